Context: an optimization exercise on an open-source flow, tuned for small area, a short achievable clock period and few clock cycles per item. The choices shown serve that exercise and are no tape-out recipe.
Only simulation tests tie the RTL to the original design; equivalence was not proved.
Runs are listed by start time; runs that overlapped did not see each other's results, and the first one shown may already differ from the original design.
The series may have gaps, and a smaller design here may also do less where the tests do not look.
Power is estimated from default activity; no workload was simulated.

===== design/flow/design.v =====
package tlg_pkg;
    localparam int SAMPLE_W = 16;
    localparam int HP_W     = 20;
    localparam int SEL_W    = 2;
    localparam int PHASE_W  = 21;
    localparam int WAVE_W   = 32;
    localparam int NUM_W    = 33;
    localparam int PROD_W   = 47;
    localparam int CNT_W    = 6;
    localparam logic signed [34:0] Q_ONE       = 35'sd1073741824;
    localparam logic signed [34:0] SMOOTH_STEP = 35'sd21474836;
    localparam logic [NUM_W-1:0]   TWO_Q_ONE   = 33'h0_8000_0000;
    localparam logic [HP_W-1:0]  HP_RESET  = 20'd22050;
    localparam logic CFG_HALF_PERIOD = 1'b0;
    localparam logic CFG_WAVE_SEL    = 1'b1;
    localparam logic [SEL_W-1:0] WAVE_SQUARE   = 2'd0;
    localparam logic [SEL_W-1:0] WAVE_TRIANGLE = 2'd1;
    localparam logic [SEL_W-1:0] WAVE_PARABOLA = 2'd2;
    typedef enum logic [2:0] {
        ST_IDLE,
        ST_DIV_TRI,
        ST_PAR_START,
        ST_DIV_PAR,
        ST_MUL,
        ST_OUT
    } tlg_state_t;
    function automatic logic signed [WAVE_W-1:0] clamp_q(input logic signed [34:0] v);
        logic signed [34:0] r;
        begin
            if (v > Q_ONE)
            begin
                r = Q_ONE;
            end
            else if (v < -Q_ONE)
            begin
                r = -Q_ONE;
            end
            else
            begin
                r = v;
            end
            clamp_q = r[WAVE_W-1:0];
        end
    endfunction
endpackage
module tlg_div (
    input  logic                       clk,
    input  logic                       rst_n,
    input  logic                       start,
    input  logic [tlg_pkg::NUM_W-1:0]  dividend,
    input  logic [tlg_pkg::HP_W-1:0]   divisor,
    output logic                       done,
    output logic [tlg_pkg::NUM_W-1:0]  quotient
);
    logic                busy_reg;
    logic [tlg_pkg::CNT_W-1:0]    cnt_reg;
    logic [tlg_pkg::NUM_W-1:0]    quot_reg;
    logic [tlg_pkg::HP_W-1:0]     rem_reg;
    logic [tlg_pkg::HP_W-1:0]     den_reg;
    logic [tlg_pkg::HP_W:0]       rem_sh;
    logic [tlg_pkg::HP_W+1:0]     diff;
    logic [tlg_pkg::HP_W-1:0]     rem_next;
    logic                qbit;
    always_comb
    begin
        rem_sh = {rem_reg, quot_reg[tlg_pkg::NUM_W-1]};
        diff   = {1'b0, rem_sh} - {2'b00, den_reg};
        qbit   = ~diff[tlg_pkg::HP_W+1];
        rem_next = qbit ? diff[tlg_pkg::HP_W-1:0] : rem_sh[tlg_pkg::HP_W-1:0];
    end
    always_ff @(posedge clk or negedge rst_n)
    begin
        if (!rst_n)
        begin
            busy_reg <= 1'b0;
            cnt_reg  <= '0;
            quot_reg <= '0;
            rem_reg  <= '0;
            den_reg  <= '0;
        end
        else if (start)
        begin
            busy_reg <= 1'b1;
            cnt_reg  <= tlg_pkg::CNT_W'(tlg_pkg::NUM_W);
            quot_reg <= dividend;
            rem_reg  <= '0;
            den_reg  <= divisor;
        end
        else if (busy_reg)
        begin
            if (cnt_reg != '0)
            begin
                cnt_reg  <= cnt_reg - 1'b1;
                quot_reg <= {quot_reg[tlg_pkg::NUM_W-2:0], qbit};
                rem_reg  <= rem_next;
            end
            else
            begin
                busy_reg <= 1'b0;
            end
        end
    end
    assign done     = busy_reg && (cnt_reg == '0);
    assign quotient = quot_reg;
endmodule
module tremolo_lfo_gain (
    input  logic                           clk,
    input  logic                           rst_n,
    input  logic                           s_axis_tvalid,
    output logic                           s_axis_tready,
    input  logic [15:0]                    s_axis_tdata,    
    output logic                           m_axis_tvalid,
    input  logic                           m_axis_tready,
    output logic [15:0]                    m_axis_tdata,    
    input  logic                           cfg_we,
    input  logic                           cfg_index,
    input  logic [tlg_pkg::HP_W-1:0]       cfg_data
);
    tlg_pkg::tlg_state_t                state_reg, state_next;
    logic [tlg_pkg::HP_W-1:0]           hp_reg;
    logic [tlg_pkg::SEL_W-1:0]          wsel_reg;
    logic [tlg_pkg::PHASE_W-1:0]        phase_reg, phase_next;
    logic                      sqpos_reg, sqpos_next;
    logic signed [tlg_pkg::WAVE_W-1:0]  smooth_reg, smooth_next;
    logic signed [tlg_pkg::WAVE_W-1:0]  tri_reg, tri_next;
    logic signed [tlg_pkg::WAVE_W-1:0]  par_reg, par_next;
    logic signed [tlg_pkg::SAMPLE_W-1:0] samp_reg;
    logic [tlg_pkg::PROD_W-1:0]         prod_reg;
    logic [tlg_pkg::SAMPLE_W-1:0]       out_reg;
    logic                      out_valid_reg;
    logic                      in_acc;
    logic                      out_load;
    logic [tlg_pkg::HP_W-1:0]           hp_eff;
    logic                      flip;
    logic signed [34:0]        sq_wide;
    logic signed [34:0]        smooth_sum;
    logic signed [34:0]        q_signed;
    logic signed [34:0]        tri_sum;
    logic signed [34:0]        par_sum;
    logic [tlg_pkg::WAVE_W-2:0]         tri_abs;
    logic signed [tlg_pkg::WAVE_W-1:0]  wave;
    logic signed [tlg_pkg::WAVE_W:0]    wave_off;
    logic [tlg_pkg::WAVE_W-1:0]         gain;
    logic [tlg_pkg::SAMPLE_W-1:0]       samp_abs;
    logic [47:0]               prod_full;
    logic [tlg_pkg::SAMPLE_W-1:0]       mag;
    logic                      div_start;
    logic [tlg_pkg::NUM_W-1:0]          div_dividend;
    logic                      div_done;
    logic [tlg_pkg::NUM_W-1:0]          div_quot;
    tlg_div u_div (
        .clk      (clk),
        .rst_n    (rst_n),
        .start    (div_start),
        .dividend (div_dividend),
        .divisor  (hp_eff),
        .done     (div_done),
        .quotient (div_quot)
    );
    assign s_axis_tready = (state_reg == tlg_pkg::ST_IDLE);
    assign in_acc        = s_axis_tvalid && s_axis_tready;
    assign hp_eff        = (hp_reg == '0) ? tlg_pkg::HP_W'(1) : hp_reg;
    assign flip          = phase_reg > {1'b0, hp_eff};
    assign tri_abs       = tri_reg[tlg_pkg::WAVE_W-1] ? (tlg_pkg::WAVE_W-1)'(-tri_reg) : tri_reg[tlg_pkg::WAVE_W-2:0];
    assign div_start     = in_acc || (state_reg == tlg_pkg::ST_PAR_START);
    assign div_dividend  = (state_reg == tlg_pkg::ST_IDLE) ? tlg_pkg::TWO_Q_ONE : {tri_abs, 2'b00};
    assign q_signed      = $signed({2'b00, div_quot});
    assign mag           = prod_reg[tlg_pkg::PROD_W-1:tlg_pkg::PROD_W-tlg_pkg::SAMPLE_W];
    always_comb
    begin
        state_next  = state_reg;
        phase_next  = phase_reg;
        sqpos_next  = sqpos_reg;
        smooth_next = smooth_reg;
        tri_next    = tri_reg;
        par_next    = par_reg;
        out_load    = 1'b0;
        sq_wide     = '0;
        smooth_sum  = '0;
        tri_sum     = '0;
        par_sum     = '0;
        wave        = smooth_reg;
        wave_off    = '0;
        gain        = '0;
        samp_abs    = '0;
        prod_full   = '0;
        case (state_reg)
            tlg_pkg::ST_IDLE:
            begin
                if (in_acc)
                begin
                    sqpos_next = flip ? ~sqpos_reg : sqpos_reg;
                    phase_next = (flip ? tlg_pkg::PHASE_W'(0) : phase_reg) + 1'b1;
                    sq_wide    = sqpos_next ? tlg_pkg::Q_ONE : -tlg_pkg::Q_ONE;
                    if (sq_wide > 35'(smooth_reg))
                    begin
                        smooth_sum = 35'(smooth_reg) + tlg_pkg::SMOOTH_STEP;
                    end
                    else if (sq_wide < 35'(smooth_reg))
                    begin
                        smooth_sum = 35'(smooth_reg) - tlg_pkg::SMOOTH_STEP;
                    end
                    else
                    begin
                        smooth_sum = 35'(smooth_reg);
                    end
                    smooth_next = tlg_pkg::clamp_q(smooth_sum);
                    state_next  = tlg_pkg::ST_DIV_TRI;
                end
            end
            tlg_pkg::ST_DIV_TRI:
            begin
                if (div_done)
                begin
                    tri_sum    = 35'(tri_reg) + (sqpos_reg ? q_signed : -q_signed);
                    tri_next   = tlg_pkg::clamp_q(tri_sum);
                    state_next = tlg_pkg::ST_PAR_START;
                end
            end
            tlg_pkg::ST_PAR_START:
            begin
                state_next = tlg_pkg::ST_DIV_PAR;
            end
            tlg_pkg::ST_DIV_PAR:
            begin
                if (div_done)
                begin
                    par_sum    = 35'(par_reg) + (tri_reg[tlg_pkg::WAVE_W-1] ? -q_signed : q_signed);
                    par_next   = tlg_pkg::clamp_q(par_sum);
                    state_next = tlg_pkg::ST_MUL;
                end
            end
            tlg_pkg::ST_MUL:
            begin
                case (wsel_reg)
                    tlg_pkg::WAVE_TRIANGLE: wave = tri_reg;
                    tlg_pkg::WAVE_PARABOLA: wave = par_reg;
                    default:       wave = smooth_reg;
                endcase
                wave_off   = 33'(wave) + tlg_pkg::Q_ONE[tlg_pkg::WAVE_W:0];
                gain       = wave_off[tlg_pkg::WAVE_W-1:0];
                samp_abs   = samp_reg[tlg_pkg::SAMPLE_W-1] ? tlg_pkg::SAMPLE_W'(-samp_reg) : samp_reg;
                prod_full  = 48'(samp_abs) * 48'(gain);
                state_next = tlg_pkg::ST_OUT;
            end
            tlg_pkg::ST_OUT:
            begin
                if (!out_valid_reg || m_axis_tready)
                begin
                    out_load   = 1'b1;
                    state_next = tlg_pkg::ST_IDLE;
                end
            end
            default:
            begin
                state_next = tlg_pkg::ST_IDLE;
            end
        endcase
    end
    always_ff @(posedge clk or negedge rst_n)
    begin
        if (!rst_n)
        begin
            state_reg     <= tlg_pkg::ST_IDLE;
            hp_reg        <= tlg_pkg::HP_RESET;
            wsel_reg      <= tlg_pkg::WAVE_PARABOLA;
            phase_reg     <= '0;
            sqpos_reg     <= 1'b1;
            smooth_reg    <= tlg_pkg::Q_ONE[tlg_pkg::WAVE_W-1:0];
            tri_reg       <= -tlg_pkg::Q_ONE[tlg_pkg::WAVE_W-1:0];
            par_reg       <= '0;
            out_valid_reg <= 1'b0;
        end
        else
        begin
            state_reg  <= state_next;
            phase_reg  <= phase_next;
            sqpos_reg  <= sqpos_next;
            smooth_reg <= smooth_next;
            tri_reg    <= tri_next;
            par_reg    <= par_next;
            if (cfg_we)
            begin
                case (cfg_index)
                    tlg_pkg::CFG_HALF_PERIOD: hp_reg   <= cfg_data;
                    tlg_pkg::CFG_WAVE_SEL:    wsel_reg <= cfg_data[tlg_pkg::SEL_W-1:0];
                    default:         hp_reg   <= hp_reg;
                endcase
            end
            if (out_load)
            begin
                out_valid_reg <= 1'b1;
            end
            else if (m_axis_tready)
            begin
                out_valid_reg <= 1'b0;
            end
        end
    end
    always_ff @(posedge clk)
    begin
        if (in_acc)
        begin
            samp_reg <= $signed(s_axis_tdata);
        end
        if (state_reg == tlg_pkg::ST_MUL)
        begin
            prod_reg <= prod_full[tlg_pkg::PROD_W-1:0];
        end
        if (out_load)
        begin
            out_reg <= samp_reg[tlg_pkg::SAMPLE_W-1] ? tlg_pkg::SAMPLE_W'(-mag) : mag;
        end
    end
    assign m_axis_tvalid = out_valid_reg;
    assign m_axis_tdata  = out_reg;
endmodule

===== design/flow/run.sh =====
#!/bin/bash
# synth_recipe.tcl (not shown) runs the flow's synth.tcl, then flattens the netlist and writes it again
# the make line also repeats each setting of config.mk as NAME=value (left out here)
make -C /OpenROAD-flow-scripts/flow DESIGN_CONFIG=/design/flow/config.mk WORK_HOME=/design/flow/orfs CLKGATE_MAP_FILE= SYNTH_SCRIPT=/design/flow/synth_recipe.tcl finish

===== design/flow/config.mk =====
export PLATFORM = sky130hd
export DESIGN_NAME = tremolo_lfo_gain
export DESIGN_NICKNAME = tremolo_lfo_gain
export VERILOG_FILES = /design/flow/design.v
export SDC_FILE = /design/flow/constraint.sdc
export NUM_CORES = 4
export LEC_CHECK = 0
export CAP_MARGIN = 20
export CORE_MARGIN = 2
export CORE_UTILIZATION = 40
export PLACE_DENSITY = 0.6
export SLEW_MARGIN = 20

===== design/flow/constraint.sdc =====
create_clock -name core_clock -period 10.0 [get_ports {clk}]
set_input_delay 2.0000 -clock core_clock [delete_from_list [all_inputs] [get_ports {clk}]]
set_output_delay 2.0000 -clock core_clock [all_outputs]
set_load 0.01 [all_outputs]

==> results by group, run 1 <==
Status
  • Status: no timing/DRC/antenna violations

Finish
  • Area Overhead vs Synth: 8.938%
  • Commonest non-fill, non-tap cell in the layout: nand2_1
  • Share of cells above drive strength 1: 4.690%
  • Max reg flops: 33
  • Antenna cells: 0
  • Most frequent cells in the layout: nand2_1 (665), inv_1 (592), fa_1 (419)
  • Fin nets: between 4000 and 5000

Clock network
  • CTS resizes: 0
  • CTS tree: done
  • CTS Buffer Depth: 3
  • CTS H-tree lvls: 2
  • Hold buffer count at cts: 0
  • Worst-path clk slew: 70 ps
  • Postcts setup bufs: 0
  • Root Buffer: clkbuf_16
  • # clock sinks: 270
  • Clock latency (worst-skew pair): about 600 ps
  • Total CTS buffers: 36

STA
  • Slew margin rel.: 23.52%
  • Sum Neg Setup Slack: 0 ps
  • Hold Violations, Final: 0
  • Slew @ Worst Pin: 1140 ps
  • Final Max Tran Viols: 0
  • Tmin final: 9194 ps
  • Final Setup Violations: 0
  • Skew final: just over 50 ps
  • RSZ-0062 raised after global routing: false
  • Max Fclk: 108.8 MHz
  • Fin crit share: roughly 92%

Setup path
  • Crit path max-delay cell type: or4_1
  • Setup Crit Path Kind: flop to flop
  • Cell mode on critical path: fa_1
  • CP max FO: 19
  • Reg-to-reg startpoint: samp_reg[6]$_DFFE_PP_
  • CP Data Required Time: 10300 ps
  • FF-to-FF path depth: 28
  • Setup crit start kind: flop
  • Slowest Stage Delay on Critical Path: 620 ps
  • RR Endpoint: prod_reg[43]$_DFFE_PN_
  • CP Data Arrival Time: 9490 ps
  • Reg2reg setup slack: a little over 800 ps
  • Endpoint type of the worst setup path: flop

Drt
  • Via Count: 28840
  • TritonRoute pass-1 iters: 6
  • WL per Instance: 19.15 µm
  • Remaining routing DRC violations: 0
  • Wirelength, routed: 102000 µm
  • Initial DRC Count: between 2000 and 2500
  • Post-DRT Antenna Nets: 0
  • Routed vias/inst: ~5.4

Synthesis
  • Post-synth EDFFs: between 40 and 50
  • Syn Inst Count: 4177
  • Asr flop ratio synth: 82.22%
  • Synth cell types: 83
  • Post-Syn Nets: ~5000
  • Post-synthesis sequential area ratio: 19.76%
  • Yosys reg bits: 270
  • Synth Warn #: 2
  • Synth Cell Area: 35490 µm²
  • Syn avg cell area: 8.496 µm²
  • Ys flop type: dfrtp_1

Min path
  • WHS Endpoint: u_div.den_reg[2]$_DFFE_PN0N_
  • Worst min path class: flop to flop
  • Worst hold start: u_div.den_reg[2]$_DFFE_PN0N_
  • Worst hold stages: 2

Floorplan
  • Initial Utilization: 40.28%
  • Core area: 88100 µm²
  • Top Ports: 60
  • Die Wd: between 300 and 400 µm
  • Die area: 91110 µm²
  • Vert. Die Dim: 301.9 µm
  • Row cnt: 109

GRT
  • First-pass GRT wire length: 163100 µm
  • All-layer global routing usage: 22.74%
  • GRT overflow: 0
  • Vias in the first global route: 28920
  • Largest net degree at the start of global routing: 99
  • Initial antenna violation count: 0

Placement
  • Gpl congestion: 0.9494
  • HPWL after detailed placement: between 70000 and 80000 µm
  • Number of port buffers: 59

Job
  • Number of max-cap violations: 0
## critical path, delay by kind of cell (launching register included)
kind | cells | cell delay, ps
simple gates | 7 | 2080
fa+ha+maj | 7 | 3360
mux | 1 | 200
xor+xnor | 1 | 600
flops | 1 | 480
buf+inv | 6 | 780
compound gates | 6 | 1390
## per-stage QoR
| stage | cells | utilization [%] | hold slack [ps] | setup WS [ps] | instance area, µm² |
|---|---|---|---|---|---|
| 3_3_place_gp | 5258 | 42.41 | 467.3 | 994.4 | 37370 |
| 3_5_place_dp | 5258 | 42.41 | 472.4 | 888.0 | 37370 |
| 6_report | 5323 | 43.88 | 482.1 | 806.4 | 38660 |
| 5_1_grt | 5323 | 43.88 | 510.6 | 285.6 | 38660 |
| 4_1_cts | 5323 | 43.86 | 486.4 | 813.8 | 38640 |
| 2_1_floorplan | 4177 | - | 449.8 | 1540 | 35490 |
## synthesized netlist by cell type (all sizes together) (18+ instances only)
library cell  count  area [µm²]
inv             592        2222
mux2i            57       570.6
and3             31       193.9
a22o             24       210.2
clkbuf          189       709.4
o22ai            40       250.2
nor3             60       300.3
nand2b           42       262.8
nand4            34       212.7
a21o             65       488.0
ha              233        2915
nand2           665        2496
nor2            248       938.4
nor2b            29       181.4
a21oi           141       705.7
o21ai           217        1086
nor4             24       150.1
xor2            104       910.9
or2              18       112.6
nand3            44       220.2
buf              25       122.6
a22oi            34       255.2
o21a             31       232.7
fa              419        8388
xnor2           164        1436
edfxtp           48        1441
dfrtp           211        5280
or3              37       236.5
and2             92       575.6
a211oi           23       172.7
o31ai            41       321.6
## kinds of logic (layout without fill, tap and decap cells)
kind of cell	Yosys count	after routing	share of synthesized area [%]
buffers and inverters	806	787	8.607
XOR/XNOR	268	268	6.614
flip-flops	270	270	19.76
AO/OA/AOI/OAI	743	743	13.61
AND/OR/NAND/NOR	1375	1375	17.76
multiplexers	63	63	1.798
adder cells (fa/ha/maj)	652	652	31.85
## cell type report
class                   instances  area, µm²
clock buffers                  51       1007
clock inverters                14      271.5
fillers                      8763      49440
inverters                     592       2222
multi-input cells            3101      25560
flip-flops and latches        270       7010
well taps                    1165       1458
repair buffers                130       1129
## per-layer routing
metal,share of wire (%),track usage [%],vias up,wire (µm)
met4,3.3,6.942,0,3378
met3,5.5,2.938,152,5652
met2,47,38.08,808,47880
li1,-,-,13590,-
met1,44,30.73,14280,45040
met5,0,0,-,0
## worst max path at each step
stage | from | to | slack, ps | depth (start not counted)
detailed placement | samp_reg[6]$_DFFE_PP_ | prod_reg[43]$_DFFE_PN_ | 890 | 28
finish | samp_reg[6]$_DFFE_PP_ | prod_reg[43]$_DFFE_PN_ | 810 | 28
global placement | samp_reg[0]$_DFFE_PP_ | prod_reg[43]$_DFFE_PN_ | 990 | 31
floorplan | samp_reg[6]$_DFFE_PP_ | prod_reg[43]$_DFFE_PN_ | 1540 | 25
global route | samp_reg[0]$_DFFE_PP_ | prod_reg[43]$_DFFE_PN_ | 290 | 29
CTS | samp_reg[6]$_DFFE_PP_ | prod_reg[43]$_DFFE_PN_ | 810 | 28
Testbench counts, summed over its fixed seeds: cycles 691,224, items 9,600.
Power of run 1 is not shown: the default activity estimate is doubtful for this run.
==> run 2, diff against run 1 <==
==> design/flow/design.v (replaced) <==
package tlg_pkg;
    localparam int SAMPLE_W = 16;
    localparam int HP_W     = 20;
    localparam int SEL_W    = 2;
    localparam int PHASE_W  = 21;
    localparam int WAVE_W   = 32;    
    localparam int QF_W     = 34;    
    localparam int C_W      = 33;    
    localparam int A_W      = 34;    
    localparam int CNT_W    = 6;
    localparam int PROD_W   = 47;
    localparam logic [WAVE_W-1:0] U_TOP       = 32'h8000_0000;    
    localparam logic [WAVE_W-1:0] U_MID       = 32'h4000_0000;    
    localparam logic [WAVE_W-1:0] SMOOTH_STEP = 32'd21474836;
    localparam logic [HP_W-1:0]  HP_RESET  = 20'd22050;
    localparam logic [C_W-1:0]   C_RESET   = 33'd194783;          
    localparam logic [HP_W-1:0]  D_RESET   = 20'd2146;            
    localparam logic [A_W-1:0]   A_RESET   = 34'd17;             
    localparam logic [HP_W-1:0]  B_RESET   = 20'd14714;           
    localparam logic [QF_W-1:0]  QF_RESET  = 34'h3_fffd_0720;     
    localparam logic [HP_W-1:0]  RF_RESET  = 20'd19904;
    localparam logic [PROD_W-1:0] BOOTH_K  = 47'h5556_0000_0000;
    localparam logic CFG_HALF_PERIOD = 1'b0;
    localparam logic CFG_WAVE_SEL    = 1'b1;
    localparam logic [SEL_W-1:0] WAVE_TRIANGLE = 2'd1;
    localparam logic [SEL_W-1:0] WAVE_PARABOLA = 2'd2;
endpackage
module tlg_div (
    input  logic [tlg_pkg::HP_W-1:0] rem,
    input  logic                     bit_in,
    input  logic [tlg_pkg::HP_W-1:0] divisor,
    output logic [tlg_pkg::HP_W-1:0] rem_next,
    output logic                     qbit
);
    logic [tlg_pkg::HP_W:0]   rem_sh;
    logic [tlg_pkg::HP_W+1:0] diff;
    always_comb
    begin
        rem_sh   = {rem, bit_in};
        diff     = {1'b0, rem_sh} - {2'b00, divisor};
        qbit     = ~diff[tlg_pkg::HP_W+1];
        rem_next = qbit ? diff[tlg_pkg::HP_W-1:0] : rem_sh[tlg_pkg::HP_W-1:0];
    end
endmodule
module tremolo_lfo_gain (
    input  logic                           clk,
    input  logic                           rst_n,
    input  logic                           s_axis_tvalid,
    output logic                           s_axis_tready,
    input  logic [15:0]                    s_axis_tdata,    
    output logic                           m_axis_tvalid,
    input  logic                           m_axis_tready,
    output logic [15:0]                    m_axis_tdata,    
    input  logic                           cfg_we,
    input  logic                           cfg_index,
    input  logic [tlg_pkg::HP_W-1:0]       cfg_data
);
    localparam int HW = tlg_pkg::HP_W;
    localparam int WW = tlg_pkg::WAVE_W;
    localparam int PW = tlg_pkg::PROD_W;
    logic [HW-1:0]               h_reg;
    logic [tlg_pkg::SEL_W-1:0]   sel_reg;
    logic                        busy_reg;
    logic [tlg_pkg::CNT_W-1:0]   cnt_reg;
    logic [tlg_pkg::C_W-1:0]     c_reg;
    logic [HW-1:0]               d_reg;
    logic [tlg_pkg::A_W-1:0]     a_reg;
    logic [HW-1:0]               b_reg;
    logic                        hp_wr;
    logic                        sel_wr;
    logic [HW-1:0]               cfg_h;
    logic                        d1_step;
    logic                        d2_step;
    logic                        d3_step;
    logic                        fix1;
    logic                        fix2;
    logic                        blk_next;
    assign hp_wr   = cfg_we && (cfg_index == tlg_pkg::CFG_HALF_PERIOD);
    assign sel_wr  = cfg_we && (cfg_index == tlg_pkg::CFG_WAVE_SEL);
    assign cfg_h   = (cfg_data == '0) ? HW'(1) : cfg_data;
    assign d1_step = busy_reg && (cnt_reg <= 6'd32);
    assign d2_step = busy_reg && (cnt_reg <= 6'd33);
    assign d3_step = busy_reg && (cnt_reg >= 6'd1) && (cnt_reg <= 6'd34);
    assign fix1    = busy_reg && (cnt_reg == 6'd34);
    assign fix2    = busy_reg && (cnt_reg == 6'd35);
    assign blk_next = hp_wr || (busy_reg && (cnt_reg < 6'd34));
    logic              s_ready_reg;
    logic              vs_reg;
    logic [15:0]       xs_reg;
    logic              v1_reg;
    logic              v2_reg;
    logic              vm_reg;
    logic              out_valid_reg;
    logic [15:0]       x1_reg;
    logic [15:0]       x2_reg;
    logic [15:0]       out_reg;
    logic              stall;
    logic              acc;
    logic              item_in;
    logic              adv1;
    logic              adv2;
    logic              vs_next;
    logic [15:0]       x_in;
    assign stall   = out_valid_reg && !m_axis_tready;
    assign acc     = s_axis_tvalid && s_ready_reg;
    assign item_in = vs_reg || acc;
    assign adv1    = item_in && !stall;
    assign adv2    = v1_reg && !stall;
    assign vs_next = stall && item_in;
    assign x_in    = vs_reg ? xs_reg : s_axis_tdata;
    logic [tlg_pkg::PHASE_W-1:0] phase_reg;
    logic                        fl_reg;       
    logic                        sqpos_reg;
    logic [WW-1:0]               ut_reg;       
    logic [WW-1:0]               us_reg;       
    logic [HW-1:0]               rf_reg;
    logic                        cy_reg;
    logic                        evhi_reg;
    logic                        evlo_reg;
    logic                        dir;
    logic [HW+1:0]               ph_diff;
    logic                        ph_ge;
    logic                        ph_gt;
    logic [tlg_pkg::PHASE_W-1:0] phase_new;
    logic [WW-1:0]               k1;
    logic [WW:0]                 t_sum;
    logic                        t_hi;
    logic                        t_lo;
    logic [WW-1:0]               ut_new;
    logic [WW:0]                 s_sum;
    logic [WW-1:0]               us_new;
    logic                        up1;
    logic [HW-1:0]               bx;
    logic [HW+1:0]               op_b;
    logic [HW+1:0]               op_h;
    logic [HW+1:0]               r_a;
    logic [HW+1:0]               r_b;
    logic                        r_sel;
    logic [HW-1:0]               rf_inc;
    logic [HW-1:0]               rf_hd;
    logic [HW-1:0]               rf_l1;
    assign dir       = sqpos_reg ^ fl_reg;
    assign ph_diff   = {1'b0, phase_reg} - {2'b00, h_reg};
    assign ph_ge     = !ph_diff[HW+1];
    assign ph_gt     = ph_ge && (ph_diff[HW:0] != '0);
    assign phase_new = fl_reg ? tlg_pkg::PHASE_W'(1) : phase_reg + 1'b1;
    assign k1     = c_reg[tlg_pkg::C_W-1:1];
    assign t_sum  = {1'b0, ut_reg} + (dir ? {1'b0, k1} : ~{1'b0, k1}) + {{WW{1'b0}}, !dir};
    assign t_hi   = dir && (t_sum[WW] || t_sum[WW-1]);
    assign t_lo   = !dir && t_sum[WW];
    assign ut_new = t_hi ? tlg_pkg::U_TOP : (t_lo ? '0 : t_sum[WW-1:0]);
    assign s_sum  = {1'b0, us_reg} + (dir ? {1'b0, tlg_pkg::SMOOTH_STEP} : ~{1'b0, tlg_pkg::SMOOTH_STEP})
                    + {{WW{1'b0}}, !dir};
    assign us_new = dir ? ((s_sum[WW] || s_sum[WW-1]) ? tlg_pkg::U_TOP : s_sum[WW-1:0])
                        : (s_sum[WW] ? '0 : s_sum[WW-1:0]);
    assign up1    = fix1 ? 1'b0 : dir;
    assign bx     = fix1 ? d_reg : b_reg;
    assign op_b   = up1 ? {2'b00, bx} : ~{2'b00, bx};
    assign op_h   = up1 ? ~{2'b00, h_reg} : {2'b00, h_reg};
    assign r_a    = {2'b00, rf_reg} + op_b + {{(HW+1){1'b0}}, !up1};
    assign r_b    = {2'b00, rf_reg} + op_b + op_h + (HW+2)'(1);
    assign r_sel  = up1 ? !r_b[HW+1] : r_a[HW+1];
    assign rf_inc = r_sel ? r_b[HW-1:0] : r_a[HW-1:0];
    assign rf_hd  = (d_reg == '0) ? '0 : (h_reg - d_reg);
    assign rf_l1  = t_hi ? d_reg : (t_lo ? rf_hd : rf_inc);
    logic [tlg_pkg::QF_W-1:0]    qf_reg;
    logic [WW-1:0]               p_reg;        
    logic                        q_x0;
    logic [tlg_pkg::QF_W-1:0]    q_x;
    logic [tlg_pkg::QF_W:0]      q_y;
    logic                        q_cin;
    logic [tlg_pkg::QF_W-1:0]    qf_new;
    logic                        corr;
    logic [tlg_pkg::QF_W:0]      p_sum;
    logic [WW-1:0]               p_new;
    assign q_x0   = !fix2 && (evhi_reg || evlo_reg);
    assign q_x    = q_x0 ? '0 : qf_reg;
    assign q_y    = fix2     ? ~{2'b00, c_reg} :
                    evhi_reg ?  {2'b00, c_reg} :
                    evlo_reg ? ~{2'b00, c_reg} :
                    sqpos_reg ? {1'b0, a_reg} : ~{1'b0, a_reg};
    assign q_cin  = fix2     ? !cy_reg :
                    evhi_reg ? 1'b0 :
                    evlo_reg ? (d_reg == '0) :
                    sqpos_reg ? cy_reg : !cy_reg;
    assign qf_new = q_x + q_y[tlg_pkg::QF_W-1:0] + {{(tlg_pkg::QF_W-1){1'b0}}, q_cin};
    assign corr   = !ut_reg[WW-1] && !ut_reg[WW-2] && (rf_reg != '0);
    assign p_sum  = {3'b000, p_reg} + {q_x[tlg_pkg::QF_W-1], q_x} + q_y
                    + {{tlg_pkg::QF_W{1'b0}}, q_cin} + {{tlg_pkg::QF_W{1'b0}}, corr};
    assign p_new  = p_sum[tlg_pkg::QF_W] ? '0 :
                    ((p_sum[tlg_pkg::QF_W-1:WW-1] != '0) ? tlg_pkg::U_TOP : p_sum[WW-1:0]);
    logic [HW-1:0] d1_rem;
    logic          d1_q;
    logic [HW-1:0] d2_rem;
    logic          d2_q;
    logic [HW-1:0] d3_rem;
    logic          d3_q;
    tlg_div u_div1 (
        .rem      (d_reg),
        .bit_in   (cnt_reg == '0),
        .divisor  (h_reg),
        .rem_next (d1_rem),
        .qbit     (d1_q)
    );
    tlg_div u_div2 (
        .rem      (rf_reg),
        .bit_in   (qf_reg[tlg_pkg::QF_W-1]),
        .divisor  (h_reg),
        .rem_next (d2_rem),
        .qbit     (d2_q)
    );
    tlg_div u_div3 (
        .rem      (b_reg),
        .bit_in   ((cnt_reg <= 6'd32) ? c_reg[0] : 1'b0),
        .divisor  (h_reg),
        .rem_next (d3_rem),
        .qbit     (d3_q)
    );
    logic [WW-1:0]  g;
    logic [15:0]    xm;
    logic           vin_m;
    logic [PW-1:0]  rows [0:8];
    logic [PW-1:0]  ms_reg;
    logic [PW-1:0]  mc_reg;
    logic [PW-1:0]  fin;
    assign g     = (sel_reg == tlg_pkg::WAVE_PARABOLA) ? p_reg :
                   (sel_reg == tlg_pkg::WAVE_TRIANGLE) ? ut_reg : us_reg;
    assign xm    = (sel_reg == tlg_pkg::WAVE_PARABOLA) ? x2_reg : x1_reg;
    assign vin_m = (sel_reg == tlg_pkg::WAVE_PARABOLA) ? v2_reg : v1_reg;
    always_comb
    begin
        logic       b0, b1, b2;
        logic       one, two;
        logic [32:0] mag;
        logic [32:0] lo_bits;
        logic [PW-1:0] r;
        logic        neg_prev;
        neg_prev = 1'b0;
        for (int j = 0; j < 8; j++)
        begin
            b2  = xm[2*j+1];
            b1  = xm[2*j];
            b0  = (j == 0) ? 1'b0 : xm[2*j-1];
            one = b1 ^ b0;
            two = (b2 & !b1 & !b0) | (!b2 & b1 & b0);
            mag = one ? {1'b0, g} : (two ? {g, 1'b0} : 33'd0);
            lo_bits = mag ^ {33{b2}};
            r = PW'({!b2, lo_bits}) << (2*j);
            if (j > 0)
            begin
                r[2*j-2] = neg_prev;
            end
            rows[j] = r;
            neg_prev = b2;
        end
        rows[8] = tlg_pkg::BOOTH_K | (xm[15] ? PW'(47'h0000_8000_3fff) : PW'(0));
    end
    logic [PW-1:0] s0, c0, s1, c1, s2, c2, s3, c3, s4, c4, s5, c5, s6, c6;
    always_comb
    begin
        s0 = rows[0] ^ rows[1] ^ rows[2];
        c0 = ((rows[0] & rows[1]) | (rows[0] & rows[2]) | (rows[1] & rows[2])) << 1;
        s1 = rows[3] ^ rows[4] ^ rows[5];
        c1 = ((rows[3] & rows[4]) | (rows[3] & rows[5]) | (rows[4] & rows[5])) << 1;
        s2 = rows[6] ^ rows[7] ^ rows[8];
        c2 = ((rows[6] & rows[7]) | (rows[6] & rows[8]) | (rows[7] & rows[8])) << 1;
        s3 = s0 ^ c0 ^ s1;
        c3 = ((s0 & c0) | (s0 & s1) | (c0 & s1)) << 1;
        s4 = c1 ^ s2 ^ c2;
        c4 = ((c1 & s2) | (c1 & c2) | (s2 & c2)) << 1;
        s5 = s3 ^ c3 ^ s4;
        c5 = ((s3 & c3) | (s3 & s4) | (c3 & s4)) << 1;
        s6 = s5 ^ c5 ^ c4;
        c6 = ((s5 & c5) | (s5 & c4) | (c5 & c4)) << 1;
    end
    assign fin = ms_reg + mc_reg;
    always_ff @(posedge clk or negedge rst_n)
    begin
        if (!rst_n)
        begin
            h_reg         <= tlg_pkg::HP_RESET;
            sel_reg       <= tlg_pkg::WAVE_PARABOLA;
            busy_reg      <= 1'b0;
            cnt_reg       <= '0;
            c_reg         <= tlg_pkg::C_RESET;
            d_reg         <= tlg_pkg::D_RESET;
            a_reg         <= tlg_pkg::A_RESET;
            b_reg         <= tlg_pkg::B_RESET;
            s_ready_reg   <= 1'b1;
            vs_reg        <= 1'b0;
            v1_reg        <= 1'b0;
            v2_reg        <= 1'b0;
            vm_reg        <= 1'b0;
            out_valid_reg <= 1'b0;
            phase_reg     <= '0;
            fl_reg        <= 1'b0;
            sqpos_reg     <= 1'b1;
            ut_reg        <= '0;
            us_reg        <= tlg_pkg::U_TOP;
            rf_reg        <= tlg_pkg::RF_RESET;
            cy_reg        <= 1'b0;
            evhi_reg      <= 1'b0;
            evlo_reg      <= 1'b0;
            qf_reg        <= tlg_pkg::QF_RESET;
            p_reg         <= tlg_pkg::U_MID;
        end
        else
        begin
            if (hp_wr)
            begin
                h_reg <= cfg_h;
            end
            if (sel_wr)
            begin
                sel_reg <= cfg_data[tlg_pkg::SEL_W-1:0];
            end
            if (hp_wr)
            begin
                busy_reg <= 1'b1;
                cnt_reg  <= '0;
            end
            else if (busy_reg)
            begin
                cnt_reg <= cnt_reg + 1'b1;
                if (cnt_reg == 6'd35)
                begin
                    busy_reg <= 1'b0;
                end
            end
            if (hp_wr)
            begin
                c_reg <= '0;
                d_reg <= '0;
            end
            else if (d1_step)
            begin
                c_reg <= {c_reg[tlg_pkg::C_W-2:0], d1_q};
                d_reg <= d1_rem;
            end
            if (hp_wr)
            begin
                a_reg <= '0;
                b_reg <= '0;
            end
            else if (d3_step)
            begin
                a_reg <= {a_reg[tlg_pkg::A_W-2:0], d3_q};
                b_reg <= d3_rem;
            end
            s_ready_reg <= !vs_next && !blk_next;
            vs_reg      <= vs_next;
            if (!stall)
            begin
                v1_reg        <= item_in;
                v2_reg        <= v1_reg;
                vm_reg        <= vin_m;
                out_valid_reg <= vm_reg;
            end
            if (adv1)
            begin
                phase_reg <= phase_new;
                fl_reg    <= !fl_reg && ph_ge;
                sqpos_reg <= dir;
                ut_reg    <= ut_new;
                us_reg    <= us_new;
                evhi_reg  <= t_hi;
                evlo_reg  <= t_lo;
            end
            else
            begin
                fl_reg    <= ph_gt;
            end
            if (hp_wr)
            begin
                rf_reg <= '0;
            end
            else if (d2_step)
            begin
                rf_reg <= d2_rem;
            end
            else if (fix1)
            begin
                rf_reg <= rf_inc;
                cy_reg <= r_sel;
            end
            else if (adv1)
            begin
                rf_reg <= rf_l1;
                cy_reg <= r_sel;
            end
            if (hp_wr)
            begin
                qf_reg <= {ut_reg, 2'b00};
            end
            else if (d2_step)
            begin
                qf_reg <= {qf_reg[tlg_pkg::QF_W-2:0], d2_q};
            end
            else if (fix2 || adv2)
            begin
                qf_reg <= qf_new;
            end
            if (adv2)
            begin
                p_reg <= p_new;
            end
        end
    end
    always_ff @(posedge clk)
    begin
        if (stall && acc)
        begin
            xs_reg <= s_axis_tdata;
        end
        if (!stall)
        begin
            x1_reg  <= x_in;
            x2_reg  <= x1_reg;
            ms_reg  <= s6;
            mc_reg  <= c6;
            out_reg <= fin[PW-1:PW-16];
        end
    end
    assign s_axis_tready = s_ready_reg;
    assign m_axis_tvalid = out_valid_reg;
    assign m_axis_tdata  = out_reg;
endmodule
==> results by group, run 2 <==
Clock network
  • CTS tree: done
  • Hold buffer count at cts: 0
  • Root Buffer: clkbuf_16
  • Clock latency (worst-skew pair): ~730 ps
  • CTS resizes: 0
  • # clock sinks: 472
  • Total CTS buffers: 59
  • CTS H-tree lvls: 2
  • CTS Buffer Depth: 3
  • Worst-path clk slew: 60 ps
  • Postcts setup bufs: 0

Setup path
  • Reg-to-reg startpoint: cnt_reg[2]$_DFFE_PN0P_
  • RR Endpoint: rf_reg[19]$_DFFE_PN0P_
  • Setup crit start kind: flop
  • Crit path buf inv count: 3
  • Endpoint type of the worst setup path: flop
  • CP delay by family, top: compound AO/OA/AOI/OAI gates
  • FF-to-FF path depth: 23
  • Setup Crit Path Kind: flop to flop
  • CP Data Required Time: 10540 ps
  • Slowest Stage Delay on Critical Path: 920 ps
  • CP max FO: 31
  • Crit path max-delay cell type: nand4_1
  • Critical path cell sequence: nor3_1, nand4_1, buf_4, o21ai_0, ha_1, o211ai_1, nand2_1, o211a_1, nor3_1, inv_1, ha_1, o21a_1, o21ai_0, o21bai_1, a22oi_1, a31oi_1, nand4_1, a31oi_1, o21ai_2, buf_4, a2bb2o_1, o32ai_1, a31oi_1
  • CP Data Arrival Time: 8110 ps
  • Reg2reg setup slack: 2430 ps
  • Cell mode on critical path: a31oi_1

GRT
  • First-pass GRT wire length: 257600 µm
  • Largest net degree at the start of global routing: 163
  • Vias in the first global route: 45030
  • GRT overflow: 0
  • Initial antenna violation count: 2
  • All-layer global routing usage: between 20% and 30%

Drt
  • Highest Signal Layer: met5
  • WL per Instance: 21.05 µm
  • Remaining routing DRC violations: 0
  • Via Count: 47530
  • TritonRoute pass-1 iters: 7
  • Met2 Wirelength: 70580 µm
  • Routed vias/inst: 6.106
  • Wire length on met3: approximately 13000 µm
  • Wirelength, routed: 163900 µm
  • Initial DRC Count: 5279
  • M1 WL: 75450 µm
  • Post-DRT Antenna Nets: 0

Synthesis
  • Synth top area share: roughly 12%
  • Most common cell in the netlist: o21ai_0
  • Yosys reg bits: approximately 470
  • Post-Syn Nets: about 7000
  • Post-synthesis sequential area ratio: 24.51%
  • Ys flop type: dfrtp_1
  • Synth cell types: 92
  • Asr flop ratio synth: 67.37%
  • Syn Inst Count: 6338
  • Synth Cell Area: 51670 µm²
  • Commonest cells post-synth: o21ai_0 (647), a21oi_1 (635), nand2_1 (575)
  • Post-synth EDFFs: approximately 150
  • Synth Warn #: 4
  • Syn avg cell area: 8.152 µm²
  • Largest area contributor in the synthesized netlist: dfrtp_1
  • Top cells by area, synth: dfrtp_1 (12%), ha_1 (9.4%), fa_1 (9.2%)

Min path
  • Worst min path class: flop to flop
  • Worst hold stages: 0
  • Worst hold start: x1_reg[5]$_DFFE_PN_
  • WHS Endpoint: x2_reg[5]$_DFFE_PN_

Floorplan
  • Row cnt: 131
  • Die area: 132100 µm²
  • Vert. Die Dim: between 300 and 400 µm
  • Top Ports: 60
  • Core area: between 100000 and 150000 µm²
  • Die Wd: 363.4 µm
  • Initial Utilization: roughly two fifths

Status
  • Status: no timing/DRC/antenna violations

STA
  • Tmin final: approximately 7600 ps
  • Post-route worst setup slack: approximately 2400 ps
  • Hold Violations, Final: 0
  • Skew final: about 59 ps
  • Sum Neg Setup Slack: 0 ps
  • Worst hold slack: 438.7 ps
  • Slew margin rel.: between 20% and 30%
  • Final Max Tran Viols: 0
  • Final Setup Violations: 0
  • RSZ-0062 raised after global routing: false
  • Fin crit share: 75.69%
  • Slew @ Worst Pin: 1146 ps
  • Max Fclk: 132.1 MHz

Finish
  • Area Overhead vs Synth: 7.675%
  • Commonest non-fill, non-tap cell in the layout: a21oi_1
  • Layout Utilization: 43.51%
  • Share of cells above drive strength 1: 6.322%
  • Fin nets: ~6700
  • # fillers: 12620
  • Multi-input gate area: about 36000 µm²
  • Most frequent cells in the layout: a21oi_1 (634), o21ai_0 (625), nand2_1 (572)
  • Reg area: 12660 µm²

Placement
  • HPWL after detailed placement: ~120000 µm
  • Dpl ws: ~2600 ps
  • Number of port buffers: 59
  • Gpl congestion: just over 0.9

Job
  • Number of max-cap violations: 0
## run 2: cell types whose count changed after synthesis, moves of 65 or more
cell and delta:
nand2_1 -90, xnor2_1 +65, o22ai_1 +173, o221ai_1 +146, clkbuf_1 +261, and2_1 -71, o21ai_0 +469, fa_1 -181
a21oi_1 +494, ha_1 +155, inv_1 -110, nor2_1 +78, edfxtp_1 +106
## run 2: metrics by stage
stage | std cells | cell area (µm²)
floorplan | 6338 | 51670
global placement | 7673 | 53510
detailed placement | 7675 | 53540
CTS | 7783 | 55610
global route | 7783 | 55630
finish | 7784 | 55630
## run 2: area by class of cell
| cell class | count | area share [%] |
|---|---|---|
| inverter | 485 | 3.281 |
| antenna | 1 | 0.004498 |
| tap | 1662 | 3.738 |
| sequential | 472 | 22.77 |
| clock inverter | 35 | 0.8727 |
| multi-input combinational | 4885 | 63.82 |
| timing repair buffer | 171 | 2.663 |
| clock buffer | 73 | 2.856 |
## run 2: kinds of logic after synthesis
| family | synth area share (%) |
|---|---|
| mux | 2.032 |
| buf+inv | 7.185 |
| fa+ha+maj | 18.62 |
| compound gates | 29.77 |
| flops | 24.51 |
| xor+xnor | 5.679 |
| simple gates | 12.21 |
## run 2: worst max path at each step
stage / startpoint / slack (ps) / cells past startpoint / end
floorplan: m_axis_tready / 3090 / 9 / qf_reg[33]$_DFFE_PN1P_
global placement: cnt_reg[2]$_DFFE_PN0P_ / 2670 / 25 / rf_reg[19]$_DFFE_PN0P_
detailed placement: cnt_reg[2]$_DFFE_PN0P_ / 2570 / 23 / rf_reg[19]$_DFFE_PN0P_
CTS: cnt_reg[2]$_DFFE_PN0P_ / 2530 / 23 / rf_reg[19]$_DFFE_PN0P_
global route: cnt_reg[2]$_DFFE_PN0P_ / 1840 / 22 / rf_reg[19]$_DFFE_PN0P_
finish: cnt_reg[2]$_DFFE_PN0P_ / 2430 / 23 / rf_reg[19]$_DFFE_PN0P_
## run 2: per-layer routing
layer | vias to the layer above | GRT usage [%]
met3 | 310 | 3.554
li1 | 22490 | -
met1 | 22690 | 35.11
met2 | 2042 | 37.05
met4 | 2 | 7.290
met5 | - | 0
Testbench counts for the RTL of run 2, summed over its fixed seeds: cycles 10,494, items 9,600.
Power of run 2 is left out: the tool's default activity adds up to more than one toggle a clock period on the data nets, which glitch-free logic cannot reach.
==> run 3, diff against run 2 <==
--- a/design/flow/config.mk
+++ b/design/flow/config.mk
@@ -5,8 +5,11 @@
 export SDC_FILE = /design/flow/constraint.sdc
 export NUM_CORES = 4
 export LEC_CHECK = 0
+export ABC_CLOCK_PERIOD_IN_PS = 3000
 export CAP_MARGIN = 20
 export CORE_MARGIN = 2
 export CORE_UTILIZATION = 40
 export PLACE_DENSITY = 0.6
+export SETUP_SLACK_MARGIN = 5
 export SLEW_MARGIN = 20
+export TNS_END_PERCENT = 100
==> results by group, run 3 <==
Status
  • Status: no timing/DRC/antenna violations

GRT
  • All-layer global routing usage: 26.43%
  • Largest net degree at the start of global routing: approximately 160
  • Initial antenna violation count: 3
  • First-pass GRT wire length: 276900 µm
  • GRT overflow: 0
  • Vias in the first global route: 46580

Floorplan
  • Initial Utilization: 40.41%
  • Top Ports: 60
  • Core area: around 130000 µm²
  • Row cnt: 131
  • Die Wd: 363.4 µm
  • Vert. Die Dim: 363.4 µm
  • Die area: about 130000 µm²

Setup path
  • Critical path cell sequence: ha_1, nand4_1, buf_4, buf_6, o21ai_2, buf_8, nand2_1, inv_1, fa_1, inv_2, fa_2, fa_2, nor2b_4, o2111ai_4, a21boi_4, o2111ai_2, a21o_1, a211o_1, nand2_2, o22ai_2, mux2_4, nor2b_4, buf_12, a32o_1
  • Endpoint type of the worst setup path: flop
  • Slowest Stage Delay on Critical Path: 490 ps
  • CP delay by family, top: adder cells
  • Crit path buf inv count: 6
  • CP Data Arrival Time: 5980 ps
  • Setup Crit Path Kind: flop to flop
  • Setup crit start kind: flop
  • FF-to-FF path depth: 24
  • Crit path max-delay cell type: fa_1
  • CP Depth: 24
  • CP max FO: 34
  • CP Data Required Time: 10550 ps

Synthesis
  • Post-Syn Nets: 7006
  • Syn avg cell area: 8.152 µm²
  • Ys flop type: dfrtp_1
  • Asr flop ratio synth: 67.37%
  • Top cells by area, synth: dfrtp_1 (12%), ha_1 (9.4%), fa_1 (9.2%)
  • Yosys reg bits: 472
  • Most common cell in the netlist: o21ai_0
  • Syn Inst Count: 6338
  • Synth Warn #: 4
  • Synth Cell Area: 51670 µm²
  • Largest area contributor in the synthesized netlist: dfrtp_1
  • Synth cell types: 92
  • Post-synth EDFFs: 154
  • Post-synthesis sequential area ratio: 24.51%
  • Synth top area share: between 10% and 20%
  • Commonest cells post-synth: o21ai_0 (647), a21oi_1 (635), nand2_1 (575)

STA
  • Max Fclk: 184.2 MHz
  • Post-route worst setup slack: 4572 ps
  • Final Max Tran Viols: 0
  • Final Setup Violations: 0
  • Skew final: roughly 29 ps
  • Fin crit share: 54.28%
  • RSZ-0062 raised after global routing: true
  • Slew @ Worst Pin: between 900 and 1000 ps
  • Sum Neg Setup Slack: 0 ps
  • Tmin final: 5428 ps
  • Hold Violations, Final: 0
  • Worst hold slack: 463.8 ps
  • Slew margin rel.: approximately a third

Clock network
  • Hold buffer count at cts: 0
  • Worst-path clk slew: ~60 ps
  • # clock sinks: 472
  • CTS tree: done
  • CTS Buffer Depth: 3
  • Total CTS buffers: 59
  • Root Buffer: clkbuf_16
  • CTS H-tree lvls: 2
  • Clock latency (worst-skew pair): 690 ps

Finish
  • Fin nets: 6916
  • Layout Cells excl Fill: approximately 8000
  • Area Overhead vs Synth: 16.20%
  • Commonest non-fill, non-tap cell in the layout: a21oi_1
  • Most frequent cells in the layout: a21oi_1 (608), nand2_1 (555), o21ai_0 (543)
  • Antenna cells: 0
  • Share of cells above drive strength 1: between 10% and 20%

Placement
  • Cells after DPL: approximately 7700
  • Gpl congestion: 0.9292
  • Dpl ws: 3363 ps
  • Number of port buffers: between 50 and 60
  • HPWL after detailed placement: 122700 µm

Drt
  • Wirelength, routed: 184300 µm
  • Post-DRT Antenna Nets: 0
  • Met2 Wirelength: 80950 µm
  • Highest Signal Layer: met5
  • WL per Instance: 23.16 µm
  • TritonRoute pass-1 iters: 8
  • Wire length on met3: about 17000 µm
  • Routed vias/inst: 6.260
  • Initial DRC Count: 5767
  • Via Count: 49820
  • Remaining routing DRC violations: 0
  • M1 WL: 76920 µm

Min path
  • Worst min path class: flop to flop
  • Worst hold stages: 0

Job
  • Number of max-cap violations: 0
[run 3: cell types whose count changed in the layout (fill, tap and decap cells not counted), sizes merged, moves of 2 or more]
| cell | previous run | this run |
|---|---|---|
| buf | 113 | 256 |
| clkbuf | 73 | 87 |
| bufbuf | 0 | 10 |
| mux2 | 39 | 42 |
| clkinvlp | 4 | 6 |
| or2 | 15 | 17 |
[run 3: worst register-to-register path, stage by stage, from the launching register on]
cell and delay, ps:
dfrtp_2 450, ha_1 260, nand4_1 150, buf_4 140
buf_6 120, o21ai_2 70, buf_8 180, nand2_1 160
inv_1 70, fa_1 490, inv_2 40, fa_2 410
fa_2 440, nor2b_4 160, o2111ai_4 160, a21boi_4 210
o2111ai_2 180, a21o_1 260, a211o_1 300, nand2_2 100
o22ai_2 90, mux2_4 340, nor2b_4 140, buf_12 150
a32o_1 270
[run 3: worst paths after layout]
check / from / end / slack (ps)
worst max-delay path: cnt_reg[0]$_DFFE_PN0P_ / p_reg[3]$_DFFE_PN0P_ / 4570
worst min-delay path: x1_reg[0]$_DFFE_PN_ / x2_reg[0]$_DFFE_PN_ / 460
worst max register to register: cnt_reg[0]$_DFFE_PN0P_ / p_reg[3]$_DFFE_PN0P_ / 4570
worst min register to register: x1_reg[0]$_DFFE_PN_ / x2_reg[0]$_DFFE_PN_ / 460
max in group asynchronous: rst_n / sel_reg[0]$_DFFE_PN0P_ / 6600
min in group asynchronous: rst_n / phase_reg[2]$_DFFE_PN0P_ / 1310
[run 3: through the flow]
| step | utilization, % | cell area [µm²] |
|---|---|---|
| 6_report | 46.96 | 60030 |
| 5_1_grt | 46.96 | 60030 |
| 4_1_cts | 45.40 | 58050 |
| 3_5_place_dp | 42.07 | 53790 |
| 3_3_place_gp | 42.06 | 53780 |
| 2_1_floorplan | - | 52200 |
[run 3: final cells by class]
cell class,instances,area [µm²]
clock buffer,75,1607
clock inverter,35,457.9
fill,12170,67810
inverter,485,1851
multi-input combinational,4893,37440
sequential,472,12670
tap,1662,2079
timing repair buffer,336,3920
timing repair inverter,1,5.005
[run 3: layer usage]
metal / vias up / global-route usage [%]
met1: 23830 / 35.88
li1: 22880 / -
met5: - / 0
met3: 550 / 5.505
met2: 2561 / 41.29
met4: 4 / 9.942
[run 3: cells by family after synthesis]
kind of cell | synth area share (%)
AO/OA/AOI/OAI | 29.77
AND/OR/NAND/NOR | 12.21
buffers and inverters | 7.185
adder cells (fa/ha/maj) | 18.62
flip-flops | 24.51
XOR/XNOR | 5.679
multiplexers | 2.032
[run 3: repair_timing]
action                                  CTS  global route
resized for setup                       254           258
endpoints found under the setup margin  215           182
cloned                                   25            16
setup buffers                            70            62
pin swaps                                57           117
Power of run 3 is left out for the same reason.
==> run 4, diff against run 3 <==
==> design/flow/design.v (replaced) <==
package tlg_pkg;
    localparam int SAMPLE_W = 16;
    localparam int HP_W     = 20;
    localparam int SEL_W    = 2;
    localparam int PHASE_W  = 21;
    localparam int WAVE_W   = 32;    
    localparam int QF_W     = 34;    
    localparam int C_W      = 33;    
    localparam int A_W      = 34;    
    localparam int CNT_W    = 6;
    localparam int PROD_W   = 47;
    localparam logic [WAVE_W-1:0] U_TOP       = 32'h8000_0000;    
    localparam logic [WAVE_W-1:0] U_MID       = 32'h4000_0000;    
    localparam logic [WAVE_W-1:0] SMOOTH_STEP = 32'd21474836;
    localparam logic [HP_W-1:0]  HP_RESET  = 20'd22050;
    localparam logic [C_W-1:0]   C_RESET   = 33'd194783;          
    localparam logic [HP_W-1:0]  D_RESET   = 20'd2146;            
    localparam logic [A_W-1:0]   A_RESET   = 34'd17;             
    localparam logic [HP_W-1:0]  B_RESET   = 20'd14714;           
    localparam logic [QF_W-1:0]  QF_RESET  = 34'h3_fffd_0720;     
    localparam logic [HP_W-1:0]  RF_RESET  = 20'd19904;
    localparam logic [PROD_W-1:0] BOOTH_K  = 47'h5556_0000_0000;
    localparam logic CFG_HALF_PERIOD = 1'b0;
    localparam logic CFG_WAVE_SEL    = 1'b1;
    localparam logic [SEL_W-1:0] WAVE_TRIANGLE = 2'd1;
    localparam logic [SEL_W-1:0] WAVE_PARABOLA = 2'd2;
endpackage
module tlg_div (
    input  logic [tlg_pkg::HP_W-1:0] rem,
    input  logic                     bit_in,
    input  logic [tlg_pkg::HP_W-1:0] divisor,
    output logic [tlg_pkg::HP_W-1:0] rem_next,
    output logic                     qbit
);
    logic [tlg_pkg::HP_W:0]   rem_sh;
    logic [tlg_pkg::HP_W+1:0] diff;
    always_comb
    begin
        rem_sh   = {rem, bit_in};
        diff     = {1'b0, rem_sh} - {2'b00, divisor};
        qbit     = ~diff[tlg_pkg::HP_W+1];
        rem_next = qbit ? diff[tlg_pkg::HP_W-1:0] : rem_sh[tlg_pkg::HP_W-1:0];
    end
endmodule
module tremolo_lfo_gain (
    input  logic                           clk,
    input  logic                           rst_n,
    input  logic                           s_axis_tvalid,
    output logic                           s_axis_tready,
    input  logic [15:0]                    s_axis_tdata,    
    output logic                           m_axis_tvalid,
    input  logic                           m_axis_tready,
    output logic [15:0]                    m_axis_tdata,    
    input  logic                           cfg_we,
    input  logic                           cfg_index,
    input  logic [tlg_pkg::HP_W-1:0]       cfg_data
);
    localparam int HW = tlg_pkg::HP_W;
    localparam int WW = tlg_pkg::WAVE_W;
    localparam int PW = tlg_pkg::PROD_W;
    localparam int QW = tlg_pkg::QF_W;
    logic [HW-1:0]               h_reg;
    logic [tlg_pkg::SEL_W-1:0]   sel_reg;
    logic                        busy_reg;
    logic [tlg_pkg::CNT_W-1:0]   cnt_reg;
    logic                        init_reg;     
    logic                        d1_reg;
    logic                        d1b_reg;      
    logic                        d2_reg;
    logic                        d3_reg;
    logic                        d3b_reg;      
    logic                        fix1_reg;
    logic                        fix2_reg;
    logic [tlg_pkg::C_W-1:0]     c_reg;
    logic [HW-1:0]               d_reg;
    logic [tlg_pkg::A_W-1:0]     a_reg;
    logic [HW-1:0]               b_reg;
    logic                        hp_wr;
    logic                        sel_wr;
    logic [HW-1:0]               cfg_h;
    logic                        start;
    logic                        busy_next;
    logic [tlg_pkg::CNT_W-1:0]   cnt_next;
    logic                        blk_next;
    logic                        sel2;
    logic                        sel1;
    assign hp_wr     = cfg_we && (cfg_index == tlg_pkg::CFG_HALF_PERIOD);
    assign sel_wr    = cfg_we && (cfg_index == tlg_pkg::CFG_WAVE_SEL);
    assign cfg_h     = (cfg_data == '0) ? HW'(1) : cfg_data;
    assign start     = hp_wr || init_reg;
    assign busy_next = start || (busy_reg && (cnt_reg != 6'd35));
    assign cnt_next  = start ? '0 : (cnt_reg + 1'b1);
    assign blk_next  = start || (busy_reg && (cnt_reg < 6'd34));
    assign sel2      = (sel_reg == tlg_pkg::WAVE_PARABOLA);
    assign sel1      = (sel_reg == tlg_pkg::WAVE_TRIANGLE);
    logic              s_ready_reg;
    logic              v1_reg;
    logic              v2_reg;
    logic              vop_reg;
    logic              vm_reg;
    logic              out_valid_reg;
    logic              o2_valid_reg;
    logic [15:0]       x1_reg;
    logic [15:0]       x2_reg;
    logic [15:0]       out_reg;
    logic [15:0]       o2_reg;
    logic              stall;
    logic              adv1;
    logic              adv2;
    logic              adv3;
    logic              pop;
    logic              o2_valid_next;
    assign stall   = o2_valid_reg;
    assign adv1    = s_axis_tvalid && s_ready_reg;
    assign adv2    = v1_reg && !stall;
    assign adv3    = v2_reg && !stall;
    assign pop     = out_valid_reg && m_axis_tready;
    assign o2_valid_next = o2_valid_reg ? !pop : (vm_reg && out_valid_reg && !pop);
    logic [tlg_pkg::PHASE_W-1:0] phase_reg;
    logic                        fl_reg;       
    logic                        sqpos_reg;
    logic                        dir_reg;      
    logic                        ndir_reg;     
    logic [WW:0]                 k1op_reg;     
    logic [WW-1:0]               ut_reg;       
    logic [WW-1:0]               us_reg;       
    logic [HW-1:0]               rf_reg;
    logic                        cy_reg;
    logic                        evhi_reg;
    logic                        evlo_reg;
    logic                        dir;
    logic [HW+1:0]               ph_diff;
    logic                        ph_ge;
    logic                        ph_gt;
    logic                        fl_next;
    logic                        dir_next;
    logic [tlg_pkg::PHASE_W-1:0] phase_new;
    logic [WW-1:0]               k1;
    logic [WW:0]                 t_sum;
    logic                        t_hi;
    logic                        t_lo;
    logic [WW-1:0]               ut_new;
    logic [WW:0]                 s_sum;
    logic [WW-1:0]               us_new;
    logic                        up1;
    logic [HW-1:0]               bx;
    logic [HW+1:0]               op_b;
    logic [HW+1:0]               op_h;
    logic [HW+1:0]               r_a;
    logic [HW+1:0]               r_b;
    logic                        r_sel;
    logic [HW-1:0]               rf_inc;
    logic [HW-1:0]               rf_hd;
    logic [HW-1:0]               rf_l1;
    assign dir       = dir_reg;
    assign ph_diff   = {1'b0, phase_reg} - {2'b00, h_reg};
    assign ph_ge     = !ph_diff[HW+1];
    assign ph_gt     = ph_ge && (ph_diff[HW:0] != '0);
    assign phase_new = fl_reg ? tlg_pkg::PHASE_W'(1) : phase_reg + 1'b1;
    assign fl_next   = adv1 ? (!fl_reg && ph_ge) : ph_gt;
    assign dir_next  = (adv1 ? dir_reg : sqpos_reg) ^ fl_next;
    assign k1     = c_reg[tlg_pkg::C_W-1:1];
    assign t_sum  = {1'b0, ut_reg} + k1op_reg + {{WW{1'b0}}, !dir};
    assign t_hi   = dir && (t_sum[WW] || t_sum[WW-1]);
    assign t_lo   = !dir && t_sum[WW];
    assign ut_new = t_hi ? tlg_pkg::U_TOP : (t_lo ? '0 : t_sum[WW-1:0]);
    assign s_sum  = {1'b0, us_reg} + (ndir_reg ? ~{1'b0, tlg_pkg::SMOOTH_STEP} : {1'b0, tlg_pkg::SMOOTH_STEP})
                    + {{WW{1'b0}}, ndir_reg};
    assign us_new = !ndir_reg ? ((s_sum[WW] || s_sum[WW-1]) ? tlg_pkg::U_TOP : s_sum[WW-1:0])
                              : (s_sum[WW] ? '0 : s_sum[WW-1:0]);
    assign up1    = fix1_reg ? 1'b0 : dir;
    assign bx     = fix1_reg ? d_reg : b_reg;
    assign op_b   = up1 ? {2'b00, bx} : ~{2'b00, bx};
    assign op_h   = up1 ? ~{2'b00, h_reg} : {2'b00, h_reg};
    assign r_a    = {2'b00, rf_reg} + op_b + {{(HW+1){1'b0}}, !up1};
    assign r_b    = {2'b00, rf_reg} + op_b + op_h + (HW+2)'(1);
    assign r_sel  = up1 ? !r_b[HW+1] : r_a[HW+1];
    assign rf_inc = r_sel ? r_b[HW-1:0] : r_a[HW-1:0];
    assign rf_hd  = (d_reg == '0) ? '0 : (h_reg - d_reg);
    assign rf_l1  = t_hi ? d_reg : (t_lo ? rf_hd : rf_inc);
    logic [QW-1:0]               qf_reg;
    logic                        corr_reg;     
    logic [WW-1:0]               p_reg;        
    logic                        q_x0;
    logic [QW-1:0]               q_x;
    logic [QW-1:0]               q_y;
    logic                        q_cin;
    logic [QW-1:0]               qf_new;
    logic [QW:0]                 p_sum;
    logic [WW-1:0]               p_new;
    assign q_x0   = !fix2_reg && (evhi_reg || evlo_reg);
    assign q_x    = q_x0 ? '0 : qf_reg;
    assign q_y    = fix2_reg  ? ~{1'b0, c_reg} :
                    evhi_reg  ?  {1'b0, c_reg} :
                    evlo_reg  ? ~{1'b0, c_reg} :
                    sqpos_reg ?  a_reg : ~a_reg;
    assign q_cin  = fix2_reg  ? !cy_reg :
                    evhi_reg  ? 1'b0 :
                    evlo_reg  ? (d_reg == '0) :
                    sqpos_reg ? cy_reg : !cy_reg;
    assign qf_new = q_x + q_y + {{(QW-1){1'b0}}, q_cin};
    assign p_sum  = {3'b000, p_reg} + {qf_reg[QW-1], qf_reg} + {{QW{1'b0}}, corr_reg};
    assign p_new  = p_sum[QW] ? '0 :
                    ((p_sum[QW-1:WW-1] != '0) ? tlg_pkg::U_TOP : p_sum[WW-1:0]);
    logic [HW-1:0] d1_rem;
    logic          d1_q;
    logic [HW-1:0] d2_rem;
    logic          d2_q;
    logic [HW-1:0] d3_rem;
    logic          d3_q;
    tlg_div u_div1 (
        .rem      (d_reg),
        .bit_in   (d1b_reg),
        .divisor  (h_reg),
        .rem_next (d1_rem),
        .qbit     (d1_q)
    );
    tlg_div u_div2 (
        .rem      (rf_reg),
        .bit_in   (qf_reg[QW-1]),
        .divisor  (h_reg),
        .rem_next (d2_rem),
        .qbit     (d2_q)
    );
    tlg_div u_div3 (
        .rem      (b_reg),
        .bit_in   (d3b_reg && c_reg[0]),
        .divisor  (h_reg),
        .rem_next (d3_rem),
        .qbit     (d3_q)
    );
    logic [WW-1:0]  gop_reg;
    logic [15:0]    xop_reg;
    logic [PW-1:0]  ms_reg;
    logic [PW-1:0]  mc_reg;
    logic [PW-1:0]  rows [0:8];
    logic [PW-1:0]  fin;
    logic [15:0]    res;
    always_comb
    begin
        logic       b0, b1, b2;
        logic       one, two;
        logic [32:0] mag;
        logic [32:0] lo_bits;
        logic [PW-1:0] r;
        logic        neg_prev;
        neg_prev = 1'b0;
        for (int j = 0; j < 8; j++)
        begin
            b2  = xop_reg[2*j+1];
            b1  = xop_reg[2*j];
            b0  = (j == 0) ? 1'b0 : xop_reg[2*j-1];
            one = b1 ^ b0;
            two = (b2 & !b1 & !b0) | (!b2 & b1 & b0);
            mag = one ? {1'b0, gop_reg} : (two ? {gop_reg, 1'b0} : 33'd0);
            lo_bits = mag ^ {33{b2}};
            r = PW'({!b2, lo_bits}) << (2*j);
            if (j > 0)
            begin
                r[2*j-2] = neg_prev;
            end
            rows[j] = r;
            neg_prev = b2;
        end
        rows[8] = tlg_pkg::BOOTH_K | (xop_reg[15] ? PW'(47'h0000_8000_3fff) : PW'(0));
    end
    logic [PW-1:0] s0, c0, s1, c1, s2, c2, s3, c3, s4, c4, s5, c5, s6, c6;
    always_comb
    begin
        s0 = rows[0] ^ rows[1] ^ rows[2];
        c0 = ((rows[0] & rows[1]) | (rows[0] & rows[2]) | (rows[1] & rows[2])) << 1;
        s1 = rows[3] ^ rows[4] ^ rows[5];
        c1 = ((rows[3] & rows[4]) | (rows[3] & rows[5]) | (rows[4] & rows[5])) << 1;
        s2 = rows[6] ^ rows[7] ^ rows[8];
        c2 = ((rows[6] & rows[7]) | (rows[6] & rows[8]) | (rows[7] & rows[8])) << 1;
        s3 = s0 ^ c0 ^ s1;
        c3 = ((s0 & c0) | (s0 & s1) | (c0 & s1)) << 1;
        s4 = c1 ^ s2 ^ c2;
        c4 = ((c1 & s2) | (c1 & c2) | (s2 & c2)) << 1;
        s5 = s3 ^ c3 ^ s4;
        c5 = ((s3 & c3) | (s3 & s4) | (c3 & s4)) << 1;
        s6 = s5 ^ c5 ^ c4;
        c6 = ((s5 & c5) | (s5 & c4) | (c5 & c4)) << 1;
    end
    assign fin = ms_reg + mc_reg;
    assign res = fin[PW-1:PW-16];
    always_ff @(posedge clk or negedge rst_n)
    begin
        if (!rst_n)
        begin
            h_reg         <= tlg_pkg::HP_RESET;
            sel_reg       <= tlg_pkg::WAVE_PARABOLA;
            busy_reg      <= 1'b0;
            cnt_reg       <= '0;
            init_reg      <= 1'b1;
            d1_reg        <= 1'b0;
            d1b_reg       <= 1'b0;
            d2_reg        <= 1'b0;
            d3_reg        <= 1'b0;
            d3b_reg       <= 1'b0;
            fix1_reg      <= 1'b0;
            fix2_reg      <= 1'b0;
            s_ready_reg   <= 1'b0;
            v1_reg        <= 1'b0;
            v2_reg        <= 1'b0;
            vop_reg       <= 1'b0;
            vm_reg        <= 1'b0;
            out_valid_reg <= 1'b0;
            o2_valid_reg  <= 1'b0;
            phase_reg     <= '0;
            fl_reg        <= 1'b0;
            sqpos_reg     <= 1'b1;
            dir_reg       <= 1'b1;
            ndir_reg      <= 1'b0;
            ut_reg        <= '0;
            us_reg        <= tlg_pkg::U_TOP;
            evhi_reg      <= 1'b0;
            evlo_reg      <= 1'b0;
            p_reg         <= tlg_pkg::U_MID;
        end
        else
        begin
            if (hp_wr)
            begin
                h_reg <= cfg_h;
            end
            if (sel_wr)
            begin
                sel_reg <= cfg_data[tlg_pkg::SEL_W-1:0];
            end
            init_reg <= 1'b0;
            busy_reg <= busy_next;
            if (start || busy_reg)
            begin
                cnt_reg <= cnt_next;
            end
            d1_reg   <= busy_next && (cnt_next <= 6'd32);
            d1b_reg  <= start;
            d2_reg   <= busy_next && (cnt_next <= 6'd33);
            d3_reg   <= busy_next && (cnt_next >= 6'd1) && (cnt_next <= 6'd34);
            d3b_reg  <= busy_next && (cnt_next <= 6'd32);
            fix1_reg <= busy_next && (cnt_next == 6'd34);
            fix2_reg <= busy_next && (cnt_next == 6'd35);
            s_ready_reg  <= !o2_valid_next && !blk_next;
            o2_valid_reg <= o2_valid_next;
            if (!stall)
            begin
                v1_reg  <= adv1;
                v2_reg  <= v1_reg;
                vop_reg <= sel2 ? v2_reg : v1_reg;
                vm_reg  <= vop_reg;
                if (!out_valid_reg || pop)
                begin
                    out_valid_reg <= vm_reg;
                end
            end
            else if (pop)
            begin
                out_valid_reg <= 1'b1;
            end
            if (adv3)
            begin
                p_reg <= p_new;
            end
            fl_reg   <= fl_next;
            dir_reg  <= dir_next;
            ndir_reg <= !dir_next;
            if (adv1)
            begin
                phase_reg <= phase_new;
                sqpos_reg <= dir;
                ut_reg    <= ut_new;
                us_reg    <= us_new;
                evhi_reg  <= t_hi;
                evlo_reg  <= t_lo;
            end
        end
    end
    always_ff @(posedge clk)
    begin
        if (start)
        begin
            c_reg <= '0;
            d_reg <= '0;
        end
        else if (d1_reg)
        begin
            c_reg <= {c_reg[tlg_pkg::C_W-2:0], d1_q};
            d_reg <= d1_rem;
        end
        if (start)
        begin
            a_reg <= '0;
            b_reg <= '0;
        end
        else if (d3_reg)
        begin
            a_reg <= {a_reg[tlg_pkg::A_W-2:0], d3_q};
            b_reg <= d3_rem;
        end
        k1op_reg <= dir_next ? {1'b0, k1} : ~{1'b0, k1};
        if (start)
        begin
            rf_reg <= '0;
        end
        else if (d2_reg)
        begin
            rf_reg <= d2_rem;
        end
        else if (fix1_reg)
        begin
            rf_reg <= rf_inc;
            cy_reg <= r_sel;
        end
        else if (adv1)
        begin
            rf_reg <= rf_l1;
            cy_reg <= r_sel;
        end
        if (start)
        begin
            qf_reg <= {ut_reg, 2'b00};
        end
        else if (d2_reg)
        begin
            qf_reg <= {qf_reg[QW-2:0], d2_q};
        end
        else if (fix2_reg || adv2)
        begin
            qf_reg <= qf_new;
        end
        if (adv2)
        begin
            corr_reg <= !ut_reg[WW-1] && !ut_reg[WW-2] && (rf_reg != '0);
        end
        if (adv1)
        begin
            x1_reg <= s_axis_tdata;
        end
        if (!stall)
        begin
            x2_reg  <= x1_reg;
            if (sel2)
            begin
                gop_reg <= p_new;
                xop_reg <= x2_reg;
            end
            else
            begin
                gop_reg <= sel1 ? ut_reg : us_reg;
                xop_reg <= x1_reg;
            end
            ms_reg <= s6;
            mc_reg <= c6;
        end
        if (!stall && (!out_valid_reg || pop))
        begin
            out_reg <= res;
        end
        else if (stall && pop)
        begin
            out_reg <= o2_reg;
        end
        if (!stall && out_valid_reg && !pop)
        begin
            o2_reg <= res;
        end
    end
    assign s_axis_tready = s_ready_reg;
    assign m_axis_tvalid = out_valid_reg;
    assign m_axis_tdata  = out_reg;
endmodule
--- a/design/flow/config.mk
+++ b/design/flow/config.mk
@@ -5,7 +5,6 @@
 export SDC_FILE = /design/flow/constraint.sdc
 export NUM_CORES = 4
 export LEC_CHECK = 0
-export ABC_CLOCK_PERIOD_IN_PS = 3000
 export CAP_MARGIN = 20
 export CORE_MARGIN = 2
 export CORE_UTILIZATION = 40
==> results by group, run 4 <==
Clock network
  • CTS Buffer Depth: 3
  • Root Buffer: clkbuf_16
  • Worst-path clk slew: roughly 60 ps
  • Clock latency (worst-skew pair): 690 ps
  • CTS H-tree lvls: 3
  • CTS tree: done
  • # clock sinks: 564
  • Total CTS buffers: 71

Min path
  • Worst hold stages: 0
  • Worst min path class: flop to flop

Synthesis
  • Yosys reg bits: 564
  • Most common cell in the netlist: nand2_1
  • Synth Cell Area: between 50000 and 60000 µm²
  • Syn Inst Count: 6854
  • Largest area contributor in the synthesized netlist: edfxtp_1
  • Ys flop type: edfxtp_1
  • Synth cell types: 108
  • Top cells by area, synth: edfxtp_1 (13%), ha_1 (8.5%), fa_1 (7.4%)
  • Syn avg cell area: between 8 and 9 µm²
  • Post-synth EDFFs: 236
  • Commonest cells post-synth: nand2_1 (727), a21oi_1 (664), nor2_1 (571)
  • Asr flop ratio synth: 29.43%
  • Post-synthesis sequential area ratio: 25.91%
  • Post-Syn Nets: 7482
  • Synth Warn #: 3
  • Synth top area share: 12.67%

Finish
  • Antenna cells: 0
  • Area Overhead vs Synth: 10.18%
  • Fin nets: between 7000 and 8000
  • Commonest non-fill, non-tap cell in the layout: nand2_1
  • Layout Utilization: around 44%
  • Layout Cells excl Fill: 8560
  • Most frequent cells in the layout: nand2_1 (720), a21oi_1 (644), nor2_1 (557)
  • Share of cells above drive strength 1: 7.914%

Setup path
  • CP Data Required Time: about 11000 ps
  • Crit path buf inv count: 4
  • CP Data Arrival Time: roughly 5700 ps
  • CP Depth: 25
  • Crit path max-delay cell type: dfstp_4
  • Slowest Stage Delay on Critical Path: approximately 680 ps
  • FF-to-FF path depth: 25
  • Endpoint type of the worst setup path: flop
  • Setup crit start kind: flop
  • CP max FO: 7
  • Setup Crit Path Kind: flop to flop
  • CP delay by family, top: compound AO/OA/AOI/OAI gates

Power
  • Worst VDD drop: 232.3 µV
  • Pint: 9.262 mW
  • Clock power frac: 16.0%
  • Sequential power share: 20.8%
  • Psw: 7.315 mW
  • Share of total power in combinational logic: 63.2%
  • Switching Fraction: 44.13%
  • Pwr/cell area: 268.9 nW/µm²
  • Leakage: 25.76 nW

STA
  • Skew final: 40.82 ps
  • Fin crit share: 50.87%
  • Tmin final: between 5000 and 6000 ps
  • Final Max Tran Viols: 0
  • Final Setup Violations: 0
  • Sum Neg Setup Slack: 0 ps
  • Slew @ Worst Pin: around 1100 ps
  • Hold Violations, Final: 0
  • Max Fclk: 196.6 MHz
  • Slew margin rel.: 25.95%
  • RSZ-0062 raised after global routing: true

Drt
  • WL per Instance: roughly 20 µm
  • Routed vias/inst: 5.827
  • TritonRoute pass-1 iters: 6
  • Via Count: roughly 50000
  • Remaining routing DRC violations: 0
  • Post-DRT Antenna Nets: 0
  • Initial DRC Count: 4463
  • Wirelength, routed: roughly 170000 µm

Floorplan
  • Core area: 139200 µm²
  • Row cnt: 137
  • Die area: 142900 µm²
  • Initial Utilization: 40.20%
  • Vert. Die Dim: 378.0 µm
  • Top Ports: 60
  • Die Wd: 378.0 µm

Placement
  • Number of port buffers: 59
  • HPWL after detailed placement: between 100000 and 150000 µm
  • Cells after DPL: 8374
  • Gpl congestion: 0.9467

GRT
  • Initial antenna violation count: 0
  • Vias in the first global route: 45950
  • First-pass GRT wire length: between 200000 and 300000 µm
  • All-layer global routing usage: 23.18%
  • Largest net degree at the start of global routing: 161
  • GRT overflow: 0

Job
  • Number of max-cap violations: 0

Status
  • Status: no timing/DRC/antenna violations
==> run 4: worst paths after layout <==
| check | from | end | slack [ps] |
|---|---|---|---|
| worst max-delay path | dir_reg$_DFF_PN1_ | rf_reg[13]$_SDFFE_PP0P_ | 4910 |
| worst min-delay path | x1_reg[1]$_DFFE_PP_ | x2_reg[1]$_DFFE_PN_ | 450 |
| worst max register to register | dir_reg$_DFF_PN1_ | rf_reg[13]$_SDFFE_PP0P_ | 4910 |
| worst min register to register | x1_reg[1]$_DFFE_PP_ | x2_reg[1]$_DFFE_PN_ | 450 |
| max in group asynchronous | rst_n | us_reg[10]$_DFFE_PN0P_ | 7270 |
| min in group asynchronous | rst_n | phase_reg[16]$_DFFE_PN0P_ | 1290 |
==> run 4: metrics by stage <==
stage	worst slack, ps	hold WS, ps	instance area (µm²)	power [mW]
after global routing	4688	455.3	61640	17.93
final	4913	447.6	61640	16.58
after CTS	4983	447.8	60810	15.90
after floorplan	5001	422.2	56000	10.25
after global placement	4056	431.1	57870	12.51
after detailed placement	3980	435.2	57870	12.69
==> run 4: power groups by stage <==
stage | clock [mW] | combinational (mW) | sequential, mW
after global routing | 2.80 | 11.6 | 3.49
final | 2.65 | 10.5 | 3.45
after detailed placement | 0 | 9.20 | 3.49
after floorplan | 0 | 6.86 | 3.39
after CTS | 2.72 | 9.73 | 3.45
after global placement | 0 | 9.03 | 3.48
==> run 4: logic make-up (layout without fill, tap and decap cells) <==
| logic type | count (synthesis) | count (layout) | share of synthesized area [%] |
|---|---|---|---|
| AND/OR/NAND/NOR | 1900 | 1900 | 15.18 |
| adder cells (fa/ha/maj) | 707 | 707 | 18.05 |
| flip-flops | 564 | 564 | 25.91 |
| XOR/XNOR | 384 | 384 | 6.798 |
| multiplexers | 171 | 171 | 3.158 |
| AO/OA/AOI/OAI | 2209 | 2209 | 24.67 |
| buffers and inverters | 918 | 748 | 6.226 |
| other | 1 | 1 | 0.006703 |
==> run 4: worst reg2reg max path, stage by stage, from the launching register on <==
cell and delay [ps]:
dfstp_4 680, xnor2_2 130, nor2_2 50, a21oi_2 150
ha_2 220, inv_2 40, fa_2 350, and2b_2 290
o21a_4 160, o22a_1 170, xnor2_2 140, inv_2 100
ha_4 300, o21ai_2 70, a21oi_4 170, o221ai_2 130
a31oi_1 230, nor2_2 100, o211ai_1 150, o2111ai_2 190
a211oi_4 330, buf_6 190, buf_16 150, mux2i_2 210
o22ai_1 90, o21a_1 190
==> run 4: timing repair <==
action                     in CTS  in global routing
cloned                          1                  1
gates resized for setup        75                124
setup endpoints to repair      83                148
setup buffers                  31                 24
pin swaps                      26                 58
hold endpoints to repair        0                  0
hold buffers                    0                  0
==> run 4: final cells by class <==
class,instances,area (µm²)
multi-input cells,5372,38940
fillers,13790,77550
clock inverters,33,387.9
well taps,1876,2347
flip-flops and latches,564,14520
clock buffers,95,1937
inverters,398,1505
repair buffers,222,2003
==> run 4: metal layers <==
layer  part of all wire [%]  vias to the layer above  global-route usage, %
met1                     46                    23800                  33.41
li1                       -                    24070                      -
met5                  0.031                        -                      0
met4                    2.7                        2                  6.217
met3                    7.4                      250                  3.751
met2                     44                     1754                  35.75
Testbench counts for the RTL of run 4, summed over its fixed seeds: cycles 10,518, items 9,600.
==> run 5, diff against run 4 <==
--- a/design/flow/config.mk
+++ b/design/flow/config.mk
@@ -5,6 +5,7 @@
 export SDC_FILE = /design/flow/constraint.sdc
 export NUM_CORES = 4
 export LEC_CHECK = 0
+export ABC_AREA = 1
 export CAP_MARGIN = 20
 export CORE_MARGIN = 2
 export CORE_UTILIZATION = 40
==> results by group, run 5 <==
Synthesis
  • Asr flop ratio synth: a little under 30%
  • Syn Inst Count: 6634
  • Synth top area share: 13.98%
  • Multiplexer share of the synthesized area: 0%
  • Largest area contributor in the synthesized netlist: edfxtp_1
  • Synth Cell Area: ~51000 µm²
  • Fraction of the mapped netlist area in simple logic gates: 17.48%
  • Compound-Gate Fraction of Synth Area: around a fifth
  • Ys flop type: edfxtp_1
  • Synth Warn #: 3
  • Post-Syn Nets: between 7000 and 8000
  • Top cells by area, synth: edfxtp_1 (14%), ha_1 (9.4%), nand2_1 (9.2%)
  • Post-synth EDFFs: between 200 and 250
  • Commonest cells post-synth: nand2_1 (1246), inv_1 (843), a21oi_1 (595)
  • Yosys reg bits: 564
  • Largest family of logic cells by synthesized area: compound AO/OA/AOI/OAI gates
  • Post-synthesis sequential area ratio: approximately 29%
  • Synth cell types: a little over 60
  • Adder-cell area share of the yosys netlist: 17.53%
  • Most common cell in the netlist: nand2_1
  • Syn avg cell area: 7.641 µm²
  • Xor-xnor portion of the synthesized cell area: 8.488%

Clock network
  • CTS Buffer Depth: 3
  • Clock latency (worst-skew pair): 660 ps
  • Hold buffer count at cts: 0
  • Worst-path clk slew: ~60 ps
  • CTS tree: done
  • CTS H-tree lvls: 3
  • # clock sinks: 564
  • Total CTS buffers: 71
  • Root Buffer: clkbuf_16

Setup path
  • CP Data Required Time: 10530 ps
  • Crit path from: s_axis_tvalid
  • Reg2reg setup slack: 5160 ps
  • CP Capture Point: rf_reg[2]$_SDFFE_PP0P_
  • RR Endpoint: rf_reg[0]$_SDFFE_PP0P_
  • FF-to-FF path depth: 27
  • Setup crit start kind: input pin
  • Reg-to-reg startpoint: dir_reg$_DFF_PN1_
  • Setup Crit Path Kind: input pin to flop
  • CP max FO: 46
  • Endpoint type of the worst setup path: flop
  • CP Data Arrival Time: 5380 ps

Placement
  • HPWL after detailed placement: 123100 µm
  • Cell Area, Placed: between 50000 and 60000 µm²
  • Number of port buffers: 59
  • Dpl ws: 3487 ps
  • Gpl congestion: 0.9662

STA
  • Final Setup Violations: 0
  • Hold Violations, Final: 0
  • Sum Neg Setup Slack: 0 ps
  • Final Max Tran Viols: 0
  • Tmin final: 4847 ps
  • Max Fclk: ~210 MHz
  • Slew margin rel.: 26.62%
  • RSZ-0062 raised after global routing: true
  • Fin crit share: 48.47%
  • Slew @ Worst Pin: ~1100 ps
  • Post-route worst setup slack: 5153 ps
  • Skew final: 30.22 ps

Finish
  • Final Instance Area: 56330 µm²
  • Most frequent cells in the layout: nand2_1 (1213), inv_1 (825), a21oi_1 (574)
  • Fin nets: 7211
  • Area Overhead vs Synth: 11.11%
  • # fillers: 12550
  • Commonest non-fill, non-tap cell in the layout: nand2_1
  • Share of cells above drive strength 1: 6.520%

Drt
  • Via Count: about 46000
  • Remaining routing DRC violations: 0
  • Initial DRC Count: 4529
  • Post-DRT Antenna Nets: 0
  • Wirelength, routed: ~160000 µm
  • Routed vias/inst: around 5.5
  • TritonRoute pass-1 iters: 6
  • WL per Instance: slightly below 20 µm

Floorplan
  • Die Wd: 360.0 µm
  • Top Ports: 60
  • Die area: about 130000 µm²
  • Initial Utilization: 40.32%
  • Row cnt: 130
  • Core area: around 130000 µm²
  • Vert. Die Dim: 360.0 µm

GRT
  • All-layer global routing usage: 24.39%
  • Initial antenna violation count: 1
  • First-pass GRT wire length: 251800 µm
  • Largest net degree at the start of global routing: 105
  • Vias in the first global route: 43230
  • GRT overflow: 0

Power
  • Leakage: 25.52 nW
  • Pint: 8.642 mW
  • Switching Fraction: 46.42%
  • Clock power frac: between 15 and 20%
  • Worst VDD drop: 175.5 µV
  • Pwr/cell area: around 290 nW/µm²
  • Sequential power share: 23.1%
  • Share of total power in combinational logic: 60.9%
  • Psw: 7.488 mW

Status
  • Status: no timing/DRC/antenna violations

Min path
  • Worst min path class: flop to flop

Job
  • Number of max-cap violations: 0
## run 5: cell count changes in the layout (fill, tap and decap cells not counted), moves of 116 or more
| cell | change |
|---|---|
| a21o_1 | -116 |
| xor2_1 | +243 |
| nand3_1 | +141 |
| o22ai_1 | +120 |
| inv_1 | +454 |
| nand2_1 | +493 |
| nor2_1 | -130 |
| mux2i_1 | -122 |
| maj3_1 | -121 |
## run 5: area by class of cell
type,count,area [µm²],share of cell area (%)
clock inverters,36,355.3,0.6309
inverters,860,3251,5.771
repair inverters,2,15.01,0.02666
diodes,1,2.502,0.004443
multi-input cells,4917,32620,57.91
clock buffers,95,1949,3.461
repair buffers,167,1558,2.766
flip-flops and latches,564,14510,25.76
well taps,1650,2064,3.665
## run 5: kinds of logic after synthesis
| kind of cell | after synthesis |
|---|---|
| buffers and inverters | 1154 |
| other | 1 |
| flip-flops | 564 |
| XOR/XNOR | 487 |
| AND/OR/NAND/NOR | 2142 |
| AO/OA/AOI/OAI | 1700 |
| adder cells (fa/ha/maj) | 586 |
## run 5: metrics by stage
step | utilization (%) | std cells | power [mW] | hold slack [ps]
after global placement | 41.92 | 8099 | 13.05 | 434.0
after CTS | 44.03 | 8246 | 15.96 | 449.4
after global routing | 44.80 | 8291 | 17.70 | 457.2
after detailed placement | 41.92 | 8099 | 13.22 | 433.4
after floorplan | - | 6634 | 10.39 | 426.8
final | 44.80 | 8292 | 16.13 | 448.0
## run 5: power by group through the flow
stage               Sequential [mW]  Clock, mW  Combinational (mW)
floorplan                      3.63          0                6.76
global placement               3.75          0                9.30
detailed placement             3.75          0                9.47
CTS                            3.71       2.65                9.60
global route                   3.76       2.74                11.2
finish                         3.72       2.58                9.82
## run 5: worst min path at each step
stage                              startpoint  depth (start not counted)  slack, ps                  end
after floorplan           x1_reg[0]$_DFFE_PP_                          0        430  x2_reg[0]$_DFFE_PN_
after global placement    x1_reg[5]$_DFFE_PP_                          0        430  x2_reg[5]$_DFFE_PN_
after detailed placement  x1_reg[1]$_DFFE_PP_                          0        430  x2_reg[1]$_DFFE_PN_
after CTS                 x1_reg[1]$_DFFE_PP_                          0        450  x2_reg[1]$_DFFE_PN_
after global routing      x1_reg[0]$_DFFE_PP_                          0        460  x2_reg[0]$_DFFE_PN_
final                     x1_reg[3]$_DFFE_PP_                          0        450  x2_reg[3]$_DFFE_PN_
## run 5: timing repair
| item | in CTS | in global routing |
|---|---|---|
| setup buffers | 14 | 42 |
| gates cloned | 2 | 2 |
| resized for setup | 45 | 149 |
| pin swaps | 7 | 38 |
| endpoints found under the setup margin | 56 | 103 |
## run 5: critical path: stages
cell and delay (ps):
clkdlybuf4s50_1 470, nand2_2 370, buf_4 420, clkinv_2 90, buf_4 500, nor2_1 130, nor2_1 670, inv_1 210
a21oi_1 340, nor2_1 80
## run 5: per-layer routing
| layer | GRT usage (%) | routed length, µm |
|---|---|---|
| met5 | 0 | 11 |
| met4 | 7.596 | 5075 |
| met2 | 37.29 | 70160 |
| met1 | 35.73 | 77080 |
| met3 | 2.959 | 10290 |
==> run 6, diff against run 5 <==
==> design/flow/flow/run.sh (new file) <==
#!/bin/bash
set -euo pipefail
MARGIN=${MARGIN:-6.5}
sed -e "s/SETUP_SLACK_MARGIN=[^ ]*/SETUP_SLACK_MARGIN=${MARGIN}/" standard.sh > standard_margin.sh
grep -q "SETUP_SLACK_MARGIN=${MARGIN}" standard_margin.sh
bash standard_margin.sh > flow_make.log 2>&1
==> design/flow/standard.sh (new file) <==
#!/bin/bash
# synth_recipe.tcl (not shown) runs the flow's synth.tcl, then flattens the netlist and writes it again
# the make line also repeats each setting of config.mk as NAME=value (left out here)
make -C /OpenROAD-flow-scripts/flow DESIGN_CONFIG=/design/flow/config.mk WORK_HOME=/design/flow/orfs CLKGATE_MAP_FILE= SYNTH_SCRIPT=/design/flow/synth_recipe.tcl "${@:-finish}"
removed: design/flow/run.sh
==> results by group, run 6 <==
Setup path
  • FF-to-FF path depth: 30
  • Slowest Stage Delay on Critical Path: 690 ps
  • RR Endpoint: rf_reg[0]$_SDFFE_PP0P_
  • CP Data Arrival Time: roughly 5300 ps
  • Setup crit start kind: flop
  • Endpoint type of the worst setup path: flop
  • Setup Crit Path Kind: flop to flop
  • Reg-to-reg startpoint: dir_reg$_DFF_PN1_
  • CP Data Required Time: ~11000 ps
  • Cell mode on critical path: nand2_4
  • Crit path max-delay cell type: dfstp_4
  • CP max FO: 7
  • Reg2reg setup slack: 5210 ps

Drt
  • Wirelength, routed: 185700 µm
  • Post-DRT Antenna Nets: 0
  • Remaining routing DRC violations: 0
  • Routed vias/inst: 5.696
  • WL per Instance: ~22 µm
  • TritonRoute pass-1 iters: 7
  • Via Count: slightly below 50000
  • Initial DRC Count: 4878

Floorplan
  • Die Wd: 360.0 µm
  • Top Ports: 60
  • Row cnt: 130
  • Core area: 125700 µm²
  • Initial Utilization: 40.32%
  • Vert. Die Dim: ~360 µm
  • Die area: 129600 µm²

GRT
  • All-layer global routing usage: 27.30%
  • Largest net degree at the start of global routing: 78
  • GRT overflow: 0
  • First-pass GRT wire length: 277000 µm
  • Initial antenna violation count: 1
  • Vias in the first global route: 46580

STA
  • Final Setup Violations: 0
  • Skew final: 29.56 ps
  • Max Fclk: 208.7 MHz
  • Fin crit share: 47.91%
  • Tmin final: 4791 ps
  • Slew margin rel.: 30.39%
  • RSZ-0062 raised after global routing: true
  • Hold Violations, Final: 0
  • Final Max Tran Viols: 0
  • Slew @ Worst Pin: approximately 1000 ps
  • Sum Neg Setup Slack: 0 ps

Finish
  • Commonest non-fill, non-tap cell in the layout: nand2_1
  • Area Overhead vs Synth: 25.78%
  • Final Instance Area: 63760 µm²
  • Fin nets: 7482
  • Most frequent cells in the layout: nand2_1 (1159), inv_1 (736), a21oi_1 (544)
  • Antenna cells: 0
  • Share of cells above drive strength 1: a little under a fifth
  • # fillers: between 10000 and 15000

Placement
  • Cell Area, Placed: 53270 µm²
  • HPWL after detailed placement: between 100000 and 150000 µm
  • Gpl congestion: 0.9424
  • Number of port buffers: 59

Min path
  • Worst min path class: flop to flop
  • Worst hold start: x1_reg[1]$_DFFE_PP_
  • WHS Endpoint: x2_reg[1]$_DFFE_PN_
  • Worst hold stages: 0

Synthesis
  • Synth top area share: 13.98%
  • Multiplexer share of the synthesized area: 0%
  • Largest family of logic cells by synthesized area: compound AO/OA/AOI/OAI gates
  • Synth Warn #: 3
  • Most common cell in the netlist: nand2_1
  • Synth cell types: 62
  • Asr flop ratio synth: 29.43%
  • Post-synthesis sequential area ratio: between 20 and 30%
  • Post-synth EDFFs: 236
  • Ys flop type: edfxtp_1
  • Commonest cells post-synth: nand2_1 (1246), inv_1 (843), a21oi_1 (595)
  • Post-Syn Nets: 7262
  • Xor-xnor portion of the synthesized cell area: 8.488%
  • Synth Cell Area: 50690 µm²
  • Fraction of the mapped netlist area in simple logic gates: roughly 17%
  • Compound-Gate Fraction of Synth Area: 19.26%
  • Syn avg cell area: 7.641 µm²
  • Yosys reg bits: 564
  • Largest area contributor in the synthesized netlist: edfxtp_1
  • Top cells by area, synth: edfxtp_1 (14%), ha_1 (9.4%), nand2_1 (9.2%)
  • Adder-cell area share of the yosys netlist: 17.53%
  • Syn Inst Count: 6634

Power
  • Leakage: around 28 nW
  • Worst VDD drop: around 190 µV
  • Pwr/cell area: 280.5 nW/µm²

Clock network
  • # clock sinks: 564
  • Total CTS buffers: 73
  • CTS tree: done
  • CTS H-tree lvls: 3
  • Clock latency (worst-skew pair): 670 ps
  • Worst-path clk slew: approximately 60 ps
  • CTS Buffer Depth: 3
  • Root Buffer: clkbuf_16

Status
  • Status: no timing/DRC/antenna violations

Job
  • Number of max-cap violations: 0
run 6: cell types whose count changed in the layout (fill, tap and decap cells not counted), sizes merged, moves of 11 or more:
cell | before | now
bufbuf | 1 | 12
dlygate4sd2 | 0 | 18
clkinvlp | 9 | 21
inv | 858 | 844
clkbuf | 96 | 111
clkdlybuf4s50 | 58 | 40
buf | 107 | 339
run 6: power by group:
group          switching [mW]  total, mW  internal, mW
logic                    6.79       11.4          4.64
clock network            1.11       2.71          1.60
registers               0.323       3.74          3.42
run 6: cell type report:
cell class                 instances  area, µm²  share of cell area [%]
clock buffer                     105       2131                   3.342
clock inverter                    30      315.3                  0.4945
inverter                         860       3435                   5.386
multi-input combinational       4934      36360                   57.02
sequential                       564      14540                   22.80
tap                             1650       2064                   3.238
timing repair buffer             415       4860                   7.622
timing repair inverter             6      65.06                  0.1020
run 6: what timing repair did:
item,4_1_cts,5_1_grt
gates cloned,45,7
endpoints found under the setup margin,485,387
setup buffers,211,67
hold buffers,0,0
resized for setup,819,284
pin swaps,230,179
run 6: worst max path at each step:
stage / startpoint / end / slack [ps] / depth (start not counted)
2_1_floorplan: fix1_reg$_DFF_PN0_ / rf_reg[0]$_SDFFE_PP0P_ / 5760 / 32
3_3_place_gp: dir_reg$_DFF_PN1_ / rf_reg[16]$_SDFFE_PP0P_ / 4000 / 29
3_5_place_dp: dir_reg$_DFF_PN1_ / rf_reg[16]$_SDFFE_PP0P_ / 4010 / 30
4_1_cts: dir_reg$_DFF_PN1_ / rf_reg[0]$_SDFFE_PP0P_ / 5320 / 30
5_1_grt: dir_reg$_DFF_PN1_ / rf_reg[16]$_SDFFE_PP0P_ / 5010 / 31
6_report: dir_reg$_DFF_PN1_ / rf_reg[0]$_SDFFE_PP0P_ / 5210 / 30
run 6: per-layer routing:
metal | wire (µm) | GRT usage (%)
met1 | 79270 | 37.36
met2 | 83000 | 42.98
met4 | 8785 | 11.57
met5 | 92 | 0.4070
met3 | 14550 | 3.957
run 6: per-stage QoR:
stage / power (mW) / setup slack, ps / cells / hold slack, ps / utilization (%)
floorplan: 10.51 / 5758 / 6634 / 426.8 / -
global placement: 13.23 / 3998 / 8099 / 434.0 / 42.37
detailed placement: 13.33 / 4005 / 8099 / 436.6 / 42.37
CTS: 17.35 / 5317 / 8490 / 449.4 / 49.13
global route: 19.46 / 5010 / 8564 / 451.8 / 50.71
finish: 17.88 / 5209 / 8564 / 452.6 / 50.71
run 6: cells by family (layout without fill, tap and decap cells):
kind of cell / Yosys count / count (layout)
AO/OA/AOI/OAI: 1700 / 1705
XOR/XNOR: 487 / 487
adder cells (fa/ha/maj): 586 / 586
buffers and inverters: 1154 / 1416
flip-flops: 564 / 564
other: 1 / 1
AND/OR/NAND/NOR: 2142 / 2155
run 6: critical path: cells and delay by family (launching register included):
family                     cells  cell delay (ps)
buffers and inverters          5              570
AOI/OAI and AO/OA              4              790
DFF                            1              690
xor gates and xnor gates       2              190
and+or+nand+nor               16             1480
adders and majority gates      3              930
==> run 7, diff against run 6 <==
--- a/design/flow/design.v
+++ b/design/flow/design.v
@@ -90,7 +90,7 @@
     assign start     = hp_wr || init_reg;
     assign busy_next = start || (busy_reg && (cnt_reg != 6'd35));
     assign cnt_next  = start ? '0 : (cnt_reg + 1'b1);
-    assign blk_next  = start || (busy_reg && (cnt_reg < 6'd34));
+    assign blk_next  = start || (busy_reg && (cnt_reg < 6'd35));
     assign sel2      = (sel_reg == tlg_pkg::WAVE_PARABOLA);
     assign sel1      = (sel_reg == tlg_pkg::WAVE_TRIANGLE);
     logic              s_ready_reg;
@@ -119,9 +119,11 @@
     logic [tlg_pkg::PHASE_W-1:0] phase_reg;
     logic                        fl_reg;       
     logic                        sqpos_reg;
-    logic                        dir_reg;      
     logic                        ndir_reg;     
     logic [WW:0]                 k1op_reg;     
+    logic [HW+1:0]               bop_reg;      
+    logic [HW+1:0]               bhop_reg;     
+    logic                        ucin_reg;     
     logic [WW-1:0]               ut_reg;       
     logic [WW-1:0]               us_reg;       
     logic [HW-1:0]               rf_reg;
@@ -142,8 +144,9 @@
     logic [WW-1:0]               ut_new;
     logic [WW:0]                 s_sum;
     logic [WW-1:0]               us_new;
-    logic                        up1;
-    logic [HW-1:0]               bx;
+    logic                        fix1_nx;
+    logic                        up_nx;
+    logic [HW-1:0]               bx_nx;
     logic [HW+1:0]               op_b;
     logic [HW+1:0]               op_h;
     logic [HW+1:0]               r_a;
@@ -152,13 +155,13 @@
     logic [HW-1:0]               rf_inc;
     logic [HW-1:0]               rf_hd;
     logic [HW-1:0]               rf_l1;
-    assign dir       = dir_reg;
+    assign dir       = !ndir_reg;
     assign ph_diff   = {1'b0, phase_reg} - {2'b00, h_reg};
     assign ph_ge     = !ph_diff[HW+1];
     assign ph_gt     = ph_ge && (ph_diff[HW:0] != '0);
     assign phase_new = fl_reg ? tlg_pkg::PHASE_W'(1) : phase_reg + 1'b1;
     assign fl_next   = adv1 ? (!fl_reg && ph_ge) : ph_gt;
-    assign dir_next  = (adv1 ? dir_reg : sqpos_reg) ^ fl_next;
+    assign dir_next  = (adv1 ? dir : sqpos_reg) ^ fl_next;
     assign k1     = c_reg[tlg_pkg::C_W-1:1];
     assign t_sum  = {1'b0, ut_reg} + k1op_reg + {{WW{1'b0}}, !dir};
     assign t_hi   = dir && (t_sum[WW] || t_sum[WW-1]);
@@ -168,13 +171,14 @@
                     + {{WW{1'b0}}, ndir_reg};
     assign us_new = !ndir_reg ? ((s_sum[WW] || s_sum[WW-1]) ? tlg_pkg::U_TOP : s_sum[WW-1:0])
                               : (s_sum[WW] ? '0 : s_sum[WW-1:0]);
-    assign up1    = fix1_reg ? 1'b0 : dir;
-    assign bx     = fix1_reg ? d_reg : b_reg;
-    assign op_b   = up1 ? {2'b00, bx} : ~{2'b00, bx};
-    assign op_h   = up1 ? ~{2'b00, h_reg} : {2'b00, h_reg};
-    assign r_a    = {2'b00, rf_reg} + op_b + {{(HW+1){1'b0}}, !up1};
-    assign r_b    = {2'b00, rf_reg} + op_b + op_h + (HW+2)'(1);
-    assign r_sel  = up1 ? !r_b[HW+1] : r_a[HW+1];
+    assign fix1_nx = busy_next && (cnt_next == 6'd34);
+    assign up_nx   = fix1_nx ? 1'b0 : dir_next;
+    assign bx_nx   = fix1_nx ? d_reg : b_reg;
+    assign op_b    = up_nx ? {2'b00, bx_nx} : ~{2'b00, bx_nx};
+    assign op_h    = up_nx ? ~{2'b00, h_reg} : {2'b00, h_reg};
+    assign r_a     = {2'b00, rf_reg} + bop_reg + {{(HW+1){1'b0}}, ucin_reg};
+    assign r_b     = {2'b00, rf_reg} + bhop_reg;
+    assign r_sel   = ucin_reg ? r_a[HW+1] : !r_b[HW+1];
     assign rf_inc = r_sel ? r_b[HW-1:0] : r_a[HW-1:0];
     assign rf_hd  = (d_reg == '0) ? '0 : (h_reg - d_reg);
     assign rf_l1  = t_hi ? d_reg : (t_lo ? rf_hd : rf_inc);
@@ -230,16 +234,33 @@
         .qbit     (d3_q)
     );
     logic [WW-1:0]  gop_reg;
-    logic [15:0]    xop_reg;
+    logic [7:0]     bone_reg;     
+    logic [7:0]     btwo_reg;     
+    logic [7:0]     bneg_reg;     
+    logic [15:0]    xsel;
+    logic [7:0]     bone;
+    logic [7:0]     btwo;
     logic [PW-1:0]  ms_reg;
     logic [PW-1:0]  mc_reg;
     logic [PW-1:0]  rows [0:8];
     logic [PW-1:0]  fin;
     logic [15:0]    res;
+    assign xsel = sel2 ? x2_reg : x1_reg;
     always_comb
     begin
-        logic       b0, b1, b2;
-        logic       one, two;
+        logic b0, b1, b2;
+        for (int j = 0; j < 8; j++)
+        begin
+            b2      = xsel[2*j+1];
+            b1      = xsel[2*j];
+            b0      = (j == 0) ? 1'b0 : xsel[2*j-1];
+            bone[j] = b1 ^ b0;
+            btwo[j] = (b2 & !b1 & !b0) | (!b2 & b1 & b0);
+        end
+    end
+    always_comb
+    begin
+        logic       b2;
         logic [32:0] mag;
         logic [32:0] lo_bits;
         logic [PW-1:0] r;
@@ -247,12 +268,8 @@
         neg_prev = 1'b0;
         for (int j = 0; j < 8; j++)
         begin
-            b2  = xop_reg[2*j+1];
-            b1  = xop_reg[2*j];
-            b0  = (j == 0) ? 1'b0 : xop_reg[2*j-1];
-            one = b1 ^ b0;
-            two = (b2 & !b1 & !b0) | (!b2 & b1 & b0);
-            mag = one ? {1'b0, gop_reg} : (two ? {gop_reg, 1'b0} : 33'd0);
+            b2  = bneg_reg[j];
+            mag = bone_reg[j] ? {1'b0, gop_reg} : (btwo_reg[j] ? {gop_reg, 1'b0} : 33'd0);
             lo_bits = mag ^ {33{b2}};
             r = PW'({!b2, lo_bits}) << (2*j);
             if (j > 0)
@@ -262,7 +279,7 @@
             rows[j] = r;
             neg_prev = b2;
         end
-        rows[8] = tlg_pkg::BOOTH_K | (xop_reg[15] ? PW'(47'h0000_8000_3fff) : PW'(0));
+        rows[8] = tlg_pkg::BOOTH_K | (bneg_reg[7] ? PW'(47'h0000_8000_3fff) : PW'(0));
     end
     logic [PW-1:0] s0, c0, s1, c1, s2, c2, s3, c3, s4, c4, s5, c5, s6, c6;
     always_comb
@@ -310,7 +327,6 @@
             phase_reg     <= '0;
             fl_reg        <= 1'b0;
             sqpos_reg     <= 1'b1;
-            dir_reg       <= 1'b1;
             ndir_reg      <= 1'b0;
             ut_reg        <= '0;
             us_reg        <= tlg_pkg::U_TOP;
@@ -339,7 +355,7 @@
             d2_reg   <= busy_next && (cnt_next <= 6'd33);
             d3_reg   <= busy_next && (cnt_next >= 6'd1) && (cnt_next <= 6'd34);
             d3b_reg  <= busy_next && (cnt_next <= 6'd32);
-            fix1_reg <= busy_next && (cnt_next == 6'd34);
+            fix1_reg <= fix1_nx;
             fix2_reg <= busy_next && (cnt_next == 6'd35);
             s_ready_reg  <= !o2_valid_next && !blk_next;
             o2_valid_reg <= o2_valid_next;
@@ -363,7 +379,6 @@
                 p_reg <= p_new;
             end
             fl_reg   <= fl_next;
-            dir_reg  <= dir_next;
             ndir_reg <= !dir_next;
             if (adv1)
             begin
@@ -399,6 +414,9 @@
             b_reg <= d3_rem;
         end
         k1op_reg <= dir_next ? {1'b0, k1} : ~{1'b0, k1};
+        bop_reg  <= op_b;
+        bhop_reg <= op_b + op_h + (HW+2)'(1);
+        ucin_reg <= !up_nx;
         if (start)
         begin
             rf_reg <= '0;
@@ -440,15 +458,12 @@
         if (!stall)
         begin
             x2_reg  <= x1_reg;
-            if (sel2)
-            begin
-                gop_reg <= p_new;
-                xop_reg <= x2_reg;
-            end
-            else
+            gop_reg  <= sel2 ? p_new : (sel1 ? ut_reg : us_reg);
+            bone_reg <= bone;
+            btwo_reg <= btwo;
+            for (int j = 0; j < 8; j++)
             begin
-                gop_reg <= sel1 ? ut_reg : us_reg;
-                xop_reg <= x1_reg;
+                bneg_reg[j] <= xsel[2*j+1];
             end
             ms_reg <= s6;
             mc_reg <= c6;
==> design/flow/run.sh (new file) <==
#!/bin/bash
# synth_recipe.tcl (not shown) runs the flow's synth.tcl, then flattens the netlist and writes it again
# the make line also repeats each setting of config.mk as NAME=value (left out here)
make -C /OpenROAD-flow-scripts/flow DESIGN_CONFIG=/design/flow/config.mk WORK_HOME=/design/flow/orfs CLKGATE_MAP_FILE= SYNTH_SCRIPT=/design/flow/synth_recipe.tcl finish
removed: design/flow/flow/run.sh
removed: design/flow/standard.sh
==> results by group, run 7 <==
GRT
  • Met3 Use GR: 3.431%
  • GRT busiest layer: met2
  • Initial antenna violation count: 2
  • First-pass GRT wire length: 266000 µm
  • All-layer global routing usage: 25.83%
  • Met2 usage: 40.88%
  • Met1 usage: 35.90%
  • Largest net degree at the start of global routing: 70
  • Vias in the first global route: roughly 44000
  • GRT overflow: 0

Synthesis
  • Asr flop ratio synth: 26.87%
  • Post-synth EDFFs: 244
  • Yosys reg bits: 614
  • Syn avg cell area: 7.840 µm²
  • Syn Inst Count: 6588
  • Post-synthesis sequential area ratio: a little under a third
  • Compound-Gate Fraction of Synth Area: about 18%
  • Xor-xnor portion of the synthesized cell area: 9.089%
  • Ys flop type: edfxtp_1
  • Synth cell types: 68
  • Most common cell in the netlist: nand2_1
  • Top cells by area, synth: edfxtp_1 (14%), nand2_1 (10%), ha_1 (9.6%)
  • Fraction of the mapped netlist area in simple logic gates: between 10% and 20%
  • Post-Syn Nets: 7234
  • Synth Cell Area: approximately 52000 µm²
  • Multiplexer share of the synthesized area: 0.1793%
  • Synth Warn #: 3
  • Largest area contributor in the synthesized netlist: edfxtp_1
  • Largest family of logic cells by synthesized area: compound AO/OA/AOI/OAI gates
  • Commonest cells post-synth: nand2_1 (1372), inv_1 (775), a21oi_1 (590)
  • Synth top area share: 14.19%
  • Adder-cell area share of the yosys netlist: about 18%

Clock network
  • Root Buffer: clkbuf_16
  • Clock latency (worst-skew pair): 690 ps
  • Hold buffer count at cts: 0
  • Worst-path clk slew: 50 ps
  • CTS tree: done
  • Total CTS buffers: 78
  • CTS H-tree lvls: 3
  • # clock sinks: 614
  • CTS Buffer Depth: 3

STA
  • Sum Neg Setup Slack: 0 ps
  • Slew margin rel.: 27.77%
  • Worst hold slack: approximately 450 ps
  • Max Fclk: slightly above 200 MHz
  • Fin crit share: 49.18%
  • Final Max Tran Viols: 0
  • Skew final: 30.99 ps
  • Slew @ Worst Pin: approximately 1100 ps
  • Post-route worst setup slack: 5082 ps
  • Tmin final: 4918 ps
  • RSZ-0062 raised after global routing: true
  • Final Setup Violations: 0
  • Hold Violations, Final: 0

Drt
  • WL per Instance: 20.76 µm
  • Via Count: around 46000
  • Routed vias/inst: 5.559
  • TritonRoute pass-1 iters: 6
  • Initial DRC Count: 4608
  • Wirelength, routed: about 170000 µm
  • Remaining routing DRC violations: 0
  • Post-DRT Antenna Nets: 0

Setup path
  • RR Endpoint: bhop_reg[15]$_DFF_P_
  • CP Data Arrival Time: 5470 ps
  • Crit path max-delay cell type: ha_1
  • Cell mode on critical path: nand2_2
  • CP Data Required Time: approximately 11000 ps
  • Crit path buf inv count: 7
  • Setup Crit Path Kind: input pin to flop
  • Slowest Stage Delay on Critical Path: about 310 ps
  • Endpoint type of the worst setup path: flop
  • Reg2reg setup slack: ~5000 ps
  • Reg-to-reg startpoint: h_reg[17]$_DFFE_PN0P_
  • CP Depth: 28
  • CP max FO: 7
  • CP delay by family, top: simple AND/OR/NAND/NOR gates
  • FF-to-FF path depth: 30
  • Setup crit start kind: input pin

Floorplan
  • Core area: 127800 µm²
  • Die area: ~130000 µm²
  • Initial Utilization: between 40 and 50%
  • Die Wd: 363.3 µm
  • Vert. Die Dim: 363.3 µm
  • Top Ports: 60
  • Row cnt: 131

Status
  • Status: no timing/DRC/antenna violations

Min path
  • WHS Endpoint: x2_reg[0]$_DFFE_PN_
  • Worst hold start: x1_reg[0]$_DFFE_PP_
  • Worst min path class: flop to flop
  • Worst hold stages: 0

Finish
  • Fin nets: roughly 7300
  • # fillers: 12610
  • Multi-input gate area: 32560 µm²
  • Area Overhead vs Synth: 13.03%
  • Share of cells above drive strength 1: 8.149%
  • Most frequent cells in the layout: nand2_1 (1351), inv_1 (747), a21oi_1 (581)
  • Reg area: 15590 µm²
  • Commonest non-fill, non-tap cell in the layout: nand2_1

Power
  • Sequential power share: about a quarter
  • Switching Fraction: 45.32%
  • Worst VDD drop: between 150 and 200 µV
  • Share of total power in combinational logic: 57.1%
  • Pwr/cell area: 287.4 nW/µm²
  • Clock power frac: 18.7%
  • Pint: 9.174 mW
  • Psw: 7.605 mW
  • Leakage: 27.05 nW

Job
  • Number of max-cap violations: 0

Placement
  • Dpl ws: 2310 ps
  • Number of port buffers: 59
  • Gpl congestion: 0.9446
  • HPWL after detailed placement: 125200 µm
-- run 7: cell count changes after synthesis, moves of 43 or more --
cell / before / now
nand2_1: 1246 / 1372
nor2_1: 446 / 327
nand3_1: 272 / 164
o211ai_1: 163 / 57
inv_1: 843 / 775
xor2_1: 392 / 444
dfxtp_1: 162 / 205
-- run 7: power groups by stage --
stage / clock, mW / combinational [mW] / sequential (mW)
floorplan: 0 / 6.55 / 3.88
global placement: 0 / 9.03 / 4.09
detailed placement: 0 / 9.22 / 4.09
CTS: 3.19 / 9.39 / 4.05
global route: 3.29 / 10.9 / 4.09
finish: 3.13 / 9.59 / 4.06
-- run 7: cells by family (layout without fill, tap and decap cells) --
kind of cell               count (synthesis)  in the layout
adders and majority gates                604            604
other                                      1              3
AOI/OAI and AO/OA                       1679           1679
and+or+nand+nor                         2070           2079
xor gates and xnor gates                 536            536
muxes                                      9              9
DFF                                      614            614
buffers and inverters                   1075           1178
-- run 7: per-layer routing --
| layer | vias to the layer above | routed length, µm |
|---|---|---|
| met3 | 302 | 12190 |
| met1 | 22100 | 77420 |
| met5 | - | 0 |
| met2 | 1794 | 77080 |
| li1 | 22300 | - |
| met4 | 0 | 6925 |
-- run 7: repair_timing --
| item | CTS | global route |
|---|---|---|
| cloned | 14 | 2 |
| setup endpoints to repair | 102 | 72 |
| gates resized for setup | 75 | 101 |
| pin swaps | 27 | 49 |
| setup buffers | 52 | 54 |
-- run 7: area by class of cell --
class                   count  share of cell area (%)
repair inverters            2                 0.02143
repair buffers            235                   3.804
well taps                1662                   3.562
multi-input cells        4908                   55.76
diodes                      2                0.008573
clock inverters            44                   1.093
flip-flops and latches    614                   26.71
clock buffers             100                   3.763
inverters                 797                   5.274
-- run 7: worst max-delay path by stage --
stage                                      from              endpoint  slack (ps)
after global routing       h_reg[1]$_DFFE_PN1P_  bhop_reg[15]$_DFF_P_        4910
after CTS                 h_reg[11]$_DFFE_PN0P_  bhop_reg[18]$_DFF_P_        5000
after global placement                   cfg_we  bhop_reg[14]$_DFF_P_        2370
after detailed placement                 cfg_we  bhop_reg[18]$_DFF_P_        2310
final                                 cfg_index  bhop_reg[15]$_DFF_P_        5080
after floorplan                   s_axis_tvalid   bhop_reg[9]$_DFF_P_        5000
-- run 7: per-stage QoR --
step                total power, mW  instance area (µm²)  util [%]  cells
floorplan                     10.44                51700         -   6588
global placement              13.11                53770     42.06   8095
detailed placement            13.31                53770     42.06   8095
CTS                           16.63                57580     45.04   8305
global route                  18.29                58380     45.66   8363
finish                        16.78                58380     45.66   8364
Testbench counts for the RTL of run 7, summed over its fixed seeds: cycles 10,542, items 9,600.
==> run 8, diff against run 7 <==
--- a/design/flow/design.v
+++ b/design/flow/design.v
@@ -64,6 +64,8 @@
     logic                        busy_reg;
     logic [tlg_pkg::CNT_W-1:0]   cnt_reg;
     logic                        init_reg;     
+    logic [2:0]                  pre_reg;      
+    logic                        sh4_reg;
     logic                        d1_reg;
     logic                        d1b_reg;      
     logic                        d2_reg;
@@ -79,6 +81,10 @@
     logic                        sel_wr;
     logic [HW-1:0]               cfg_h;
     logic                        start;
+    logic [HW-1:0]               h_src;
+    logic [2:0]                  g_skip;       
+    logic [2:0]                  pre_next;
+    logic                        act_next;
     logic                        busy_next;
     logic [tlg_pkg::CNT_W-1:0]   cnt_next;
     logic                        blk_next;
@@ -88,9 +94,15 @@
     assign sel_wr    = cfg_we && (cfg_index == tlg_pkg::CFG_WAVE_SEL);
     assign cfg_h     = (cfg_data == '0) ? HW'(1) : cfg_data;
     assign start     = hp_wr || init_reg;
+    assign h_src     = hp_wr ? cfg_h : h_reg;
+    assign g_skip    = 3'((h_src[HW-1:4] != '0)) + 3'((h_src[HW-1:8] != '0))
+                     + 3'((h_src[HW-1:12] != '0)) + 3'((h_src[HW-1:16] != '0));
+    assign pre_next  = start ? g_skip : ((pre_reg != '0) ? (pre_reg - 1'b1) : '0);
     assign busy_next = start || (busy_reg && (cnt_reg != 6'd35));
-    assign cnt_next  = start ? '0 : (cnt_reg + 1'b1);
-    assign blk_next  = start || (busy_reg && (cnt_reg < 6'd35));
+    assign cnt_next  = start ? {1'b0, g_skip, 2'b00} :
+                       ((pre_reg != '0) ? cnt_reg : (cnt_reg + 1'b1));
+    assign act_next  = busy_next && (pre_next == '0);
+    assign blk_next  = start || (busy_reg && (cnt_reg < 6'd34));
     assign sel2      = (sel_reg == tlg_pkg::WAVE_PARABOLA);
     assign sel1      = (sel_reg == tlg_pkg::WAVE_TRIANGLE);
     logic              s_ready_reg;
@@ -119,11 +131,9 @@
     logic [tlg_pkg::PHASE_W-1:0] phase_reg;
     logic                        fl_reg;       
     logic                        sqpos_reg;
+    logic                        dir_reg;      
     logic                        ndir_reg;     
     logic [WW:0]                 k1op_reg;     
-    logic [HW+1:0]               bop_reg;      
-    logic [HW+1:0]               bhop_reg;     
-    logic                        ucin_reg;     
     logic [WW-1:0]               ut_reg;       
     logic [WW-1:0]               us_reg;       
     logic [HW-1:0]               rf_reg;
@@ -144,9 +154,8 @@
     logic [WW-1:0]               ut_new;
     logic [WW:0]                 s_sum;
     logic [WW-1:0]               us_new;
-    logic                        fix1_nx;
-    logic                        up_nx;
-    logic [HW-1:0]               bx_nx;
+    logic                        up1;
+    logic [HW-1:0]               bx;
     logic [HW+1:0]               op_b;
     logic [HW+1:0]               op_h;
     logic [HW+1:0]               r_a;
@@ -155,13 +164,13 @@
     logic [HW-1:0]               rf_inc;
     logic [HW-1:0]               rf_hd;
     logic [HW-1:0]               rf_l1;
-    assign dir       = !ndir_reg;
+    assign dir       = dir_reg;
     assign ph_diff   = {1'b0, phase_reg} - {2'b00, h_reg};
     assign ph_ge     = !ph_diff[HW+1];
     assign ph_gt     = ph_ge && (ph_diff[HW:0] != '0);
     assign phase_new = fl_reg ? tlg_pkg::PHASE_W'(1) : phase_reg + 1'b1;
     assign fl_next   = adv1 ? (!fl_reg && ph_ge) : ph_gt;
-    assign dir_next  = (adv1 ? dir : sqpos_reg) ^ fl_next;
+    assign dir_next  = (adv1 ? dir_reg : sqpos_reg) ^ fl_next;
     assign k1     = c_reg[tlg_pkg::C_W-1:1];
     assign t_sum  = {1'b0, ut_reg} + k1op_reg + {{WW{1'b0}}, !dir};
     assign t_hi   = dir && (t_sum[WW] || t_sum[WW-1]);
@@ -171,14 +180,13 @@
                     + {{WW{1'b0}}, ndir_reg};
     assign us_new = !ndir_reg ? ((s_sum[WW] || s_sum[WW-1]) ? tlg_pkg::U_TOP : s_sum[WW-1:0])
                               : (s_sum[WW] ? '0 : s_sum[WW-1:0]);
-    assign fix1_nx = busy_next && (cnt_next == 6'd34);
-    assign up_nx   = fix1_nx ? 1'b0 : dir_next;
-    assign bx_nx   = fix1_nx ? d_reg : b_reg;
-    assign op_b    = up_nx ? {2'b00, bx_nx} : ~{2'b00, bx_nx};
-    assign op_h    = up_nx ? ~{2'b00, h_reg} : {2'b00, h_reg};
-    assign r_a     = {2'b00, rf_reg} + bop_reg + {{(HW+1){1'b0}}, ucin_reg};
-    assign r_b     = {2'b00, rf_reg} + bhop_reg;
-    assign r_sel   = ucin_reg ? r_a[HW+1] : !r_b[HW+1];
+    assign up1    = fix1_reg ? 1'b0 : dir;
+    assign bx     = fix1_reg ? d_reg : b_reg;
+    assign op_b   = up1 ? {2'b00, bx} : ~{2'b00, bx};
+    assign op_h   = up1 ? ~{2'b00, h_reg} : {2'b00, h_reg};
+    assign r_a    = {2'b00, rf_reg} + op_b + {{(HW+1){1'b0}}, !up1};
+    assign r_b    = {2'b00, rf_reg} + op_b + op_h + (HW+2)'(1);
+    assign r_sel  = up1 ? !r_b[HW+1] : r_a[HW+1];
     assign rf_inc = r_sel ? r_b[HW-1:0] : r_a[HW-1:0];
     assign rf_hd  = (d_reg == '0) ? '0 : (h_reg - d_reg);
     assign rf_l1  = t_hi ? d_reg : (t_lo ? rf_hd : rf_inc);
@@ -234,33 +242,16 @@
         .qbit     (d3_q)
     );
     logic [WW-1:0]  gop_reg;
-    logic [7:0]     bone_reg;     
-    logic [7:0]     btwo_reg;     
-    logic [7:0]     bneg_reg;     
-    logic [15:0]    xsel;
-    logic [7:0]     bone;
-    logic [7:0]     btwo;
+    logic [15:0]    xop_reg;
     logic [PW-1:0]  ms_reg;
     logic [PW-1:0]  mc_reg;
     logic [PW-1:0]  rows [0:8];
     logic [PW-1:0]  fin;
     logic [15:0]    res;
-    assign xsel = sel2 ? x2_reg : x1_reg;
     always_comb
     begin
-        logic b0, b1, b2;
-        for (int j = 0; j < 8; j++)
-        begin
-            b2      = xsel[2*j+1];
-            b1      = xsel[2*j];
-            b0      = (j == 0) ? 1'b0 : xsel[2*j-1];
-            bone[j] = b1 ^ b0;
-            btwo[j] = (b2 & !b1 & !b0) | (!b2 & b1 & b0);
-        end
-    end
-    always_comb
-    begin
-        logic       b2;
+        logic       b0, b1, b2;
+        logic       one, two;
         logic [32:0] mag;
         logic [32:0] lo_bits;
         logic [PW-1:0] r;
@@ -268,8 +259,12 @@
         neg_prev = 1'b0;
         for (int j = 0; j < 8; j++)
         begin
-            b2  = bneg_reg[j];
-            mag = bone_reg[j] ? {1'b0, gop_reg} : (btwo_reg[j] ? {gop_reg, 1'b0} : 33'd0);
+            b2  = xop_reg[2*j+1];
+            b1  = xop_reg[2*j];
+            b0  = (j == 0) ? 1'b0 : xop_reg[2*j-1];
+            one = b1 ^ b0;
+            two = (b2 & !b1 & !b0) | (!b2 & b1 & b0);
+            mag = one ? {1'b0, gop_reg} : (two ? {gop_reg, 1'b0} : 33'd0);
             lo_bits = mag ^ {33{b2}};
             r = PW'({!b2, lo_bits}) << (2*j);
             if (j > 0)
@@ -279,7 +274,7 @@
             rows[j] = r;
             neg_prev = b2;
         end
-        rows[8] = tlg_pkg::BOOTH_K | (bneg_reg[7] ? PW'(47'h0000_8000_3fff) : PW'(0));
+        rows[8] = tlg_pkg::BOOTH_K | (xop_reg[15] ? PW'(47'h0000_8000_3fff) : PW'(0));
     end
     logic [PW-1:0] s0, c0, s1, c1, s2, c2, s3, c3, s4, c4, s5, c5, s6, c6;
     always_comb
@@ -310,6 +305,8 @@
             busy_reg      <= 1'b0;
             cnt_reg       <= '0;
             init_reg      <= 1'b1;
+            pre_reg       <= '0;
+            sh4_reg       <= 1'b0;
             d1_reg        <= 1'b0;
             d1b_reg       <= 1'b0;
             d2_reg        <= 1'b0;
@@ -327,6 +324,7 @@
             phase_reg     <= '0;
             fl_reg        <= 1'b0;
             sqpos_reg     <= 1'b1;
+            dir_reg       <= 1'b1;
             ndir_reg      <= 1'b0;
             ut_reg        <= '0;
             us_reg        <= tlg_pkg::U_TOP;
@@ -350,13 +348,15 @@
             begin
                 cnt_reg <= cnt_next;
             end
-            d1_reg   <= busy_next && (cnt_next <= 6'd32);
-            d1b_reg  <= start;
-            d2_reg   <= busy_next && (cnt_next <= 6'd33);
-            d3_reg   <= busy_next && (cnt_next >= 6'd1) && (cnt_next <= 6'd34);
+            pre_reg  <= pre_next;
+            sh4_reg  <= busy_next && (pre_next != '0);
+            d1_reg   <= act_next && (cnt_next <= 6'd32);
+            d1b_reg  <= act_next && (cnt_next == '0);
+            d2_reg   <= act_next && (cnt_next <= 6'd33);
+            d3_reg   <= act_next && (cnt_next >= 6'd1) && (cnt_next <= 6'd34);
             d3b_reg  <= busy_next && (cnt_next <= 6'd32);
-            fix1_reg <= fix1_nx;
-            fix2_reg <= busy_next && (cnt_next == 6'd35);
+            fix1_reg <= act_next && (cnt_next == 6'd34);
+            fix2_reg <= act_next && (cnt_next == 6'd35);
             s_ready_reg  <= !o2_valid_next && !blk_next;
             o2_valid_reg <= o2_valid_next;
             if (!stall)
@@ -379,6 +379,7 @@
                 p_reg <= p_new;
             end
             fl_reg   <= fl_next;
+            dir_reg  <= dir_next;
             ndir_reg <= !dir_next;
             if (adv1)
             begin
@@ -396,7 +397,8 @@
         if (start)
         begin
             c_reg <= '0;
-            d_reg <= '0;
+            d_reg <= {4'b0000, (g_skip == 3'd4), 3'b000, (g_skip == 3'd3), 3'b000,
+                      (g_skip == 3'd2), 3'b000, (g_skip == 3'd1), 3'b000};
         end
         else if (d1_reg)
         begin
@@ -414,13 +416,14 @@
             b_reg <= d3_rem;
         end
         k1op_reg <= dir_next ? {1'b0, k1} : ~{1'b0, k1};
-        bop_reg  <= op_b;
-        bhop_reg <= op_b + op_h + (HW+2)'(1);
-        ucin_reg <= !up_nx;
         if (start)
         begin
             rf_reg <= '0;
         end
+        else if (sh4_reg)
+        begin
+            rf_reg <= {rf_reg[HW-5:0], qf_reg[QW-1:QW-4]};
+        end
         else if (d2_reg)
         begin
             rf_reg <= d2_rem;
@@ -439,6 +442,10 @@
         begin
             qf_reg <= {ut_reg, 2'b00};
         end
+        else if (sh4_reg)
+        begin
+            qf_reg <= {qf_reg[QW-5:0], 4'b0000};
+        end
         else if (d2_reg)
         begin
             qf_reg <= {qf_reg[QW-2:0], d2_q};
@@ -458,12 +465,15 @@
         if (!stall)
         begin
             x2_reg  <= x1_reg;
-            gop_reg  <= sel2 ? p_new : (sel1 ? ut_reg : us_reg);
-            bone_reg <= bone;
-            btwo_reg <= btwo;
-            for (int j = 0; j < 8; j++)
+            if (sel2)
+            begin
+                gop_reg <= p_new;
+                xop_reg <= x2_reg;
+            end
+            else
             begin
-                bneg_reg[j] <= xsel[2*j+1];
+                gop_reg <= sel1 ? ut_reg : us_reg;
+                xop_reg <= x1_reg;
             end
             ms_reg <= s6;
             mc_reg <= c6;
==> results by group, run 8 <==
Placement
  • HPWL after detailed placement: 127700 µm
  • Gpl congestion: between 0.9 and 1
  • Number of port buffers: slightly below 60

STA
  • Fin crit share: 49.21%
  • Slew margin rel.: 23.44%
  • Hold Violations, Final: 0
  • Tmin final: 4921 ps
  • RSZ-0062 raised after global routing: true
  • Slew @ Worst Pin: 1146 ps
  • Final Max Tran Viols: 0
  • Skew final: 30.43 ps
  • Max Fclk: 203.2 MHz
  • Final Setup Violations: 0
  • Sum Neg Setup Slack: 0 ps

Setup path
  • Setup Crit Path Kind: flop to flop
  • FF-to-FF path depth: 24
  • Setup crit start kind: flop
  • Cell mode on critical path: nand2_1
  • CP max FO: 8
  • CP Data Required Time: ~11000 ps
  • Critical path cell sequence: buf_4, clkbuf_16, xor2_1, o21ai_0, ha_1, nand2_1, nor2_1, nand2_1, nand2_1, a31oi_1, nand3_1, xor2_2, ha_1, nor3_4, nand2_8, buf_4, nand4_1, nand2_1, nand2_1, nand2_1, o21bai_1, nand2_1, nand2_1, a21oi_2
  • CP Data Arrival Time: between 5000 and 6000 ps
  • Endpoint type of the worst setup path: flop
  • Slowest Stage Delay on Critical Path: 640 ps
  • Crit path max-delay cell type: dfstp_4

Synthesis
  • Syn avg cell area: 7.726 µm²
  • Adder-cell area share of the yosys netlist: 17.39%
  • Fraction of the mapped netlist area in simple logic gates: 18.03%
  • Largest area contributor in the synthesized netlist: edfxtp_1
  • Asr flop ratio synth: 30.05%
  • Compound-Gate Fraction of Synth Area: 19.16%
  • Xor-xnor portion of the synthesized cell area: 8.307%
  • Synth Cell Area: roughly 51000 µm²
  • Top cells by area, synth: edfxtp_1 (14%), nand2_1 (9.4%), ha_1 (9.4%)
  • Post-synthesis sequential area ratio: 28.52%
  • Post-Syn Nets: 7289
  • Most common cell in the netlist: nand2_1
  • Synth cell types: 72
  • Syn Inst Count: 6656
  • Post-synth EDFFs: 240
  • Yosys reg bits: about 570
  • Largest family of logic cells by synthesized area: compound AO/OA/AOI/OAI gates
  • Multiplexer share of the synthesized area: 0%
  • Synth top area share: between 10 and 15%
  • Synth Warn #: 3
  • Ys flop type: edfxtp_1
  • Commonest cells post-synth: nand2_1 (1290), inv_1 (831), a21oi_1 (565)

Status
  • Status: no timing/DRC/antenna violations

Drt
  • TritonRoute pass-1 iters: 6
  • WL per Instance: 20.59 µm
  • Post-DRT Antenna Nets: 0
  • Routed vias/inst: 5.633
  • Remaining routing DRC violations: 0
  • Initial DRC Count: about 4700
  • Wirelength, routed: 171600 µm
  • Via Count: 46960

Floorplan
  • Die area: roughly 130000 µm²
  • Core area: 127500 µm²
  • Vert. Die Dim: 362.5 µm
  • Top Ports: 60
  • Row cnt: 131
  • Initial Utilization: around 40%
  • Die Wd: roughly 360 µm

Job
  • Number of max-cap violations: 0

Clock network
  • Clock latency (worst-skew pair): 680 ps
  • CTS Buffer Depth: 3
  • # clock sinks: 569
  • Hold buffer count at cts: 0
  • CTS tree: done
  • Root Buffer: clkbuf_16
  • Total CTS buffers: between 60 and 70
  • CTS H-tree lvls: 3
  • Worst-path clk slew: 60 ps

Finish
  • Most frequent cells in the layout: nand2_1 (1267), inv_1 (809), a21oi_1 (552)
  • Share of cells above drive strength 1: under 10%
  • # fillers: 12690
  • Reg area: 14670 µm²
  • Commonest non-fill, non-tap cell in the layout: nand2_1
  • Multi-input gate area: 33330 µm²
  • Fin nets: 7247
  • Area Overhead vs Synth: 11.81%

GRT
  • Vias in the first global route: between 40000 and 50000
  • Largest net degree at the start of global routing: 90
  • All-layer global routing usage: 25.35%
  • Initial antenna violation count: 2
  • GRT overflow: 0
  • First-pass GRT wire length: 261100 µm

Min path
  • Worst hold stages: 0
  • Worst min path class: flop to flop
[run 8: area by class of cell]
type / instances / share of cell area (%)
Multi-Input combinational cell: 4942 / 57.96
Tap cell: 1662 / 3.617
Timing Repair inverter: 4 / 0.04787
Clock inverter: 33 / 0.7595
Timing Repair Buffer: 179 / 2.968
Clock buffer: 95 / 3.458
Inverter: 849 / 5.656
Antenna cell: 2 / 0.008705
Sequential cell: 569 / 25.52
[run 8: stage by stage]
stage	worst slack (ps)	hold slack, ps	util [%]	cell area, µm²	instances
2_1_floorplan	5002	426.8	-	51440	6656
3_3_place_gp	3827	431.2	41.88	53400	8129
3_5_place_dp	3737	437.3	41.88	53400	8129
4_1_cts	4998	450.7	44.22	56390	8282
5_1_grt	4899	455.2	45.08	57490	8333
6_report	5079	447.2	45.09	57500	8335
[run 8: cells by family (layout without fill, tap and decap cells)]
| logic type | count (synthesis) | count (layout) |
|---|---|---|
| AND/OR/NAND/NOR | 2171 | 2178 |
| AO/OA/AOI/OAI | 1685 | 1686 |
| buffers and inverters | 1153 | 1160 |
| adder cells (fa/ha/maj) | 591 | 591 |
| flip-flops | 569 | 569 |
| XOR/XNOR | 486 | 486 |
| other | 1 | 3 |
[run 8: repair_timing]
action / 4_1_cts / 5_1_grt
gates resized for setup: 76 / 160
pin swaps: 20 / 54
setup endpoints to repair: 105 / 163
setup buffers: 15 / 45
cloned: 10 / 6
[run 8: worst max-delay path: cells and delay by family, from the launching register on]
family / cells / cell delay, ps
flops: 1 / 640
compound gates: 4 / 1050
fa+ha+maj: 2 / 750
xor+xnor: 2 / 320
buf+inv: 3 / 470
simple gates: 13 / 1600
[run 8: worst paths after layout]
path	endpoint	slack, ps	from
max	rf_reg[14]$_SDFFE_PP0P_	5080	dir_reg$_DFF_PN1_
min	x2_reg[8]$_DFFE_PN_	450	x1_reg[8]$_DFFE_PP_
max reg2reg	rf_reg[14]$_SDFFE_PP0P_	5080	dir_reg$_DFF_PN1_
min reg2reg	x2_reg[8]$_DFFE_PN_	450	x1_reg[8]$_DFFE_PP_
max in group asynchronous	sh4_reg$_DFF_PN0_	6520	rst_n
min in group asynchronous	us_reg[5]$_DFFE_PN0P_	1330	rst_n
[run 8: per-layer routing]
metal / routed length [µm] / vias to the layer above / global-route usage [%] / share of wire [%]
met1: 78470 / 22430 / 36.43 / 46
met3: 12910 / 295 / 3.755 / 7.5
met5: 0 / - / 0 / 0
met2: 73930 / 1699 / 38.57 / 43
li1: - / 22530 / - / -
met4: 6277 / 0 / 8.990 / 3.7
Testbench counts for the RTL of run 8, summed over its fixed seeds: cycles 10,320, items 9,600.
Power of run 8 is not shown: the default activity estimate is doubtful for this run.
==> run 9, diff against run 8 <==
--- a/design/flow/config.mk
+++ b/design/flow/config.mk
@@ -8,8 +8,8 @@
 export ABC_AREA = 1
 export CAP_MARGIN = 20
 export CORE_MARGIN = 2
-export CORE_UTILIZATION = 40
-export PLACE_DENSITY = 0.6
+export CORE_UTILIZATION = 55
+export PLACE_DENSITY = 0.7
 export SETUP_SLACK_MARGIN = 5
 export SLEW_MARGIN = 20
 export TNS_END_PERCENT = 100
==> results by group, run 9 <==
Synthesis
  • Synth cell types: 72
  • Post-synth EDFFs: 240
  • Post-synthesis sequential area ratio: between 20% and 30%
  • Ys flop type: edfxtp_1
  • Top cells by area, synth: edfxtp_1 (14%), nand2_1 (9.4%), ha_1 (9.4%)
  • Synth Cell Area: roughly 51000 µm²
  • Largest area contributor in the synthesized netlist: edfxtp_1
  • Synth top area share: 14.02%
  • Commonest cells post-synth: nand2_1 (1290), inv_1 (831), a21oi_1 (565)
  • Syn Inst Count: around 6700
  • Synth Warn #: 3
  • Most common cell in the netlist: nand2_1
  • Post-Syn Nets: 7289
  • Asr flop ratio synth: 30.05%
  • Syn avg cell area: 7.726 µm²
  • Yosys reg bits: 569

GRT
  • Largest net degree at the start of global routing: 81
  • GRT overflow: 0
  • First-pass GRT wire length: roughly 250000 µm
  • Vias in the first global route: about 43000
  • Initial antenna violation count: 1
  • All-layer global routing usage: 33.66%

STA
  • Worst hold slack: 443.7 ps
  • RSZ-0062 raised after global routing: true
  • Final Setup Violations: 0
  • Tmin final: 4930 ps
  • Max Fclk: 202.8 MHz
  • Hold Violations, Final: 0
  • Slew margin rel.: a little under a quarter
  • Final Max Tran Viols: 0
  • Fin crit share: 49.30%
  • Sum Neg Setup Slack: 0 ps
  • Slew @ Worst Pin: about 1200 ps
  • Skew final: 47.61 ps

Floorplan
  • Row cnt: 112
  • Initial Utilization: 55.26%
  • Die Wd: approximately 310 µm
  • Vert. Die Dim: between 300 and 400 µm
  • Die area: 95960 µm²
  • Top Ports: 60
  • Core area: about 93000 µm²

Min path
  • Worst min path class: flop to flop
  • Worst hold stages: 0

Clock network
  • CTS Buffer Depth: 3
  • Total CTS buffers: 68
  • Root Buffer: clkbuf_16
  • Worst-path clk slew: about 70 ps
  • Clock latency (worst-skew pair): 670 ps
  • CTS H-tree lvls: 3
  • # clock sinks: around 570
  • CTS tree: done

Placement
  • Gpl congestion: between 0.9 and 1
  • Cell Area, Placed: 52880 µm²
  • Number of port buffers: approximately 60
  • HPWL after detailed placement: 124300 µm
  • Cells after DPL: just under 8000

Setup path
  • CP Data Arrival Time: between 5000 and 6000 ps
  • Endpoint type of the worst setup path: flop
  • CP max FO: 5
  • Setup crit start kind: input pin
  • CP Data Required Time: 10480 ps
  • FF-to-FF path depth: 22
  • Setup Crit Path Kind: input pin to flop

Drt
  • Initial DRC Count: 5305
  • Post-DRT Antenna Nets: 0
  • WL per Instance: 21.03 µm
  • TritonRoute pass-1 iters: 6
  • Routed vias/inst: 6.004
  • Remaining routing DRC violations: 0
  • Wirelength, routed: 166700 µm
  • Via Count: 47600

Status
  • Status: no timing/DRC/antenna violations

Finish
  • Most frequent cells in the layout: nand2_1 (1267), inv_1 (805), a21oi_1 (553)
  • Area Overhead vs Synth: 11.27%
  • Layout Cells excl Fill: 7929
  • Fin nets: 7256
  • Commonest non-fill, non-tap cell in the layout: nand2_1
  • Final Instance Area: 57220 µm²
  • Share of cells above drive strength 1: 8.720%

Job
  • Number of max-cap violations: 0
## run 9: cell count changes in the layout (fill, tap and decap cells not counted), sizes merged, moves of 3 or more
cell      delta
buf         +19
clkinv       -6
clkbuf       +5
clkinvlp     -5
nand2        -3
## run 9: per-stage QoR
step                      worst slack, ps  utilization, %
after global routing                 4971           61.49
after detailed placement             3322           56.83
after floorplan                      5002               -
after CTS                            5002           60.09
after global placement               3328           56.82
final                                5070           61.49
## run 9: routing by layer
layer  up-vias  GRT usage, %  part of all wire (%)
met4         2         9.797                   3.2
met3       271         6.141                    10
met1     22680         49.88                    44
li1      22510             -                     -
met5         -             0                 0.014
met2      2144         49.91                    43
## run 9: logic make-up (layout without fill, tap and decap cells)
| logic type | after synthesis | count (layout) | synth area share [%] |
|---|---|---|---|
| buffers and inverters | 1153 | 1169 | 8.582 |
| other | 1 | 2 | 0.007293 |
| DFF | 569 | 569 | 28.52 |
| adders and majority gates | 591 | 591 | 17.39 |
| xor gates and xnor gates | 486 | 486 | 8.307 |
| and+or+nand+nor | 2171 | 2173 | 18.03 |
| AOI/OAI and AO/OA | 1685 | 1685 | 19.16 |
## run 9: layout make-up
cell class	count	area [µm²]
Fill cell	8348	35830
Clock inverter	22	295.3
Sequential cell	569	14670
Timing Repair Buffer	197	1914
Clock buffer	99	2003
Timing Repair inverter	2	12.51
Inverter	849	3228
Multi-Input combinational cell	4936	33520
Antenna cell	1	2.502
Tap cell	1254	1569
## run 9: worst max-delay path: stages
cell and delay [ps]:
clkdlybuf4s15_1 190, inv_2 50, nor2_4 270, buf_12 160, buf_16 120, o21ai_0 120, nor4_2 460, nand3_1 130
ha_1 310, xnor2_1 130, ha_2 230, ha_4 290, inv_2 50, nor2_4 110, inv_2 60, buf_4 130
buf_4 120, buf_4 120, buf_4 140, o32ai_1 210
## run 9: repair_timing
action | in CTS | in global routing
resized for setup | 98 | 188
hold buffers | 0 | 0
setup buffers | 27 | 47
pin swaps | 24 | 72
gates cloned | 6 | 4
setup endpoints to repair | 106 | 137
## run 9: final timing paths
check                                     from                       to  slack, ps
max                                     cfg_we      d_reg[11]$_DFFE_PP_       5070
min                        x1_reg[6]$_DFFE_PP_      x2_reg[6]$_DFFE_PN_        440
max reg2reg                  dir_reg$_DFF_PN1_  rf_reg[16]$_SDFFE_PP0P_       5120
min reg2reg                x1_reg[6]$_DFFE_PP_      x2_reg[6]$_DFFE_PN_        440
max in group asynchronous                rst_n       fix1_reg$_DFF_PN0_       6480
min in group asynchronous                rst_n    ut_reg[3]$_DFFE_PN0P_       1340
Power of run 9 is not shown: the default activity estimate is doubtful for this run.
==> run 10, diff against run 9 <==
==> design/flow/design.v: back to that of run 4 <==
--- a/design/flow/config.mk
+++ b/design/flow/config.mk
@@ -8,8 +8,9 @@
 export ABC_AREA = 1
 export CAP_MARGIN = 20
 export CORE_MARGIN = 2
-export CORE_UTILIZATION = 55
-export PLACE_DENSITY = 0.7
+export CORE_UTILIZATION = 40
+export CTS_BUF_LIST = sky130_fd_sc_hd__clkbuf_4 sky130_fd_sc_hd__clkbuf_8
+export PLACE_DENSITY = 0.6
 export SETUP_SLACK_MARGIN = 5
 export SLEW_MARGIN = 20
 export TNS_END_PERCENT = 100
==> results by group, run 10 <==
Synthesis
  • Post-synth EDFFs: 236
  • Asr flop ratio synth: between 20% and 30%
  • Synth cell types: 62
  • Synth top area share: between 10% and 20%
  • Commonest cells post-synth: nand2_1 (1246), inv_1 (843), a21oi_1 (595)
  • Syn avg cell area: ~7.6 µm²
  • Ys flop type: edfxtp_1
  • Synth Cell Area: 50690 µm²
  • Syn Inst Count: 6634
  • Post-synthesis sequential area ratio: 28.60%
  • Largest area contributor in the synthesized netlist: edfxtp_1
  • Post-Syn Nets: 7262
  • Synth Warn #: 3
  • Yosys reg bits: ~560
  • Top cells by area, synth: edfxtp_1 (14%), ha_1 (9.4%), nand2_1 (9.2%)
  • Most common cell in the netlist: nand2_1

Clock network
  • CTS tree: done
  • CTS Buffer Depth: 3
  • Worst-path clk slew: 60 ps
  • Clock latency (worst-skew pair): 820 ps
  • # clock sinks: 564
  • Total CTS buffers: about 100
  • Hold buffer count at cts: 0
  • Root Buffer: clkbuf_8
  • CTS H-tree lvls: 3

STA
  • Tmin final: 4792 ps
  • Skew final: 47.32 ps
  • Slew @ Worst Pin: 1089 ps
  • Max Fclk: 208.7 MHz
  • Final Setup Violations: 0
  • Slew margin rel.: 27.42%
  • Hold Violations, Final: 0
  • RSZ-0062 raised after global routing: true
  • Sum Neg Setup Slack: 0 ps
  • Final Max Tran Viols: 0
  • Fin crit share: 47.92%

Job
  • Number of max-cap violations: 0

Floorplan
  • Initial Utilization: around two fifths
  • Core area: 125700 µm²
  • Vert. Die Dim: 360.0 µm
  • Row cnt: 130
  • Die Wd: 360.0 µm
  • Top Ports: 60
  • Die area: 129600 µm²

Setup path
  • Cell mode on critical path: fa_1
  • Endpoint type of the worst setup path: flop
  • Reg-to-reg startpoint: xop_reg[3]$_DFFE_PN_
  • Reg2reg setup slack: 5210 ps
  • Critical path cell sequence: buf_4, nor2_1, nor2_2, clkinvlp_4, o22ai_1, xor2_1, fa_1, inv_1, fa_1, fa_1, inv_1, fa_1
  • CP Depth: 12
  • Crit path max-delay cell type: fa_1
  • CP delay by family, top: adder cells
  • Crit path buf inv count: 4
  • FF-to-FF path depth: 12
  • Setup crit start kind: flop
  • CP Data Required Time: 10560 ps
  • Slowest Stage Delay on Critical Path: 550 ps
  • RR Endpoint: ms_reg[25]$_DFFE_PN_
  • CP max FO: 35
  • Setup Crit Path Kind: flop to flop
  • CP Data Arrival Time: 5350 ps

Finish
  • # fillers: about 13000
  • Commonest non-fill, non-tap cell in the layout: nand2_1
  • Fin nets: just over 7000
  • Layout Utilization: about 45%
  • Area Overhead vs Synth: 11.27%
  • Most frequent cells in the layout: nand2_1 (1213), inv_1 (826), a21oi_1 (576)
  • Final Instance Area: about 56000 µm²
  • Share of cells above drive strength 1: 7.552%

GRT
  • Vias in the first global route: 43390
  • Initial antenna violation count: 2
  • GRT overflow: 0
  • All-layer global routing usage: between 20% and 30%
  • Largest net degree at the start of global routing: 105
  • First-pass GRT wire length: 252400 µm

Placement
  • Cell Area, Placed: 52710 µm²
  • HPWL after detailed placement: approximately 120000 µm
  • Gpl congestion: ~0.97
  • Number of port buffers: a little under 60

Status
  • Status: no timing/DRC/antenna violations

Power
  • Pwr Total: 16.12 mW
  • Pwr/cell area: 285.7 nW/µm²
  • Leakage: around 26 nW
  • Worst VDD drop: between 150 and 200 µV

Min path
  • Worst hold start: x1_reg[1]$_DFFE_PP_
  • Worst min path class: flop to flop
  • Worst hold stages: 0
  • WHS Endpoint: x2_reg[1]$_DFFE_PN_

Drt
  • WL per Instance: 19.54 µm
  • Remaining routing DRC violations: 0
  • Initial DRC Count: 4227
  • Routed vias/inst: about 5.5
  • Post-DRT Antenna Nets: 0
  • Wirelength, routed: 163200 µm
  • Via Count: 45990
  • TritonRoute pass-1 iters: 6
-- run 10: final cells by class --
class | count | area (µm²) | area share (%)
well taps | 1650 | 2064 | 3.660
repair inverters | 2 | 15.01 | 0.02662
inverters | 860 | 3251 | 5.763
flip-flops and latches | 564 | 14510 | 25.73
repair buffers | 165 | 1543 | 2.735
diodes | 3 | 7.507 | 0.01331
multi-input cells | 4917 | 32650 | 57.89
clock buffers | 144 | 1851 | 3.281
clock inverters | 48 | 510.5 | 0.9050
-- run 10: logic make-up after synthesis --
group	Yosys count	share of synthesized area, %
and+or+nand+nor	2142	17.48
AOI/OAI and AO/OA	1700	19.26
buffers and inverters	1154	8.631
adders and majority gates	586	17.53
DFF	564	28.60
xor gates and xnor gates	487	8.488
other	1	0.007398
-- run 10: worst max path at each step --
stage,start,end,slack (ps)
global route,xop_reg[1]$_DFFE_PN_,ms_reg[15]$_DFFE_PN_,4950
CTS,dir_reg$_DFF_PN1_,rf_reg[16]$_SDFFE_PP0P_,5000
detailed placement,dir_reg$_DFF_PN1_,rf_reg[16]$_SDFFE_PP0P_,3490
finish,xop_reg[3]$_DFFE_PN_,ms_reg[25]$_DFFE_PN_,5210
global placement,dir_reg$_DFF_PN1_,rf_reg[16]$_SDFFE_PP0P_,3500
floorplan,dir_reg$_DFF_PN1_,rf_reg[2]$_SDFFE_PP0P_,5010
-- run 10: worst reg2reg max path, delay by kind of cell (launching register included) --
kind	cells	cell delay (ps)
buffers and inverters	4	1090
AOI/OAI and AO/OA	1	330
DFF	1	330
and+or+nand+nor	2	620
adders and majority gates	4	2080
xor gates and xnor gates	1	110
-- run 10: where the power goes --
group | total [mW] | internal, mW | switching (mW)
Clock | 2.56 | 1.44 | 1.11
Sequential | 3.72 | 3.41 | 0.309
Combinational | 9.84 | 3.75 | 6.09
-- run 10: per-stage QoR --
stage | std cells | hold WS, ps | worst slack [ps]
2_1_floorplan | 6634 | 426.8 | 5014
3_3_place_gp | 8099 | 434.0 | 3504
3_5_place_dp | 8099 | 433.4 | 3487
4_1_cts | 8306 | 448.5 | 4996
5_1_grt | 8352 | 459.5 | 4953
6_report | 8353 | 447.2 | 5208
-- run 10: metal layers --
metal	track usage, %	vias to the layer above	part of all wire [%]
met5	0	-	0.0074
met4	7.744	2	3.0
met3	3.406	249	6.6
met2	37.46	1501	43
met1	35.60	21810	47
li1	-	22430	-
-- run 10: repair_timing --
item | in CTS | in global routing
pin swaps | 6 | 40
setup endpoints to repair | 56 | 104
cloned | 2 | 2
setup buffers | 13 | 41
resized for setup | 41 | 150
Testbench counts for the RTL of run 10, summed over its fixed seeds: cycles 10,518, items 9,600.
==> run 11, diff against run 10 <==
--- a/design/flow/design.v
+++ b/design/flow/design.v
@@ -64,6 +64,8 @@
     logic                        busy_reg;
     logic [tlg_pkg::CNT_W-1:0]   cnt_reg;
     logic                        init_reg;     
+    logic [2:0]                  pre_reg;      
+    logic                        sh4_reg;
     logic                        d1_reg;
     logic                        d1b_reg;      
     logic                        d2_reg;
@@ -79,6 +81,10 @@
     logic                        sel_wr;
     logic [HW-1:0]               cfg_h;
     logic                        start;
+    logic [HW-1:0]               h_src;
+    logic [2:0]                  g_skip;       
+    logic [2:0]                  pre_next;
+    logic                        act_next;
     logic                        busy_next;
     logic [tlg_pkg::CNT_W-1:0]   cnt_next;
     logic                        blk_next;
@@ -88,9 +94,15 @@
     assign sel_wr    = cfg_we && (cfg_index == tlg_pkg::CFG_WAVE_SEL);
     assign cfg_h     = (cfg_data == '0) ? HW'(1) : cfg_data;
     assign start     = hp_wr || init_reg;
+    assign h_src     = hp_wr ? cfg_h : h_reg;
+    assign g_skip    = 3'((h_src[HW-1:4] != '0)) + 3'((h_src[HW-1:8] != '0))
+                     + 3'((h_src[HW-1:12] != '0)) + 3'((h_src[HW-1:16] != '0));
+    assign pre_next  = start ? g_skip : ((pre_reg != '0) ? (pre_reg - 1'b1) : '0);
     assign busy_next = start || (busy_reg && (cnt_reg != 6'd35));
-    assign cnt_next  = start ? '0 : (cnt_reg + 1'b1);
-    assign blk_next  = start || (busy_reg && (cnt_reg < 6'd34));
+    assign cnt_next  = start ? {1'b0, g_skip, 2'b00} :
+                       ((pre_reg != '0) ? cnt_reg : (cnt_reg + 1'b1));
+    assign act_next  = busy_next && (pre_next == '0);
+    assign blk_next  = start || (busy_reg && (cnt_reg < 6'd35));
     assign sel2      = (sel_reg == tlg_pkg::WAVE_PARABOLA);
     assign sel1      = (sel_reg == tlg_pkg::WAVE_TRIANGLE);
     logic              s_ready_reg;
@@ -119,9 +131,11 @@
     logic [tlg_pkg::PHASE_W-1:0] phase_reg;
     logic                        fl_reg;       
     logic                        sqpos_reg;
-    logic                        dir_reg;      
     logic                        ndir_reg;     
     logic [WW:0]                 k1op_reg;     
+    logic [HW+1:0]               bop_reg;      
+    logic [HW+1:0]               bhop_reg;     
+    logic                        ucin_reg;     
     logic [WW-1:0]               ut_reg;       
     logic [WW-1:0]               us_reg;       
     logic [HW-1:0]               rf_reg;
@@ -142,8 +156,9 @@
     logic [WW-1:0]               ut_new;
     logic [WW:0]                 s_sum;
     logic [WW-1:0]               us_new;
-    logic                        up1;
-    logic [HW-1:0]               bx;
+    logic                        fix1_nx;
+    logic                        up_nx;
+    logic [HW-1:0]               bx_nx;
     logic [HW+1:0]               op_b;
     logic [HW+1:0]               op_h;
     logic [HW+1:0]               r_a;
@@ -152,13 +167,13 @@
     logic [HW-1:0]               rf_inc;
     logic [HW-1:0]               rf_hd;
     logic [HW-1:0]               rf_l1;
-    assign dir       = dir_reg;
+    assign dir       = !ndir_reg;
     assign ph_diff   = {1'b0, phase_reg} - {2'b00, h_reg};
     assign ph_ge     = !ph_diff[HW+1];
     assign ph_gt     = ph_ge && (ph_diff[HW:0] != '0);
     assign phase_new = fl_reg ? tlg_pkg::PHASE_W'(1) : phase_reg + 1'b1;
     assign fl_next   = adv1 ? (!fl_reg && ph_ge) : ph_gt;
-    assign dir_next  = (adv1 ? dir_reg : sqpos_reg) ^ fl_next;
+    assign dir_next  = (adv1 ? dir : sqpos_reg) ^ fl_next;
     assign k1     = c_reg[tlg_pkg::C_W-1:1];
     assign t_sum  = {1'b0, ut_reg} + k1op_reg + {{WW{1'b0}}, !dir};
     assign t_hi   = dir && (t_sum[WW] || t_sum[WW-1]);
@@ -168,13 +183,14 @@
                     + {{WW{1'b0}}, ndir_reg};
     assign us_new = !ndir_reg ? ((s_sum[WW] || s_sum[WW-1]) ? tlg_pkg::U_TOP : s_sum[WW-1:0])
                               : (s_sum[WW] ? '0 : s_sum[WW-1:0]);
-    assign up1    = fix1_reg ? 1'b0 : dir;
-    assign bx     = fix1_reg ? d_reg : b_reg;
-    assign op_b   = up1 ? {2'b00, bx} : ~{2'b00, bx};
-    assign op_h   = up1 ? ~{2'b00, h_reg} : {2'b00, h_reg};
-    assign r_a    = {2'b00, rf_reg} + op_b + {{(HW+1){1'b0}}, !up1};
-    assign r_b    = {2'b00, rf_reg} + op_b + op_h + (HW+2)'(1);
-    assign r_sel  = up1 ? !r_b[HW+1] : r_a[HW+1];
+    assign fix1_nx = busy_reg && !start && (cnt_reg == 6'd33);
+    assign up_nx   = fix1_nx ? 1'b0 : dir_next;
+    assign bx_nx   = fix1_nx ? d_reg : b_reg;
+    assign op_b    = up_nx ? {2'b00, bx_nx} : ~{2'b00, bx_nx};
+    assign op_h    = {2'b00, bx_nx} - {2'b00, h_reg};
+    assign r_a     = {2'b00, rf_reg} + bop_reg + {{(HW+1){1'b0}}, ucin_reg};
+    assign r_b     = {2'b00, rf_reg} + bhop_reg + {{(HW+1){1'b0}}, ucin_reg};
+    assign r_sel   = ucin_reg ? r_a[HW+1] : !r_b[HW+1];
     assign rf_inc = r_sel ? r_b[HW-1:0] : r_a[HW-1:0];
     assign rf_hd  = (d_reg == '0) ? '0 : (h_reg - d_reg);
     assign rf_l1  = t_hi ? d_reg : (t_lo ? rf_hd : rf_inc);
@@ -230,16 +246,33 @@
         .qbit     (d3_q)
     );
     logic [WW-1:0]  gop_reg;
-    logic [15:0]    xop_reg;
+    logic [7:0]     bone_reg;     
+    logic [7:0]     btwo_reg;     
+    logic [7:0]     bneg_reg;     
+    logic [15:0]    xsel;
+    logic [7:0]     bone;
+    logic [7:0]     btwo;
     logic [PW-1:0]  ms_reg;
     logic [PW-1:0]  mc_reg;
     logic [PW-1:0]  rows [0:8];
     logic [PW-1:0]  fin;
     logic [15:0]    res;
+    assign xsel = sel2 ? x2_reg : x1_reg;
     always_comb
     begin
-        logic       b0, b1, b2;
-        logic       one, two;
+        logic b0, b1, b2;
+        for (int j = 0; j < 8; j++)
+        begin
+            b2      = xsel[2*j+1];
+            b1      = xsel[2*j];
+            b0      = (j == 0) ? 1'b0 : xsel[2*j-1];
+            bone[j] = b1 ^ b0;
+            btwo[j] = (b2 & !b1 & !b0) | (!b2 & b1 & b0);
+        end
+    end
+    always_comb
+    begin
+        logic       b2;
         logic [32:0] mag;
         logic [32:0] lo_bits;
         logic [PW-1:0] r;
@@ -247,12 +280,8 @@
         neg_prev = 1'b0;
         for (int j = 0; j < 8; j++)
         begin
-            b2  = xop_reg[2*j+1];
-            b1  = xop_reg[2*j];
-            b0  = (j == 0) ? 1'b0 : xop_reg[2*j-1];
-            one = b1 ^ b0;
-            two = (b2 & !b1 & !b0) | (!b2 & b1 & b0);
-            mag = one ? {1'b0, gop_reg} : (two ? {gop_reg, 1'b0} : 33'd0);
+            b2  = bneg_reg[j];
+            mag = bone_reg[j] ? {1'b0, gop_reg} : (btwo_reg[j] ? {gop_reg, 1'b0} : 33'd0);
             lo_bits = mag ^ {33{b2}};
             r = PW'({!b2, lo_bits}) << (2*j);
             if (j > 0)
@@ -262,7 +291,7 @@
             rows[j] = r;
             neg_prev = b2;
         end
-        rows[8] = tlg_pkg::BOOTH_K | (xop_reg[15] ? PW'(47'h0000_8000_3fff) : PW'(0));
+        rows[8] = tlg_pkg::BOOTH_K | (bneg_reg[7] ? PW'(47'h0000_8000_3fff) : PW'(0));
     end
     logic [PW-1:0] s0, c0, s1, c1, s2, c2, s3, c3, s4, c4, s5, c5, s6, c6;
     always_comb
@@ -293,6 +322,8 @@
             busy_reg      <= 1'b0;
             cnt_reg       <= '0;
             init_reg      <= 1'b1;
+            pre_reg       <= '0;
+            sh4_reg       <= 1'b0;
             d1_reg        <= 1'b0;
             d1b_reg       <= 1'b0;
             d2_reg        <= 1'b0;
@@ -310,7 +341,6 @@
             phase_reg     <= '0;
             fl_reg        <= 1'b0;
             sqpos_reg     <= 1'b1;
-            dir_reg       <= 1'b1;
             ndir_reg      <= 1'b0;
             ut_reg        <= '0;
             us_reg        <= tlg_pkg::U_TOP;
@@ -334,13 +364,15 @@
             begin
                 cnt_reg <= cnt_next;
             end
-            d1_reg   <= busy_next && (cnt_next <= 6'd32);
-            d1b_reg  <= start;
-            d2_reg   <= busy_next && (cnt_next <= 6'd33);
-            d3_reg   <= busy_next && (cnt_next >= 6'd1) && (cnt_next <= 6'd34);
+            pre_reg  <= pre_next;
+            sh4_reg  <= busy_next && (pre_next != '0);
+            d1_reg   <= act_next && (cnt_next <= 6'd32);
+            d1b_reg  <= act_next && (cnt_next == '0);
+            d2_reg   <= act_next && (cnt_next <= 6'd33);
+            d3_reg   <= act_next && (cnt_next >= 6'd1) && (cnt_next <= 6'd34);
             d3b_reg  <= busy_next && (cnt_next <= 6'd32);
-            fix1_reg <= busy_next && (cnt_next == 6'd34);
-            fix2_reg <= busy_next && (cnt_next == 6'd35);
+            fix1_reg <= fix1_nx;
+            fix2_reg <= act_next && (cnt_next == 6'd35);
             s_ready_reg  <= !o2_valid_next && !blk_next;
             o2_valid_reg <= o2_valid_next;
             if (!stall)
@@ -363,7 +395,6 @@
                 p_reg <= p_new;
             end
             fl_reg   <= fl_next;
-            dir_reg  <= dir_next;
             ndir_reg <= !dir_next;
             if (adv1)
             begin
@@ -381,7 +412,8 @@
         if (start)
         begin
             c_reg <= '0;
-            d_reg <= '0;
+            d_reg <= {4'b0000, (g_skip == 3'd4), 3'b000, (g_skip == 3'd3), 3'b000,
+                      (g_skip == 3'd2), 3'b000, (g_skip == 3'd1), 3'b000};
         end
         else if (d1_reg)
         begin
@@ -399,10 +431,17 @@
             b_reg <= d3_rem;
         end
         k1op_reg <= dir_next ? {1'b0, k1} : ~{1'b0, k1};
+        bop_reg  <= op_b;
+        bhop_reg <= up_nx ? op_h : ~op_h;
+        ucin_reg <= !up_nx;
         if (start)
         begin
             rf_reg <= '0;
         end
+        else if (sh4_reg)
+        begin
+            rf_reg <= {rf_reg[HW-5:0], qf_reg[QW-1:QW-4]};
+        end
         else if (d2_reg)
         begin
             rf_reg <= d2_rem;
@@ -421,6 +460,10 @@
         begin
             qf_reg <= {ut_reg, 2'b00};
         end
+        else if (sh4_reg)
+        begin
+            qf_reg <= {qf_reg[QW-5:0], 4'b0000};
+        end
         else if (d2_reg)
         begin
             qf_reg <= {qf_reg[QW-2:0], d2_q};
@@ -440,15 +483,12 @@
         if (!stall)
         begin
             x2_reg  <= x1_reg;
-            if (sel2)
-            begin
-                gop_reg <= p_new;
-                xop_reg <= x2_reg;
-            end
-            else
+            gop_reg  <= sel2 ? p_new : (sel1 ? ut_reg : us_reg);
+            bone_reg <= bone;
+            btwo_reg <= btwo;
+            for (int j = 0; j < 8; j++)
             begin
-                gop_reg <= sel1 ? ut_reg : us_reg;
-                xop_reg <= x1_reg;
+                bneg_reg[j] <= xsel[2*j+1];
             end
             ms_reg <= s6;
             mc_reg <= c6;
==> design/flow/flow/run.sh (new file) <==
#!/bin/bash
set -euo pipefail
MARGIN=${MARGIN:-6.0}
sed -e "s/SETUP_SLACK_MARGIN=[^ ]*/SETUP_SLACK_MARGIN=${MARGIN}/" standard.sh > standard_margin.sh
grep -q "SETUP_SLACK_MARGIN=${MARGIN}" standard_margin.sh
bash standard_margin.sh > flow_make.log 2>&1
==> design/flow/standard.sh (new file) <==
#!/bin/bash
# synth_recipe.tcl (not shown) runs the flow's synth.tcl, then flattens the netlist and writes it again
# the make line also repeats each setting of config.mk as NAME=value (left out here)
make -C /OpenROAD-flow-scripts/flow DESIGN_CONFIG=/design/flow/config.mk WORK_HOME=/design/flow/orfs CLKGATE_MAP_FILE= SYNTH_SCRIPT=/design/flow/synth_recipe.tcl "${@:-finish}"
removed: design/flow/run.sh
==> results by group, run 11 <==
Status
  • Status: no timing/DRC/antenna violations

Clock network
  • Total CTS buffers: approximately 120
  • Hold buffer count at cts: 0
  • Worst-path clk slew: 60 ps
  • CTS Buffer Depth: 3
  • CTS H-tree lvls: 3
  • # clock sinks: 619
  • CTS tree: done
  • Clock latency (worst-skew pair): 910 ps
  • Root Buffer: clkbuf_8

Power
  • Psw: around 8.4 mW
  • Clock power frac: roughly 17%
  • Pint: 9.294 mW
  • Sequential power share: 23.4%
  • Leakage: about 30 nW
  • Worst VDD drop: approximately 160 µV
  • Pwr Total: 17.65 mW
  • Switching Fraction: 47.35%
  • Share of total power in combinational logic: 59.6%
  • Pwr/cell area: approximately 280 nW/µm²

Finish
  • Fin nets: 8222
  • Share of cells above drive strength 1: 9.765%
  • Most frequent cells in the layout: nand2_1 (1698), inv_1 (934), a21oi_1 (585)
  • Commonest non-fill, non-tap cell in the layout: nand2_1
  • Layout Cells excl Fill: about 9500
  • Area Overhead vs Synth: 14.39%

Placement
  • Dpl ws: 3293 ps
  • Gpl congestion: 1.032
  • Cells after DPL: 9113
  • Number of port buffers: 59
  • HPWL after detailed placement: around 150000 µm

Drt
  • Post-DRT Antenna Nets: 0
  • Remaining routing DRC violations: 0
  • TritonRoute pass-1 iters: 8
  • Via Count: around 54000
  • Routed vias/inst: 5.699
  • Wirelength, routed: 209100 µm
  • WL per Instance: 22.09 µm
  • Initial DRC Count: approximately 5700

STA
  • Sum Neg Setup Slack: 0 ps
  • Hold Violations, Final: 0
  • RSZ-0062 raised after global routing: true
  • Slew margin rel.: roughly 18%
  • Skew final: 94.37 ps
  • Max Fclk: 234.1 MHz
  • Final Setup Violations: 0
  • Post-route worst setup slack: 5729 ps
  • Fin crit share: 42.71%
  • Worst hold slack: 449.6 ps
  • Final Max Tran Viols: 0
  • Tmin final: between 4000 and 5000 ps
  • Slew @ Worst Pin: around 1200 ps

Min path
  • Worst min path class: flop to flop

Floorplan
  • Row cnt: 136
  • Die Wd: 377.3 µm
  • Initial Utilization: 40.44%
  • Top Ports: 60
  • Core area: roughly 140000 µm²
  • Die area: 142400 µm²
  • Vert. Die Dim: around 380 µm

Synthesis
  • Syn avg cell area: between 7 and 8 µm²
  • Top cells by area, synth: edfxtp_1 (13%), nand2_1 (12%), ha_1 (9.1%)
  • Yosys reg bits: 619
  • Synth Warn #: 3
  • Synth Cell Area: 55740 µm²
  • Most common cell in the netlist: nand2_1
  • Post-synth EDFFs: 248
  • Synth top area share: 13.36%
  • Asr flop ratio synth: 27.46%
  • Ys flop type: edfxtp_1
  • Synth cell types: 61
  • Syn Inst Count: 7495
  • Post-Syn Nets: roughly 8200
  • Post-synthesis sequential area ratio: 28.24%
  • Largest area contributor in the synthesized netlist: edfxtp_1
  • Commonest cells post-synth: nand2_1 (1740), inv_1 (978), a21oi_1 (600)

Setup path
  • CP Data Required Time: 10790 ps
  • CP max FO: 10
  • Setup crit start kind: input pin
  • CP Data Arrival Time: 5060 ps
  • Reg2reg setup slack: 5930 ps
  • Endpoint type of the worst setup path: flop
  • Setup Crit Path Kind: input pin to flop

GRT
  • GRT overflow: 0
  • Largest net degree at the start of global routing: 82
  • All-layer global routing usage: 28.41%
  • First-pass GRT wire length: slightly above 300000 µm
  • Vias in the first global route: 50960
  • Initial antenna violation count: 4

Job
  • Number of max-cap violations: 0
-- run 11: final cells by class --
type	instances	area (µm²)
Antenna cell	4	10.01
Clock buffer	164	2013
Clock inverter	56	773.2
Fill cell	13850	74070
Inverter	992	3856
Multi-Input combinational cell	5578	36350
Sequential cell	619	15760
Tap cell	1794	2245
Timing Repair Buffer	260	2755
Timing Repair inverter	1	7.507
-- run 11: final timing paths --
kind                                     start                     to  cells after the start
max                                     cfg_we       d3_reg$_DFF_PN0_                     22
min in group asynchronous                rst_n  ut_reg[7]$_DFFE_PN0P_                      1
min                        x1_reg[3]$_DFFE_PP_    x2_reg[3]$_DFFE_PN_                      0
max reg2reg                d_reg[11]$_DFFE_PP_   qf_reg[28]$_DFFE_PP_                     21
min reg2reg                x1_reg[3]$_DFFE_PP_    x2_reg[3]$_DFFE_PN_                      0
max in group asynchronous                rst_n     ndir_reg$_DFF_PN0_                      3
-- run 11: kinds of logic after synthesis --
| kind of cell | synth area share [%] |
|---|---|
| buffers and inverters | 9.104 |
| DFF | 28.24 |
| AOI/OAI and AO/OA | 17.10 |
| xor gates and xnor gates | 7.620 |
| and+or+nand+nor | 21.18 |
| other | 0.006727 |
| muxes | 0.1841 |
| adders and majority gates | 16.57 |
-- run 11: per-stage QoR --
step | area (µm²) | util [%]
floorplan | 56090 | -
global placement | 58140 | 42.19
detailed placement | 58160 | 42.20
CTS | 62280 | 45.19
global route | 63760 | 46.26
finish | 63760 | 46.26
-- run 11: repair_timing --
action                                  4_1_cts  5_1_grt
endpoints found under the setup margin      473      280
pin swaps                                    46       79
gates cloned                                 13        7
setup buffers                                57       54
gates resized for setup                     186      219
-- run 11: critical path, cell delays in order --
cell     delay [ps]
buf_12           90
inv_12           30
nor2_4          160
buf_4           150
buf_12           90
buf_16          130
o21ai_2          70
nor4_2          340
nand4_1         140
ha_1            350
xnor2_2         260
ha_4            190
ha_4            200
inv_2            50
nor2_2           30
inv_2            80
nand2_2          80
nor3_4          210
nand2_2         110
inv_2            70
nand3_1          80
a31oi_1         140
-- run 11: power groups by stage --
stage                     Clock, mW  Combinational [mW]  Sequential [mW]
after floorplan                   0                7.11             3.96
after global placement            0                10.0             4.15
after detailed placement          0                10.2             4.15
after CTS                      3.06                10.3             4.11
after global routing           3.16                11.9             4.15
final                          3.01                10.5             4.12
-- run 11: routing by layer --
metal	wire length, µm	vias up	global-route usage (%)
li1	-	25390	-
met1	94880	25940	41.00
met2	90580	2243	43.29
met3	17390	382	4.794
met4	6280	0	8.325
met5	0	-	0
Testbench counts for the RTL of run 11, summed over its fixed seeds: cycles 10,344, items 9,600.
==> run 12, diff against run 11 <==
==> design/flow/design.v: back to that of run 4 <==
==> design/flow/flow/run.sh (replaced) <==
#!/bin/bash
set -euo pipefail
MARGIN=${MARGIN:-5.5}
sed -e "s/SETUP_SLACK_MARGIN=[^ ]*/SETUP_SLACK_MARGIN=${MARGIN}/" standard.sh > standard_margin.sh
grep -q "SETUP_SLACK_MARGIN=${MARGIN}" standard_margin.sh
bash standard_margin.sh > flow_make.log 2>&1
==> results by group, run 12 <==
Power
  • Pwr/cell area: 285.2 nW/µm²
  • Leakage: 26.07 nW
  • Psw: 7.607 mW
  • Sequential power share: 22.8%
  • Pint: roughly 9 mW
  • Clock power frac: 15.9%
  • Pwr Total: 16.43 mW
  • Share of total power in combinational logic: 61.3%
  • Worst VDD drop: around 200 µV
  • Switching Fraction: 46.31%

Synthesis
  • Synth Cell Area: 50690 µm²
  • Commonest cells post-synth: nand2_1 (1246), inv_1 (843), a21oi_1 (595)
  • Syn avg cell area: 7.641 µm²
  • Ys flop type: edfxtp_1
  • Synth cell types: 62
  • Top cells by area, synth: edfxtp_1 (14%), ha_1 (9.4%), nand2_1 (9.2%)
  • Post-Syn Nets: 7262
  • Yosys reg bits: ~560
  • Synth Warn #: 3
  • Synth top area share: between 10% and 20%
  • Most common cell in the netlist: nand2_1
  • Syn Inst Count: 6634
  • Asr flop ratio synth: slightly below 30%
  • Largest area contributor in the synthesized netlist: edfxtp_1
  • Post-synth EDFFs: roughly 240
  • Post-synthesis sequential area ratio: 28.60%

Setup path
  • Setup crit start kind: flop
  • Setup Crit Path Kind: flop to flop
  • Endpoint type of the worst setup path: flop
  • CP max FO: 6
  • Cell mode on critical path: nand2_1
  • Slowest Stage Delay on Critical Path: a little over 700 ps
  • Crit path buf inv count: 1
  • CP Data Required Time: between 10000 and 15000 ps
  • Reg2reg setup slack: 5310 ps
  • CP Data Arrival Time: 5390 ps
  • CP delay by family, top: simple AND/OR/NAND/NOR gates
  • Crit path max-delay cell type: dfstp_4

STA
  • Final Max Tran Viols: 0
  • Tmin final: 4688 ps
  • Max Fclk: 213.3 MHz
  • Final Setup Violations: 0
  • RSZ-0062 raised after global routing: true
  • Hold Violations, Final: 0
  • Sum Neg Setup Slack: 0 ps
  • Skew final: 37.96 ps
  • Slew @ Worst Pin: roughly 1000 ps
  • Fin crit share: 46.88%
  • Slew margin rel.: a little under a third

Clock network
  • Total CTS buffers: 105
  • # clock sinks: roughly 560
  • CTS Buffer Depth: 3
  • Worst-path clk slew: 70 ps
  • CTS tree: done
  • Root Buffer: clkbuf_8
  • CTS H-tree lvls: 3
  • Clock latency (worst-skew pair): 830 ps

Drt
  • Initial DRC Count: 4440
  • Wirelength, routed: 168600 µm
  • Via Count: 46880
  • Post-DRT Antenna Nets: 0
  • WL per Instance: 20.04 µm
  • Routed vias/inst: 5.572
  • Remaining routing DRC violations: 0
  • TritonRoute pass-1 iters: 6

Job
  • Number of max-cap violations: 0

Finish
  • Area Overhead vs Synth: 13.63%
  • Reg area: 14510 µm²
  • Fin nets: ~7300
  • Final Instance Area: 57600 µm²
  • Multi-input gate area: ~33000 µm²
  • Most frequent cells in the layout: nand2_1 (1194), inv_1 (822), a21oi_1 (565)
  • Share of cells above drive strength 1: 9.398%
  • # fillers: 12470
  • Commonest non-fill, non-tap cell in the layout: nand2_1

Placement
  • Gpl congestion: 0.9607
  • Cell Area, Placed: 52730 µm²
  • Number of port buffers: between 50 and 60
  • HPWL after detailed placement: 122100 µm

Floorplan
  • Die area: 129600 µm²
  • Core area: ~130000 µm²
  • Row cnt: 130
  • Die Wd: 360.0 µm
  • Top Ports: 60
  • Initial Utilization: around two fifths
  • Vert. Die Dim: 360.0 µm

Status
  • Status: no timing/DRC/antenna violations

GRT
  • All-layer global routing usage: 24.99%
  • GRT overflow: 0
  • Initial antenna violation count: 1
  • Largest net degree at the start of global routing: 99
  • Vias in the first global route: 44140
  • First-pass GRT wire length: 257300 µm

Min path
  • Worst min path class: flop to flop
## run 12: cell types whose count changed after synthesis, sizes merged, moves of 32 or more
cell | before | now
dfxtp | 201 | 162
buf | 105 | 61
a22oi | 73 | 35
nand2 | 1751 | 1253
o22ai | 330 | 257
nand4 | 164 | 53
o211ai | 72 | 163
nand3 | 310 | 278
o21ai | 365 | 471
inv | 988 | 853
## run 12: path summary, 6_finish.rpt
kind | from | end | cells after the start
max in group asynchronous | rst_n | d2_reg$_DFF_PN0_ | 2
max reg2reg | dir_reg$_DFF_PN1_ | rf_reg[8]$_SDFFE_PP0P_ | 26
min reg2reg | x1_reg[3]$_DFFE_PP_ | x2_reg[3]$_DFFE_PN_ | 0
min in group asynchronous | rst_n | us_reg[17]$_DFFE_PN0P_ | 1
min | x1_reg[3]$_DFFE_PP_ | x2_reg[3]$_DFFE_PN_ | 0
max | dir_reg$_DFF_PN1_ | rf_reg[8]$_SDFFE_PP0P_ | 26
## run 12: power groups by stage
stage	sequential [mW]	combinational (mW)	clock (mW)
final	3.74	10.1	2.61
after global routing	3.78	11.5	2.77
after CTS	3.73	9.83	2.67
after detailed placement	3.77	9.40	0
after global placement	3.77	9.29	0
after floorplan	3.63	6.77	0
## run 12: final cells by class
class,instances,area share [%]
repair inverters,5,0.05865
clock inverters,44,0.9102
repair buffers,204,3.410
flip-flops and latches,564,25.20
multi-input cells,4926,57.75
clock buffers,154,3.321
diodes,5,0.02172
well taps,1650,3.584
inverters,860,5.750
## run 12: through the flow
stage | instances | hold slack, ps | utilization [%] | setup WS (ps)
6_report | 8412 | 454.0 | 45.81 | 5312
5_1_grt | 8412 | 463.3 | 45.81 | 5078
4_1_cts | 8368 | 450.4 | 45.03 | 5303
3_5_place_dp | 8099 | 437.1 | 41.93 | 3948
3_3_place_gp | 8098 | 433.6 | 41.92 | 4017
2_1_floorplan | 6634 | 426.8 | - | 5503
## run 12: kinds of logic (layout without fill, tap and decap cells)
family                   count (synthesis)  in the layout  share of synthesized area, %
XOR/XNOR                               487            487                         8.488
buffers and inverters                 1154           1267                         8.631
AND/OR/NAND/NOR                       2142           2145                         17.48
other                                    1              6                      0.007398
AO/OA/AOI/OAI                         1700           1707                         19.26
flip-flops                             564            564                         28.60
adder cells (fa/ha/maj)                586            586                         17.53
## run 12: timing repair
| item | in CTS | in global routing |
|---|---|---|
| pin swaps | 44 | 76 |
| hold buffers | 0 | 0 |
| resized for setup | 198 | 157 |
| endpoints found under the setup margin | 196 | 222 |
| cloned | 11 | 6 |
| setup buffers | 60 | 33 |
## run 12: per-layer routing
metal / share of wire, % / vias up / global-route usage, %
met2: 43 / 1641 / 38.24
met1: 46 / 22320 / 35.69
li1: - / 22580 / -
met3: 6.7 / 335 / 3.282
met5: 0 / - / 0
met4: 4.1 / 0 / 9.713
## run 12: worst register-to-register path, stage by stage, from the launching register on
cell and delay (ps):
dfstp_4 710, xor2_1 110, o21ai_2 310, ha_2 420, nand2_1 110, nand2_1 130
a21oi_4 230, nor2_1 60, nor2_1 120, nand2_1 70, nand2_1 70, nand2_2 100
ha_4 320, nand2_2 90, nor2_4 110, nand2_2 70, o311ai_4 340, nand2_1 120
nand2_1 90, nand2_2 80, nand2_4 100, nand3_4 160, buf_8 220, o211ai_1 220
nand3_1 100, nand2_1 80, nor2_1 40
Testbench counts for the RTL of run 12, summed over its fixed seeds: cycles 10,518, items 9,600.
==> run 13, diff against run 12 <==
--- a/design/flow/design.v
+++ b/design/flow/design.v
@@ -64,12 +64,15 @@
     logic                        busy_reg;
     logic [tlg_pkg::CNT_W-1:0]   cnt_reg;
     logic                        init_reg;     
+    logic [2:0]                  pre_reg;      
+    logic                        sh4_reg;
     logic                        d1_reg;
     logic                        d1b_reg;      
     logic                        d2_reg;
     logic                        d3_reg;
     logic                        d3b_reg;      
     logic                        fix1_reg;
+    logic                        f1p_reg;      
     logic                        fix2_reg;
     logic [tlg_pkg::C_W-1:0]     c_reg;
     logic [HW-1:0]               d_reg;
@@ -79,6 +82,10 @@
     logic                        sel_wr;
     logic [HW-1:0]               cfg_h;
     logic                        start;
+    logic [HW-1:0]               h_src;
+    logic [2:0]                  g_skip;       
+    logic [2:0]                  pre_next;
+    logic                        act_next;
     logic                        busy_next;
     logic [tlg_pkg::CNT_W-1:0]   cnt_next;
     logic                        blk_next;
@@ -88,9 +95,15 @@
     assign sel_wr    = cfg_we && (cfg_index == tlg_pkg::CFG_WAVE_SEL);
     assign cfg_h     = (cfg_data == '0) ? HW'(1) : cfg_data;
     assign start     = hp_wr || init_reg;
+    assign h_src     = hp_wr ? cfg_h : h_reg;
+    assign g_skip    = 3'((h_src[HW-1:4] != '0)) + 3'((h_src[HW-1:8] != '0))
+                     + 3'((h_src[HW-1:12] != '0)) + 3'((h_src[HW-1:16] != '0));
+    assign pre_next  = start ? g_skip : ((pre_reg != '0) ? (pre_reg - 1'b1) : '0);
     assign busy_next = start || (busy_reg && (cnt_reg != 6'd35));
-    assign cnt_next  = start ? '0 : (cnt_reg + 1'b1);
-    assign blk_next  = start || (busy_reg && (cnt_reg < 6'd34));
+    assign cnt_next  = start ? {1'b0, g_skip, 2'b00} :
+                       ((pre_reg != '0) ? cnt_reg : (cnt_reg + 1'b1));
+    assign act_next  = busy_next && (pre_next == '0);
+    assign blk_next  = start || (busy_reg && (cnt_reg < 6'd35));
     assign sel2      = (sel_reg == tlg_pkg::WAVE_PARABOLA);
     assign sel1      = (sel_reg == tlg_pkg::WAVE_TRIANGLE);
     logic              s_ready_reg;
@@ -119,9 +132,11 @@
     logic [tlg_pkg::PHASE_W-1:0] phase_reg;
     logic                        fl_reg;       
     logic                        sqpos_reg;
-    logic                        dir_reg;      
     logic                        ndir_reg;     
     logic [WW:0]                 k1op_reg;     
+    logic [HW+1:0]               bop_reg;      
+    logic [HW+1:0]               bhop_reg;     
+    logic                        ucin_reg;     
     logic [WW-1:0]               ut_reg;       
     logic [WW-1:0]               us_reg;       
     logic [HW-1:0]               rf_reg;
@@ -142,8 +157,9 @@
     logic [WW-1:0]               ut_new;
     logic [WW:0]                 s_sum;
     logic [WW-1:0]               us_new;
-    logic                        up1;
-    logic [HW-1:0]               bx;
+    logic                        fix1_nx;
+    logic                        up_nx;
+    logic [HW-1:0]               bx_nx;
     logic [HW+1:0]               op_b;
     logic [HW+1:0]               op_h;
     logic [HW+1:0]               r_a;
@@ -152,13 +168,13 @@
     logic [HW-1:0]               rf_inc;
     logic [HW-1:0]               rf_hd;
     logic [HW-1:0]               rf_l1;
-    assign dir       = dir_reg;
+    assign dir       = !ndir_reg;
     assign ph_diff   = {1'b0, phase_reg} - {2'b00, h_reg};
     assign ph_ge     = !ph_diff[HW+1];
     assign ph_gt     = ph_ge && (ph_diff[HW:0] != '0);
     assign phase_new = fl_reg ? tlg_pkg::PHASE_W'(1) : phase_reg + 1'b1;
     assign fl_next   = adv1 ? (!fl_reg && ph_ge) : ph_gt;
-    assign dir_next  = (adv1 ? dir_reg : sqpos_reg) ^ fl_next;
+    assign dir_next  = (adv1 ? dir : sqpos_reg) ^ fl_next;
     assign k1     = c_reg[tlg_pkg::C_W-1:1];
     assign t_sum  = {1'b0, ut_reg} + k1op_reg + {{WW{1'b0}}, !dir};
     assign t_hi   = dir && (t_sum[WW] || t_sum[WW-1]);
@@ -168,13 +184,14 @@
                     + {{WW{1'b0}}, ndir_reg};
     assign us_new = !ndir_reg ? ((s_sum[WW] || s_sum[WW-1]) ? tlg_pkg::U_TOP : s_sum[WW-1:0])
                               : (s_sum[WW] ? '0 : s_sum[WW-1:0]);
-    assign up1    = fix1_reg ? 1'b0 : dir;
-    assign bx     = fix1_reg ? d_reg : b_reg;
-    assign op_b   = up1 ? {2'b00, bx} : ~{2'b00, bx};
-    assign op_h   = up1 ? ~{2'b00, h_reg} : {2'b00, h_reg};
-    assign r_a    = {2'b00, rf_reg} + op_b + {{(HW+1){1'b0}}, !up1};
-    assign r_b    = {2'b00, rf_reg} + op_b + op_h + (HW+2)'(1);
-    assign r_sel  = up1 ? !r_b[HW+1] : r_a[HW+1];
+    assign fix1_nx = busy_reg && !start && (cnt_reg == 6'd33);
+    assign up_nx   = f1p_reg ? 1'b0 : dir_next;
+    assign bx_nx   = f1p_reg ? d_reg : b_reg;
+    assign op_b    = up_nx ? {2'b00, bx_nx} : ~{2'b00, bx_nx};
+    assign op_h    = {2'b00, bx_nx} - {2'b00, h_reg};
+    assign r_a     = {2'b00, rf_reg} + bop_reg + {{(HW+1){1'b0}}, ucin_reg};
+    assign r_b     = {2'b00, rf_reg} + bhop_reg + {{(HW+1){1'b0}}, ucin_reg};
+    assign r_sel   = ucin_reg ? r_a[HW+1] : !r_b[HW+1];
     assign rf_inc = r_sel ? r_b[HW-1:0] : r_a[HW-1:0];
     assign rf_hd  = (d_reg == '0) ? '0 : (h_reg - d_reg);
     assign rf_l1  = t_hi ? d_reg : (t_lo ? rf_hd : rf_inc);
@@ -230,16 +247,33 @@
         .qbit     (d3_q)
     );
     logic [WW-1:0]  gop_reg;
-    logic [15:0]    xop_reg;
+    logic [7:0]     bone_reg;     
+    logic [7:0]     btwo_reg;     
+    logic [7:0]     bneg_reg;     
+    logic [15:0]    xsel;
+    logic [7:0]     bone;
+    logic [7:0]     btwo;
     logic [PW-1:0]  ms_reg;
     logic [PW-1:0]  mc_reg;
     logic [PW-1:0]  rows [0:8];
     logic [PW-1:0]  fin;
     logic [15:0]    res;
+    assign xsel = sel2 ? x2_reg : x1_reg;
     always_comb
     begin
-        logic       b0, b1, b2;
-        logic       one, two;
+        logic b0, b1, b2;
+        for (int j = 0; j < 8; j++)
+        begin
+            b2      = xsel[2*j+1];
+            b1      = xsel[2*j];
+            b0      = (j == 0) ? 1'b0 : xsel[2*j-1];
+            bone[j] = b1 ^ b0;
+            btwo[j] = (b2 & !b1 & !b0) | (!b2 & b1 & b0);
+        end
+    end
+    always_comb
+    begin
+        logic       b2;
         logic [32:0] mag;
         logic [32:0] lo_bits;
         logic [PW-1:0] r;
@@ -247,12 +281,8 @@
         neg_prev = 1'b0;
         for (int j = 0; j < 8; j++)
         begin
-            b2  = xop_reg[2*j+1];
-            b1  = xop_reg[2*j];
-            b0  = (j == 0) ? 1'b0 : xop_reg[2*j-1];
-            one = b1 ^ b0;
-            two = (b2 & !b1 & !b0) | (!b2 & b1 & b0);
-            mag = one ? {1'b0, gop_reg} : (two ? {gop_reg, 1'b0} : 33'd0);
+            b2  = bneg_reg[j];
+            mag = bone_reg[j] ? {1'b0, gop_reg} : (btwo_reg[j] ? {gop_reg, 1'b0} : 33'd0);
             lo_bits = mag ^ {33{b2}};
             r = PW'({!b2, lo_bits}) << (2*j);
             if (j > 0)
@@ -262,7 +292,7 @@
             rows[j] = r;
             neg_prev = b2;
         end
-        rows[8] = tlg_pkg::BOOTH_K | (xop_reg[15] ? PW'(47'h0000_8000_3fff) : PW'(0));
+        rows[8] = tlg_pkg::BOOTH_K | (bneg_reg[7] ? PW'(47'h0000_8000_3fff) : PW'(0));
     end
     logic [PW-1:0] s0, c0, s1, c1, s2, c2, s3, c3, s4, c4, s5, c5, s6, c6;
     always_comb
@@ -293,12 +323,15 @@
             busy_reg      <= 1'b0;
             cnt_reg       <= '0;
             init_reg      <= 1'b1;
+            pre_reg       <= '0;
+            sh4_reg       <= 1'b0;
             d1_reg        <= 1'b0;
             d1b_reg       <= 1'b0;
             d2_reg        <= 1'b0;
             d3_reg        <= 1'b0;
             d3b_reg       <= 1'b0;
             fix1_reg      <= 1'b0;
+            f1p_reg       <= 1'b0;
             fix2_reg      <= 1'b0;
             s_ready_reg   <= 1'b0;
             v1_reg        <= 1'b0;
@@ -310,7 +343,6 @@
             phase_reg     <= '0;
             fl_reg        <= 1'b0;
             sqpos_reg     <= 1'b1;
-            dir_reg       <= 1'b1;
             ndir_reg      <= 1'b0;
             ut_reg        <= '0;
             us_reg        <= tlg_pkg::U_TOP;
@@ -334,13 +366,16 @@
             begin
                 cnt_reg <= cnt_next;
             end
-            d1_reg   <= busy_next && (cnt_next <= 6'd32);
-            d1b_reg  <= start;
-            d2_reg   <= busy_next && (cnt_next <= 6'd33);
-            d3_reg   <= busy_next && (cnt_next >= 6'd1) && (cnt_next <= 6'd34);
+            pre_reg  <= pre_next;
+            sh4_reg  <= busy_next && (pre_next != '0);
+            d1_reg   <= act_next && (cnt_next <= 6'd32);
+            d1b_reg  <= act_next && (cnt_next == '0);
+            d2_reg   <= act_next && (cnt_next <= 6'd33);
+            d3_reg   <= act_next && (cnt_next >= 6'd1) && (cnt_next <= 6'd34);
             d3b_reg  <= busy_next && (cnt_next <= 6'd32);
-            fix1_reg <= busy_next && (cnt_next == 6'd34);
-            fix2_reg <= busy_next && (cnt_next == 6'd35);
+            fix1_reg <= fix1_nx;
+            f1p_reg  <= act_next && (cnt_next == 6'd33);
+            fix2_reg <= act_next && (cnt_next == 6'd35);
             s_ready_reg  <= !o2_valid_next && !blk_next;
             o2_valid_reg <= o2_valid_next;
             if (!stall)
@@ -363,7 +398,6 @@
                 p_reg <= p_new;
             end
             fl_reg   <= fl_next;
-            dir_reg  <= dir_next;
             ndir_reg <= !dir_next;
             if (adv1)
             begin
@@ -381,7 +415,8 @@
         if (start)
         begin
             c_reg <= '0;
-            d_reg <= '0;
+            d_reg <= {4'b0000, (g_skip == 3'd4), 3'b000, (g_skip == 3'd3), 3'b000,
+                      (g_skip == 3'd2), 3'b000, (g_skip == 3'd1), 3'b000};
         end
         else if (d1_reg)
         begin
@@ -399,10 +434,17 @@
             b_reg <= d3_rem;
         end
         k1op_reg <= dir_next ? {1'b0, k1} : ~{1'b0, k1};
+        bop_reg  <= op_b;
+        bhop_reg <= up_nx ? op_h : ~op_h;
+        ucin_reg <= !up_nx;
         if (start)
         begin
             rf_reg <= '0;
         end
+        else if (sh4_reg)
+        begin
+            rf_reg <= {rf_reg[HW-5:0], qf_reg[QW-1:QW-4]};
+        end
         else if (d2_reg)
         begin
             rf_reg <= d2_rem;
@@ -421,6 +463,10 @@
         begin
             qf_reg <= {ut_reg, 2'b00};
         end
+        else if (sh4_reg)
+        begin
+            qf_reg <= {qf_reg[QW-5:0], 4'b0000};
+        end
         else if (d2_reg)
         begin
             qf_reg <= {qf_reg[QW-2:0], d2_q};
@@ -440,15 +486,12 @@
         if (!stall)
         begin
             x2_reg  <= x1_reg;
-            if (sel2)
-            begin
-                gop_reg <= p_new;
-                xop_reg <= x2_reg;
-            end
-            else
+            gop_reg  <= sel2 ? p_new : (sel1 ? ut_reg : us_reg);
+            bone_reg <= bone;
+            btwo_reg <= btwo;
+            for (int j = 0; j < 8; j++)
             begin
-                gop_reg <= sel1 ? ut_reg : us_reg;
-                xop_reg <= x1_reg;
+                bneg_reg[j] <= xsel[2*j+1];
             end
             ms_reg <= s6;
             mc_reg <= c6;
==> design/flow/flow/run.sh (replaced) <==
#!/bin/bash
set -euo pipefail
MARGIN=${MARGIN:-6.0}
sed -e "s/SETUP_SLACK_MARGIN=[^ ]*/SETUP_SLACK_MARGIN=${MARGIN}/" standard.sh > standard_margin.sh
grep -q "SETUP_SLACK_MARGIN=${MARGIN}" standard_margin.sh
bash standard_margin.sh > flow_make.log 2>&1
==> results by group, run 13 <==
Clock network
  • Total CTS buffers: between 100 and 150
  • CTS Buffer Depth: 3
  • Root Buffer: clkbuf_8
  • Hold buffer count at cts: 0
  • Worst-path clk slew: 60 ps
  • CTS H-tree lvls: 3
  • CTS tree: done
  • # clock sinks: 620
  • Clock latency (worst-skew pair): 880 ps

Drt
  • Via Count: between 50000 and 60000
  • TritonRoute pass-1 iters: 9
  • WL per Instance: 21.61 µm
  • M1 WL: 84230 µm
  • Post-DRT Antenna Nets: 0
  • Initial DRC Count: 5068
  • Met2 Wirelength: between 90000 and 100000 µm
  • Wire length on met3: 13280 µm
  • Remaining routing DRC violations: 0
  • Routed vias/inst: 5.684
  • Highest Signal Layer: met5
  • Wirelength, routed: approximately 200000 µm

Synthesis
  • Post-Syn Nets: ~8000
  • Commonest cells post-synth: nand2_1 (1468), inv_1 (901), a21oi_1 (600)
  • Largest area contributor in the synthesized netlist: edfxtp_1
  • Yosys reg bits: 620
  • Top cells by area, synth: edfxtp_1 (13%), nand2_1 (10%), ha_1 (9.1%)
  • Adder-cell area share of the yosys netlist: around 17%
  • Largest family of logic cells by synthesized area: simple AND/OR/NAND/NOR gates
  • Post-synthesis sequential area ratio: 28.48%
  • Syn avg cell area: between 7 and 8 µm²
  • Fraction of the mapped netlist area in simple logic gates: 19.78%
  • Synth cell types: 70
  • Post-synth EDFFs: around 250
  • Synth Warn #: 3
  • Synth top area share: 13.46%
  • Compound-Gate Fraction of Synth Area: 18.72%
  • Most common cell in the netlist: nand2_1
  • Xor-xnor portion of the synthesized cell area: 7.563%
  • Multiplexer share of the synthesized area: 0.1831%
  • Syn Inst Count: between 7000 and 8000
  • Asr flop ratio synth: between 20 and 30%
  • Synth Cell Area: 55340 µm²
  • Ys flop type: edfxtp_1

Power
  • Switching Fraction: between 40% and 50%
  • Share of total power in combinational logic: about 61%
  • Psw: 8.346 mW
  • Worst VDD drop: 250.2 µV
  • Sequential power share: 23.7%
  • Clock power frac: 15.8%
  • Pwr/cell area: 285.7 nW/µm²
  • Leakage: 28.65 nW
  • Pint: approximately 9.4 mW
  • Pwr Total: 17.72 mW

Setup path
  • FF-to-FF path depth: 9
  • RR Endpoint: ms_reg[24]$_DFFE_PN_
  • Endpoint type of the worst setup path: flop
  • Setup crit start kind: input pin
  • CP Data Arrival Time: 4920 ps
  • CP max FO: 4
  • Setup Crit Path Kind: input pin to flop
  • Reg2reg setup slack: 6050 ps
  • Reg-to-reg startpoint: gop_reg[24]$_DFFE_PN_
  • CP Data Required Time: 10760 ps

Placement
  • Number of port buffers: 59
  • Gpl congestion: 0.9976
  • Dpl ws: 3859 ps
  • HPWL after detailed placement: 147700 µm
  • Cell Area, Placed: 57470 µm²

GRT
  • All-layer global routing usage: 27.12%
  • Vias in the first global route: 50070
  • First-pass GRT wire length: 299400 µm
  • Initial antenna violation count: 3
  • GRT overflow: 0
  • Largest net degree at the start of global routing: 82

Floorplan
  • Top Ports: 60
  • Vert. Die Dim: roughly 380 µm
  • Die area: 141300 µm²
  • Core area: 137300 µm²
  • Die Wd: 376.0 µm
  • Initial Utilization: 40.30%
  • Row cnt: 136

STA
  • Fin crit share: 41.67%
  • Sum Neg Setup Slack: 0 ps
  • Slew @ Worst Pin: 1096 ps
  • Slew margin rel.: a little over a quarter
  • Max Fclk: 240.0 MHz
  • RSZ-0062 raised after global routing: true
  • Skew final: 70.70 ps
  • Tmin final: 4167 ps
  • Post-route worst setup slack: 5833 ps
  • Hold Violations, Final: 0
  • Final Setup Violations: 0
  • Final Max Tran Viols: 0

Finish
  • Reg area: between 15000 and 20000 µm²
  • Commonest non-fill, non-tap cell in the layout: nand2_1
  • Share of cells above drive strength 1: 8.865%
  • Most frequent cells in the layout: nand2_1 (1453), inv_1 (858), a21oi_1 (589)
  • Fin nets: 7990
  • # fillers: approximately 14000
  • Multi-input gate area: 35480 µm²
  • Area Overhead vs Synth: 12.10%
  • Final Instance Area: 62040 µm²

Min path
  • WHS Endpoint: x2_reg[5]$_DFFE_PN_
  • Worst hold stages: 0
  • Worst min path class: flop to flop
  • Worst hold start: x1_reg[5]$_DFFE_PP_

Status
  • Status: no timing/DRC/antenna violations

Job
  • Number of max-cap violations: 0
-- run 13: power by group through the flow --
stage	Combinational [mW]	Clock (mW)	Sequential (mW)
floorplan	7.46	0	4.03
detailed placement	10.4	0	4.23
global placement	10.3	0	4.24
finish	10.7	2.80	4.20
CTS	10.6	2.85	4.19
global route	12.3	2.96	4.23
-- run 13: worst max-delay path, cell delays in order --
cell,delay (ps)
clkdlybuf4s50_1,440
nand2_1,80
o21ai_0,130
nor4_2,370
nand3_1,130
ha_1,320
xor2_1,170
ha_2,200
xor2_2,160
nand2_2,120
nand2_2,80
nor3_4,240
inv_2,70
nor2_2,150
nand3_4,110
o22ai_2,140
-- run 13: kinds of logic after synthesis --
family / after synthesis
DFF: 620
xor gates and xnor gates: 477
AOI/OAI and AO/OA: 1799
and+or+nand+nor: 2550
adders and majority gates: 612
other: 1
muxes: 10
buffers and inverters: 1219
-- run 13: worst max path at each step --
stage	start	to	slack, ps
2_1_floorplan	cfg_we	d2_reg$_DFF_PN0_	5440
3_3_place_gp	cfg_we	d2_reg$_DFF_PN0_	3870
3_5_place_dp	cfg_we	d2_reg$_DFF_PN0_	3860
4_1_cts	cfg_data[6]	d2_reg$_DFF_PN0_	5980
5_1_grt	cfg_data[4]	d2_reg$_DFF_PN0_	5750
6_report	cfg_data[4]	d2_reg$_DFF_PN0_	5830
-- run 13: timing repair --
action / 4_1_cts / 5_1_grt
setup buffers: 39 / 54
gates resized for setup: 134 / 133
cloned: 10 / 14
endpoints found under the setup margin: 457 / 210
pin swaps: 22 / 41
-- run 13: per-stage QoR --
stage	util (%)	hold WS [ps]	instances
finish	45.18	445.1	9235
global route	45.17	472.0	9234
CTS	44.28	440.6	9160
detailed placement	41.85	432.5	8899
global placement	41.85	430.3	8899
floorplan	-	418.3	7288
-- run 13: layout make-up --
type | count | share of cell area [%]
Timing Repair inverter | 6 | 0.07866
Timing Repair Buffer | 219 | 3.677
Antenna cell | 7 | 0.02824
Clock inverter | 41 | 0.7604
Clock buffer | 171 | 3.390
Multi-Input combinational cell | 5459 | 57.19
Tap cell | 1794 | 3.618
Sequential cell | 620 | 25.43
Inverter | 918 | 5.833
-- run 13: metal layers --
metal,global-route usage (%),vias to the layer above
met5,0,-
met4,12.78,2
met3,3.683,489
met2,44.35,2129
met1,35.40,24970
li1,-,24910
Testbench counts for the RTL of run 13, summed over its fixed seeds: cycles 10,344, items 9,600.
==> run 14, diff against run 13 <==
--- a/design/flow/design.v
+++ b/design/flow/design.v
@@ -78,6 +78,7 @@
     logic [HW-1:0]               d_reg;
     logic [tlg_pkg::A_W-1:0]     a_reg;
     logic [HW-1:0]               b_reg;
+    logic                        dz_reg;       
     logic                        hp_wr;
     logic                        sel_wr;
     logic [HW-1:0]               cfg_h;
@@ -193,7 +194,7 @@
     assign r_b     = {2'b00, rf_reg} + bhop_reg + {{(HW+1){1'b0}}, ucin_reg};
     assign r_sel   = ucin_reg ? r_a[HW+1] : !r_b[HW+1];
     assign rf_inc = r_sel ? r_b[HW-1:0] : r_a[HW-1:0];
-    assign rf_hd  = (d_reg == '0) ? '0 : (h_reg - d_reg);
+    assign rf_hd  = dz_reg ? '0 : (h_reg - d_reg);
     assign rf_l1  = t_hi ? d_reg : (t_lo ? rf_hd : rf_inc);
     logic [QW-1:0]               qf_reg;
     logic                        corr_reg;     
@@ -213,7 +214,7 @@
                     sqpos_reg ?  a_reg : ~a_reg;
     assign q_cin  = fix2_reg  ? !cy_reg :
                     evhi_reg  ? 1'b0 :
-                    evlo_reg  ? (d_reg == '0) :
+                    evlo_reg  ? dz_reg :
                     sqpos_reg ? cy_reg : !cy_reg;
     assign qf_new = q_x + q_y + {{(QW-1){1'b0}}, q_cin};
     assign p_sum  = {3'b000, p_reg} + {qf_reg[QW-1], qf_reg} + {{QW{1'b0}}, corr_reg};
@@ -433,6 +434,7 @@
             a_reg <= {a_reg[tlg_pkg::A_W-2:0], d3_q};
             b_reg <= d3_rem;
         end
+        dz_reg   <= (d_reg == '0);
         k1op_reg <= dir_next ? {1'b0, k1} : ~{1'b0, k1};
         bop_reg  <= op_b;
         bhop_reg <= up_nx ? op_h : ~op_h;
==> results by group, run 14 <==
Drt
  • Via Count: between 50000 and 60000
  • TritonRoute pass-1 iters: 6
  • Remaining routing DRC violations: 0
  • Post-DRT Antenna Nets: 0
  • Initial DRC Count: 4715
  • Wirelength, routed: 195100 µm
  • Routed vias/inst: 5.603
  • WL per Instance: 21.03 µm

Setup path
  • Setup crit start kind: input pin
  • Reg-to-reg startpoint: gop_reg[17]$_DFFE_PN_
  • Critical path cell sequence: clkdlybuf4s50_1, nand2_1, o21ai_0, nor4_2, nand3_2, ha_4, xnor2_4, ha_4, xor2_2, nand2_2, o21ai_2, nor2_1, inv_1, nor2_4, buf_6, nand4_1, o21ai_1, nor2_1
  • Reg2reg setup slack: 6070 ps
  • Crit path max-delay cell type: clkdlybuf4s50_1
  • Crit path buf inv count: 3
  • Endpoint type of the worst setup path: flop
  • CP Data Required Time: about 11000 ps
  • Slowest Stage Delay on Critical Path: 440 ps
  • CP max FO: 3
  • RR Endpoint: ms_reg[18]$_DFFE_PN_
  • CP Data Arrival Time: 4880 ps
  • FF-to-FF path depth: 9
  • Setup Crit Path Kind: input pin to flop
  • CP delay by family, top: simple AND/OR/NAND/NOR gates

Job
  • Number of max-cap violations: 0

STA
  • RSZ-0062 raised after global routing: true
  • Fin crit share: 41.07%
  • Final Max Tran Viols: 0
  • Slew @ Worst Pin: 1094 ps
  • Final Setup Violations: 0
  • Tmin final: 4107 ps
  • Sum Neg Setup Slack: 0 ps
  • Slew margin rel.: between 20 and 30%
  • Hold Violations, Final: 0
  • Skew final: 96.06 ps
  • Max Fclk: roughly 240 MHz

Placement
  • HPWL after detailed placement: 144900 µm
  • Gpl congestion: between 0.9 and 1
  • Number of port buffers: 59

Synthesis
  • Post-synth EDFFs: 248
  • Synth top area share: between 10% and 20%
  • Most common cell in the netlist: nand2_1
  • Largest area contributor in the synthesized netlist: edfxtp_1
  • Syn avg cell area: about 7.5 µm²
  • Synth Warn #: 3
  • Commonest cells post-synth: nand2_1 (1496), inv_1 (922), a21oi_1 (613)
  • Syn Inst Count: between 7000 and 8000
  • Asr flop ratio synth: 27.54%
  • Yosys reg bits: 621
  • Synth cell types: between 60 and 70
  • Post-synthesis sequential area ratio: ~29%
  • Synth Cell Area: ~55000 µm²
  • Ys flop type: edfxtp_1
  • Top cells by area, synth: edfxtp_1 (13%), nand2_1 (10%), ha_1 (9.1%)
  • Post-Syn Nets: about 8000

Floorplan
  • Die area: 141200 µm²
  • Die Wd: between 300 and 400 µm
  • Initial Utilization: 40.26%
  • Core area: 137300 µm²
  • Top Ports: 60
  • Row cnt: 136
  • Vert. Die Dim: 375.8 µm

Clock network
  • CTS H-tree lvls: 3
  • Root Buffer: clkbuf_8
  • # clock sinks: 621
  • CTS Buffer Depth: 3
  • Total CTS buffers: about 120
  • CTS tree: done
  • Clock latency (worst-skew pair): 900 ps
  • Worst-path clk slew: 60 ps
  • Hold buffer count at cts: 0

Finish
  • Most frequent cells in the layout: nand2_1 (1483), inv_1 (895), a21oi_1 (608)
  • Fin nets: 8039
  • Area Overhead vs Synth: 12.11%
  • Layout Utilization: between 40% and 50%
  • Commonest non-fill, non-tap cell in the layout: nand2_1
  • Share of cells above drive strength 1: 7.794%

Power
  • Worst VDD drop: 212.4 µV
  • Pwr/cell area: ~300 nW/µm²
  • Leakage: 28.53 nW

Min path
  • WHS Endpoint: x2_reg[5]$_DFFE_PN_
  • Worst min path class: flop to flop
  • Worst hold start: x1_reg[5]$_DFFE_PP_
  • Worst hold stages: 0

GRT
  • Initial antenna violation count: 8
  • Vias in the first global route: 50350
  • GRT overflow: 0
  • Largest net degree at the start of global routing: around 70
  • First-pass GRT wire length: 295900 µm
  • All-layer global routing usage: 26.81%

Status
  • Status: no timing/DRC/antenna violations
-- run 14: how the worst max path moves through the flow --
stage,from,to,slack (ps),cells past startpoint
floorplan,cfg_we,d2_reg$_DFF_PN0_,5280,22
global placement,cfg_we,d2_reg$_DFF_PN0_,3570,20
detailed placement,cfg_we,d2_reg$_DFF_PN0_,3620,20
CTS,qf_reg[0]$_SDFFE_PP0P_,gop_reg[8]$_DFFE_PN_,5930,17
global route,cfg_we,d3_reg$_DFF_PN0_,5790,22
finish,cfg_data[5],d3_reg$_DFF_PN0_,5890,18
-- run 14: repair_timing --
| action | 4_1_cts | 5_1_grt |
|---|---|---|
| gates cloned | 11 | 12 |
| gates resized for setup | 127 | 132 |
| endpoints found under the hold margin | 0 | 0 |
| setup buffers | 37 | 41 |
| pin swaps | 11 | 28 |
| setup endpoints to repair | 449 | 327 |
-- run 14: cell type report --
cell class / instances / area (µm²)
fillers: 13860 / 75340
multi-input cells: 5486 / 35330
flip-flops and latches: 621 / 15800
inverters: 941 / 3677
repair buffers: 216 / 2272
well taps: 1794 / 2245
clock buffers: 157 / 2023
clock inverters: 55 / 598.1
repair inverters: 4 / 30.03
diodes: 3 / 7.507
-- run 14: routing by layer --
layer,vias to the layer above,part of all wire [%],wire [µm],global-route usage [%]
met2,1837,46,89600,43.80
li1,25030,-,-,-
met1,24740,44,84930,35.88
met5,-,0.0067,13,0
met3,373,6.4,12430,3.710
met4,2,4.1,8095,10.24
-- run 14: power by group --
group,total [mW],leakage [nW],internal (mW),switching (mW)
combinational,11.6,20.9,4.30,7.33
clock,2.83,1.38,1.61,1.22
sequential,4.36,6.25,3.90,0.465
-- run 14: logic make-up (layout without fill, tap and decap cells) --
| group | Yosys count | count (layout) | synth area share (%) |
|---|---|---|---|
| AO/OA/AOI/OAI | 1807 | 1807 | 18.71 |
| XOR/XNOR | 473 | 474 | 7.507 |
| adder cells (fa/ha/maj) | 612 | 612 | 16.69 |
| buffers and inverters | 1246 | 1373 | 8.770 |
| flip-flops | 621 | 621 | 28.55 |
| multiplexers | 10 | 10 | 0.1856 |
| other | 1 | 4 | 0.006783 |
| AND/OR/NAND/NOR | 2572 | 2582 | 19.58 |
-- run 14: through the flow --
stage          instances  worst slack [ps]  instance area [µm²]  total power [mW]  hold WS, ps
6_report            9277              5893                61980             18.82        443.8
5_1_grt             9276              5785                61980             20.67        457.6
4_1_cts             9221              5934                60920             18.72        444.0
3_5_place_dp        8961              3624                57440             15.71        429.7
3_3_place_gp        8961              3570                57440             15.51        428.4
2_1_floorplan       7342              5284                55370             12.31        418.3
Testbench counts for the RTL of run 14, summed over its fixed seeds: cycles 10,344, items 9,600.
==> run 15, diff against run 14 <==
--- a/design/flow/design.v
+++ b/design/flow/design.v
@@ -85,6 +85,10 @@
     logic                        start;
     logic [HW-1:0]               h_src;
     logic [2:0]                  g_skip;       
+    logic                        g_t1;
+    logic                        g_t2;
+    logic                        g_t3;
+    logic                        g_t4;
     logic [2:0]                  pre_next;
     logic                        act_next;
     logic                        busy_next;
@@ -97,12 +101,14 @@
     assign cfg_h     = (cfg_data == '0) ? HW'(1) : cfg_data;
     assign start     = hp_wr || init_reg;
     assign h_src     = hp_wr ? cfg_h : h_reg;
-    assign g_skip    = 3'((h_src[HW-1:4] != '0)) + 3'((h_src[HW-1:8] != '0))
-                     + 3'((h_src[HW-1:12] != '0)) + 3'((h_src[HW-1:16] != '0));
-    assign pre_next  = start ? g_skip : ((pre_reg != '0) ? (pre_reg - 1'b1) : '0);
-    assign busy_next = start || (busy_reg && (cnt_reg != 6'd35));
-    assign cnt_next  = start ? {1'b0, g_skip, 2'b00} :
-                       ((pre_reg != '0) ? cnt_reg : (cnt_reg + 1'b1));
+    assign g_t1      = (h_src[HW-1:4] != '0);
+    assign g_t2      = (h_src[HW-1:8] != '0);
+    assign g_t3      = (h_src[HW-1:12] != '0);
+    assign g_t4      = (h_src[HW-1:16] != '0);
+    assign g_skip    = {g_t4, g_t2 && !g_t4, (g_t1 && !g_t2) || (g_t3 && !g_t4)};
+    assign pre_next  = (pre_reg != '0) ? (pre_reg - 1'b1) : '0;
+    assign busy_next = busy_reg && (cnt_reg != 6'd35);
+    assign cnt_next  = (pre_reg != '0) ? cnt_reg : (cnt_reg + 1'b1);
     assign act_next  = busy_next && (pre_next == '0);
     assign blk_next  = start || (busy_reg && (cnt_reg < 6'd35));
     assign sel2      = (sel_reg == tlg_pkg::WAVE_PARABOLA);
@@ -362,21 +368,39 @@
                 sel_reg <= cfg_data[tlg_pkg::SEL_W-1:0];
             end
             init_reg <= 1'b0;
-            busy_reg <= busy_next;
-            if (start || busy_reg)
+            if (start)
             begin
-                cnt_reg <= cnt_next;
+                busy_reg <= 1'b1;
+                cnt_reg  <= {1'b0, g_skip, 2'b00};
+                pre_reg  <= g_skip;
+                sh4_reg  <= g_t1;
+                d1_reg   <= !g_t1;
+                d1b_reg  <= !g_t1;
+                d2_reg   <= !g_t1;
+                d3_reg   <= 1'b0;
+                d3b_reg  <= 1'b1;
+                fix1_reg <= 1'b0;
+                f1p_reg  <= 1'b0;
+                fix2_reg <= 1'b0;
+            end
+            else
+            begin
+                busy_reg <= busy_next;
+                if (busy_reg)
+                begin
+                    cnt_reg <= cnt_next;
+                end
+                pre_reg  <= pre_next;
+                sh4_reg  <= busy_next && (pre_next != '0);
+                d1_reg   <= act_next && (cnt_next <= 6'd32);
+                d1b_reg  <= act_next && (cnt_next == '0);
+                d2_reg   <= act_next && (cnt_next <= 6'd33);
+                d3_reg   <= act_next && (cnt_next >= 6'd1) && (cnt_next <= 6'd34);
+                d3b_reg  <= busy_next && (cnt_next <= 6'd32);
+                fix1_reg <= fix1_nx;
+                f1p_reg  <= act_next && (cnt_next == 6'd33);
+                fix2_reg <= act_next && (cnt_next == 6'd35);
             end
-            pre_reg  <= pre_next;
-            sh4_reg  <= busy_next && (pre_next != '0);
-            d1_reg   <= act_next && (cnt_next <= 6'd32);
-            d1b_reg  <= act_next && (cnt_next == '0);
-            d2_reg   <= act_next && (cnt_next <= 6'd33);
-            d3_reg   <= act_next && (cnt_next >= 6'd1) && (cnt_next <= 6'd34);
-            d3b_reg  <= busy_next && (cnt_next <= 6'd32);
-            fix1_reg <= fix1_nx;
-            f1p_reg  <= act_next && (cnt_next == 6'd33);
-            fix2_reg <= act_next && (cnt_next == 6'd35);
             s_ready_reg  <= !o2_valid_next && !blk_next;
             o2_valid_reg <= o2_valid_next;
             if (!stall)
@@ -416,8 +440,8 @@
         if (start)
         begin
             c_reg <= '0;
-            d_reg <= {4'b0000, (g_skip == 3'd4), 3'b000, (g_skip == 3'd3), 3'b000,
-                      (g_skip == 3'd2), 3'b000, (g_skip == 3'd1), 3'b000};
+            d_reg <= {4'b0000, g_t4, 3'b000, g_t3 && !g_t4, 3'b000,
+                      g_t2 && !g_t3, 3'b000, g_t1 && !g_t2, 3'b000};
         end
         else if (d1_reg)
         begin
==> results by group, run 15 <==
STA
  • Final Max Tran Viols: 0
  • Sum Neg Setup Slack: 0 ps
  • Fin crit share: 39.83%
  • Skew final: between 90 and 100 ps
  • Tmin final: 3983 ps
  • Max Fclk: 251.1 MHz
  • RSZ-0062 raised after global routing: false
  • Final Setup Violations: 0
  • Hold Violations, Final: 0
  • Slew margin rel.: 28.24%
  • Slew @ Worst Pin: ~1100 ps
  • Worst hold slack: 441.2 ps

Clock network
  • Root Buffer: clkbuf_8
  • CTS Buffer Depth: 3
  • CTS H-tree lvls: 3
  • CTS tree: done
  • Total CTS buffers: 116
  • Hold buffer count at cts: 0
  • Worst-path clk slew: 60 ps
  • # clock sinks: ~620
  • Clock latency (worst-skew pair): 930 ps

Synthesis
  • Commonest cells post-synth: nand2_1 (1723), inv_1 (918), a21oi_1 (616)
  • Most common cell in the netlist: nand2_1
  • Yosys reg bits: 621
  • Post-Syn Nets: around 8000
  • Syn Inst Count: 7424
  • Synth Cell Area: 55580 µm²
  • Synth Warn #: 3
  • Largest area contributor in the synthesized netlist: edfxtp_1
  • Top cells by area, synth: edfxtp_1 (13%), nand2_1 (12%), ha_1 (9.0%)
  • Synth top area share: 13.40%
  • Asr flop ratio synth: roughly 28%
  • Post-synth EDFFs: between 200 and 250
  • Synth cell types: 71
  • Post-synthesis sequential area ratio: 28.40%
  • Ys flop type: edfxtp_1
  • Syn avg cell area: ~7.5 µm²

Finish
  • Most frequent cells in the layout: nand2_1 (1714), inv_1 (906), a21oi_1 (613)
  • Share of cells above drive strength 1: 6.492%
  • Fin nets: 8082
  • Commonest non-fill, non-tap cell in the layout: nand2_1
  • Area Overhead vs Synth: 10.73%

Placement
  • Gpl congestion: 0.9673
  • HPWL after detailed placement: 149300 µm
  • Number of port buffers: 59

Setup path
  • Slowest Stage Delay on Critical Path: approximately 660 ps
  • Crit path max-delay cell type: nor2_1
  • CP max FO: 41
  • CP Data Required Time: 10780 ps
  • Endpoint type of the worst setup path: flop
  • Setup Crit Path Kind: input pin to flop
  • CP Data Arrival Time: between 4000 and 5000 ps
  • Critical path cell sequence: clkdlybuf4s50_1, nor2_2, buf_6, nor2_2, buf_4, inv_4, nor2_1, clkinv_1, buf_4, o22ai_1
  • Setup crit start kind: input pin

Drt
  • Routed vias/inst: 5.667
  • Via Count: 52870
  • Wirelength, routed: 201500 µm
  • Remaining routing DRC violations: 0
  • Initial DRC Count: 5664
  • TritonRoute pass-1 iters: 6
  • WL per Instance: roughly 22 µm
  • Post-DRT Antenna Nets: 0

GRT
  • First-pass GRT wire length: 304500 µm
  • Met2 usage: a little over two fifths
  • Met3 Use GR: 3.802%
  • Vias in the first global route: 50140
  • Initial antenna violation count: 7
  • All-layer global routing usage: 27.65%
  • GRT busiest layer: met2
  • Largest net degree at the start of global routing: 129
  • GRT overflow: 0
  • Met1 usage: about two fifths

Power
  • Worst VDD drop: 150.6 µV
  • Pwr/cell area: ~260 nW/µm²
  • Leakage: approximately 29 nW

Status
  • Status: no timing/DRC/antenna violations

Floorplan
  • Vert. Die Dim: 376.7 µm
  • Core area: 137700 µm²
  • Top Ports: 60
  • Die Wd: 376.7 µm
  • Die area: 141900 µm²
  • Initial Utilization: roughly two fifths
  • Row cnt: 136

Min path
  • Worst min path class: flop to flop

Job
  • Number of max-cap violations: 0
==> run 15: changes by cell type after synthesis, moves of 7 or more <==
cell,before,now
a211oi_1,19,11
buf_6,11,20
o21ai_0,475,384
nand3b_1,17,24
o211ai_1,69,77
nor3_1,61,51
nand2_1,1496,1723
o21ai_1,43,12
nor2_1,471,444
or2_2,31,17
nand3_1,279,265
xnor2_1,90,99
nand4_1,138,164
==> run 15: path summary, 6_finish.rpt <==
| path | from | endpoint | slack [ps] | cells after the start |
|---|---|---|---|---|
| min reg2reg | x1_reg[9]$_DFFE_PP_ | x2_reg[9]$_DFFE_PN_ | 440 | 0 |
| max reg2reg | bneg_reg[4]$_DFFE_PN_ | ms_reg[22]$_DFFE_PN_ | 6110 | 8 |
| max | cfg_index | c_reg[15]$_SDFFE_PN0P_ | 6020 | 10 |
| max in group asynchronous | rst_n | ndir_reg$_DFF_PN0_ | 7710 | 2 |
| min | x1_reg[9]$_DFFE_PP_ | x2_reg[9]$_DFFE_PN_ | 440 | 0 |
| min in group asynchronous | rst_n | us_reg[28]$_DFFE_PN0P_ | 1030 | 1 |
==> run 15: where the power goes <==
group | switching, mW | internal [mW] | total [mW]
combinational | 5.89 | 3.30 | 9.20
sequential | 0.347 | 3.64 | 3.98
clock | 1.25 | 1.60 | 2.85
total | 7.48 | 8.54 | 16.0
==> run 15: cell type report <==
class	instances	area, µm²
Inverter	934	3568
Timing Repair Buffer	187	2033
Sequential cell	621	15800
Antenna cell	4	10.01
Fill cell	13840	76130
Clock inverter	41	467.9
Clock buffer	179	2170
Tap cell	1794	2245
Multi-Input combinational cell	5568	35230
Timing Repair inverter	2	15.01
==> run 15: layer usage <==
| layer | wire length [µm] | share of wire [%] |
|---|---|---|
| met5 | 9 | 0.0045 |
| met4 | 5056 | 2.5 |
| met3 | 15170 | 7.5 |
| met2 | 89540 | 44 |
| met1 | 91740 | 46 |
==> run 15: cell families after synthesis <==
family / share of synthesized area (%)
AO/OA/AOI/OAI: 17.50
XOR/XNOR: 7.628
adder cells (fa/ha/maj): 16.56
buffers and inverters: 8.821
flip-flops: 28.40
multiplexers: 0.1463
other: 0.006748
AND/OR/NAND/NOR: 20.94
==> run 15: metrics by stage <==
step | setup slack (ps) | power (mW) | area [µm²] | instances | util [%]
2_1_floorplan | 5968 | 10.12 | 55590 | 7424 | -
3_3_place_gp | 4558 | 12.79 | 57690 | 9046 | 41.91
3_5_place_dp | 4492 | 12.93 | 57690 | 9046 | 41.91
4_1_cts | 5811 | 15.90 | 60770 | 9285 | 44.15
5_1_grt | 5998 | 17.41 | 61530 | 9328 | 44.70
6_report | 6017 | 16.03 | 61540 | 9330 | 44.70
==> run 15: critical path, delay by kind of cell <==
kind / cells / cell delay (ps)
and+or+nand+nor: 3 / 810
AOI/OAI and AO/OA: 1 / 230
buffers and inverters: 6 / 1660
==> run 15: repair_timing <==
action,in CTS,in global routing
setup buffers,11,33
endpoints found under the setup margin,363,372
pin swaps,9,11
gates resized for setup,61,76
gates cloned,8,8
hold endpoints to repair,0,0
Testbench counts for the RTL of run 15, summed over its fixed seeds: cycles 10,344, items 9,600.
==> run 16, diff against run 15 <==
==> design/flow/design.v: back to that of run 14 <==
==> design/flow/flow/run.sh (replaced) <==
#!/bin/bash
set -euo pipefail
MARGIN=${MARGIN:-6.25}
sed -e "s/SETUP_SLACK_MARGIN=[^ ]*/SETUP_SLACK_MARGIN=${MARGIN}/" standard.sh > standard_margin.sh
grep -q "SETUP_SLACK_MARGIN=${MARGIN}" standard_margin.sh
bash standard_margin.sh > flow_make.log 2>&1
==> results by group, run 16 <==
GRT
  • Largest net degree at the start of global routing: 101
  • Vias in the first global route: 50440
  • First-pass GRT wire length: a little under 300000 µm
  • All-layer global routing usage: 26.74%
  • Initial antenna violation count: 4
  • GRT overflow: 0

Finish
  • Fin nets: roughly 8000
  • Most frequent cells in the layout: nand2_1 (1467), inv_1 (853), a21oi_1 (587)
  • Layout Cells excl Fill: 9422
  • Share of cells above drive strength 1: 12.60%
  • Commonest non-fill, non-tap cell in the layout: nand2_1
  • Area Overhead vs Synth: 17.86%

STA
  • Tmin final: just over 4000 ps
  • Final Setup Violations: 0
  • Final Max Tran Viols: 0
  • Slew margin rel.: 25.95%
  • RSZ-0062 raised after global routing: true
  • Fin crit share: 41.54%
  • Skew final: 76.60 ps
  • Hold Violations, Final: 0
  • Slew @ Worst Pin: 1111 ps
  • Max Fclk: between 200 and 250 MHz
  • Sum Neg Setup Slack: 0 ps

Setup path
  • Setup crit start kind: input pin
  • Critical path cell sequence: clkdlybuf4s50_1, nand2_1, o21ai_1, nor4_4, nand3_4, ha_4, xnor2_4, ha_4, xor2_2, nand2_2, buf_6, nand2_4, nor4_4, inv_2, nor3_2, or2_1
  • Endpoint type of the worst setup path: flop
  • Reg2reg setup slack: 6230 ps
  • Setup Crit Path Kind: input pin to flop
  • Slowest Stage Delay on Critical Path: 440 ps
  • CP max FO: 4
  • CP Data Arrival Time: roughly 5000 ps
  • CP Data Required Time: 10810 ps
  • Crit path max-delay cell type: clkdlybuf4s50_1

Power
  • Pwr/cell area: 299.7 nW/µm²
  • Pwr Total: 19.53 mW
  • Leakage: slightly below 30 nW
  • Worst VDD drop: 227.8 µV

Placement
  • Number of port buffers: 59
  • HPWL after detailed placement: 142200 µm
  • Gpl congestion: approximately 0.95
  • Cells after DPL: ~9000

Clock network
  • Clock latency (worst-skew pair): 930 ps
  • Total CTS buffers: 118
  • Root Buffer: clkbuf_8
  • # clock sinks: between 600 and 700
  • Hold buffer count at cts: 0
  • Worst-path clk slew: 60 ps
  • CTS Buffer Depth: 3
  • CTS H-tree lvls: 3
  • CTS tree: done

Drt
  • M1 WL: 83890 µm
  • Highest Signal Layer: met5
  • TritonRoute pass-1 iters: 6
  • Met2 Wirelength: 91800 µm
  • Initial DRC Count: around 4900
  • WL per Instance: about 21 µm
  • Wirelength, routed: 199400 µm
  • Wire length on met3: 13960 µm
  • Via Count: 53260
  • Post-DRT Antenna Nets: 0
  • Routed vias/inst: 5.652
  • Remaining routing DRC violations: 0

Synthesis
  • Largest area contributor in the synthesized netlist: edfxtp_1
  • Yosys reg bits: 621
  • Synth Cell Area: between 50000 and 60000 µm²
  • Syn avg cell area: ~7.5 µm²
  • Ys flop type: edfxtp_1
  • Synth top area share: 13.47%
  • Post-Syn Nets: 7996
  • Syn Inst Count: 7342
  • Post-synthesis sequential area ratio: 28.55%
  • Post-synth EDFFs: 248
  • Most common cell in the netlist: nand2_1
  • Synth cell types: 68
  • Asr flop ratio synth: 27.54%
  • Top cells by area, synth: edfxtp_1 (13%), nand2_1 (10%), ha_1 (9.1%)
  • Commonest cells post-synth: nand2_1 (1496), inv_1 (922), a21oi_1 (613)
  • Synth Warn #: 3

Floorplan
  • Die area: 141200 µm²
  • Row cnt: about 140
  • Core area: 137300 µm²
  • Top Ports: 60
  • Die Wd: 375.8 µm
  • Vert. Die Dim: 375.8 µm
  • Initial Utilization: 40.26%

Job
  • Number of max-cap violations: 0

Status
  • Status: no timing/DRC/antenna violations

Min path
  • Worst min path class: flop to flop
-- run 16: cell count changes after synthesis, sizes merged, moves of 6 or more --
cell    previous run  this run
nand2           1739      1506
o21ai            397       523
nand4            165       138
nor2             451       477
or2               17        32
nand3            271       283
nor3              53        64
o211ai            78        69
xnor2             99        90
a211oi            11        19
inv              925       933
a21oi            622       615
nand3b            24        17
buf               94        88
-- run 16: final timing paths --
| check | startpoint | to | cells after the start |
|---|---|---|---|
| max | cfg_data[9] | d2_reg$_DFF_PN0_ | 16 |
| min | x1_reg[15]$_DFFE_PP_ | x2_reg[15]$_DFFE_PN_ | 0 |
| max reg2reg | sqpos_reg$_DFF_PN1_ | qf_reg[32]$_DFFE_PP_ | 23 |
| min reg2reg | x1_reg[15]$_DFFE_PP_ | x2_reg[15]$_DFFE_PN_ | 0 |
| max in group asynchronous | rst_n | us_reg[30]$_DFFE_PN0P_ | 3 |
| min in group asynchronous | rst_n | ut_reg[7]$_DFFE_PN0P_ | 1 |
-- run 16: per-stage QoR --
| stage | instance area (µm²) | hold WS [ps] | utilization [%] | setup slack, ps |
|---|---|---|---|---|
| floorplan | 55400 | 418.3 | - | 5284 |
| global placement | 57420 | 431.4 | 41.81 | 3736 |
| detailed placement | 57450 | 437.6 | 41.84 | 3758 |
| CTS | 62110 | 451.8 | 45.23 | 5925 |
| global route | 65160 | 467.2 | 47.45 | 5728 |
| finish | 65160 | 447.9 | 47.45 | 5846 |
-- run 16: cells by family (layout without fill, tap and decap cells) --
group / after synthesis / count (layout) / share of synthesized area [%]
xor+xnor: 473 / 473 / 7.507
buf+inv: 1246 / 1521 / 8.770
compound gates: 1807 / 1807 / 18.71
other cells: 1 / 3 / 0.006783
fa+ha+maj: 612 / 612 / 16.69
flops: 621 / 621 / 28.55
mux: 10 / 10 / 0.1856
simple gates: 2572 / 2581 / 19.58
-- run 16: where the power goes --
| group | switching [mW] | internal (mW) |
|---|---|---|
| Sequential | 0.444 | 3.90 |
| Combinational | 7.60 | 4.67 |
| Clock | 1.25 | 1.67 |
| Total | 9.29 | 10.2 |
-- run 16: layer usage --
metal  vias to the layer above  GRT usage [%]
li1                      25290              -
met1                     25400          35.29
met2                      2111          43.79
met3                       454          3.985
met4                         4          10.84
met5                         -              0
-- run 16: area by class of cell --
type                    instances  area (µm²)
diodes                          2       5.005
repair inverters                4       32.53
flip-flops and latches        621       15800
repair buffers                355        3991
inverters                     941        3794
well taps                    1794        2245
fillers                     13430       72160
clock buffers                 166        2122
multi-input cells            5484       36540
clock inverters                55       629.4
-- run 16: timing repair --
| item | 4_1_cts | 5_1_grt |
|---|---|---|
| resized for setup | 280 | 348 |
| setup buffers | 86 | 117 |
| setup endpoints to repair | 465 | 311 |
| pin swaps | 48 | 120 |
| cloned | 16 | 21 |
-- run 16: critical path, delay by kind of cell --
family	cells	cell delay (ps)
AND/OR/NAND/NOR	8	1390
buffers and inverters	3	680
adder cells (fa/ha/maj)	2	440
XOR/XNOR	2	310
AO/OA/AOI/OAI	1	120
Testbench counts for the RTL of run 16, summed over its fixed seeds: cycles 10,344, items 9,600.
==> run 17, diff against run 16 <==
==> design/flow/design.v: back to that of run 15 <==
==> results by group, run 17 <==
Power
  • Pwr Total: 16.50 mW
  • Pwr/cell area: 258.6 nW/µm²
  • Worst VDD drop: between 150 and 200 µV
  • Leakage: 29.82 nW

Setup path
  • CP delay by family, top: adder cells
  • Crit path buf inv count: 5
  • Reg-to-reg startpoint: bone_reg[1]$_DFFE_PN_
  • Crit path max-delay cell type: fa_1
  • Cell mode on critical path: fa_1
  • RR Endpoint: ms_reg[33]$_DFFE_PN_
  • Setup Crit Path Kind: flop to flop
  • CP Depth: 11
  • CP Data Arrival Time: 4310 ps
  • CP Capture Point: ms_reg[33]$_DFFE_PN_
  • Slowest Stage Delay on Critical Path: around 560 ps
  • Endpoint type of the worst setup path: flop
  • Critical path cell sequence: buf_4, clkinvlp_4, buf_6, o22ai_1, xor2_1, fa_1, inv_1, fa_1, fa_1, inv_1, fa_1
  • FF-to-FF path depth: 11
  • CP max FO: 15
  • CP Data Required Time: between 10000 and 15000 ps
  • Reg2reg setup slack: 6290 ps
  • Crit path from: bone_reg[1]$_DFFE_PN_
  • Setup crit start kind: flop

Finish
  • Commonest non-fill, non-tap cell in the layout: nand2_1
  • Share of cells above drive strength 1: 9.584%
  • Layout Cells excl Fill: 9413
  • Fin nets: ~8200
  • Most frequent cells in the layout: nand2_1 (1702), inv_1 (859), a21oi_1 (595)
  • Area Overhead vs Synth: 14.82%

Synthesis
  • Asr flop ratio synth: 27.54%
  • Top cells by area, synth: edfxtp_1 (13%), nand2_1 (12%), ha_1 (9.0%)
  • Largest area contributor in the synthesized netlist: edfxtp_1
  • Post-Syn Nets: 8076
  • Synth cell types: 71
  • Post-synth EDFFs: 248
  • Syn Inst Count: 7424
  • Syn avg cell area: 7.486 µm²
  • Synth top area share: 13.40%
  • Synth Cell Area: approximately 56000 µm²
  • Yosys reg bits: 621
  • Most common cell in the netlist: nand2_1
  • Post-synthesis sequential area ratio: 28.40%
  • Ys flop type: edfxtp_1
  • Commonest cells post-synth: nand2_1 (1723), inv_1 (918), a21oi_1 (616)
  • Synth Warn #: 3

Drt
  • WL per Instance: 21.76 µm
  • Via Count: around 54000
  • Remaining routing DRC violations: 0
  • Wirelength, routed: just over 200000 µm
  • Post-DRT Antenna Nets: 0
  • Initial DRC Count: slightly below 6000
  • TritonRoute pass-1 iters: 8
  • Routed vias/inst: between 5 and 6

STA
  • Tmin final: 3708 ps
  • Skew final: 84.86 ps
  • Max Fclk: roughly 270 MHz
  • RSZ-0062 raised after global routing: true
  • Sum Neg Setup Slack: 0 ps
  • Final Max Tran Viols: 0
  • Fin crit share: a little under two fifths
  • Final Setup Violations: 0
  • Slew margin rel.: 21.44%
  • Hold Violations, Final: 0
  • Slew @ Worst Pin: 1168 ps
  • Post-route worst setup slack: ~6300 ps

Clock network
  • Total CTS buffers: between 100 and 150
  • Clock latency (worst-skew pair): around 880 ps
  • CTS Buffer Depth: 3
  • # clock sinks: a little over 600
  • Hold buffer count at cts: 0
  • CTS H-tree lvls: 3
  • Root Buffer: clkbuf_8
  • CTS tree: done
  • Worst-path clk slew: 60 ps

GRT
  • Initial antenna violation count: 2
  • All-layer global routing usage: ~28%
  • GRT overflow: 0
  • Vias in the first global route: 50300
  • First-pass GRT wire length: 303700 µm
  • Largest net degree at the start of global routing: 95

Floorplan
  • Vert. Die Dim: roughly 380 µm
  • Die area: 141900 µm²
  • Initial Utilization: 40.37%
  • Row cnt: roughly 140
  • Die Wd: about 380 µm
  • Top Ports: 60
  • Core area: 137700 µm²

Job
  • Number of max-cap violations: 0

Placement
  • HPWL after detailed placement: 145300 µm
  • Gpl congestion: 0.9651
  • Dpl ws: around 4000 ps
  • Number of port buffers: 59
  • Cells after DPL: 9037

Min path
  • Worst min path class: flop to flop

Status
  • Status: no timing/DRC/antenna violations
==> run 17: cell count changes after synthesis, moves of 26 or more <==
cell,previous run,this run
nand4_1,138,164
nand2_1,1496,1723
nor2_1,471,444
o21ai_0,475,384
o21ai_1,43,12
==> run 17: worst min path at each step <==
stage	slack [ps]	to	start	cells past startpoint
6_report	420	x2_reg[12]$_DFFE_PN_	x1_reg[12]$_DFFE_PP_	0
2_1_floorplan	420	x2_reg[11]$_DFFE_PN_	x1_reg[11]$_DFFE_PP_	0
3_5_place_dp	430	x2_reg[1]$_DFFE_PN_	x1_reg[1]$_DFFE_PP_	0
4_1_cts	410	x2_reg[12]$_DFFE_PN_	x1_reg[12]$_DFFE_PP_	0
3_3_place_gp	420	x2_reg[7]$_DFFE_PN_	x1_reg[7]$_DFFE_PP_	0
5_1_grt	450	x2_reg[12]$_DFFE_PN_	x1_reg[12]$_DFFE_PP_	0
==> run 17: logic make-up (layout without fill, tap and decap cells) <==
family	count (synthesis)	after routing	synth area share, %
flip-flops	621	621	28.40
AO/OA/AOI/OAI	1686	1686	17.50
AND/OR/NAND/NOR	2771	2783	20.94
buffers and inverters	1243	1424	8.821
adder cells (fa/ha/maj)	610	610	16.56
multiplexers	8	8	0.1463
XOR/XNOR	484	484	7.628
other	1	3	0.006748
==> run 17: per-stage QoR <==
step                      util [%]  instance area, µm²  hold WS (ps)
after floorplan                  -               55630         418.3
after global placement       41.85               57610         422.8
after detailed placement     41.86               57630         434.1
after CTS                    44.95               61880         405.7
after global routing         46.35               63810         447.6
final                        46.36               63810         422.7
==> run 17: worst reg2reg max path, stage by stage (launching register included) <==
cell and delay, ps:
edfxtp_1 390, buf_4 160, clkinvlp_4 120, buf_6 230, o22ai_1 140, xor2_1 180, fa_1 540, inv_1 60
fa_1 520, fa_1 560, inv_1 60, fa_1 480
==> run 17: power breakdown <==
group	leakage, nW	total (mW)	switching, mW	internal (mW)
combinational	22.0	9.54	6.07	3.46
clock	1.43	2.97	1.22	1.75
sequential	6.38	4.00	0.360	3.64
==> run 17: layer usage <==
layer | part of all wire, % | wire length, µm | GRT usage [%]
met5 | 0 | 0 | 0
met4 | 3.5 | 7161 | 8.294
met3 | 9.0 | 18340 | 4.485
met2 | 43 | 87920 | 42.06
met1 | 45 | 91390 | 40.09
==> run 17: area by class of cell <==
class	count	area, µm²
flip-flops and latches	621	15800
multi-input cells	5572	36000
well taps	1794	2245
clock inverters	47	599.3
clock buffers	168	2162
inverters	934	3767
diodes	2	5.005
fillers	13680	73850
repair buffers	272	3208
repair inverters	3	23.77
==> run 17: what timing repair did <==
action,in CTS,in global routing
pin swaps,22,46
endpoints found under the hold margin,0,0
resized for setup,155,225
setup buffers,64,62
gates cloned,19,14
endpoints found under the setup margin,400,382
Testbench counts for the RTL of run 17, summed over its fixed seeds: cycles 10,344, items 9,600.

-- port drivers added, routing unchanged --
How much do the figures lean on ideal ports? The routed layouts below were timed once more, with nothing changed but the port constraints.
Step 1 assumes that a clkbuf_16 drives the clock port and a buf_2 every other input.
Step 2 moves the port delays by t, midway between the first and last clock arrival at a register: inputs arrive t later, outputs are due t later. That takes back most of the time a late clock gives input paths.
a / b / c = no drivers / after step 1 / after step 2; a / b = the first two.
run	shift t [ns]	setup slack, ns	worst setup path after step 2	clock arrival spread, ns	worst data-port slew with drivers (ns)
run 1	0.635	0.806 / 0.806 / 0.806	register to register	0.054 / 0.053	0.05
run 2	0.768	2.431 / 2.431 / 2.431	register to register	0.059 / 0.060	0.15
run 3	0.750	4.572 / 4.572 / 4.450	input to register	0.029 / 0.029	0.05
run 4	0.752	4.913 / 4.913 / 4.809	input to register	0.041 / 0.041	0.07
run 5	0.723	5.153 / 5.162 / 4.477	input to register	0.033 / 0.032	0.07
run 6	0.726	5.209 / 5.209 / 5.209	register to register	0.033 / 0.033	0.05
run 7	0.740	5.082 / 5.135 / 4.396	input to register	0.036 / 0.037	0.07
run 8	0.736	5.079 / 5.079 / 4.442	input to register	0.034 / 0.033	0.07
run 9	0.720	5.070 / 5.118 / 4.397	input to register	0.051 / 0.051	0.09
run 10	0.865	5.208 / 5.208 / 4.481	input to register	0.050 / 0.050	0.07
run 11	0.944	5.729 / 5.749 / 4.806	input to register	0.095 / 0.095	0.09
run 12	0.879	5.312 / 5.312 / 4.772	input to register	0.042 / 0.042	0.07
run 13	0.918	5.833 / 5.885 / 4.967	input to register	0.078 / 0.078	0.08
run 14	0.912	5.893 / 5.931 / 5.019	input to register	0.130 / 0.130	0.10
run 15	0.951	6.017 / 6.061 / 5.110	input to register	0.099 / 0.100	0.09
run 16	0.952	5.846 / 5.873 / 4.921	input to register	0.102 / 0.102	0.07
run 17	0.909	6.292 / 6.261 / 5.443	input to register	0.086 / 0.086	0.05
After both steps setup and hold are still met in every run listed. The setup slack of run 16, which loses most, moves by +0.027 ns with the drivers and by -0.925 ns with both steps.
